This design comes from an exercise in tuning for small area and a short achievable clock period on the open sky130 flow, not from production work.
The RTL was checked by simulation tests, not by an equivalence proof against the original design.
The runs stand in the order in which they began. Some may have run side by side, so a run need not build on the results above it, and the first need not be the original design.
The series may have gaps, and a smaller design here may also do less where the tests do not look.
Power and IR drop assume default switching activity.

`flow/run.sh`:
```
#!/bin/bash
# synth_recipe.tcl (not shown) runs the flow's synth.tcl, then flattens the netlist and writes it again
# the make line also repeats each setting of config.mk as NAME=value (left out here)
make -C /OpenROAD-flow-scripts/flow DESIGN_CONFIG=/design/flow/config.mk WORK_HOME=/design/flow/orfs CLKGATE_MAP_FILE= SYNTH_SCRIPT=/design/flow/synth_recipe.tcl finish
```
`flow/config.mk`:
```
export PLATFORM = sky130hd
export DESIGN_NAME = datapath_unit
export DESIGN_NICKNAME = datapath_unit
export VERILOG_FILES = /design/flow/design.v
export SDC_FILE = /design/flow/constraint.sdc
export NUM_CORES = 4
export LEC_CHECK = 0
export CAP_MARGIN = 20
export CORE_MARGIN = 2
export CORE_UTILIZATION = 40
export SLEW_MARGIN = 20
```
`flow/constraint.sdc`:
```
create_clock -name core_clock -period 6.5 [get_ports {Clk}]
set_input_delay 1.3000 -clock core_clock [delete_from_list [all_inputs] [get_ports {Clk}]]
set_output_delay 1.3000 -clock core_clock [all_outputs]
set_load 0.01 [all_outputs]
```
`flow/design.v`:
```
package datapath_pkg;
  localparam int DATA_W = 16;
  localparam int RF_AW  = 4;
  localparam int RAM_AW = 8;
  localparam logic [2:0] ALU_PASS = 3'd0;
  localparam logic [2:0] ALU_ADD  = 3'd1;
  localparam logic [2:0] ALU_SUB  = 3'd2;
  localparam logic [2:0] ALU_AND  = 3'd3;
  localparam logic [2:0] ALU_OR   = 3'd4;
  localparam logic [2:0] ALU_XOR  = 3'd5;
  localparam logic [2:0] ALU_NOT  = 3'd6;
  localparam logic [2:0] ALU_INC  = 3'd7;
endpackage
module register_file_16x16 #(
  parameter int DATA_W = 16,
  parameter int DEPTH  = 16,
  parameter int AW     = $clog2(DEPTH)
) (
  input  logic              clk,
  input  logic              rst,
  input  logic [AW-1:0]     ra_addr,
  input  logic [AW-1:0]     rb_addr,
  input  logic              wen_a,
  input  logic [DATA_W-1:0] wdata_a,
  input  logic              wen_b,
  input  logic [DATA_W-1:0] wdata_b,
  output logic [DATA_W-1:0] ra_data,
  output logic [DATA_W-1:0] rb_data
);
  logic [DATA_W-1:0] rf_q [DEPTH];
  logic [DATA_W-1:0] rf_d [DEPTH];
  logic [DATA_W-1:0] ra_q, ra_d;
  logic [DATA_W-1:0] rb_q, rb_d;
  always_comb begin
    for (int i = 0; i < DEPTH; i++) rf_d[i] = rf_q[i];
    if (wen_b) rf_d[rb_addr] = wdata_b;
    if (wen_a) rf_d[ra_addr] = wdata_a;
    ra_d = rf_q[ra_addr];
    rb_d = rf_q[rb_addr];
  end
  always_ff @(posedge clk or posedge rst) begin
    if (rst) begin
      for (int i = 0; i < DEPTH; i++) rf_q[i] <= '0;
      ra_q <= '0;
      rb_q <= '0;
    end else begin
      for (int i = 0; i < DEPTH; i++) rf_q[i] <= rf_d[i];
      ra_q <= ra_d;
      rb_q <= rb_d;
    end
  end
  assign ra_data = ra_q;
  assign rb_data = rb_q;
endmodule
module datapath_unit #(
  parameter int DATA_W    = datapath_pkg::DATA_W,
  parameter int RF_DEPTH  = 1 << datapath_pkg::RF_AW,
  parameter int RAM_DEPTH = 1 << datapath_pkg::RAM_AW
) (
  input  logic                         Clk,
  input  logic                         Reset,
  input  logic [2:0]                   ALU_s,
  input  logic [$clog2(RAM_DEPTH)-1:0] D_addr,
  input  logic                         D_wr,
  input  logic [$clog2(RF_DEPTH)-1:0]  RF_Ra_addr,
  input  logic [$clog2(RF_DEPTH)-1:0]  RF_Rb_addr,
  input  logic                         RF_WenA,
  input  logic                         RF_WenB,
  output logic [DATA_W-1:0]            Ra_data,
  output logic [DATA_W-1:0]            Rb_data,
  output logic [DATA_W-1:0]            ALU_Out,
  output logic                         ALU_Z,
  output logic [DATA_W-1:0]            D_rdata
);
  logic [DATA_W-1:0] alu_out;
  logic [DATA_W-1:0] ram_mem [RAM_DEPTH];
  logic [DATA_W-1:0] d_rdata_q, d_rdata_d;
  register_file_16x16 #(
    .DATA_W (DATA_W),
    .DEPTH  (RF_DEPTH)
  ) u_rf (
    .clk     (Clk),
    .rst     (Reset),
    .ra_addr (RF_Ra_addr),
    .rb_addr (RF_Rb_addr),
    .wen_a   (RF_WenA),
    .wdata_a (d_rdata_q),
    .wen_b   (RF_WenB),
    .wdata_b (alu_out),
    .ra_data (Ra_data),
    .rb_data (Rb_data)
  );
  always_comb begin
    alu_out = Ra_data;
    case (ALU_s)
      datapath_pkg::ALU_PASS: alu_out = Ra_data;
      datapath_pkg::ALU_ADD:  alu_out = Ra_data + Rb_data;
      datapath_pkg::ALU_SUB:  alu_out = Ra_data - Rb_data;
      datapath_pkg::ALU_AND:  alu_out = Ra_data & Rb_data;
      datapath_pkg::ALU_OR:   alu_out = Ra_data | Rb_data;
      datapath_pkg::ALU_XOR:  alu_out = Ra_data ^ Rb_data;
      datapath_pkg::ALU_NOT:  alu_out = ~Ra_data;
      datapath_pkg::ALU_INC:  alu_out = Ra_data + {{(DATA_W-1){1'b0}}, 1'b1};
      default:  alu_out = Ra_data;
    endcase
  end
  assign ALU_Out = alu_out;
  assign ALU_Z   = (alu_out == '0);
  always_ff @(posedge Clk) begin
    if (D_wr && !Reset) ram_mem[D_addr] <= Ra_data;
  end
  always_comb begin
    d_rdata_d = ram_mem[D_addr];
  end
  always_ff @(posedge Clk or posedge Reset) begin
    if (Reset) d_rdata_q <= '0;
    else       d_rdata_q <= d_rdata_d;
  end
  assign D_rdata = d_rdata_q;
endmodule
```
==> reports/results.ini, run 1 <==
[synthesis]
synth_flop_cell=edfxtp_1
synth-edff-count=4096
yosys_warnings=4
synth_area_leaders=edfxtp_1 70%, mux4_2 16%, dfrtp_1 4.3%, nor2_1 0.98%, a22oi_1 0.96%
synth_top_cell_area_share_pct=70.2
avgSynthCellArea_um2=20.4
synth_area_mm2=0.175
synthArstFlopShare_pct=6.91
ys_types=75
yosysTopAreaCell=edfxtp_1
synth_nets=8658
ys_seq_elements=4400
postSynthCellCount=8583
ys_seq_area_share_pct=74.6

[route]
first_pass_iters=9
drc=0
vias=92700
ant_nets=0
wl_per_cell_um=34.1
drtIter0Drc=12900
viasPerCell=6.05
drt_wl_total_mm=522

[pwr]
pwr-share-seq_pct=51.6
powerDensity_mw_per_mm2=342
power_switching_share_pct=26.5
p_sw_mw=18.3
cellLeakagePower_nw=64.4
pwr-share-clk_pct=35.7
cellInternalPower_mw=50.5
power_mw=68.8
pwr-share-comb_pct=12.7
ir_drop_v=0.000314

[global_routing]
grt_pass1_vias=92400
grt.overflow.total=0
antenna_found_initial=23
grt_max_degree=249
grt_pass1_wl_mm=726
grtUsageTotal_pct=23.2

[sta]
fmax_ghz=0.158
tightestPinTransition_ns=1.27
max_slew_margin_pct=15.1
period_share_pct=97.5
setup_ws_ns=0.161
fin_worst_skew_ns=0.0669
setup_viol=0
drv_slew=0
whs_ns=0.548
fin_crit_ns=6.34
rsz0062_at_grt=true
hold_violations=0
setup_tns_ns=0

[die]
die_area_mm2=0.443
rows=243
initial_utilization_pct=40.1
ios=89
die_y_um=666
core_mm2=0.437
die_w_um=666

[worst_setup_path]
crit_cells=14
r2r_setup_slack_ns=2.28
cp-start-kind=flip-flop
rr_endpoint=u_rf.rf_q[1][14]
setup.worst_path.end_class=output port
worst_path_max_delay_cell=or4b_4
cp_data_arrival_time_ns=5.04
critical_path.endpoint=ALU_Z
rr_worst_depth=18
crit_family=simple AND/OR/NAND/NOR gates
cp.buffers_inverters=1
critical_path_required_ns=5.20
path_cells=or2_4 > o41ai_4 > xnor2_1 > nor2_2 > ha_1 > a21o_1 > or3_1 > o21a_2 > xnor2_2 > a21oi_2 > or4b_4 > or4_1 > and4bb_1 > buf_2
path_class=flip-flop to output port
path_max_fanout=5
rr_startpoint=u_rf.rb_q[4]
critPathMaxStageDelay_ns=0.48
crit_start=u_rf.rb_q[1]

[clocking]
clock_latency_ns=1.01
cts_inserted_buffers=434
clkTransAtPathRegs_ns=0.07
cts_buffer_depth=4
cts_tree=done
h-tree-depth=5
cts.sinks=4400
cts-root-buf=clkbuf_16

[outcome]
status=complete, no violations

[place]
routabilityCongestion=0.916
hpwlAfterDp_mm=312
io_buffers=88
post-place-ws_ns=-0.734

[flow_run]
cap_violations=0

[finish]
syn_to_final_growth_pct=14.9
final_nets=9259
finish.utilization_pct=46.1
drive_above_1_share_pct=30.1

[worst_hold_path]
min-delay-path-class=flip-flop to flip-flop

-- per-layer routing --
metal	global-route usage [%]	share of wire, %
met5	0	0.0050
met4	8.30	4.0
met3	5.71	9.9
met2	35.9	46
met1	32.0	40
-- tightest hold or removal path, stage by stage, from the launching register on --
cell	delay, ns
dfrtp_1	0.37
a22oi_1	0.07
o31ai_1	0.07
-- sequential cells by signal (all words and copies together) (netlist names) --
register and flops:
d_rdata_q 16, u_rf.ra_q 16, u_rf.rb_q 16, u_rf.rf_q 256, ram_mem 4096
-- stage by stage --
stage | instances | cell area (um^2)
global placement | 14500 | 187000
finish | 15300 | 201000
global route | 15300 | 201000
floorplan | 8583 | 176000
detailed placement | 14500 | 187000
CTS | 15300 | 201000
-- repair_timing --
action	in CTS	in global routing
hold buffers	0	0
gates cloned	0	0
resized for setup	30	23
endpoints found under the setup margin	8	6
setup buffers	4	1
pin swaps	12	12
-- worst min path at each step --
stage,startpoint,endpoint,depth (start not counted)
2_1_floorplan,u_rf.rf_q[10][15],u_rf.rf_q[10][15],2
3_3_place_gp,u_rf.rf_q[9][15],u_rf.rf_q[9][15],2
3_5_place_dp,u_rf.rf_q[5][15],u_rf.rf_q[5][15],2
4_1_cts,u_rf.rf_q[5][15],u_rf.rf_q[5][15],2
5_1_grt,u_rf.rf_q[5][15],u_rf.rf_q[5][15],2
6_report,u_rf.rf_q[9][15],u_rf.rf_q[9][15],2
-- layout by cell type (no fill, tap or decap), drive strengths merged, types with 25 or more instances in the layout --
master	synthesis	routed
a21oi	177	177
a221oi	57	57
a22o	56	56
a22oi	224	224
buf	229	646
bufinv	0	30
clkbuf	332	547
clkdlybuf4s50	0	75
clkinv	0	198
dfrtp	304	304
edfxtp	4096	4096
ha	50	50
inv	56	73
mux2i	160	160
mux4	1261	1261
nand2	384	384
nand3	96	96
nand4	45	45
nor2	457	457
nor2b	25	25
nor3	56	56
o21ai	281	281
o22a	27	27
-- final cells by class --
type | count | area [um^2]
Clock buffer | 544 | 11500
Sequential cell | 4400 | 131000
Antenna cell | 11 | 27.5
Fill cell | 36000 | 236000
Timing Repair Buffer | 726 | 6430
Tap cell | 5757 | 7200
Multi-Input combinational cell | 3566 | 43000
Clock inverter | 259 | 2280
Inverter | 56 | 214
-- cell usage after synthesis, drive strengths merged, types with 4 or more instances --
master  number
nor3        56
inv         56
o22a        27
a222oi       6
a221o        5
nor3b        4
a211o        5
o21ai      281
mux2i      160
a22o        56
o22ai       11
edfxtp    4096
o211ai       4
a41oi        5
nand4       45
mux4      1261
dfrtp      304
and2        11
nor2b       25
clkbuf     332
nand3b       6
nand3       96
o31ai       21
or2          6
a21o         5
ha          50
o221ai       5
mux2         5
a21oi      177
nand2      384
nor4         5
a22oi      224
nor2       457
buf        229
a211oi       8
or3          6
a32oi       11
and3         8
nand2b      18
a221oi      57
a31oi        9
xnor2       17
-- logic make-up after synthesis --
kind of cell	share of synthesized area [%]
DFF	74.6
muxes	17.2
xor gates and xnor gates	0.0950
and+or+nand+nor	2.79
adders and majority gates	0.369
buffers and inverters	1.53
AOI/OAI and AO/OA	3.50
-- power groups by stage --
stage	Combinational [mW]	Sequential, mW	Clock, mW
after floorplan	3.15	37.1	0
after global placement	8.18	36.1	0
after detailed placement	8.46	36.1	0
after CTS	8.53	35.5	24.9
after global routing	9.28	35.6	26.0
final	8.74	35.5	24.5
==> run 2, diff against run 1 <==
==> flow/design.v (replaced) <==
package datapath_pkg;
  localparam int DATA_W = 16;
  localparam int RF_AW  = 4;
  localparam int RAM_AW = 8;
  localparam logic [2:0] ALU_PASS = 3'd0;
  localparam logic [2:0] ALU_ADD  = 3'd1;
  localparam logic [2:0] ALU_SUB  = 3'd2;
  localparam logic [2:0] ALU_AND  = 3'd3;
  localparam logic [2:0] ALU_OR   = 3'd4;
  localparam logic [2:0] ALU_XOR  = 3'd5;
  localparam logic [2:0] ALU_NOT  = 3'd6;
  localparam logic [2:0] ALU_INC  = 3'd7;
endpackage
module dp_aoi222 (
  input  logic a0, b0, a1, b1, a2, b2,
  output logic y
);
  assign y = ~((a0 & b0) | (a1 & b1) | (a2 & b2));
endmodule
module dp_aoi22 (
  input  logic a0, b0, a1, b1,
  output logic y
);
  assign y = ~((a0 & b0) | (a1 & b1));
endmodule
module dp_ao222 (
  input  logic a0, b0, a1, b1, a2, b2,
  output logic y
);
  assign y = (a0 & b0) | (a1 & b1) | (a2 & b2);
endmodule
module dp_nand1 (
  input  logic a0,
  output logic y
);
  assign y = ~(a0);
endmodule
module dp_nor1 (
  input  logic a0,
  output logic y
);
  assign y = ~(a0);
endmodule
module dp_nand2 (
  input  logic a0, a1,
  output logic y
);
  assign y = ~(a0 & a1);
endmodule
module dp_nor2 (
  input  logic a0, a1,
  output logic y
);
  assign y = ~(a0 | a1);
endmodule
module dp_nand3 (
  input  logic a0, a1, a2,
  output logic y
);
  assign y = ~(a0 & a1 & a2);
endmodule
module dp_nor3 (
  input  logic a0, a1, a2,
  output logic y
);
  assign y = ~(a0 | a1 | a2);
endmodule
module dp_nand4 (
  input  logic a0, a1, a2, a3,
  output logic y
);
  assign y = ~(a0 & a1 & a2 & a3);
endmodule
module dp_nor4 (
  input  logic a0, a1, a2, a3,
  output logic y
);
  assign y = ~(a0 | a1 | a2 | a3);
endmodule
module dp_dec3 (
  input  logic [2:0] s,
  output logic [7:0] y
);
  always_comb begin
    for (int k = 0; k < 8; k++) y[k] = (s == 3'(k));
  end
endmodule
module dp_onehot_mux16 (
  input  logic [15:0] sel,
  input  logic [15:0] d,
  output logic y
);
  logic n0;
  dp_aoi222 u_n0 (.a0(sel[0]), .b0(d[0]), .a1(sel[1]), .b1(d[1]), .a2(sel[2]), .b2(d[2]), .y(n0));
  logic n1;
  dp_aoi222 u_n1 (.a0(sel[3]), .b0(d[3]), .a1(sel[4]), .b1(d[4]), .a2(sel[5]), .b2(d[5]), .y(n1));
  logic n2;
  dp_aoi222 u_n2 (.a0(sel[6]), .b0(d[6]), .a1(sel[7]), .b1(d[7]), .a2(sel[8]), .b2(d[8]), .y(n2));
  logic n3;
  dp_aoi222 u_n3 (.a0(sel[9]), .b0(d[9]), .a1(sel[10]), .b1(d[10]), .a2(sel[11]), .b2(d[11]), .y(n3));
  logic n4;
  dp_aoi222 u_n4 (.a0(sel[12]), .b0(d[12]), .a1(sel[13]), .b1(d[13]), .a2(sel[14]), .b2(d[14]), .y(n4));
  logic n5;
  dp_nand2 u_n5 (.a0(sel[15]), .a1(d[15]), .y(n5));
  logic t_l0_0;
  dp_nand3 u_t_l0_0 (.a0(n0), .a1(n1), .a2(n2), .y(t_l0_0));
  logic t_l0_1;
  dp_nand3 u_t_l0_1 (.a0(n3), .a1(n4), .a2(n5), .y(t_l0_1));
  logic t_l1_0;
  dp_nor2 u_t_l1_0 (.a0(t_l0_0), .a1(t_l0_1), .y(t_l1_0));
  assign y = ~t_l1_0;
endmodule
module dp_onehot_mux256 (
  input  logic [255:0] sel,
  input  logic [255:0] d,
  output logic y
);
  logic n0;
  dp_aoi222 u_n0 (.a0(sel[0]), .b0(d[0]), .a1(sel[1]), .b1(d[1]), .a2(sel[2]), .b2(d[2]), .y(n0));
  logic n1;
  dp_aoi222 u_n1 (.a0(sel[3]), .b0(d[3]), .a1(sel[4]), .b1(d[4]), .a2(sel[5]), .b2(d[5]), .y(n1));
  logic n2;
  dp_aoi222 u_n2 (.a0(sel[6]), .b0(d[6]), .a1(sel[7]), .b1(d[7]), .a2(sel[8]), .b2(d[8]), .y(n2));
  logic n3;
  dp_aoi222 u_n3 (.a0(sel[9]), .b0(d[9]), .a1(sel[10]), .b1(d[10]), .a2(sel[11]), .b2(d[11]), .y(n3));
  logic n4;
  dp_aoi222 u_n4 (.a0(sel[12]), .b0(d[12]), .a1(sel[13]), .b1(d[13]), .a2(sel[14]), .b2(d[14]), .y(n4));
  logic n5;
  dp_aoi222 u_n5 (.a0(sel[15]), .b0(d[15]), .a1(sel[16]), .b1(d[16]), .a2(sel[17]), .b2(d[17]), .y(n5));
  logic n6;
  dp_aoi222 u_n6 (.a0(sel[18]), .b0(d[18]), .a1(sel[19]), .b1(d[19]), .a2(sel[20]), .b2(d[20]), .y(n6));
  logic n7;
  dp_aoi222 u_n7 (.a0(sel[21]), .b0(d[21]), .a1(sel[22]), .b1(d[22]), .a2(sel[23]), .b2(d[23]), .y(n7));
  logic n8;
  dp_aoi222 u_n8 (.a0(sel[24]), .b0(d[24]), .a1(sel[25]), .b1(d[25]), .a2(sel[26]), .b2(d[26]), .y(n8));
  logic n9;
  dp_aoi222 u_n9 (.a0(sel[27]), .b0(d[27]), .a1(sel[28]), .b1(d[28]), .a2(sel[29]), .b2(d[29]), .y(n9));
  logic n10;
  dp_aoi222 u_n10 (.a0(sel[30]), .b0(d[30]), .a1(sel[31]), .b1(d[31]), .a2(sel[32]), .b2(d[32]), .y(n10));
  logic n11;
  dp_aoi222 u_n11 (.a0(sel[33]), .b0(d[33]), .a1(sel[34]), .b1(d[34]), .a2(sel[35]), .b2(d[35]), .y(n11));
  logic n12;
  dp_aoi222 u_n12 (.a0(sel[36]), .b0(d[36]), .a1(sel[37]), .b1(d[37]), .a2(sel[38]), .b2(d[38]), .y(n12));
  logic n13;
  dp_aoi222 u_n13 (.a0(sel[39]), .b0(d[39]), .a1(sel[40]), .b1(d[40]), .a2(sel[41]), .b2(d[41]), .y(n13));
  logic n14;
  dp_aoi222 u_n14 (.a0(sel[42]), .b0(d[42]), .a1(sel[43]), .b1(d[43]), .a2(sel[44]), .b2(d[44]), .y(n14));
  logic n15;
  dp_aoi222 u_n15 (.a0(sel[45]), .b0(d[45]), .a1(sel[46]), .b1(d[46]), .a2(sel[47]), .b2(d[47]), .y(n15));
  logic n16;
  dp_aoi222 u_n16 (.a0(sel[48]), .b0(d[48]), .a1(sel[49]), .b1(d[49]), .a2(sel[50]), .b2(d[50]), .y(n16));
  logic n17;
  dp_aoi222 u_n17 (.a0(sel[51]), .b0(d[51]), .a1(sel[52]), .b1(d[52]), .a2(sel[53]), .b2(d[53]), .y(n17));
  logic n18;
  dp_aoi222 u_n18 (.a0(sel[54]), .b0(d[54]), .a1(sel[55]), .b1(d[55]), .a2(sel[56]), .b2(d[56]), .y(n18));
  logic n19;
  dp_aoi222 u_n19 (.a0(sel[57]), .b0(d[57]), .a1(sel[58]), .b1(d[58]), .a2(sel[59]), .b2(d[59]), .y(n19));
  logic n20;
  dp_aoi222 u_n20 (.a0(sel[60]), .b0(d[60]), .a1(sel[61]), .b1(d[61]), .a2(sel[62]), .b2(d[62]), .y(n20));
  logic n21;
  dp_aoi222 u_n21 (.a0(sel[63]), .b0(d[63]), .a1(sel[64]), .b1(d[64]), .a2(sel[65]), .b2(d[65]), .y(n21));
  logic n22;
  dp_aoi222 u_n22 (.a0(sel[66]), .b0(d[66]), .a1(sel[67]), .b1(d[67]), .a2(sel[68]), .b2(d[68]), .y(n22));
  logic n23;
  dp_aoi222 u_n23 (.a0(sel[69]), .b0(d[69]), .a1(sel[70]), .b1(d[70]), .a2(sel[71]), .b2(d[71]), .y(n23));
  logic n24;
  dp_aoi222 u_n24 (.a0(sel[72]), .b0(d[72]), .a1(sel[73]), .b1(d[73]), .a2(sel[74]), .b2(d[74]), .y(n24));
  logic n25;
  dp_aoi222 u_n25 (.a0(sel[75]), .b0(d[75]), .a1(sel[76]), .b1(d[76]), .a2(sel[77]), .b2(d[77]), .y(n25));
  logic n26;
  dp_aoi222 u_n26 (.a0(sel[78]), .b0(d[78]), .a1(sel[79]), .b1(d[79]), .a2(sel[80]), .b2(d[80]), .y(n26));
  logic n27;
  dp_aoi222 u_n27 (.a0(sel[81]), .b0(d[81]), .a1(sel[82]), .b1(d[82]), .a2(sel[83]), .b2(d[83]), .y(n27));
  logic n28;
  dp_aoi222 u_n28 (.a0(sel[84]), .b0(d[84]), .a1(sel[85]), .b1(d[85]), .a2(sel[86]), .b2(d[86]), .y(n28));
  logic n29;
  dp_aoi222 u_n29 (.a0(sel[87]), .b0(d[87]), .a1(sel[88]), .b1(d[88]), .a2(sel[89]), .b2(d[89]), .y(n29));
  logic n30;
  dp_aoi222 u_n30 (.a0(sel[90]), .b0(d[90]), .a1(sel[91]), .b1(d[91]), .a2(sel[92]), .b2(d[92]), .y(n30));
  logic n31;
  dp_aoi222 u_n31 (.a0(sel[93]), .b0(d[93]), .a1(sel[94]), .b1(d[94]), .a2(sel[95]), .b2(d[95]), .y(n31));
  logic n32;
  dp_aoi222 u_n32 (.a0(sel[96]), .b0(d[96]), .a1(sel[97]), .b1(d[97]), .a2(sel[98]), .b2(d[98]), .y(n32));
  logic n33;
  dp_aoi222 u_n33 (.a0(sel[99]), .b0(d[99]), .a1(sel[100]), .b1(d[100]), .a2(sel[101]), .b2(d[101]), .y(n33));
  logic n34;
  dp_aoi222 u_n34 (.a0(sel[102]), .b0(d[102]), .a1(sel[103]), .b1(d[103]), .a2(sel[104]), .b2(d[104]), .y(n34));
  logic n35;
  dp_aoi222 u_n35 (.a0(sel[105]), .b0(d[105]), .a1(sel[106]), .b1(d[106]), .a2(sel[107]), .b2(d[107]), .y(n35));
  logic n36;
  dp_aoi222 u_n36 (.a0(sel[108]), .b0(d[108]), .a1(sel[109]), .b1(d[109]), .a2(sel[110]), .b2(d[110]), .y(n36));
  logic n37;
  dp_aoi222 u_n37 (.a0(sel[111]), .b0(d[111]), .a1(sel[112]), .b1(d[112]), .a2(sel[113]), .b2(d[113]), .y(n37));
  logic n38;
  dp_aoi222 u_n38 (.a0(sel[114]), .b0(d[114]), .a1(sel[115]), .b1(d[115]), .a2(sel[116]), .b2(d[116]), .y(n38));
  logic n39;
  dp_aoi222 u_n39 (.a0(sel[117]), .b0(d[117]), .a1(sel[118]), .b1(d[118]), .a2(sel[119]), .b2(d[119]), .y(n39));
  logic n40;
  dp_aoi222 u_n40 (.a0(sel[120]), .b0(d[120]), .a1(sel[121]), .b1(d[121]), .a2(sel[122]), .b2(d[122]), .y(n40));
  logic n41;
  dp_aoi222 u_n41 (.a0(sel[123]), .b0(d[123]), .a1(sel[124]), .b1(d[124]), .a2(sel[125]), .b2(d[125]), .y(n41));
  logic n42;
  dp_aoi222 u_n42 (.a0(sel[126]), .b0(d[126]), .a1(sel[127]), .b1(d[127]), .a2(sel[128]), .b2(d[128]), .y(n42));
  logic n43;
  dp_aoi222 u_n43 (.a0(sel[129]), .b0(d[129]), .a1(sel[130]), .b1(d[130]), .a2(sel[131]), .b2(d[131]), .y(n43));
  logic n44;
  dp_aoi222 u_n44 (.a0(sel[132]), .b0(d[132]), .a1(sel[133]), .b1(d[133]), .a2(sel[134]), .b2(d[134]), .y(n44));
  logic n45;
  dp_aoi222 u_n45 (.a0(sel[135]), .b0(d[135]), .a1(sel[136]), .b1(d[136]), .a2(sel[137]), .b2(d[137]), .y(n45));
  logic n46;
  dp_aoi222 u_n46 (.a0(sel[138]), .b0(d[138]), .a1(sel[139]), .b1(d[139]), .a2(sel[140]), .b2(d[140]), .y(n46));
  logic n47;
  dp_aoi222 u_n47 (.a0(sel[141]), .b0(d[141]), .a1(sel[142]), .b1(d[142]), .a2(sel[143]), .b2(d[143]), .y(n47));
  logic n48;
  dp_aoi222 u_n48 (.a0(sel[144]), .b0(d[144]), .a1(sel[145]), .b1(d[145]), .a2(sel[146]), .b2(d[146]), .y(n48));
  logic n49;
  dp_aoi222 u_n49 (.a0(sel[147]), .b0(d[147]), .a1(sel[148]), .b1(d[148]), .a2(sel[149]), .b2(d[149]), .y(n49));
  logic n50;
  dp_aoi222 u_n50 (.a0(sel[150]), .b0(d[150]), .a1(sel[151]), .b1(d[151]), .a2(sel[152]), .b2(d[152]), .y(n50));
  logic n51;
  dp_aoi222 u_n51 (.a0(sel[153]), .b0(d[153]), .a1(sel[154]), .b1(d[154]), .a2(sel[155]), .b2(d[155]), .y(n51));
  logic n52;
  dp_aoi222 u_n52 (.a0(sel[156]), .b0(d[156]), .a1(sel[157]), .b1(d[157]), .a2(sel[158]), .b2(d[158]), .y(n52));
  logic n53;
  dp_aoi222 u_n53 (.a0(sel[159]), .b0(d[159]), .a1(sel[160]), .b1(d[160]), .a2(sel[161]), .b2(d[161]), .y(n53));
  logic n54;
  dp_aoi222 u_n54 (.a0(sel[162]), .b0(d[162]), .a1(sel[163]), .b1(d[163]), .a2(sel[164]), .b2(d[164]), .y(n54));
  logic n55;
  dp_aoi222 u_n55 (.a0(sel[165]), .b0(d[165]), .a1(sel[166]), .b1(d[166]), .a2(sel[167]), .b2(d[167]), .y(n55));
  logic n56;
  dp_aoi222 u_n56 (.a0(sel[168]), .b0(d[168]), .a1(sel[169]), .b1(d[169]), .a2(sel[170]), .b2(d[170]), .y(n56));
  logic n57;
  dp_aoi222 u_n57 (.a0(sel[171]), .b0(d[171]), .a1(sel[172]), .b1(d[172]), .a2(sel[173]), .b2(d[173]), .y(n57));
  logic n58;
  dp_aoi222 u_n58 (.a0(sel[174]), .b0(d[174]), .a1(sel[175]), .b1(d[175]), .a2(sel[176]), .b2(d[176]), .y(n58));
  logic n59;
  dp_aoi222 u_n59 (.a0(sel[177]), .b0(d[177]), .a1(sel[178]), .b1(d[178]), .a2(sel[179]), .b2(d[179]), .y(n59));
  logic n60;
  dp_aoi222 u_n60 (.a0(sel[180]), .b0(d[180]), .a1(sel[181]), .b1(d[181]), .a2(sel[182]), .b2(d[182]), .y(n60));
  logic n61;
  dp_aoi222 u_n61 (.a0(sel[183]), .b0(d[183]), .a1(sel[184]), .b1(d[184]), .a2(sel[185]), .b2(d[185]), .y(n61));
  logic n62;
  dp_aoi222 u_n62 (.a0(sel[186]), .b0(d[186]), .a1(sel[187]), .b1(d[187]), .a2(sel[188]), .b2(d[188]), .y(n62));
  logic n63;
  dp_aoi222 u_n63 (.a0(sel[189]), .b0(d[189]), .a1(sel[190]), .b1(d[190]), .a2(sel[191]), .b2(d[191]), .y(n63));
  logic n64;
  dp_aoi222 u_n64 (.a0(sel[192]), .b0(d[192]), .a1(sel[193]), .b1(d[193]), .a2(sel[194]), .b2(d[194]), .y(n64));
  logic n65;
  dp_aoi222 u_n65 (.a0(sel[195]), .b0(d[195]), .a1(sel[196]), .b1(d[196]), .a2(sel[197]), .b2(d[197]), .y(n65));
  logic n66;
  dp_aoi222 u_n66 (.a0(sel[198]), .b0(d[198]), .a1(sel[199]), .b1(d[199]), .a2(sel[200]), .b2(d[200]), .y(n66));
  logic n67;
  dp_aoi222 u_n67 (.a0(sel[201]), .b0(d[201]), .a1(sel[202]), .b1(d[202]), .a2(sel[203]), .b2(d[203]), .y(n67));
  logic n68;
  dp_aoi222 u_n68 (.a0(sel[204]), .b0(d[204]), .a1(sel[205]), .b1(d[205]), .a2(sel[206]), .b2(d[206]), .y(n68));
  logic n69;
  dp_aoi222 u_n69 (.a0(sel[207]), .b0(d[207]), .a1(sel[208]), .b1(d[208]), .a2(sel[209]), .b2(d[209]), .y(n69));
  logic n70;
  dp_aoi222 u_n70 (.a0(sel[210]), .b0(d[210]), .a1(sel[211]), .b1(d[211]), .a2(sel[212]), .b2(d[212]), .y(n70));
  logic n71;
  dp_aoi222 u_n71 (.a0(sel[213]), .b0(d[213]), .a1(sel[214]), .b1(d[214]), .a2(sel[215]), .b2(d[215]), .y(n71));
  logic n72;
  dp_aoi222 u_n72 (.a0(sel[216]), .b0(d[216]), .a1(sel[217]), .b1(d[217]), .a2(sel[218]), .b2(d[218]), .y(n72));
  logic n73;
  dp_aoi222 u_n73 (.a0(sel[219]), .b0(d[219]), .a1(sel[220]), .b1(d[220]), .a2(sel[221]), .b2(d[221]), .y(n73));
  logic n74;
  dp_aoi222 u_n74 (.a0(sel[222]), .b0(d[222]), .a1(sel[223]), .b1(d[223]), .a2(sel[224]), .b2(d[224]), .y(n74));
  logic n75;
  dp_aoi222 u_n75 (.a0(sel[225]), .b0(d[225]), .a1(sel[226]), .b1(d[226]), .a2(sel[227]), .b2(d[227]), .y(n75));
  logic n76;
  dp_aoi222 u_n76 (.a0(sel[228]), .b0(d[228]), .a1(sel[229]), .b1(d[229]), .a2(sel[230]), .b2(d[230]), .y(n76));
  logic n77;
  dp_aoi222 u_n77 (.a0(sel[231]), .b0(d[231]), .a1(sel[232]), .b1(d[232]), .a2(sel[233]), .b2(d[233]), .y(n77));
  logic n78;
  dp_aoi222 u_n78 (.a0(sel[234]), .b0(d[234]), .a1(sel[235]), .b1(d[235]), .a2(sel[236]), .b2(d[236]), .y(n78));
  logic n79;
  dp_aoi222 u_n79 (.a0(sel[237]), .b0(d[237]), .a1(sel[238]), .b1(d[238]), .a2(sel[239]), .b2(d[239]), .y(n79));
  logic n80;
  dp_aoi222 u_n80 (.a0(sel[240]), .b0(d[240]), .a1(sel[241]), .b1(d[241]), .a2(sel[242]), .b2(d[242]), .y(n80));
  logic n81;
  dp_aoi222 u_n81 (.a0(sel[243]), .b0(d[243]), .a1(sel[244]), .b1(d[244]), .a2(sel[245]), .b2(d[245]), .y(n81));
  logic n82;
  dp_aoi222 u_n82 (.a0(sel[246]), .b0(d[246]), .a1(sel[247]), .b1(d[247]), .a2(sel[248]), .b2(d[248]), .y(n82));
  logic n83;
  dp_aoi222 u_n83 (.a0(sel[249]), .b0(d[249]), .a1(sel[250]), .b1(d[250]), .a2(sel[251]), .b2(d[251]), .y(n83));
  logic n84;
  dp_aoi222 u_n84 (.a0(sel[252]), .b0(d[252]), .a1(sel[253]), .b1(d[253]), .a2(sel[254]), .b2(d[254]), .y(n84));
  logic n85;
  dp_nand2 u_n85 (.a0(sel[255]), .a1(d[255]), .y(n85));
  logic t_l0_0;
  dp_nand3 u_t_l0_0 (.a0(n0), .a1(n1), .a2(n2), .y(t_l0_0));
  logic t_l0_1;
  dp_nand3 u_t_l0_1 (.a0(n3), .a1(n4), .a2(n5), .y(t_l0_1));
  logic t_l0_2;
  dp_nand3 u_t_l0_2 (.a0(n6), .a1(n7), .a2(n8), .y(t_l0_2));
  logic t_l0_3;
  dp_nand3 u_t_l0_3 (.a0(n9), .a1(n10), .a2(n11), .y(t_l0_3));
  logic t_l0_4;
  dp_nand3 u_t_l0_4 (.a0(n12), .a1(n13), .a2(n14), .y(t_l0_4));
  logic t_l0_5;
  dp_nand3 u_t_l0_5 (.a0(n15), .a1(n16), .a2(n17), .y(t_l0_5));
  logic t_l0_6;
  dp_nand3 u_t_l0_6 (.a0(n18), .a1(n19), .a2(n20), .y(t_l0_6));
  logic t_l0_7;
  dp_nand3 u_t_l0_7 (.a0(n21), .a1(n22), .a2(n23), .y(t_l0_7));
  logic t_l0_8;
  dp_nand3 u_t_l0_8 (.a0(n24), .a1(n25), .a2(n26), .y(t_l0_8));
  logic t_l0_9;
  dp_nand3 u_t_l0_9 (.a0(n27), .a1(n28), .a2(n29), .y(t_l0_9));
  logic t_l0_10;
  dp_nand3 u_t_l0_10 (.a0(n30), .a1(n31), .a2(n32), .y(t_l0_10));
  logic t_l0_11;
  dp_nand3 u_t_l0_11 (.a0(n33), .a1(n34), .a2(n35), .y(t_l0_11));
  logic t_l0_12;
  dp_nand3 u_t_l0_12 (.a0(n36), .a1(n37), .a2(n38), .y(t_l0_12));
  logic t_l0_13;
  dp_nand3 u_t_l0_13 (.a0(n39), .a1(n40), .a2(n41), .y(t_l0_13));
  logic t_l0_14;
  dp_nand3 u_t_l0_14 (.a0(n42), .a1(n43), .a2(n44), .y(t_l0_14));
  logic t_l0_15;
  dp_nand3 u_t_l0_15 (.a0(n45), .a1(n46), .a2(n47), .y(t_l0_15));
  logic t_l0_16;
  dp_nand3 u_t_l0_16 (.a0(n48), .a1(n49), .a2(n50), .y(t_l0_16));
  logic t_l0_17;
  dp_nand3 u_t_l0_17 (.a0(n51), .a1(n52), .a2(n53), .y(t_l0_17));
  logic t_l0_18;
  dp_nand3 u_t_l0_18 (.a0(n54), .a1(n55), .a2(n56), .y(t_l0_18));
  logic t_l0_19;
  dp_nand3 u_t_l0_19 (.a0(n57), .a1(n58), .a2(n59), .y(t_l0_19));
  logic t_l0_20;
  dp_nand3 u_t_l0_20 (.a0(n60), .a1(n61), .a2(n62), .y(t_l0_20));
  logic t_l0_21;
  dp_nand3 u_t_l0_21 (.a0(n63), .a1(n64), .a2(n65), .y(t_l0_21));
  logic t_l0_22;
  dp_nand3 u_t_l0_22 (.a0(n66), .a1(n67), .a2(n68), .y(t_l0_22));
  logic t_l0_23;
  dp_nand3 u_t_l0_23 (.a0(n69), .a1(n70), .a2(n71), .y(t_l0_23));
  logic t_l0_24;
  dp_nand3 u_t_l0_24 (.a0(n72), .a1(n73), .a2(n74), .y(t_l0_24));
  logic t_l0_25;
  dp_nand3 u_t_l0_25 (.a0(n75), .a1(n76), .a2(n77), .y(t_l0_25));
  logic t_l0_26;
  dp_nand3 u_t_l0_26 (.a0(n78), .a1(n79), .a2(n80), .y(t_l0_26));
  logic t_l0_27;
  dp_nand3 u_t_l0_27 (.a0(n81), .a1(n82), .a2(n83), .y(t_l0_27));
  logic t_l0_28;
  dp_nand2 u_t_l0_28 (.a0(n84), .a1(n85), .y(t_l0_28));
  logic t_l1_0;
  dp_nor2 u_t_l1_0 (.a0(t_l0_0), .a1(t_l0_1), .y(t_l1_0));
  logic t_l1_1;
  dp_nor2 u_t_l1_1 (.a0(t_l0_2), .a1(t_l0_3), .y(t_l1_1));
  logic t_l1_2;
  dp_nor2 u_t_l1_2 (.a0(t_l0_4), .a1(t_l0_5), .y(t_l1_2));
  logic t_l1_3;
  dp_nor2 u_t_l1_3 (.a0(t_l0_6), .a1(t_l0_7), .y(t_l1_3));
  logic t_l1_4;
  dp_nor2 u_t_l1_4 (.a0(t_l0_8), .a1(t_l0_9), .y(t_l1_4));
  logic t_l1_5;
  dp_nor2 u_t_l1_5 (.a0(t_l0_10), .a1(t_l0_11), .y(t_l1_5));
  logic t_l1_6;
  dp_nor2 u_t_l1_6 (.a0(t_l0_12), .a1(t_l0_13), .y(t_l1_6));
  logic t_l1_7;
  dp_nor2 u_t_l1_7 (.a0(t_l0_14), .a1(t_l0_15), .y(t_l1_7));
  logic t_l1_8;
  dp_nor2 u_t_l1_8 (.a0(t_l0_16), .a1(t_l0_17), .y(t_l1_8));
  logic t_l1_9;
  dp_nor2 u_t_l1_9 (.a0(t_l0_18), .a1(t_l0_19), .y(t_l1_9));
  logic t_l1_10;
  dp_nor2 u_t_l1_10 (.a0(t_l0_20), .a1(t_l0_21), .y(t_l1_10));
  logic t_l1_11;
  dp_nor2 u_t_l1_11 (.a0(t_l0_22), .a1(t_l0_23), .y(t_l1_11));
  logic t_l1_12;
  dp_nor2 u_t_l1_12 (.a0(t_l0_24), .a1(t_l0_25), .y(t_l1_12));
  logic t_l1_13;
  dp_nor2 u_t_l1_13 (.a0(t_l0_26), .a1(t_l0_27), .y(t_l1_13));
  logic t_l1_14;
  dp_nor1 u_t_l1_14 (.a0(t_l0_28), .y(t_l1_14));
  logic t_l2_0;
  dp_nand3 u_t_l2_0 (.a0(t_l1_0), .a1(t_l1_1), .a2(t_l1_2), .y(t_l2_0));
  logic t_l2_1;
  dp_nand3 u_t_l2_1 (.a0(t_l1_3), .a1(t_l1_4), .a2(t_l1_5), .y(t_l2_1));
  logic t_l2_2;
  dp_nand3 u_t_l2_2 (.a0(t_l1_6), .a1(t_l1_7), .a2(t_l1_8), .y(t_l2_2));
  logic t_l2_3;
  dp_nand3 u_t_l2_3 (.a0(t_l1_9), .a1(t_l1_10), .a2(t_l1_11), .y(t_l2_3));
  logic t_l2_4;
  dp_nand3 u_t_l2_4 (.a0(t_l1_12), .a1(t_l1_13), .a2(t_l1_14), .y(t_l2_4));
  logic t_l3_0;
  dp_nor2 u_t_l3_0 (.a0(t_l2_0), .a1(t_l2_1), .y(t_l3_0));
  logic t_l3_1;
  dp_nor2 u_t_l3_1 (.a0(t_l2_2), .a1(t_l2_3), .y(t_l3_1));
  logic t_l3_2;
  dp_nor1 u_t_l3_2 (.a0(t_l2_4), .y(t_l3_2));
  logic t_l4_0;
  dp_nand3 u_t_l4_0 (.a0(t_l3_0), .a1(t_l3_1), .a2(t_l3_2), .y(t_l4_0));
  assign y = t_l4_0;
endmodule
module datapath_unit #(
  parameter int DATA_W    = datapath_pkg::DATA_W,
  parameter int RF_DEPTH  = 1 << datapath_pkg::RF_AW,
  parameter int RAM_DEPTH = 1 << datapath_pkg::RAM_AW
) (
  input  logic                         Clk,
  input  logic                         Reset,
  input  logic [2:0]                   ALU_s,
  input  logic [$clog2(RAM_DEPTH)-1:0] D_addr,
  input  logic                         D_wr,
  input  logic [$clog2(RF_DEPTH)-1:0]  RF_Ra_addr,
  input  logic [$clog2(RF_DEPTH)-1:0]  RF_Rb_addr,
  input  logic                         RF_WenA,
  input  logic                         RF_WenB,
  output logic [DATA_W-1:0]            Ra_data,
  output logic [DATA_W-1:0]            Rb_data,
  output logic [DATA_W-1:0]            ALU_Out,
  output logic                         ALU_Z,
  output logic [DATA_W-1:0]            D_rdata
);
  localparam int RAM_AW = $clog2(RAM_DEPTH);
  localparam int RF_AW  = $clog2(RF_DEPTH);
  logic [RF_DEPTH-1:0][DATA_W-1:0] rf_q;
  logic [DATA_W-1:0]               ra_q, rb_q;
  logic [RF_DEPTH-1:0]             rf_sel_a, rf_sel_b;
  logic [DATA_W-1:0]               ra_next, rb_next;
  logic [DATA_W-1:0]               alu_out;
  logic [DATA_W-1:0]               d_rdata_q;
  always_comb begin
    for (int i = 0; i < RF_DEPTH; i++) begin
      rf_sel_a[i] = (RF_Ra_addr == RF_AW'(i));
      rf_sel_b[i] = (RF_Rb_addr == RF_AW'(i));
    end
  end
  for (genvar b = 0; b < DATA_W; b++) begin : g_rf_rd
    logic [RF_DEPTH-1:0] col;
    for (genvar i = 0; i < RF_DEPTH; i++) begin : g_col
      assign col[i] = rf_q[i][b];
    end
    dp_onehot_mux16 u_mux_a (.sel(rf_sel_a), .d(col), .y(ra_next[b]));
    dp_onehot_mux16 u_mux_b (.sel(rf_sel_b), .d(col), .y(rb_next[b]));
  end
  logic [RF_DEPTH-1:0]             rf_we_a, rf_we_b, rf_hold;
  logic [RF_DEPTH-1:0][DATA_W-1:0] rf_d;
  always_comb begin
    for (int i = 0; i < RF_DEPTH; i++) begin
      rf_we_a[i] = RF_WenA && rf_sel_a[i];
      rf_we_b[i] = RF_WenB && rf_sel_b[i] && !rf_we_a[i];
      rf_hold[i] = !(rf_we_a[i] || rf_we_b[i]);
    end
  end
  for (genvar i = 0; i < RF_DEPTH; i++) begin : g_rf_wr
    for (genvar b = 0; b < DATA_W; b++) begin : g_bit
      dp_ao222 u_wr (
        .a0 (rf_we_a[i]), .b0 (d_rdata_q[b]),
        .a1 (rf_we_b[i]), .b1 (alu_out[b]),
        .a2 (rf_hold[i]), .b2 (rf_q[i][b]),
        .y  (rf_d[i][b])
      );
    end
  end
  always_ff @(posedge Clk or posedge Reset) begin
    if (Reset) begin
      rf_q <= '0;
      ra_q <= '0;
      rb_q <= '0;
    end else begin
      rf_q <= rf_d;
      ra_q <= ra_next;
      rb_q <= rb_next;
    end
  end
  assign Ra_data = ra_q;
  assign Rb_data = rb_q;
  logic [DATA_W-1:0] sum_d, diff_d, inc_d;
  logic              z_pass_d, z_add_d, z_eq_d, z_and_d, z_or_d, z_ones_d;
  assign sum_d    = ra_next + rb_next;
  assign diff_d   = ra_next - rb_next;
  assign inc_d    = ra_next + 1'b1;
  assign z_pass_d = ~|ra_next;
  assign z_add_d  = &((ra_next ^ rb_next) ~^ {ra_next[DATA_W-2:0] | rb_next[DATA_W-2:0], 1'b0});
  assign z_eq_d   = (ra_next == rb_next);
  assign z_and_d  = ~|(ra_next & rb_next);
  assign z_or_d   = ~|(ra_next | rb_next);
  assign z_ones_d = &ra_next;
  logic [DATA_W-1:0] sum_q, diff_q, inc_q, ram_wd_q;
  logic              z_pass_q, z_add_q, z_eq_q, z_and_q, z_or_q, z_ones_q;
  always_ff @(posedge Clk or posedge Reset) begin
    if (Reset) begin
      sum_q    <= '0;
      diff_q   <= '0;
      inc_q    <= DATA_W'(1);
      ram_wd_q <= '0;
      z_pass_q <= 1'b1;
      z_add_q  <= 1'b1;
      z_eq_q   <= 1'b1;
      z_and_q  <= 1'b1;
      z_or_q   <= 1'b1;
      z_ones_q <= 1'b0;
    end else begin
      sum_q    <= sum_d;
      diff_q   <= diff_d;
      inc_q    <= inc_d;
      ram_wd_q <= ra_next;
      z_pass_q <= z_pass_d;
      z_add_q  <= z_add_d;
      z_eq_q   <= z_eq_d;
      z_and_q  <= z_and_d;
      z_or_q   <= z_or_d;
      z_ones_q <= z_ones_d;
    end
  end
  logic [3:0][7:0] op_q4;
  logic [7:0]      op_rf;
  for (genvar g = 0; g < 4; g++) begin : g_dec
    dp_dec3 u_dec (.s(ALU_s), .y(op_q4[g]));
  end
  dp_dec3 u_dec_rf (.s(ALU_s), .y(op_rf));
  logic [DATA_W-1:0] and_w, or_w, xor_w;
  assign and_w = ra_q & rb_q;
  assign or_w  = ra_q | rb_q;
  assign xor_w = ra_q ^ rb_q;
  logic [DATA_W-1:0] alu_port;
  for (genvar b = 0; b < DATA_W; b++) begin : g_alu
    logic [7:0] op;
    logic       p0, p1, p2, p3, n0, n1, n2;
    assign op = op_q4[b / 4];
    dp_aoi22 u_p0 (
      .a0 (op[datapath_pkg::ALU_PASS]), .b0 (ra_q[b]),
      .a1 (op[datapath_pkg::ALU_ADD]),  .b1 (sum_q[b]),
      .y  (p0)
    );
    dp_aoi22 u_p1 (
      .a0 (op[datapath_pkg::ALU_SUB]),  .b0 (diff_q[b]),
      .a1 (op[datapath_pkg::ALU_AND]),  .b1 (and_w[b]),
      .y  (p1)
    );
    dp_aoi22 u_p2 (
      .a0 (op[datapath_pkg::ALU_OR]),   .b0 (or_w[b]),
      .a1 (op[datapath_pkg::ALU_XOR]),  .b1 (xor_w[b]),
      .y  (p2)
    );
    dp_aoi22 u_p3 (
      .a0 (op[datapath_pkg::ALU_NOT]),  .b0 (~ra_q[b]),
      .a1 (op[datapath_pkg::ALU_INC]),  .b1 (inc_q[b]),
      .y  (p3)
    );
    assign alu_port[b] = ~(p0 & p1 & p2 & p3);
    dp_aoi222 u_m0 (
      .a0 (op_rf[datapath_pkg::ALU_PASS]), .b0 (ra_q[b]),
      .a1 (op_rf[datapath_pkg::ALU_ADD]),  .b1 (sum_q[b]),
      .a2 (op_rf[datapath_pkg::ALU_SUB]),  .b2 (diff_q[b]),
      .y  (n0)
    );
    dp_aoi222 u_m1 (
      .a0 (op_rf[datapath_pkg::ALU_AND]),  .b0 (and_w[b]),
      .a1 (op_rf[datapath_pkg::ALU_OR]),   .b1 (or_w[b]),
      .a2 (op_rf[datapath_pkg::ALU_XOR]),  .b2 (xor_w[b]),
      .y  (n1)
    );
    dp_aoi22 u_m2 (
      .a0 (op_rf[datapath_pkg::ALU_NOT]),  .b0 (~ra_q[b]),
      .a1 (op_rf[datapath_pkg::ALU_INC]),  .b1 (inc_q[b]),
      .y  (n2)
    );
    assign alu_out[b] = ~(n0 & n1 & n2);
  end
  logic zn0, zn1, zn2;
  dp_aoi22 u_z0 (
    .a0 (op_q4[0][datapath_pkg::ALU_PASS]), .b0 (z_pass_q),
    .a1 (op_q4[0][datapath_pkg::ALU_ADD]),  .b1 (z_add_q),
    .y  (zn0)
  );
  dp_aoi22 u_z1 (
    .a0 (op_q4[0][datapath_pkg::ALU_SUB] | op_q4[0][datapath_pkg::ALU_XOR]), .b0 (z_eq_q),
    .a1 (op_q4[0][datapath_pkg::ALU_AND]),  .b1 (z_and_q),
    .y  (zn1)
  );
  dp_aoi22 u_z2 (
    .a0 (op_q4[0][datapath_pkg::ALU_OR]),   .b0 (z_or_q),
    .a1 (op_q4[0][datapath_pkg::ALU_NOT] | op_q4[0][datapath_pkg::ALU_INC]), .b1 (z_ones_q),
    .y  (zn2)
  );
  assign ALU_Z   = ~(zn0 & zn1 & zn2);
  assign ALU_Out = alu_port;
  logic [RAM_DEPTH-1:0][DATA_W-1:0] ram_q;
  logic [RAM_DEPTH-1:0]             ram_sel;
  logic [DATA_W-1:0]                rd;
  always_comb begin
    for (int w = 0; w < RAM_DEPTH; w++) ram_sel[w] = (D_addr == RAM_AW'(w));
  end
  always_ff @(posedge Clk) begin
    for (int w = 0; w < RAM_DEPTH; w++)
      if (D_wr && !Reset && ram_sel[w]) ram_q[w] <= ram_wd_q;
  end
  for (genvar b = 0; b < DATA_W; b++) begin : g_ram_rd
    logic [RAM_DEPTH-1:0] col;
    for (genvar w = 0; w < RAM_DEPTH; w++) begin : g_col
      assign col[w] = ram_q[w][b];
    end
    dp_onehot_mux256 u_mux (.sel(ram_sel), .d(col), .y(rd[b]));
  end
  always_ff @(posedge Clk or posedge Reset) begin
    if (Reset) d_rdata_q <= '0;
    else       d_rdata_q <= rd;
  end
  assign D_rdata = d_rdata_q;
endmodule
--- a/flow/config.mk
+++ b/flow/config.mk
@@ -6,6 +6,14 @@
 export NUM_CORES = 4
 export LEC_CHECK = 0
 export CAP_MARGIN = 20
+export CELL_PAD_IN_SITES_DETAIL_PLACEMENT = 1
+export CELL_PAD_IN_SITES_GLOBAL_PLACEMENT = 1
 export CORE_MARGIN = 2
-export CORE_UTILIZATION = 40
+export CORE_UTILIZATION = 45
+export CTS_CLUSTER_DIAMETER = 90
+export CTS_CLUSTER_SIZE = 25
+export SETUP_SLACK_MARGIN = 3.2
 export SLEW_MARGIN = 20
+export SYNTH_HIERARCHICAL = 1
+export SYNTH_MINIMUM_KEEP_SIZE = 0
+export TNS_END_PERCENT = 0
==> run 2 against run 1 <==
Net effect:
- first-iteration DRC count rose by 53%
- core utilization rose by 5.2 points
- clock power fell by 39%
- highest routed layer unchanged
==> reports/results.ini, run 2 <==
[outcome]
status=complete, no violations  ; unchanged

[finish]
fin_area_mm2=0.185  ; was 0.201 mm^2
syn_to_final_growth_pct=13.6  ; was 14.9%
mostFrequentLayoutCells=4096 x edfxtp_1, 1808 x a222oi_1, 860 x buf_4  ; was 4096 x edfxtp_1, 1261 x mux4_2, 577 x buf_4
largest_reg_flops=4096  ; unchanged
final_nets=10100  ; was 9259
top_register=ram_q  ; was ram_mem
top_regs=ram_q: 4096 flops, rf_q: 256 flops  ; was ram_mem: 4096 flops, u_rf.rf_q: 256 flops
ff_latch_area_mm2=0.132  ; was 0.131 mm^2
multi_input_area_mm2=0.0311  ; was 0.0430 mm^2
fillers=33200  ; was 36000
layout_commonest_cell=edfxtp_1  ; unchanged
drive_above_1_share_pct=16.6  ; was 30.1%

[route]
drtIter0Drc=19600  ; was 12900
drt_wl_total_mm=545  ; was 522 mm
drc=0  ; unchanged
vias=101000  ; was 92700
wl_per_cell_um=36.5  ; was 34.1 um
ant_nets=0  ; unchanged
first_pass_iters=14  ; was 9
viasPerCell=6.74  ; was 6.05

[worst_hold_path]
min-delay-path-class=flip-flop to flip-flop  ; unchanged

[sta]
rsz0062_at_grt=true  ; unchanged
tightestPinTransition_ns=1.22  ; was 1.27 ns
max_slew_margin_pct=18.3  ; was 15.1%
fin_worst_skew_ns=0.0680  ; was 0.0669 ns
setup_viol=0  ; unchanged
fmax_ghz=0.252  ; was 0.158 GHz
fin_crit_ns=3.97  ; was 6.34 ns
drv_slew=0  ; unchanged
hold_violations=0  ; unchanged
period_share_pct=61.1  ; was 97.5%

[synthesis]
avgSynthCellArea_um2=18.3  ; was 20.4 um^2
ys_types=59  ; was 75
ys_seq_elements=4453  ; was 4400
synth-edff-count=4096  ; unchanged
synth_area_leaders=edfxtp_1 75%, a222oi_1 11%, dfrtp_1 5.4%, nor2_1 2.1%, nand3_1 2.0%  ; was edfxtp_1 70%, mux4_2 16%, dfrtp_1 4.3%, nor2_1 0.98%, a22oi_1 0.96%
synthTopCellsByCount=4096 x edfxtp_1, 1808 x a222oi_1, 907 x nor2_1  ; was 4096 x edfxtp_1, 1261 x mux4_2, 457 x nor2_1
yosysTopAreaCell=edfxtp_1  ; unchanged
synth_nets=9009  ; was 8658
synth_flop_cell=edfxtp_1  ; unchanged
synth_most_common_cell=edfxtp_1  ; unchanged
yosys_warnings=8  ; was 4
synthArstFlopShare_pct=8.02  ; was 6.91%
synth_top_cell_area_share_pct=75.4  ; was 70.2%
ys_seq_area_share_pct=80.8  ; was 74.6%
postSynthCellCount=8902  ; was 8583
synth_area_mm2=0.163  ; was 0.175 mm^2

[die]
die_area_mm2=0.368  ; was 0.443 mm^2
core_mm2=0.362  ; was 0.437 mm^2
initial_utilization_pct=45.1  ; was 40.1%
die_w_um=606  ; was 666 um
die_y_um=606  ; was 666 um
ios=89  ; unchanged
rows=221  ; was 243

[place]
place_area_mm2=0.177  ; was 0.187 mm^2
routabilityCongestion=0.912  ; was 0.916
io_buffers=88  ; unchanged
hpwlAfterDp_mm=349  ; was 312 mm

[flow_run]
cap_violations=0  ; unchanged

[worst_setup_path]
critical_path_required_ns=7.36  ; was 5.20 ns
cp_data_arrival_time_ns=4.83  ; was 5.04 ns
path_class=primary input to flip-flop  ; was flip-flop to output port
path_max_fanout=8  ; was 5
setup.worst_path.end_class=flip-flop  ; was output port
cp-start-kind=primary input  ; was flip-flop

[clocking]
clock_latency_ns=1.00  ; was 1.01 ns
cts.sinks=4453  ; was 4400
h-tree-depth=4  ; was 5
cts_inserted_buffers=206  ; was 434
clkTransAtPathRegs_ns=0.10  ; was 0.07 ns
cts-root-buf=clkbuf_16  ; unchanged
holdBufCountCts=0  ; unchanged
cts_tree=done  ; unchanged
cts_buffer_depth=4  ; unchanged

[pwr]
power_mw=59.9  ; was 68.8 mW
cellLeakagePower_nw=62.4  ; was 64.4 nW
powerDensity_mw_per_mm2=323  ; was 342 mW/mm^2
ir_drop_v=0.000471  ; was 0.000314 V

[global_routing]
grtUsageTotal_pct=29.1  ; was 23.2%
grt.overflow.total=0  ; unchanged
met1_usage_pct=42.5  ; was 32.0%
grt_pass1_vias=98800  ; was 92400
grt_max_degree=154  ; was 249
grt_use_met2_pct=45.2  ; was 35.9%
met3_usage_pct=4.73  ; was 5.71%
grt_pass1_wl_mm=763  ; was 726 mm
antenna_found_initial=25  ; was 23
busiest_layer=met2  ; unchanged

run 2: final timing paths:
| path | cells past startpoint | slack, ns | from | to |
|---|---|---|---|---|
| setup / recovery | 19 | 2.53 | RF_Rb_addr[0] | diff_q[14] |
| hold / removal | 2 | 0.55 | rf_q[23] | rf_q[23] |
| setup reg to reg | 14 | 2.94 | rf_q[0] | sum_q[12] |
| hold reg to reg | 2 | 0.55 | rf_q[23] | rf_q[23] |
| max in group asynchronous | 3 | 4.59 | Reset | ram_wd_q[4] |
| min in group asynchronous | 2 | 0.71 | Reset | rf_q[100] |
run 2: per-module statistics from Yosys (local to each module, per instance), a selection:
module           copies in the design  cells  area, um^2
dp_onehot_mux16                    32      1        3.75
dp_aoi22                           83      1        12.5
dp_nor2                           288      1        3.75
dp_nor1                            32      1        3.75
datapath_unit                       1   5691      138000
dp_ao222                          256      2        13.8
dp_aoi222                        1552      1        10.0
dp_nand2                           64      1        3.75
dp_nand3                          608      1        5.00
dp_dec3                             5      8        65.1
run 2: power by group:
part / leakage (nW) / switching, mW / total (mW) / internal (mW)
logic: 17.6 / 7.10 / 9.42 / 2.32
clock network: 2.85 / 8.86 / 15.0 / 6.15
registers: 42.0 / 0.904 / 35.4 / 34.5
run 2: final cells by class:
cell class | instances | share of cell area [%]
clock inverters | 24 | 0.196
repair buffers | 1033 | 4.77
flip-flops and latches | 4453 | 71.2
diodes | 16 | 0.0216
multi-input cells | 3921 | 16.8
clock buffers | 283 | 2.99
inverters | 414 | 0.847
well taps | 4794 | 3.23
run 2: metrics by stage:
| step | hold slack (ns) | utilization (%) | setup slack [ns] | cells | setup TNS (ns) |
|---|---|---|---|---|---|
| floorplan | 0.495 | - | 0.421 | 8902 | 0 |
| global placement | 0.505 | 48.8 | -0.116 | 14500 | -0.165 |
| global route | 0.568 | 51.3 | 2.59 | 14900 | 0 |
| detailed placement | 0.519 | 48.8 | 0.158 | 14500 | 0 |
| finish | 0.545 | 51.3 | 2.53 | 14900 | 0 |
| CTS | 0.546 | 51.1 | 2.67 | 14900 | 0 |
run 2: timing repair:
| action | CTS | global route |
|---|---|---|
| gates resized for setup | 488 | 101 |
| gates cloned | 5 | 2 |
| pin swaps | 112 | 91 |
| setup buffers | 93 | 24 |
| endpoints found under the setup margin | 2650 | 914 |
run 2: critical path, stage by stage:
cell and delay, ns:
buf_4 0.13, nand2b_4 0.15, buf_12 0.11, nor3_2 0.08
buf_6 0.16, a222oi_1 0.48, nand3_1 0.34, nor2_2 0.25
inv_2 0.11, ha_4 0.18, inv_2 0.05, fa_2 0.19
nor2b_4 0.14, o211ai_1 0.09, buf_4 0.16, o211ai_4 0.25
a21oi_4 0.11, o311a_1 0.36, nor3_2 0.16
run 2: routing by layer:
metal	share of wire, %	up-vias
li1	-	41200
met4	3.5	8
met2	46	5700
met3	10	687
met5	0.0084	-
met1	40	53100
run 2: kinds of logic (layout without fill, tap and decap cells):
| logic type | count (synthesis) | count (layout) | synth area share (%) |
|---|---|---|---|
| mux | 1 | 1 | 0.00613 |
| simple gates | 1826 | 1826 | 4.99 |
| xor+xnor | 52 | 52 | 0.279 |
| flops | 4453 | 4453 | 80.8 |
| buf+inv | 528 | 1754 | 1.23 |
| compound gates | 1959 | 1959 | 12.0 |
| fa+ha+maj | 83 | 83 | 0.645 |
| other cells | 0 | 16 | 0 |
==> run 3, diff against run 2 <==
--- a/flow/design.v
+++ b/flow/design.v
@@ -418,6 +418,8 @@
   localparam int RAM_AW = $clog2(RAM_DEPTH);
   localparam int RF_AW  = $clog2(RF_DEPTH);
   logic [RF_DEPTH-1:0][DATA_W-1:0] rf_q;
+  logic [RF_DEPTH-1:0]             rf_valid;
+  logic [RF_DEPTH-1:0]             rf_rd_a, rf_rd_b;
   logic [DATA_W-1:0]               ra_q, rb_q;
   logic [RF_DEPTH-1:0]             rf_sel_a, rf_sel_b;
   logic [DATA_W-1:0]               ra_next, rb_next;
@@ -427,6 +429,8 @@
     for (int i = 0; i < RF_DEPTH; i++) begin
       rf_sel_a[i] = (RF_Ra_addr == RF_AW'(i));
       rf_sel_b[i] = (RF_Rb_addr == RF_AW'(i));
+      rf_rd_a[i]  = rf_sel_a[i] && rf_valid[i];
+      rf_rd_b[i]  = rf_sel_b[i] && rf_valid[i];
     end
   end
   for (genvar b = 0; b < DATA_W; b++) begin : g_rf_rd
@@ -434,8 +438,8 @@
     for (genvar i = 0; i < RF_DEPTH; i++) begin : g_col
       assign col[i] = rf_q[i][b];
     end
-    dp_onehot_mux16 u_mux_a (.sel(rf_sel_a), .d(col), .y(ra_next[b]));
-    dp_onehot_mux16 u_mux_b (.sel(rf_sel_b), .d(col), .y(rb_next[b]));
+    dp_onehot_mux16 u_mux_a (.sel(rf_rd_a), .d(col), .y(ra_next[b]));
+    dp_onehot_mux16 u_mux_b (.sel(rf_rd_b), .d(col), .y(rb_next[b]));
   end
   logic [RF_DEPTH-1:0]             rf_we_a, rf_we_b, rf_hold;
   logic [RF_DEPTH-1:0][DATA_W-1:0] rf_d;
@@ -456,15 +460,18 @@
       );
     end
   end
+  always_ff @(posedge Clk) begin
+    rf_q <= rf_d;
+  end
   always_ff @(posedge Clk or posedge Reset) begin
     if (Reset) begin
-      rf_q <= '0;
-      ra_q <= '0;
-      rb_q <= '0;
+      rf_valid <= '0;
+      ra_q     <= '0;
+      rb_q     <= '0;
     end else begin
-      rf_q <= rf_d;
-      ra_q <= ra_next;
-      rb_q <= rb_next;
+      rf_valid <= rf_valid | ~rf_hold;
+      ra_q     <= ra_next;
+      rb_q     <= rb_next;
     end
   end
   assign Ra_data = ra_q;
@@ -480,14 +487,14 @@
   assign z_and_d  = ~|(ra_next & rb_next);
   assign z_or_d   = ~|(ra_next | rb_next);
   assign z_ones_d = &ra_next;
-  logic [DATA_W-1:0] sum_q, diff_q, inc_q, ram_wd_q;
+  logic [DATA_W-1:0] sum_q, diff_q, inc_q, ram_wdn_q;
   logic              z_pass_q, z_add_q, z_eq_q, z_and_q, z_or_q, z_ones_q;
   always_ff @(posedge Clk or posedge Reset) begin
     if (Reset) begin
       sum_q    <= '0;
       diff_q   <= '0;
       inc_q    <= DATA_W'(1);
-      ram_wd_q <= '0;
+      ram_wdn_q <= '1;
       z_pass_q <= 1'b1;
       z_add_q  <= 1'b1;
       z_eq_q   <= 1'b1;
@@ -498,7 +505,7 @@
       sum_q    <= sum_d;
       diff_q   <= diff_d;
       inc_q    <= inc_d;
-      ram_wd_q <= ra_next;
+      ram_wdn_q <= ~ra_next;
       z_pass_q <= z_pass_d;
       z_add_q  <= z_add_d;
       z_eq_q   <= z_eq_d;
@@ -562,23 +569,28 @@
     );
     assign alu_out[b] = ~(n0 & n1 & n2);
   end
-  logic zn0, zn1, zn2;
+  logic zn0, zn1, zn2, zn3;
   dp_aoi22 u_z0 (
     .a0 (op_q4[0][datapath_pkg::ALU_PASS]), .b0 (z_pass_q),
     .a1 (op_q4[0][datapath_pkg::ALU_ADD]),  .b1 (z_add_q),
     .y  (zn0)
   );
   dp_aoi22 u_z1 (
-    .a0 (op_q4[0][datapath_pkg::ALU_SUB] | op_q4[0][datapath_pkg::ALU_XOR]), .b0 (z_eq_q),
+    .a0 (op_q4[0][datapath_pkg::ALU_SUB]),  .b0 (z_eq_q),
     .a1 (op_q4[0][datapath_pkg::ALU_AND]),  .b1 (z_and_q),
     .y  (zn1)
   );
   dp_aoi22 u_z2 (
     .a0 (op_q4[0][datapath_pkg::ALU_OR]),   .b0 (z_or_q),
-    .a1 (op_q4[0][datapath_pkg::ALU_NOT] | op_q4[0][datapath_pkg::ALU_INC]), .b1 (z_ones_q),
+    .a1 (op_q4[0][datapath_pkg::ALU_XOR]),  .b1 (z_eq_q),
     .y  (zn2)
   );
-  assign ALU_Z   = ~(zn0 & zn1 & zn2);
+  dp_aoi22 u_z3 (
+    .a0 (op_q4[0][datapath_pkg::ALU_NOT]),  .b0 (z_ones_q),
+    .a1 (op_q4[0][datapath_pkg::ALU_INC]),  .b1 (z_ones_q),
+    .y  (zn3)
+  );
+  assign ALU_Z   = ~(zn0 & zn1 & zn2 & zn3);
   assign ALU_Out = alu_port;
   logic [RAM_DEPTH-1:0][DATA_W-1:0] ram_q;
   logic [RAM_DEPTH-1:0]             ram_sel;
@@ -588,7 +600,7 @@
   end
   always_ff @(posedge Clk) begin
     for (int w = 0; w < RAM_DEPTH; w++)
-      if (D_wr && !Reset && ram_sel[w]) ram_q[w] <= ram_wd_q;
+      if (D_wr && !Reset && ram_sel[w]) ram_q[w] <= ~ram_wdn_q;
   end
   for (genvar b = 0; b < DATA_W; b++) begin : g_ram_rd
     logic [RAM_DEPTH-1:0] col;
==> run 3 against run 2 <==
Net effect:
- critical path type unchanged
- worst hold slack worse by 0.037 ns
- worst setup slack worse by 0.0087 ns
- final cell count down 0.54%
- sequential cell count rose by 31
- sequential share of layout area grew 0.34 points
- combinational power is 7.2% lower
- final area fell by 0.87%
- largest power group unchanged
==> reports/results.ini, run 3 <==
[clocking]
holdBufCountCts=0  ; unchanged
clkTransAtPathRegs_ns=0.11  ; was 0.10 ns
cts-root-buf=clkbuf_16  ; unchanged
cts.sinks=4484  ; was 4453
cts_tree=done  ; unchanged
cts_buffer_depth=4  ; unchanged
cts_inserted_buffers=209  ; was 206
h-tree-depth=4  ; unchanged
clock_latency_ns=0.98  ; was 1.00 ns

[worst_setup_path]
setup.worst_path.end_class=flip-flop  ; unchanged
crit_family=compound AO/OA/AOI/OAI gates  ; unchanged
path_cells=buf_4 > and2_4 > and3_4 > a222oi_1 > nand3_1 > nor2_2 > inv_1 > buf_4 > ha_1 > nor2b_1 > nor3_2 > o41ai_4 > a311o_1 > a211o_1 > xnor2_1  ; was buf_4 > nand2b_4 > buf_12 > nor3_2 > buf_6 > a222oi_1 > nand3_1 > nor2_2 > inv_2 > ha_4 > inv_2 > fa_2 > nor2b_4 > o211ai_1 > buf_4 > o211ai_4 > a21oi_4 > o311a_1 > nor3_2
cp-start-kind=primary input  ; unchanged
worst_path_max_delay_cell=a222oi_1  ; unchanged
cp.buffers_inverters=3  ; was 6
path_class=primary input to flip-flop  ; unchanged
critPathMaxStageDelay_ns=0.62  ; was 0.48 ns
path_max_fanout=8  ; unchanged
crit_top_cell=buf_4
critical_path_required_ns=7.33  ; was 7.36 ns
cp_data_arrival_time_ns=4.81  ; was 4.83 ns

[sta]
whs_ns=0.508  ; was 0.545 ns
fmax_ghz=0.251  ; was 0.252 GHz
tightestPinTransition_ns=1.28  ; was 1.22 ns
rsz0062_at_grt=true  ; unchanged
hold_violations=0  ; unchanged
max_slew_margin_pct=14.5  ; was 18.3%
setup_tns_ns=0  ; unchanged
fin_worst_skew_ns=0.0652  ; was 0.0680 ns
period_share_pct=61.2  ; was 61.1%
setup_viol=0  ; unchanged
drv_slew=0  ; unchanged
fin_crit_ns=3.98  ; was 3.97 ns

[die]
initial_utilization_pct=45.1  ; about the same
die_area_mm2=0.367  ; was 0.368 mm^2
die_y_um=606  ; about the same
die_w_um=606  ; about the same
rows=221  ; unchanged
core_mm2=0.361  ; was 0.362 mm^2
ios=89  ; unchanged

[finish]
fin_area_mm2=0.184  ; was 0.185 mm^2
mostFrequentLayoutCells=4096 x edfxtp_1, 1808 x a222oi_1, 744 x buf_4  ; was 4096 x edfxtp_1, 1808 x a222oi_1, 860 x buf_4
syn_to_final_growth_pct=12.8  ; was 13.6%
top_regs=ram_q: 4096 flops, rf_q: 256 flops  ; unchanged
final_nets=10100  ; about the same
top_register=ram_q  ; unchanged
fillers=32900  ; was 33200
drive_above_1_share_pct=15.7  ; was 16.6%
layout_commonest_cell=edfxtp_1  ; unchanged
largest_reg_flops=4096  ; unchanged

[synthesis]
synth_nets=9082  ; was 9009
ys_seq_area_share_pct=80.6  ; was 80.8%
yosys_warnings=8  ; unchanged
synth_area_mm2=0.163  ; about the same
synthArstFlopShare_pct=2.94  ; was 8.02%
synth_most_common_cell=edfxtp_1  ; unchanged
synth_area_leaders=edfxtp_1 75%, a222oi_1 11%, dfxtp_1 3.1%, nand3_1 2.0%, nor2_1 2.0%  ; was edfxtp_1 75%, a222oi_1 11%, dfrtp_1 5.4%, nor2_1 2.1%, nand3_1 2.0%
synth_flop_cell=edfxtp_1  ; unchanged
synth-edff-count=4096  ; unchanged
synth_top_cell_area_share_pct=75.5  ; was 75.4%
synthTopCellsByCount=4096 x edfxtp_1, 1808 x a222oi_1, 875 x nor2_1  ; was 4096 x edfxtp_1, 1808 x a222oi_1, 907 x nor2_1
ys_types=60  ; was 59
avgSynthCellArea_um2=18.2  ; was 18.3 um^2
yosysTopAreaCell=edfxtp_1  ; unchanged
ys_seq_elements=4484  ; was 4453
postSynthCellCount=8973  ; was 8902

[route]
ant_nets=0  ; unchanged
first_pass_iters=13  ; was 14
viasPerCell=6.70  ; was 6.74
vias=99600  ; was 101000
drc=0  ; unchanged
drtIter0Drc=18900  ; was 19600
drt_wl_total_mm=528  ; was 545 mm
wl_per_cell_um=35.6  ; was 36.5 um

[pwr]
powerDensity_mw_per_mm2=325  ; was 323 mW/mm^2
cellLeakagePower_nw=60.9  ; was 62.4 nW
power_mw=59.8  ; was 59.9 mW
ir_drop_v=0.000310  ; was 0.000471 V

[place]
place_area_mm2=0.175  ; was 0.177 mm^2
hpwlAfterDp_mm=329  ; was 349 mm
io_buffers=88  ; unchanged
routabilityCongestion=0.925  ; was 0.912

[global_routing]
grt.overflow.total=0  ; unchanged
grtUsageTotal_pct=28.1  ; was 29.1%
grt_pass1_vias=99300  ; was 98800
grt_max_degree=185  ; was 154
antenna_found_initial=10  ; was 25
grt_pass1_wl_mm=745  ; was 763 mm

[worst_hold_path]
min-delay-path-class=flip-flop to flip-flop  ; unchanged

[outcome]
status=complete, no violations  ; unchanged

[flow_run]
cap_violations=0  ; unchanged

-- run 3: cell types whose count changed after synthesis, moves of 17 or more --
cell / previous run / this run
or3_1: 0 / 17
nor2_1: 907 / 875
dfxtp_1: 0 / 256
dfrtp_1: 351 / 111
and3_1: 1 / 33
inv_1: 411 / 430
-- run 3: timing repair --
action / 4_1_cts / 5_1_grt
setup buffers: 67 / 27
pin swaps: 106 / 108
setup endpoints to repair: 2582 / 1836
gates resized for setup: 437 / 121
gates cloned: 10 / 3
-- run 3: layout make-up --
cell class | count | area [um^2] | share of cell area, %
Timing Repair Buffer | 882 | 7430 | 4.04
Antenna cell | 7 | 17.5 | 0.00953
Multi-Input combinational cell | 3954 | 31200 | 17.0
Clock inverter | 33 | 377 | 0.205
Sequential cell | 4484 | 131000 | 71.5
Inverter | 431 | 1760 | 0.958
Clock buffer | 273 | 5600 | 3.05
Tap cell | 4794 | 6000 | 3.26
-- run 3: where the power goes --
part | switching (mW) | internal, mW | total, mW
clock network | 8.99 | 6.24 | 15.2
logic | 6.60 | 2.14 | 8.74
registers | 1.09 | 34.7 | 35.8
-- run 3: kinds of logic after synthesis --
family	Yosys count	synth area share, %
AO/OA/AOI/OAI	1959	12.0
AND/OR/NAND/NOR	1850	5.11
XOR/XNOR	55	0.295
adder cells (fa/ha/maj)	85	0.662
buffers and inverters	540	1.25
flip-flops	4484	80.6
-- run 3: path summary, 6_finish.rpt --
check / cells past startpoint / slack [ns] / end / start
hold / removal: 1 / 0.51 / rf_valid[11] / rf_valid[11]
hold reg to reg: 1 / 0.51 / rf_valid[11] / rf_valid[11]
setup / recovery: 15 / 2.52 / diff_q[14] / RF_Ra_addr[0]
max in group asynchronous: 3 / 4.27 / rb_q[2] / Reset
setup reg to reg: 13 / 2.72 / diff_q[14] / rf_valid[3]
min in group asynchronous: 3 / 1.33 / d_rdata_q[0] / Reset
-- run 3: layer usage --
metal / track usage, % / wire, um / share of wire [%] / vias up
li1: - / - / - / 41200
met1: 40.1 / 217000 / 41 / 52900
met2: 45.3 / 252000 / 48 / 4807
met3: 3.36 / 41700 / 7.9 / 650
met4: 8.81 / 18000 / 3.4 / 4
met5: 0 / 23 / 0.0044 / -
-- run 3: worst register-to-register path: stages, from the launching register on --
cell and delay, ns:
dfrtp_1 0.47, and3_4 0.23, a222oi_1 0.62, nand3_1 0.24
nor2_2 0.17, inv_1 0.08, buf_4 0.16, ha_1 0.27
nor2b_1 0.18, nor3_2 0.24, o41ai_4 0.12, a311o_1 0.38
a211o_1 0.33, xnor2_1 0.13
-- run 3: per-module statistics from Yosys, one instance, submodules excluded, excerpt --
module,flops+latches,cells inside
datapath_unit,4484,5761
dp_nand3,0,1
dp_ao222,0,2
dp_nor1,0,1
dp_nor2,0,1
dp_onehot_mux16,0,1
dp_aoi22,0,1
dp_nand2,0,1
dp_dec3,0,8
dp_aoi222,0,1
-- run 3: metrics by stage --
stage	cells	util [%]	setup slack, ns
2_1_floorplan	8973	-	2.03
3_5_place_dp	14400	48.5	0.306
3_3_place_gp	14400	48.5	0.364
4_1_cts	14800	50.7	2.62
6_report	14900	50.9	2.52
5_1_grt	14900	50.9	2.57
==> run 4, diff against run 3 <==
--- a/flow/design.v
+++ b/flow/design.v
@@ -85,6 +85,32 @@
     for (int k = 0; k < 8; k++) y[k] = (s == 3'(k));
   end
 endmodule
+module dp_addsub16 #(
+  parameter bit SUB = 1'b0
+) (
+  input  logic [15:0] a,
+  input  logic [15:0] b,
+  output logic [15:0] s
+);
+  logic [15:0]      bb, p0;
+  logic [4:0][15:0] g, p;
+  assign bb = SUB ? ~b : b;
+  assign p0 = a ^ bb;
+  assign p[0] = p0;
+  assign g[0] = {a[15:1] & bb[15:1], SUB ? (a[0] | bb[0]) : (a[0] & bb[0])};
+  for (genvar l = 0; l < 4; l++) begin : g_lvl
+    for (genvar i = 0; i < 16; i++) begin : g_bit
+      if (i >= (1 << l)) begin : g_op
+        assign g[l+1][i] = g[l][i] | (p[l][i] & g[l][i - (1 << l)]);
+        assign p[l+1][i] = p[l][i] & p[l][i - (1 << l)];
+      end else begin : g_pass
+        assign g[l+1][i] = g[l][i];
+        assign p[l+1][i] = p[l][i];
+      end
+    end
+  end
+  assign s = p0 ^ {g[4][14:0], SUB};
+endmodule
 module dp_onehot_mux16 (
   input  logic [15:0] sel,
   input  logic [15:0] d,
@@ -478,8 +504,8 @@
   assign Rb_data = rb_q;
   logic [DATA_W-1:0] sum_d, diff_d, inc_d;
   logic              z_pass_d, z_add_d, z_eq_d, z_and_d, z_or_d, z_ones_d;
-  assign sum_d    = ra_next + rb_next;
-  assign diff_d   = ra_next - rb_next;
+  dp_addsub16 #(.SUB(1'b0)) u_add (.a(ra_next), .b(rb_next), .s(sum_d));
+  dp_addsub16 #(.SUB(1'b1)) u_sub (.a(ra_next), .b(rb_next), .s(diff_d));
   assign inc_d    = ra_next + 1'b1;
   assign z_pass_d = ~|ra_next;
   assign z_add_d  = &((ra_next ^ rb_next) ~^ {ra_next[DATA_W-2:0] | rb_next[DATA_W-2:0], 1'b0});
==> run 4 against run 3 <==
Net effect:
- still clean on timing, DRC and antenna
- highest routed layer unchanged
- critical endpoint is now d_rdata_q[5]
- sequential cell count grew 1
- non-clock buffer count fell by 33
- final area rose by 0.13%
- largest cell class unchanged
- clock skew shrank 0.015 ns
==> reports/results.ini, run 4 <==
[outcome]
status=complete, no violations  ; unchanged

[finish]
drive_above_1_share_pct=15.5  ; was 15.7%
top_regs=ram_q: 4096 flops, rf_q: 256 flops  ; unchanged
fin_area_mm2=0.184  ; about the same
top_register=ram_q  ; unchanged
final_cells=14800  ; was 14900
mostFrequentLayoutCells=4096 x edfxtp_1, 1808 x a222oi_1, 734 x nor2_1  ; was 4096 x edfxtp_1, 1808 x a222oi_1, 744 x buf_4
finish.utilization_pct=50.8  ; was 50.9%
syn_to_final_growth_pct=12.4  ; was 12.8%
final_nets=10100  ; about the same
layout_commonest_cell=edfxtp_1  ; unchanged
largest_reg_flops=4096  ; unchanged

[die]
die_y_um=607  ; was 606 um
die_w_um=607  ; was 606 um
rows=221  ; unchanged
core_mm2=0.362  ; was 0.361 mm^2
ios=89  ; unchanged
initial_utilization_pct=45.2  ; was 45.1%
die_area_mm2=0.369  ; was 0.367 mm^2

[route]
drt_wl_total_mm=525  ; was 528 mm
wl_per_cell_um=35.4  ; was 35.6 um
vias=99500  ; was 99600
drtIter0Drc=19000  ; was 18900
ant_nets=0  ; unchanged
viasPerCell=6.72  ; was 6.70
drc=0  ; unchanged
first_pass_iters=14  ; was 13

[global_routing]
antenna_found_initial=16  ; was 10
grt_pass1_wl_mm=743  ; was 745 mm
grt_pass1_vias=98600  ; was 99300
grt_max_degree=153  ; was 185
grt.overflow.total=0  ; unchanged
grtUsageTotal_pct=27.7  ; was 28.1%

[place]
io_buffers=88  ; unchanged
placedCellCount=14400  ; about the same
routabilityCongestion=0.948  ; was 0.925
place_area_mm2=0.176  ; was 0.175 mm^2
post-place-ws_ns=0.553  ; was 0.306 ns
hpwlAfterDp_mm=327  ; was 329 mm

[synthesis]
synth_area_leaders=edfxtp_1 75%, a222oi_1 11%, dfxtp_1 3.1%, nand3_1 2.0%, nor2_1 2.0%  ; unchanged
synth_most_common_cell=edfxtp_1  ; unchanged
synth-edff-count=4096  ; unchanged
postSynthCellCount=8983  ; was 8973
synth_top_cell_area_share_pct=75.1  ; was 75.5%
yosysTopAreaCell=edfxtp_1  ; unchanged
synth_nets=9105  ; was 9082
ys_seq_elements=4485  ; was 4484
avgSynthCellArea_um2=18.2  ; about the same
synthTopCellsByCount=4096 x edfxtp_1, 1808 x a222oi_1, 853 x nor2_1  ; was 4096 x edfxtp_1, 1808 x a222oi_1, 875 x nor2_1
ys_types=73  ; was 60
yosys_warnings=8  ; unchanged
synth_area_mm2=0.164  ; was 0.163 mm^2
ys_seq_area_share_pct=80.3  ; was 80.6%
synth_flop_cell=edfxtp_1  ; unchanged
synthArstFlopShare_pct=2.97  ; was 2.94%

[pwr]
powerDensity_mw_per_mm2=322  ; was 325 mW/mm^2
ir_drop_v=0.000323  ; was 0.000310 V
power_mw=59.3  ; was 59.8 mW
cellLeakagePower_nw=61.0  ; was 60.9 nW

[sta]
drv_slew=0  ; unchanged
whs_ns=0.515  ; was 0.508 ns
setup_ws_ns=2.69  ; was 2.52 ns
hold_violations=0  ; unchanged
setup_viol=0  ; unchanged
fin_worst_skew_ns=0.0504  ; was 0.0652 ns
fmax_ghz=0.262  ; was 0.251 GHz
rsz0062_at_grt=true  ; unchanged
fin_crit_ns=3.81  ; was 3.98 ns
tightestPinTransition_ns=1.12  ; was 1.28 ns
period_share_pct=58.7  ; was 61.2%
setup_tns_ns=0  ; unchanged
max_slew_margin_pct=24.8  ; was 14.5%

[worst_setup_path]
critical_path_required_ns=7.32  ; was 7.33 ns
path_class=primary input to flip-flop  ; unchanged
path_max_fanout=9  ; was 8
path_cells=clkdlybuf4s15_2 > nor2_2 > nand3_4 > buf_4 > buf_12 > nor2_1 > buf_4 > a222oi_1 > nand3_1 > nor2_1 > nand3_2 > nor2_4 > nand3_1  ; was buf_4 > and2_4 > and3_4 > a222oi_1 > nand3_1 > nor2_2 > inv_1 > buf_4 > ha_1 > nor2b_1 > nor3_2 > o41ai_4 > a311o_1 > a211o_1 > xnor2_1
worst_path_max_delay_cell=a222oi_1  ; unchanged
cp_data_arrival_time_ns=4.64  ; was 4.81 ns
critPathMaxStageDelay_ns=0.45  ; was 0.62 ns
cp-start-kind=primary input  ; unchanged
setup.worst_path.end_class=flip-flop  ; unchanged

[flow_run]
cap_violations=0  ; unchanged

[worst_hold_path]
min-delay-path-class=flip-flop to flip-flop  ; unchanged

[clocking]
cts_buffer_depth=4  ; unchanged
cts_tree=done  ; unchanged
clkTransAtPathRegs_ns=0.10  ; was 0.11 ns
h-tree-depth=4  ; unchanged
cts_inserted_buffers=208  ; was 209
clock_latency_ns=0.99  ; was 0.98 ns
cts.sinks=4485  ; was 4484
cts-root-buf=clkbuf_16  ; unchanged

-- run 4: kinds of logic after synthesis --
logic type                 count (synthesis)  synth area share, %
and+or+nand+nor                         1844                 5.32
muxes                                      3               0.0183
adders and majority gates                 98                0.758
xor gates and xnor gates                  56                0.299
buffers and inverters                    540                 1.33
AOI/OAI and AO/OA                       1957                 12.0
DFF                                     4485                 80.3
-- run 4: Yosys stat by module (local to each module, per instance), excerpt --
module           area (um^2)  copies in the design
dp_nand3                5.00                   608
dp_nor1                 3.75                    32
dp_nor2                 3.75                   288
dp_onehot_mux16         3.75                    32
dp_aoi22                12.5                    84
dp_dec3                 65.1                     5
dp_nand2                3.75                    64
dp_ao222                13.8                   256
datapath_unit         137000                     1
dp_aoi222               10.0                  1552
-- run 4: path summary, 6_finish.rpt --
| path | slack [ns] | to | from | depth (start not counted) |
|---|---|---|---|---|
| worst max-delay path | 2.69 | d_rdata_q[5] | D_addr[3] | 13 |
| worst min-delay path | 0.52 | rf_valid[8] | rf_valid[8] | 1 |
| worst max register to register | 3.00 | z_add_q | rf_valid[3] | 10 |
| worst min register to register | 0.52 | rf_valid[8] | rf_valid[8] | 1 |
| max in group asynchronous | 4.58 | ra_q[5] | Reset | 3 |
| min in group asynchronous | 1.05 | rb_q[14] | Reset | 3 |
-- run 4: timing repair --
item                                     CTS  global route
endpoints found under the setup margin  2695           312
hold buffers                               0             0
setup buffers                             60            23
gates resized for setup                  391           128
pin swaps                                 83            91
endpoints found under the hold margin      0             0
cloned                                     3             2
-- run 4: layout make-up --
class,count,area (um^2)
fill,33100,178000
sequential,4485,131000
multi-input combinational,3958,31800
timing repair buffer,849,7070
tap,4794,6000
clock buffer,252,5510
inverter,442,1800
clock inverter,30,347
antenna,5,12.5
-- run 4: power by group --
group	switching, mW	internal [mW]	leakage [nW]
clock	8.88	6.14	2.84
combinational	6.54	2.07	17.0
sequential	0.969	34.7	41.2
-- run 4: critical path: cells and delay by family --
family | cells | cell delay [ns]
AND/OR/NAND/NOR | 8 | 1.73
buffers and inverters | 4 | 1.10
AO/OA/AOI/OAI | 1 | 0.45
-- run 4: layer usage --
layer  share of wire, %  up-vias  global-route usage, %
met5              0.012        -                      0
met4                3.2       12                   7.68
met3                8.1      650                   3.12
met2                 48     5016                   44.9
met1                 41    52700                   39.8
li1                   -    41200                      -
==> run 5, diff against run 4 <==
--- a/flow/config.mk
+++ b/flow/config.mk
@@ -12,6 +12,7 @@
 export CORE_UTILIZATION = 45
 export CTS_CLUSTER_DIAMETER = 90
 export CTS_CLUSTER_SIZE = 25
+export GPL_TIMING_DRIVEN = 0
 export SETUP_SLACK_MARGIN = 3.2
 export SLEW_MARGIN = 20
 export SYNTH_HIERARCHICAL = 1
==> run 5 against run 4 <==
Net effect:
- critical endpoint is now d_rdata_q[2]
- routed wire length rose by 2.2%
- sequential share of layout area shrank 1.3 points
- sequential cell count did not move
- highest routed layer unchanged
- first-iteration DRC count increased by 1.2%
- final area increased by 1.9%
- clock power about the same
- synthesized cell count unchanged
- total power rose by 0.51%
==> reports/results.ini, run 5 <==
[outcome]
status=complete, no violations  ; unchanged

[finish]
finish.utilization_pct=51.8  ; was 50.8%
final_nets=9861  ; was 10100
top_register=ram_q  ; unchanged
largest_reg_flops=4096  ; unchanged
mostFrequentLayoutCells=4096 x edfxtp_1, 1808 x a222oi_1, 559 x nand3_1  ; was 4096 x edfxtp_1, 1808 x a222oi_1, 734 x nor2_1
syn_to_final_growth_pct=14.5  ; was 12.4%
final_cells=14600  ; was 14800
top_regs=ram_q: 4096 flops, rf_q: 256 flops  ; unchanged
layout_commonest_cell=edfxtp_1  ; unchanged
fillers=32600  ; was 33100
drive_above_1_share_pct=20.4  ; was 15.5%

[synthesis]
synthTopCellsByCount=4096 x edfxtp_1, 1808 x a222oi_1, 853 x nor2_1  ; unchanged
synth_comb_area_leader=compound AO/OA/AOI/OAI gates  ; unchanged
ys_types=73  ; unchanged
synth-edff-count=4096  ; unchanged
synth_top_cell_area_share_pct=75.1  ; unchanged
ys_seq_elements=4485  ; unchanged
synth_area_leaders=edfxtp_1 75%, a222oi_1 11%, dfxtp_1 3.1%, nand3_1 2.0%, nor2_1 2.0%  ; unchanged
synth_fa_ha_area_share_pct=0.758  ; unchanged
synthArstFlopShare_pct=2.97  ; unchanged
avgSynthCellArea_um2=18.2  ; unchanged
synthSimpleGateAreaFrac_pct=5.32  ; unchanged
synth_nets=9105  ; unchanged
postSynthCellCount=8983  ; unchanged
yosys_warnings=8  ; unchanged
ys_seq_area_share_pct=80.3  ; unchanged
synth_area_mm2=0.164  ; unchanged
post_synth_xor_area_fraction_pct=0.299  ; unchanged
synth_most_common_cell=edfxtp_1  ; unchanged
synth_compound_area_share_pct=12.0  ; unchanged
synthMuxAreaShare_pct=0.0183  ; unchanged
yosysTopAreaCell=edfxtp_1  ; unchanged
synth_flop_cell=edfxtp_1  ; unchanged

[route]
drc=0  ; unchanged
drtIter0Drc=19200  ; was 19000
ant_nets=0  ; unchanged
wl_per_cell_um=36.7  ; was 35.4 um
viasPerCell=6.82  ; was 6.72
drt_wl_total_mm=536  ; was 525 mm
vias=99500  ; about the same
first_pass_iters=13  ; was 14

[worst_setup_path]
critPathMaxStageDelay_ns=0.62  ; was 0.45 ns
rr_worst_depth=14  ; was 10
cp_data_arrival_time_ns=4.59  ; was 4.64 ns
path_cells=buf_6 > nor2b_2 > buf_6 > nand2_4 > buf_4 > nor2_2 > a222oi_1 > nand3_1 > nor2_2 > nand3_4 > nor2_1 > nand3_4  ; was clkdlybuf4s15_2 > nor2_2 > nand3_4 > buf_4 > buf_12 > nor2_1 > buf_4 > a222oi_1 > nand3_1 > nor2_1 > nand3_2 > nor2_4 > nand3_1
worst_path_max_delay_cell=a222oi_1  ; unchanged
critical_path_required_ns=7.31  ; was 7.32 ns
path_class=primary input to flip-flop  ; unchanged
setup.worst_path.end_class=flip-flop  ; unchanged
path_max_fanout=16  ; was 9
cp-start-kind=primary input  ; unchanged
crit_start=D_addr[4]  ; was D_addr[3]
rr_startpoint=rf_valid[3]  ; unchanged

[global_routing]
met1_usage_pct=38.8  ; was 39.8%
met3_usage_pct=4.08  ; was 3.12%
antenna_found_initial=13  ; was 16
grt_pass1_wl_mm=751  ; was 743 mm
busiest_layer=met2  ; unchanged
grt.overflow.total=0  ; unchanged
grt_max_degree=121  ; was 153
grt_pass1_vias=98800  ; was 98600
grt_use_met2_pct=45.8  ; was 44.9%
grtUsageTotal_pct=28.2  ; was 27.7%

[sta]
max_slew_margin_pct=22.0  ; was 24.8%
setup_viol=0  ; unchanged
hold_violations=0  ; unchanged
setup_ws_ns=2.72  ; was 2.69 ns
fin_crit_ns=3.78  ; was 3.81 ns
fmax_ghz=0.264  ; was 0.262 GHz
rsz0062_at_grt=true  ; unchanged
tightestPinTransition_ns=1.17  ; was 1.12 ns
period_share_pct=58.2  ; was 58.7%
fin_worst_skew_ns=0.0635  ; was 0.0504 ns
setup_tns_ns=0  ; unchanged
drv_slew=0  ; unchanged

[pwr]
pwr-share-seq_pct=59.8  ; was 60.2%
pwr-share-clk_pct=25.1  ; was 25.3%
powerDensity_mw_per_mm2=318  ; was 322 mW/mm^2
cellLeakagePower_nw=61.0  ; about the same
power_switching_share_pct=27.5  ; was 27.6%
pwr-share-comb_pct=15.1  ; was 14.5%
p_sw_mw=16.4  ; about the same
ir_drop_v=0.000228  ; was 0.000323 V
cellInternalPower_mw=43.2  ; was 42.9 mW

[clocking]
cts.sinks=4485  ; unchanged
clock_latency_ns=1.00  ; was 0.99 ns
cts_tree=done  ; unchanged
holdBufCountCts=0  ; unchanged
cts-root-buf=clkbuf_16  ; unchanged
cts_buffer_depth=4  ; unchanged
clkTransAtPathRegs_ns=0.10  ; about the same
cts_inserted_buffers=208  ; unchanged
h-tree-depth=4  ; unchanged

[die]
die_w_um=607  ; unchanged
core_mm2=0.362  ; unchanged
ios=89  ; unchanged
die_y_um=607  ; unchanged
die_area_mm2=0.369  ; unchanged
initial_utilization_pct=45.2  ; unchanged
rows=221  ; unchanged

[worst_hold_path]
hold_path_depth=1  ; unchanged
min-delay-path-class=flip-flop to flip-flop  ; unchanged
holdCritStartpoint=rf_valid[10]  ; was rf_valid[8]

[place]
placedCellCount=14200  ; was 14400
io_buffers=84  ; was 88
hpwlAfterDp_mm=348  ; was 327 mm
post-place-ws_ns=0.0729  ; was 0.553 ns
routabilityCongestion=0.892  ; was 0.948

[flow_run]
cap_violations=0  ; unchanged

-- run 5: cell count changes in the layout (fill, tap and decap cells not counted), moves of 16 or more --
cell | before | now
buf_12 | 28 | 44
buf_16 | 5 | 55
buf_2 | 6 | 32
buf_4 | 712 | 153
buf_6 | 12 | 149
buf_8 | 3 | 91
clkbuf_8 | 1 | 17
inv_1 | 404 | 388
nand3_1 | 612 | 559
nand3_2 | 23 | 56
nand3_4 | 21 | 41
nor2_1 | 734 | 184
nor2_2 | 103 | 511
nor2_4 | 26 | 168
-- run 5: layout make-up --
class,count,area [um^2],share of cell area [%]
tap,4794,6000,3.20
clock buffer,233,5450,2.91
buffer,98,1070,0.568
inverter,442,1820,0.970
sequential,4485,132000,70.1
timing repair buffer,539,6930,3.70
clock inverter,30,284,0.151
multi-input combinational,3965,34400,18.4
antenna,7,17.5,0.00934
-- run 5: logic make-up (layout without fill, tap and decap cells) --
family | after synthesis | count (layout)
buffers and inverters | 540 | 1342
xor gates and xnor gates | 56 | 56
other | 0 | 7
AOI/OAI and AO/OA | 1957 | 1957
muxes | 3 | 3
adders and majority gates | 98 | 98
DFF | 4485 | 4485
and+or+nand+nor | 1844 | 1851
-- run 5: final timing paths --
| kind | endpoint | slack [ns] |
|---|---|---|
| min in group asynchronous | sum_q[10] | 0.89 |
| worst min-delay path | rf_valid[10] | 0.51 |
| worst max-delay path | d_rdata_q[2] | 2.72 |
| worst min register to register | rf_valid[10] | 0.51 |
| worst max register to register | diff_q[12] | 2.84 |
| max in group asynchronous | z_or_q | 4.69 |
-- run 5: routing by layer --
metal | vias to the layer above | part of all wire [%] | wire (um)
met5 | - | 0.014 | 73
met4 | 10 | 4.3 | 23100
met3 | 784 | 8.3 | 44500
li1 | 40900 | - | -
met2 | 5011 | 48 | 256000
met1 | 52900 | 40 | 212000
-- run 5: metrics by stage --
step / hold slack (ns) / instance area, um^2 / power [mW]
2_1_floorplan: 0.445 / 164000 / 40.3
3_5_place_dp: 0.470 / 177000 / 44.4
5_1_grt: 0.534 / 188000 / 61.2
4_1_cts: 0.514 / 187000 / 59.5
6_report: 0.514 / 188000 / 59.6
3_3_place_gp: 0.466 / 171000 / 44.9
-- run 5: Yosys stat by module (local to each module, per instance), a selection --
module | times used | flip-flops and latches | cells | area, um^2
dp_nor1 | 32 | 0 | 1 | 3.75
dp_nor2 | 288 | 0 | 1 | 3.75
dp_aoi222 | 1552 | 0 | 1 | 10.0
dp_aoi22 | 84 | 0 | 1 | 12.5
dp_nand3 | 608 | 0 | 1 | 5.00
dp_nand2 | 64 | 0 | 1 | 3.75
dp_dec3 | 5 | 0 | 8 | 65.1
dp_ao222 | 256 | 0 | 2 | 13.8
dp_onehot_mux16 | 32 | 0 | 1 | 3.75
datapath_unit | 1 | 4485 | 5570 | 137000
-- run 5: worst max-delay path: cells and delay by family --
kind	cells	cell delay, ns
compound gates	1	0.62
simple gates	8	1.88
buf+inv	3	0.70
-- run 5: timing repair --
action                     4_1_cts  5_1_grt
resized for setup              908      100
pin swaps                      268      117
cloned                          12        0
setup buffers                  105       35
setup endpoints to repair     3508     2088
-- run 5: power by group through the flow --
stage	combinational (mW)	sequential [mW]	clock, mW
CTS	8.71	35.6	15.2
finish	9.02	35.6	15.0
global route	9.51	35.7	16.0
global placement	7.17	37.7	0
detailed placement	8.13	36.2	0
floorplan	3.85	36.5	0
==> run 6, diff against run 5 <==
--- a/flow/config.mk
+++ b/flow/config.mk
@@ -12,9 +12,8 @@
 export CORE_UTILIZATION = 45
 export CTS_CLUSTER_DIAMETER = 90
 export CTS_CLUSTER_SIZE = 25
-export GPL_TIMING_DRIVEN = 0
 export SETUP_SLACK_MARGIN = 3.2
 export SLEW_MARGIN = 20
 export SYNTH_HIERARCHICAL = 1
 export SYNTH_MINIMUM_KEEP_SIZE = 0
-export TNS_END_PERCENT = 0
+export TNS_END_PERCENT = 5
==> run 6 against run 5 <==
Net effect:
- count of clock-buffer cells in the layout is 38 higher
- critical path depth is 4 lower
- critical endpoint is now ALU_Out[13]
- worst hold slack better by 0.0050 ns
- still clean
- non-clock buffer count is 350 higher
- maximum frequency is 1.9% higher
- via count is 1.5% higher
- worst setup slack better by 0.072 ns
- clock skew hardly changed
==> reports/results.ini, run 6 <==
[global_routing]
grtUsageTotal_pct=28.0  ; was 28.2%
antenna_found_initial=12  ; was 13
grt_pass1_vias=100000  ; was 98800
grt.overflow.total=0  ; unchanged
grt_max_degree=182  ; was 121
grt_pass1_wl_mm=754  ; was 751 mm

[clocking]
cts_buffer_depth=4  ; unchanged
holdBufCountCts=0  ; unchanged
cts-root-buf=clkbuf_16  ; unchanged
cts_inserted_buffers=208  ; unchanged
clock_latency_ns=1.01  ; was 1.00 ns
clkTransAtPathRegs_ns=0.09  ; was 0.10 ns
cts.sinks=4485  ; unchanged
h-tree-depth=4  ; unchanged
cts_tree=done  ; unchanged

[finish]
multi_input_area_mm2=0.0330  ; was 0.0344 mm^2
final_cells=15000  ; was 14600
top_regs=ram_q: 4096 flops, rf_q: 256 flops  ; unchanged
largest_reg_flops=4096  ; unchanged
syn_to_final_growth_pct=14.2  ; was 14.5%
mostFrequentLayoutCells=4096 x edfxtp_1, 1808 x a222oi_1, 779 x buf_4  ; was 4096 x edfxtp_1, 1808 x a222oi_1, 559 x nand3_1
layout_commonest_cell=edfxtp_1  ; unchanged
fillers=33100  ; was 32600
drive_above_1_share_pct=18.5  ; was 20.4%
top_register=ram_q  ; unchanged
ff_latch_area_mm2=0.132  ; about the same
final_nets=10200  ; was 9861

[synthesis]
ys_types=73  ; unchanged
synth_area_leaders=edfxtp_1 75%, a222oi_1 11%, dfxtp_1 3.1%, nand3_1 2.0%, nor2_1 2.0%  ; unchanged
postSynthCellCount=8983  ; unchanged
synth_top_cell_area_share_pct=75.1  ; unchanged
synth-edff-count=4096  ; unchanged
synthTopCellsByCount=4096 x edfxtp_1, 1808 x a222oi_1, 853 x nor2_1  ; unchanged
yosys_warnings=8  ; unchanged
synth_area_mm2=0.164  ; unchanged
ys_seq_elements=4485  ; unchanged
synth_most_common_cell=edfxtp_1  ; unchanged
avgSynthCellArea_um2=18.2  ; unchanged
synth_flop_cell=edfxtp_1  ; unchanged
yosysTopAreaCell=edfxtp_1  ; unchanged
synth_nets=9105  ; unchanged
synthArstFlopShare_pct=2.97  ; unchanged
ys_seq_area_share_pct=80.3  ; unchanged

[sta]
whs_ns=0.519  ; was 0.514 ns
max_slew_margin_pct=20.1  ; was 22.0%
setup_viol=0  ; unchanged
setup_ws_ns=2.79  ; was 2.72 ns
fin_crit_ns=3.71  ; was 3.78 ns
tightestPinTransition_ns=1.20  ; was 1.17 ns
period_share_pct=57.1  ; was 58.2%
drv_slew=0  ; unchanged
rsz0062_at_grt=true  ; unchanged
setup_tns_ns=0  ; unchanged
fin_worst_skew_ns=0.0633  ; was 0.0635 ns
fmax_ghz=0.269  ; was 0.264 GHz
hold_violations=0  ; unchanged

[die]
core_mm2=0.362  ; unchanged
die_area_mm2=0.369  ; unchanged
ios=89  ; unchanged
rows=221  ; unchanged
initial_utilization_pct=45.2  ; unchanged
die_w_um=607  ; unchanged
die_y_um=607  ; unchanged

[place]
post-place-ws_ns=0.389  ; was 0.0729 ns
routabilityCongestion=0.859  ; was 0.892
hpwlAfterDp_mm=322  ; was 348 mm
io_buffers=88  ; was 84
placedCellCount=14400  ; was 14200

[pwr]
power_mw=59.7  ; was 59.6 mW
cellLeakagePower_nw=62.2  ; was 61.0 nW
ir_drop_v=0.000373  ; was 0.000228 V
powerDensity_mw_per_mm2=319  ; was 318 mW/mm^2

[worst_hold_path]
min-delay-path-class=flip-flop to flip-flop  ; unchanged
hold_path_depth=1  ; unchanged
holdCritStartpoint=rf_valid[15]  ; was rf_valid[10]
hold_path_end=rf_valid[15]  ; was rf_valid[10]

[flow_run]
cap_violations=0  ; unchanged

[worst_setup_path]
rr_endpoint=sum_q[15]  ; was diff_q[12]
rr_startpoint=rf_valid[3]  ; unchanged
r2r_setup_slack_ns=2.96  ; was 2.84 ns
critical_path_required_ns=5.20  ; was 7.31 ns
cp_data_arrival_time_ns=2.41  ; was 4.59 ns
path_max_fanout=5  ; was 16
path_class=primary input to output port  ; was primary input to flip-flop
cp-start-kind=primary input  ; unchanged
setup.worst_path.end_class=output port  ; was flip-flop
rr_worst_depth=13  ; was 14

[route]
first_pass_iters=13  ; unchanged
wl_per_cell_um=35.5  ; was 36.7 um
drtIter0Drc=19800  ; was 19200
drt_wl_total_mm=532  ; was 536 mm
vias=101000  ; was 99500
ant_nets=0  ; unchanged
drc=0  ; unchanged
viasPerCell=6.74  ; was 6.82

[outcome]
status=complete, no violations  ; unchanged

==> run 6: cell type report <==
cell class              count  area share, %
diodes                      6        0.00803
clock buffers             271           2.94
clock inverters            29          0.181
inverters                 442          0.972
multi-input cells        3965           17.6
flip-flops and latches   4485           70.3
well taps                4794           3.21
repair buffers            987           4.73
==> run 6: power by group <==
part | leakage, nW | switching, mW | internal (mW)
logic | 18.1 | 6.55 | 2.45
clock network | 2.84 | 8.98 | 6.09
registers | 41.2 | 0.839 | 34.8
==> run 6: worst max path at each step <==
stage                 startpoint       endpoint  slack, ns  cells after the start
CTS                     ALU_s[0]          ALU_Z       2.80                      8
detailed placement     D_addr[5]   d_rdata_q[3]       0.39                     14
floorplan           ram_wdn_q[8]    ram_q[1000]       2.66                      1
finish                  ALU_s[0]    ALU_Out[13]       2.79                      8
global route            ALU_s[0]     ALU_Out[0]       2.75                      8
global placement       D_addr[2]  d_rdata_q[12]       0.14                     12
==> run 6: routing by layer <==
| metal | wire (um) | track usage, % |
|---|---|---|
| met1 | 215000 | 40.1 |
| met2 | 256000 | 45.9 |
| met3 | 45500 | 3.10 |
| met4 | 15400 | 7.19 |
| met5 | 13 | 0 |
==> run 6: per-module statistics from Yosys, one instance, submodules excluded, a selection <==
module / cells inside / cell area [um^2] / flip-flops and latches
dp_nand3: 1 / 5.00 / 0
dp_aoi222: 1 / 10.0 / 0
dp_dec3: 8 / 65.1 / 0
dp_onehot_mux16: 1 / 3.75 / 0
dp_aoi22: 1 / 12.5 / 0
dp_ao222: 2 / 13.8 / 0
datapath_unit: 5570 / 137000 / 4485
dp_nand2: 1 / 3.75 / 0
==> run 6: timing repair <==
item | in CTS | in global routing
gates cloned | 18 | 0
endpoints found under the setup margin | 2453 | 880
pin swaps | 234 | 73
gates resized for setup | 730 | 60
setup buffers | 233 | 29
==> run 6: critical path, stage by stage <==
cell and delay (ns):
buf_16 0.11, buf_12 0.13, buf_4 0.13, nor3b_4 0.16, buf_6 0.12, a22oi_2 0.15
nand4_1 0.13, buf_2 0.17
==> run 6: logic make-up (layout without fill, tap and decap cells) <==
| kind of cell | count (synthesis) | count (layout) | synth area share [%] |
|---|---|---|---|
| buf+inv | 540 | 1729 | 1.33 |
| mux | 3 | 3 | 0.0183 |
| compound gates | 1957 | 1957 | 12.0 |
| xor+xnor | 56 | 56 | 0.299 |
| fa+ha+maj | 98 | 98 | 0.758 |
| simple gates | 1844 | 1851 | 5.32 |
| other cells | 0 | 6 | 0 |
| flops | 4485 | 4485 | 80.3 |
==> run 6: per-stage QoR <==
| step | instance area, um^2 | util (%) |
|---|---|---|
| floorplan | 164000 | - |
| global placement | 176000 | 48.6 |
| detailed placement | 176000 | 48.6 |
| CTS | 187000 | 51.5 |
| global route | 187000 | 51.6 |
| finish | 187000 | 51.6 |
==> run 7, diff against run 6 <==
--- a/flow/config.mk
+++ b/flow/config.mk
@@ -16,4 +16,4 @@
 export SLEW_MARGIN = 20
 export SYNTH_HIERARCHICAL = 1
 export SYNTH_MINIMUM_KEEP_SIZE = 0
-export TNS_END_PERCENT = 5
+export TNS_END_PERCENT = 15
==> run 7 against run 6 <==
Net effect:
- die area stayed put
- critical endpoint is now z_add_q
- synthesized cell count stayed put
- worst hold slack worse by 0.00057 ns
- final cell count hardly changed
- routed wire length is 2.5% higher
- highest routed layer unchanged
- combinational power is 2.7% higher
- critical path depth is 6 higher
==> reports/results.ini, run 7 <==
[finish]
fin_area_mm2=0.187  ; about the same
drive_above_1_share_pct=18.2  ; was 18.5%
top_regs=ram_q: 4096 flops, rf_q: 256 flops  ; unchanged
largest_reg_flops=4096  ; unchanged
mostFrequentLayoutCells=4096 x edfxtp_1, 1808 x a222oi_1, 772 x buf_4  ; was 4096 x edfxtp_1, 1808 x a222oi_1, 779 x buf_4
syn_to_final_growth_pct=14.2  ; about the same
final_cells=15000  ; about the same
top_register=ram_q  ; unchanged
layout_commonest_cell=edfxtp_1  ; unchanged
final_nets=10200  ; about the same

[global_routing]
grtUsageTotal_pct=28.7  ; was 28.0%
grt_max_degree=188  ; was 182
grt_pass1_vias=100000  ; about the same
grt.overflow.total=0  ; unchanged
antenna_found_initial=18  ; was 12
grt_pass1_wl_mm=767  ; was 754 mm

[synthesis]
synth_area_leaders=edfxtp_1 75%, a222oi_1 11%, dfxtp_1 3.1%, nand3_1 2.0%, nor2_1 2.0%  ; unchanged
synth_area_mm2=0.164  ; unchanged
synthArstFlopShare_pct=2.97  ; unchanged
ys_types=73  ; unchanged
yosys_warnings=8  ; unchanged
yosysTopAreaCell=edfxtp_1  ; unchanged
avgSynthCellArea_um2=18.2  ; unchanged
synth_top_cell_area_share_pct=75.1  ; unchanged
synth_most_common_cell=edfxtp_1  ; unchanged
synth_flop_cell=edfxtp_1  ; unchanged
synth_nets=9105  ; unchanged
ys_seq_area_share_pct=80.3  ; unchanged
synthTopCellsByCount=4096 x edfxtp_1, 1808 x a222oi_1, 853 x nor2_1  ; unchanged
ys_seq_elements=4485  ; unchanged
postSynthCellCount=8983  ; unchanged
synth-edff-count=4096  ; unchanged

[pwr]
powerDensity_mw_per_mm2=321  ; was 319 mW/mm^2
ir_drop_v=0.000271  ; was 0.000373 V
power_mw=60.0  ; was 59.7 mW
cellLeakagePower_nw=62.3  ; was 62.2 nW

[clocking]
cts.sinks=4485  ; unchanged
h-tree-depth=4  ; unchanged
cts_buffer_depth=4  ; unchanged
holdBufCountCts=0  ; unchanged
clkTransAtPathRegs_ns=0.10  ; was 0.09 ns
cts_tree=done  ; unchanged
cts_inserted_buffers=209  ; was 208
cts-root-buf=clkbuf_16  ; unchanged
clock_latency_ns=1.01  ; about the same

[die]
initial_utilization_pct=45.2  ; unchanged
core_mm2=0.362  ; unchanged
rows=221  ; unchanged
die_w_um=607  ; unchanged
ios=89  ; unchanged
die_y_um=607  ; unchanged
die_area_mm2=0.369  ; unchanged

[outcome]
status=complete, no violations  ; unchanged

[route]
vias=102000  ; was 101000
drt_wl_total_mm=545  ; was 532 mm
wl_per_cell_um=36.4  ; was 35.5 um
first_pass_iters=14  ; was 13
viasPerCell=6.78  ; was 6.74
ant_nets=0  ; unchanged
drtIter0Drc=20200  ; was 19800
drc=0  ; unchanged

[place]
hpwlAfterDp_mm=328  ; was 322 mm
routabilityCongestion=0.871  ; was 0.859
placedCellCount=14400  ; about the same
place_area_mm2=0.176  ; about the same
io_buffers=88  ; unchanged

[worst_setup_path]
path_class=primary input to flip-flop  ; was primary input to output port
setup.worst_path.end_class=flip-flop  ; was output port
cp-start-kind=primary input  ; unchanged
path_max_fanout=8  ; was 5
critical_path_required_ns=7.41  ; was 5.20 ns
cp_data_arrival_time_ns=4.67  ; was 2.41 ns

[sta]
hold_violations=0  ; unchanged
fin_worst_skew_ns=0.0686  ; was 0.0633 ns
max_slew_margin_pct=3.60  ; was 20.1%
rsz0062_at_grt=true  ; unchanged
tightestPinTransition_ns=1.45  ; was 1.20 ns
fin_crit_ns=3.76  ; was 3.71 ns
setup_tns_ns=0  ; unchanged
drv_slew=0  ; unchanged
setup_viol=0  ; unchanged
period_share_pct=57.9  ; was 57.1%
fmax_ghz=0.266  ; was 0.269 GHz

[worst_hold_path]
min-delay-path-class=flip-flop to flip-flop  ; unchanged

[flow_run]
cap_violations=0  ; unchanged

run 7: layout make-up:
| class | instances | area [um^2] |
|---|---|---|
| clock inverters | 28 | 353 |
| multi-input cells | 3964 | 32800 |
| well taps | 4794 | 6000 |
| fillers | 33100 | 175000 |
| flip-flops and latches | 4485 | 132000 |
| repair buffers | 971 | 8940 |
| clock buffers | 290 | 5630 |
| diodes | 6 | 15.0 |
| inverters | 442 | 1830 |
run 7: power by group:
group	internal [mW]	leakage, nW	switching, mW
Sequential	34.8	41.2	0.804
Combinational	2.51	18.2	6.73
Clock	6.20	2.90	9.02
Total	43.5	62.3	16.6
run 7: per-module statistics from Yosys, one instance, submodules excluded, a selection:
module / flops+latches / cell area [um^2]
dp_aoi222: 0 / 10.0
datapath_unit: 4485 / 137000
dp_nor2: 0 / 3.75
dp_nor1: 0 / 3.75
dp_nand2: 0 / 3.75
dp_aoi22: 0 / 12.5
dp_nand3: 0 / 5.00
run 7: path summary, 6_finish.rpt:
path                          startpoint            to  slack, ns  cells after the start
max                        RF_Ra_addr[1]       z_add_q       2.74                     14
min                         rf_valid[15]  rf_valid[15]       0.52                      1
max reg2reg                  rf_valid[5]       z_add_q       2.74                     13
min reg2reg                 rf_valid[15]  rf_valid[15]       0.52                      1
max in group asynchronous          Reset       ra_q[0]       4.41                      3
min in group asynchronous          Reset  ram_wdn_q[5]       1.32                      2
run 7: through the flow:
step                      hold slack, ns  setup slack [ns]  util, %
after floorplan                    0.444              2.68        -
after global placement             0.475             0.411     48.7
after detailed placement           0.491             0.404     48.7
after CTS                          0.520              2.81     51.6
after global routing               0.541              2.75     51.7
final                              0.519              2.74     51.7
run 7: cells by family after synthesis:
family | count (synthesis) | share of synthesized area [%]
flops | 4485 | 80.3
compound gates | 1957 | 12.0
simple gates | 1844 | 5.32
buf+inv | 540 | 1.33
fa+ha+maj | 98 | 0.758
xor+xnor | 56 | 0.299
mux | 3 | 0.0183
run 7: repair_timing:
item / in CTS / in global routing
setup endpoints to repair: 2815 / 112
resized for setup: 752 / 14
setup buffers: 203 / 10
gates cloned: 21 / 0
pin swaps: 296 / 43
run 7: worst max-delay path, cell delays in order:
cell and delay, ns:
buf_12 0.11, and2_4 0.18, buf_12 0.13, and3_4 0.22
a222oi_1 0.52, nand3_1 0.27, nor2_2 0.25, inv_2 0.18
inv_1 0.18, ha_1 0.28, xor2_1 0.17, nand4_1 0.17
nor4_4 0.48, buf_4 0.20
run 7: per-layer routing:
| metal | vias to the layer above | wire, um | global-route usage (%) |
|---|---|---|---|
| li1 | 41500 | - | - |
| met1 | 54000 | 221000 | 41.1 |
| met2 | 5345 | 260000 | 46.5 |
| met3 | 643 | 47400 | 3.46 |
| met4 | 6 | 17300 | 8.01 |
| met5 | - | 40 | 0 |
==> run 8, diff against run 7 <==
--- a/flow/config.mk
+++ b/flow/config.mk
@@ -12,8 +12,9 @@
 export CORE_UTILIZATION = 45
 export CTS_CLUSTER_DIAMETER = 90
 export CTS_CLUSTER_SIZE = 25
+export GPL_TIMING_DRIVEN = 0
 export SETUP_SLACK_MARGIN = 3.2
 export SLEW_MARGIN = 20
 export SYNTH_HIERARCHICAL = 1
 export SYNTH_MINIMUM_KEEP_SIZE = 0
-export TNS_END_PERCENT = 15
+export TNS_END_PERCENT = 5
==> run 8 against run 7 <==
Net effect:
- die area is the same
- register-to-register slack gained 0.15 ns
- area after synthesis is the same
- worst hold slack lost 0.0042 ns
- via count shrank 0.73%
- total power grew 0.89%
- still clean
==> reports/results.ini, run 8 <==
[sta]
rsz0062_at_grt=true  ; unchanged
fmax_ghz=0.272  ; was 0.266 GHz
hold_violations=0  ; unchanged
setup_viol=0  ; unchanged
max_slew_margin_pct=23.9  ; was 3.60%
drv_slew=0  ; unchanged
tightestPinTransition_ns=1.14  ; was 1.45 ns
setup_tns_ns=0  ; unchanged
period_share_pct=56.5  ; was 57.9%
fin_worst_skew_ns=0.0522  ; was 0.0686 ns
whs_ns=0.514  ; was 0.519 ns
fin_crit_ns=3.67  ; was 3.76 ns

[pwr]
cellLeakagePower_nw=62.8  ; was 62.3 nW
power_mw=60.5  ; was 60.0 mW
ir_drop_v=0.000283  ; was 0.000271 V
powerDensity_mw_per_mm2=316  ; was 321 mW/mm^2

[synthesis]
synth_flop_cell=edfxtp_1  ; unchanged
synthMuxAreaShare_pct=0.0183  ; unchanged
synth_comb_area_leader=compound AO/OA/AOI/OAI gates  ; unchanged
yosysTopAreaCell=edfxtp_1  ; unchanged
synth_area_mm2=0.164  ; unchanged
post_synth_xor_area_fraction_pct=0.299  ; unchanged
postSynthCellCount=8983  ; unchanged
synth_top_cell_area_share_pct=75.1  ; unchanged
synth_compound_area_share_pct=12.0  ; unchanged
synth_area_leaders=edfxtp_1 75%, a222oi_1 11%, dfxtp_1 3.1%, nand3_1 2.0%, nor2_1 2.0%  ; unchanged
synth_most_common_cell=edfxtp_1  ; unchanged
ys_seq_elements=4485  ; unchanged
ys_types=73  ; unchanged
synthArstFlopShare_pct=2.97  ; unchanged
synth-edff-count=4096  ; unchanged
synthSimpleGateAreaFrac_pct=5.32  ; unchanged
yosys_warnings=8  ; unchanged
ys_seq_area_share_pct=80.3  ; unchanged
avgSynthCellArea_um2=18.2  ; unchanged
synth_nets=9105  ; unchanged
synthTopCellsByCount=4096 x edfxtp_1, 1808 x a222oi_1, 853 x nor2_1  ; unchanged
synth_fa_ha_area_share_pct=0.758  ; unchanged

[die]
core_mm2=0.362  ; unchanged
die_w_um=607  ; unchanged
ios=89  ; unchanged
initial_utilization_pct=45.2  ; unchanged
rows=221  ; unchanged
die_area_mm2=0.369  ; unchanged
die_y_um=607  ; unchanged

[clocking]
cts.sinks=4485  ; unchanged
h-tree-depth=4  ; unchanged
cts-root-buf=clkbuf_16  ; unchanged
clock_latency_ns=1.01  ; about the same
holdBufCountCts=0  ; unchanged
clkTransAtPathRegs_ns=0.10  ; about the same
cts_tree=done  ; unchanged
cts_inserted_buffers=209  ; unchanged
cts_buffer_depth=4  ; unchanged

[worst_setup_path]
path_class=primary input to flip-flop  ; unchanged
rr_worst_depth=13  ; unchanged
cp_data_arrival_time_ns=4.59  ; was 4.67 ns
cp-start-kind=primary input  ; unchanged
critical_path_required_ns=7.41  ; about the same
path_max_fanout=11  ; was 8
rr_startpoint=rf_valid[6]  ; was rf_valid[5]
rr_endpoint=diff_q[12]  ; was z_add_q
crit_start=RF_Rb_addr[0]  ; was RF_Ra_addr[1]
setup.worst_path.end_class=flip-flop  ; unchanged
r2r_setup_slack_ns=2.89  ; was 2.74 ns

[route]
drt_wl_total_mm=548  ; was 545 mm
drtIter0Drc=20000  ; was 20200
wl_per_cell_um=37.0  ; was 36.4 um
vias=101000  ; was 102000
drc=0  ; unchanged
viasPerCell=6.81  ; was 6.78
ant_nets=0  ; unchanged
first_pass_iters=13  ; was 14

[finish]
final_nets=10100  ; was 10200
syn_to_final_growth_pct=17.0  ; was 14.2%
largest_reg_flops=4096  ; unchanged
top_regs=ram_q: 4096 flops, rf_q: 256 flops  ; unchanged
mostFrequentLayoutCells=4096 x edfxtp_1, 1808 x a222oi_1, 536 x nand3_1  ; was 4096 x edfxtp_1, 1808 x a222oi_1, 772 x buf_4
layout_commonest_cell=edfxtp_1  ; unchanged
top_register=ram_q  ; unchanged
drive_above_1_share_pct=23.4  ; was 18.2%

[global_routing]
grt.overflow.total=0  ; unchanged
antenna_found_initial=21  ; was 18
grt_pass1_wl_mm=764  ; was 767 mm
grt_pass1_vias=99700  ; was 100000
grt_max_degree=119  ; was 188
grtUsageTotal_pct=28.8  ; was 28.7%

[worst_hold_path]
hold_path_end=rf_valid[15]  ; unchanged
holdCritStartpoint=rf_valid[15]  ; unchanged
hold_path_depth=1  ; unchanged
min-delay-path-class=flip-flop to flip-flop  ; unchanged

[outcome]
status=complete, no violations  ; unchanged

[flow_run]
cap_violations=0  ; unchanged

[place]
routabilityCongestion=0.910  ; was 0.871
io_buffers=84  ; was 88
hpwlAfterDp_mm=348  ; was 328 mm

## run 8: cell types whose count changed in the layout (fill, tap and decap cells not counted), moves of 19 or more
cell        before  now
clkinvlp_4      25    6
nor2_1         678  138
nand3_1        586  536
nand3_2         40   72
buf_6           28  173
nor2_2         124  459
clkbuf_16      211  236
buf_4          772  257
buf_16          19   69
clkbuf_1        74   32
nor2_4          61  267
ha_1            65   40
buf_8            7  121
## run 8: kinds of logic (layout without fill, tap and decap cells)
family | count (synthesis) | in the layout
compound gates | 1957 | 1957
xor+xnor | 56 | 56
fa+ha+maj | 98 | 98
buf+inv | 540 | 1549
flops | 4485 | 4485
mux | 3 | 3
other cells | 0 | 6
simple gates | 1844 | 1851
## run 8: cell type report
cell class	count	area, um^2
multi-input combinational	3965	35800
antenna	6	15.0
tap	4794	6000
clock inverter	31	374
clock buffer	242	5450
buffer	98	1300
sequential	4485	132000
inverter	442	1840
fill	32400	171000
timing repair buffer	736	9320
## run 8: worst max-delay path by stage
stage,slack (ns),cells past startpoint,end
2_1_floorplan,2.66,1,ram_q[1000]
3_3_place_gp,-2.60,1,ram_q[3038]
3_5_place_dp,0.02,11,d_rdata_q[10]
4_1_cts,2.89,7,ALU_Out[9]
5_1_grt,2.81,16,sum_q[10]
6_report,2.83,15,diff_q[12]
## run 8: what timing repair did
| action | in CTS | in global routing |
|---|---|---|
| cloned | 19 | 3 |
| pin swaps | 415 | 100 |
| resized for setup | 1094 | 124 |
| setup buffers | 237 | 63 |
| endpoints found under the setup margin | 3780 | 2542 |
## run 8: routing by layer
| metal | global-route usage, % | share of wire [%] |
|---|---|---|
| met5 | 0 | 0.0075 |
| met4 | 10.9 | 4.0 |
| met3 | 3.95 | 8.7 |
| met2 | 46.5 | 48 |
| met1 | 39.8 | 39 |
## run 8: per-module statistics from Yosys (local to each module, per instance), excerpt
module / cells / area, um^2 / flops+latches
dp_aoi22: 1 / 12.5 / 0
dp_aoi222: 1 / 10.0 / 0
dp_nor2: 1 / 3.75 / 0
dp_nor1: 1 / 3.75 / 0
datapath_unit: 5570 / 137000 / 4485
dp_nand3: 1 / 5.00 / 0
dp_nand2: 1 / 3.75 / 0
dp_ao222: 2 / 13.8 / 0
dp_onehot_mux16: 1 / 3.75 / 0
## run 8: power by group
part           internal, mW  switching [mW]
Combinational          2.98            6.87
Clock                  6.16            8.95
Sequential             34.7           0.885
## run 8: worst max-delay path, stage by stage
cell and delay, ns:
buf_4 0.14, and2_4 0.18, and3_4 0.23, a222oi_1 0.44
nand3_1 0.32, nor2_2 0.25, inv_2 0.10, ha_4 0.18
fa_2 0.41, nor2b_4 0.15, o2111ai_4 0.18, buf_6 0.17
a21oi_4 0.22, o41ai_2 0.10, xnor2_1 0.20
## run 8: through the flow
stage | std cells | cell area [um^2] | util [%] | setup slack (ns)
final | 14800 | 192000 | 52.9 | 2.83
after global routing | 14800 | 192000 | 52.9 | 2.81
after CTS | 14700 | 190000 | 52.5 | 2.89
after detailed placement | 14200 | 178000 | 49.2 | 0.0203
after global placement | 13900 | 171000 | 47.3 | -2.60
after floorplan | 8983 | 164000 | - | 2.66
==> run 9, diff against run 8 <==
--- a/flow/design.v
+++ b/flow/design.v
@@ -85,14 +85,16 @@
     for (int k = 0; k < 8; k++) y[k] = (s == 3'(k));
   end
 endmodule
-module dp_addsub16 #(
+module dp_addsub16n #(
   parameter bit SUB = 1'b0
 ) (
-  input  logic [15:0] a,
-  input  logic [15:0] b,
+  input  logic [15:0] an,
+  input  logic [15:0] bn,
   output logic [15:0] s
 );
-  logic [15:0]      bb, p0;
+  logic [15:0]      a, b, bb, p0;
+  assign a = ~an;
+  assign b = ~bn;
   logic [4:0][15:0] g, p;
   assign bb = SUB ? ~b : b;
   assign p0 = a ^ bb;
@@ -111,7 +113,7 @@
   end
   assign s = p0 ^ {g[4][14:0], SUB};
 endmodule
-module dp_onehot_mux16 (
+module dp_onehot_mux16n (
   input  logic [15:0] sel,
   input  logic [15:0] d,
   output logic y
@@ -134,7 +136,7 @@
   dp_nand3 u_t_l0_1 (.a0(n3), .a1(n4), .a2(n5), .y(t_l0_1));
   logic t_l1_0;
   dp_nor2 u_t_l1_0 (.a0(t_l0_0), .a1(t_l0_1), .y(t_l1_0));
-  assign y = ~t_l1_0;
+  assign y = t_l1_0;
 endmodule
 module dp_onehot_mux256 (
   input  logic [255:0] sel,
@@ -448,7 +450,7 @@
   logic [RF_DEPTH-1:0]             rf_rd_a, rf_rd_b;
   logic [DATA_W-1:0]               ra_q, rb_q;
   logic [RF_DEPTH-1:0]             rf_sel_a, rf_sel_b;
-  logic [DATA_W-1:0]               ra_next, rb_next;
+  logic [DATA_W-1:0]               ra_next, rb_next, ra_n, rb_n;
   logic [DATA_W-1:0]               alu_out;
   logic [DATA_W-1:0]               d_rdata_q;
   always_comb begin
@@ -464,9 +466,11 @@
     for (genvar i = 0; i < RF_DEPTH; i++) begin : g_col
       assign col[i] = rf_q[i][b];
     end
-    dp_onehot_mux16 u_mux_a (.sel(rf_rd_a), .d(col), .y(ra_next[b]));
-    dp_onehot_mux16 u_mux_b (.sel(rf_rd_b), .d(col), .y(rb_next[b]));
+    dp_onehot_mux16n u_mux_a (.sel(rf_rd_a), .d(col), .y(ra_n[b]));
+    dp_onehot_mux16n u_mux_b (.sel(rf_rd_b), .d(col), .y(rb_n[b]));
   end
+  assign ra_next = ~ra_n;
+  assign rb_next = ~rb_n;
   logic [RF_DEPTH-1:0]             rf_we_a, rf_we_b, rf_hold;
   logic [RF_DEPTH-1:0][DATA_W-1:0] rf_d;
   always_comb begin
@@ -504,8 +508,8 @@
   assign Rb_data = rb_q;
   logic [DATA_W-1:0] sum_d, diff_d, inc_d;
   logic              z_pass_d, z_add_d, z_eq_d, z_and_d, z_or_d, z_ones_d;
-  dp_addsub16 #(.SUB(1'b0)) u_add (.a(ra_next), .b(rb_next), .s(sum_d));
-  dp_addsub16 #(.SUB(1'b1)) u_sub (.a(ra_next), .b(rb_next), .s(diff_d));
+  dp_addsub16n #(.SUB(1'b0)) u_add (.an(ra_n), .bn(rb_n), .s(sum_d));
+  dp_addsub16n #(.SUB(1'b1)) u_sub (.an(ra_n), .bn(rb_n), .s(diff_d));
   assign inc_d    = ra_next + 1'b1;
   assign z_pass_d = ~|ra_next;
   assign z_add_d  = &((ra_next ^ rb_next) ~^ {ra_next[DATA_W-2:0] | rb_next[DATA_W-2:0], 1'b0});
@@ -531,7 +535,7 @@
       sum_q    <= sum_d;
       diff_q   <= diff_d;
       inc_q    <= inc_d;
-      ram_wdn_q <= ~ra_next;
+      ram_wdn_q <= ra_n;
       z_pass_q <= z_pass_d;
       z_add_q  <= z_add_d;
       z_eq_q   <= z_eq_d;
--- a/flow/config.mk
+++ b/flow/config.mk
@@ -12,7 +12,6 @@
 export CORE_UTILIZATION = 45
 export CTS_CLUSTER_DIAMETER = 90
 export CTS_CLUSTER_SIZE = 25
-export GPL_TIMING_DRIVEN = 0
 export SETUP_SLACK_MARGIN = 3.2
 export SLEW_MARGIN = 20
 export SYNTH_HIERARCHICAL = 1
==> run 9 against run 8 <==
Net effect:
- critical path depth unchanged
- sequential power about the same
- maximum frequency down 2.3%
- worst setup slack worse by 0.088 ns
- core utilization down 1.2 points
- final cell count up 1.4%
- total power down 1.0%
- final area down 2.3%
- sequential share of layout area up 1.6 points
- critical path type unchanged
==> reports/results.ini, run 9 <==
[outcome]
status=complete, no violations  ; unchanged

[synthesis]
avgSynthCellArea_um2=18.2  ; about the same
yosys_warnings=8  ; unchanged
synth-edff-count=4096  ; unchanged
synth_area_mm2=0.164  ; about the same
ys_types=71  ; was 73
synthTopCellsByCount=4096 x edfxtp_1, 1808 x a222oi_1, 856 x nor2_1  ; was 4096 x edfxtp_1, 1808 x a222oi_1, 853 x nor2_1
synth_top_cell_area_share_pct=75.2  ; was 75.1%
ys_seq_area_share_pct=80.3  ; about the same
yosysTopAreaCell=edfxtp_1  ; unchanged
synth_most_common_cell=edfxtp_1  ; unchanged
synth_area_leaders=edfxtp_1 75%, a222oi_1 11%, dfxtp_1 3.1%, nand3_1 2.0%, nor2_1 2.0%  ; unchanged
synth_nets=9133  ; was 9105
postSynthCellCount=9011  ; was 8983
synth_flop_cell=edfxtp_1  ; unchanged
ys_seq_elements=4485  ; unchanged
synthArstFlopShare_pct=2.97  ; unchanged

[place]
place_area_mm2=0.176  ; was 0.178 mm^2
io_buffers=88  ; was 84
hpwlAfterDp_mm=329  ; was 348 mm
routabilityCongestion=0.891  ; was 0.910

[worst_setup_path]
path_cells=buf_12 > buf_4 > nor2b_4 > and3_4 > a222oi_1 > nand3_2 > nor2_4 > inv_2 > ha_4 > fa_2 > a21oi_4 > o221ai_2 > a32o_2 > a221oi_2 > xnor2_1  ; was buf_4 > and2_4 > and3_4 > a222oi_1 > nand3_1 > nor2_2 > inv_2 > ha_4 > fa_2 > nor2b_4 > o2111ai_4 > buf_6 > a21oi_4 > o41ai_2 > xnor2_1
setup.worst_path.end_class=flip-flop  ; unchanged
cp-start-kind=primary input  ; unchanged
cp_data_arrival_time_ns=4.65  ; was 4.59 ns
crit_family=compound AO/OA/AOI/OAI gates  ; was simple AND/OR/NAND/NOR gates
critical_path_required_ns=7.39  ; was 7.41 ns
worst_path_max_delay_cell=a222oi_1  ; unchanged
cp.buffers_inverters=3  ; unchanged
critPathMaxStageDelay_ns=0.65  ; was 0.44 ns
path_class=primary input to flip-flop  ; unchanged
path_max_fanout=5  ; was 11
r2r_setup_slack_ns=2.77  ; was 2.89 ns

[route]
drt-met1-wl_mm=219  ; was 215 mm
first_pass_iters=12  ; was 13
dr_wl_met3_mm=47.5  ; was 47.6 mm
drt_wl_total_mm=538  ; was 548 mm
wl_met2_mm=255  ; was 262 mm
wl_per_cell_um=35.8  ; was 37.0 um
drtIter0Drc=19500  ; was 20000
viasPerCell=6.75  ; was 6.81
ant_nets=0  ; unchanged
vias=101000  ; about the same
drc=0  ; unchanged
routed.top_layer=met5  ; unchanged

[sta]
drv_slew=0  ; unchanged
tightestPinTransition_ns=1.24  ; was 1.14 ns
hold_violations=0  ; unchanged
setup_viol=0  ; unchanged
period_share_pct=57.9  ; was 56.5%
rsz0062_at_grt=true  ; unchanged
fin_worst_skew_ns=0.0614  ; was 0.0522 ns
fmax_ghz=0.266  ; was 0.272 GHz
max_slew_margin_pct=17.2  ; was 23.9%
fin_crit_ns=3.76  ; was 3.67 ns
setup_tns_ns=0  ; unchanged

[die]
die_y_um=607  ; about the same
core_mm2=0.362  ; unchanged
die_area_mm2=0.369  ; about the same
ios=89  ; unchanged
die_w_um=607  ; about the same
rows=221  ; unchanged
initial_utilization_pct=45.2  ; about the same

[clocking]
cts_buffer_depth=4  ; unchanged
cts_inserted_buffers=208  ; was 209
cts-root-buf=clkbuf_16  ; unchanged
cts.sinks=4485  ; unchanged
cts_tree=done  ; unchanged
h-tree-depth=4  ; unchanged
clock_latency_ns=1.00  ; was 1.01 ns
clkTransAtPathRegs_ns=0.09  ; was 0.10 ns

[global_routing]
grtUsageTotal_pct=28.6  ; was 28.8%
grt_pass1_vias=101000  ; was 99700
grt_max_degree=175  ; was 119
grt_pass1_wl_mm=760  ; was 764 mm
antenna_found_initial=8  ; was 21
grt.overflow.total=0  ; unchanged

[pwr]
pwr-share-seq_pct=59.4  ; was 58.8%
p_sw_mw=16.5  ; was 16.7 mW
ir_drop_v=0.000336  ; was 0.000283 V
cellInternalPower_mw=43.4  ; was 43.8 mW
cellLeakagePower_nw=62.7  ; was 62.8 nW
power_switching_share_pct=27.5  ; was 27.6%
pwr-share-clk_pct=25.3  ; was 25.0%
powerDensity_mw_per_mm2=320  ; was 316 mW/mm^2
pwr-share-comb_pct=15.4  ; was 16.3%

[finish]
fin_area_mm2=0.187  ; was 0.192 mm^2
drive_above_1_share_pct=18.4  ; was 23.4%
final_nets=10200  ; was 10100
top_register=ram_q  ; unchanged
layout_commonest_cell=edfxtp_1  ; unchanged
mostFrequentLayoutCells=4096 x edfxtp_1, 1808 x a222oi_1, 805 x buf_4  ; was 4096 x edfxtp_1, 1808 x a222oi_1, 536 x nand3_1
syn_to_final_growth_pct=14.4  ; was 17.0%
top_regs=ram_q: 4096 flops, rf_q: 256 flops  ; unchanged
largest_reg_flops=4096  ; unchanged

[worst_hold_path]
min-delay-path-class=flip-flop to flip-flop  ; unchanged

[flow_run]
cap_violations=0  ; unchanged

-- run 9: routing by layer --
metal  vias to the layer above  GRT usage [%]
li1                      41600              -
met1                     53800           41.1
met2                      5287           46.1
met3                       630           3.72
met4                         2           7.85
met5                         -              0
-- run 9: cells by family after synthesis --
logic type	after synthesis	synth area share (%)
XOR/XNOR	48	0.257
flip-flops	4485	80.3
multiplexers	3	0.0183
buffers and inverters	562	1.35
adder cells (fa/ha/maj)	98	0.758
AO/OA/AOI/OAI	1963	12.0
AND/OR/NAND/NOR	1852	5.25
-- run 9: metrics by stage --
step                instances  hold slack [ns]  setup slack [ns]  total power [mW]  util (%)
floorplan                9011            0.445              2.43              40.5         -
global placement        14400            0.476             0.270              44.0      48.6
detailed placement      14400            0.493             0.240              44.4      48.7
CTS                     15000            0.518              2.76              60.1      51.6
global route            15000            0.532              2.72              61.6      51.7
finish                  15000            0.522              2.74              59.9      51.7
-- run 9: modules after synthesis, one instance, submodules excluded, excerpt --
module | cells inside | times used | area (um^2)
dp_nor1 | 1 | 32 | 3.75
dp_nand3 | 1 | 608 | 5.00
dp_nand2 | 1 | 64 | 3.75
datapath_unit | 5584 | 1 | 137000
dp_nor2 | 1 | 288 | 3.75
dp_ao222 | 2 | 256 | 13.8
dp_aoi222 | 1 | 1552 | 10.0
dp_aoi22 | 1 | 84 | 12.5
dp_dec3 | 8 | 5 | 65.1
-- run 9: final timing paths --
check / cells after the start / endpoint / startpoint
max: 15 / sum_q[14] / RF_Ra_addr[1]
min: 1 / rf_valid[15] / rf_valid[15]
max reg2reg: 12 / sum_q[14] / rf_valid[0]
min reg2reg: 1 / rf_valid[15] / rf_valid[15]
max in group asynchronous: 3 / ra_q[1] / Reset
min in group asynchronous: 2 / d_rdata_q[4] / Reset
-- run 9: power by group through the flow --
stage	Sequential [mW]	Clock [mW]	Combinational (mW)
global route	35.7	16.2	9.79
finish	35.6	15.1	9.20
global placement	36.1	0	7.85
detailed placement	36.2	0	8.24
CTS	35.5	15.4	9.11
floorplan	36.5	0	4.09
-- run 9: cell type report --
class	count	area (um^2)
Timing Repair Buffer	1016	9050
Sequential cell	4485	132000
Clock buffer	271	5550
Clock inverter	26	360
Fill cell	33000	175000
Inverter	441	1790
Multi-Input combinational cell	3967	32900
Antenna cell	7	17.5
Tap cell	4794	6000
-- run 9: worst reg2reg max path, cell delays in order, from the launching register on --
cell and delay [ns]:
dfrtp_2 0.45, and3_4 0.21, a222oi_1 0.72, nand3_2 0.28, nor2_4 0.24, inv_2 0.08
ha_4 0.17, fa_2 0.41, a21oi_4 0.16, o221ai_2 0.16, a32o_2 0.32, a221oi_2 0.28
xnor2_1 0.15
-- run 9: repair_timing --
action                                   CTS  global route
resized for setup                        732            15
endpoints found under the setup margin  4082           209
hold buffers                               0             0
setup buffers                            251            15
pin swaps                                260            21
cloned                                    11             0
==> run 10, diff against run 9 <==
--- a/flow/config.mk
+++ b/flow/config.mk
@@ -12,8 +12,8 @@
 export CORE_UTILIZATION = 45
 export CTS_CLUSTER_DIAMETER = 90
 export CTS_CLUSTER_SIZE = 25
-export SETUP_SLACK_MARGIN = 3.2
+export SETUP_SLACK_MARGIN = 2.9
 export SLEW_MARGIN = 20
 export SYNTH_HIERARCHICAL = 1
 export SYNTH_MINIMUM_KEEP_SIZE = 0
-export TNS_END_PERCENT = 5
+export TNS_END_PERCENT = 8
==> run 10 against run 9 <==
Net effect:
- final cell count decreased by 0.44%
- clock skew fell by 0.0087 ns
- still clean
- register-to-register slack gained 0.12 ns
- area after synthesis unchanged
- count of clock-buffer cells in the layout is 24 lower
- total power down 0.52%
- highest routed layer unchanged
- sequential cell count did not move
==> reports/results.ini, run 10 <==
[flow_run]
cap_violations=0  ; unchanged

[sta]
setup_tns_ns=0  ; unchanged
max_slew_margin_pct=20.1  ; was 17.2%
hold_violations=0  ; unchanged
fmax_ghz=0.261  ; was 0.266 GHz
rsz0062_at_grt=true  ; unchanged
fin_crit_ns=3.84  ; was 3.76 ns
tightestPinTransition_ns=1.20  ; was 1.24 ns
drv_slew=0  ; unchanged
fin_worst_skew_ns=0.0527  ; was 0.0614 ns
period_share_pct=59.0  ; was 57.9%
setup_viol=0  ; unchanged

[die]
initial_utilization_pct=45.2  ; unchanged
ios=89  ; unchanged
rows=221  ; unchanged
core_mm2=0.362  ; unchanged
die_w_um=607  ; unchanged
die_y_um=607  ; unchanged
die_area_mm2=0.369  ; unchanged

[synthesis]
synthArstFlopShare_pct=2.97  ; unchanged
ys_types=71  ; unchanged
ys_seq_elements=4485  ; unchanged
synth_flop_cell=edfxtp_1  ; unchanged
avgSynthCellArea_um2=18.2  ; unchanged
synth_top_cell_area_share_pct=75.2  ; unchanged
yosysTopAreaCell=edfxtp_1  ; unchanged
synth_area_leaders=edfxtp_1 75%, a222oi_1 11%, dfxtp_1 3.1%, nand3_1 2.0%, nor2_1 2.0%  ; unchanged
ys_seq_area_share_pct=80.3  ; unchanged
postSynthCellCount=9011  ; unchanged
yosys_warnings=8  ; unchanged
synth-edff-count=4096  ; unchanged
synth_most_common_cell=edfxtp_1  ; unchanged
synth_area_mm2=0.164  ; unchanged
synth_nets=9133  ; unchanged
synthTopCellsByCount=4096 x edfxtp_1, 1808 x a222oi_1, 856 x nor2_1  ; unchanged

[global_routing]
grt.overflow.total=0  ; unchanged
grt_pass1_wl_mm=758  ; was 760 mm
grt_max_degree=157  ; was 175
grt_pass1_vias=100000  ; was 101000
antenna_found_initial=21  ; was 8
grtUsageTotal_pct=28.6  ; about the same

[route]
drtIter0Drc=20500  ; was 19500
drc=0  ; unchanged
drt_wl_total_mm=538  ; about the same
wl_per_cell_um=36.0  ; was 35.8 um
viasPerCell=6.79  ; was 6.75
vias=102000  ; was 101000
ant_nets=0  ; unchanged
first_pass_iters=14  ; was 12

[clocking]
cts.sinks=4485  ; unchanged
cts-root-buf=clkbuf_16  ; unchanged
cts_buffer_depth=4  ; unchanged
holdBufCountCts=0  ; unchanged
h-tree-depth=4  ; unchanged
cts_inserted_buffers=210  ; was 208
clock_latency_ns=0.98  ; was 1.00 ns
cts_tree=done  ; unchanged
clkTransAtPathRegs_ns=0.11  ; was 0.09 ns

[pwr]
powerDensity_mw_per_mm2=321  ; was 320 mW/mm^2
ir_drop_v=0.000297  ; was 0.000336 V
cellLeakagePower_nw=62.1  ; was 62.7 nW

[place]
io_buffers=88  ; unchanged
hpwlAfterDp_mm=328  ; was 329 mm
routabilityCongestion=0.873  ; was 0.891
place_area_mm2=0.176  ; about the same

[finish]
syn_to_final_growth_pct=13.4  ; was 14.4%
top_regs=ram_q: 4096 flops, rf_q: 256 flops  ; unchanged
drive_above_1_share_pct=16.6  ; was 18.4%
layout_commonest_cell=edfxtp_1  ; unchanged
fillers=33300  ; was 33000
largest_reg_flops=4096  ; unchanged
finish.utilization_pct=51.2  ; was 51.7%
mostFrequentLayoutCells=4096 x edfxtp_1, 1808 x a222oi_1, 786 x buf_4  ; was 4096 x edfxtp_1, 1808 x a222oi_1, 805 x buf_4
final_nets=10200  ; about the same
top_register=ram_q  ; unchanged
fin_area_mm2=0.186  ; was 0.187 mm^2

[worst_setup_path]
cp_data_arrival_time_ns=4.69  ; was 4.65 ns
setup.worst_path.end_class=flip-flop  ; unchanged
path_class=primary input to flip-flop  ; unchanged
path_max_fanout=16  ; was 5
critical_path_required_ns=7.35  ; was 7.39 ns
cp-start-kind=primary input  ; unchanged

[worst_hold_path]
min-delay-path-class=flip-flop to flip-flop  ; unchanged

[outcome]
status=complete, no violations  ; unchanged

[run 10: final timing paths]
kind                                   start            end  slack, ns  cells past startpoint
worst max register to register   rf_valid[3]      sum_q[14]       2.89                     11
max in group asynchronous              Reset        ra_q[2]       4.30                      3
worst min register to register  rf_valid[15]   rf_valid[15]       0.51                      1
min in group asynchronous              Reset  d_rdata_q[10]       0.91                      2
worst max-delay path               D_addr[4]   d_rdata_q[6]       2.66                     12
worst min-delay path            rf_valid[15]   rf_valid[15]       0.51                      1
[run 10: metal layers]
metal  track usage (%)  wire length, um
met5                 0               23
met4              7.79            16300
met3              3.39            49400
met2              45.2           251000
met1              42.0           221000
[run 10: per-module statistics from Yosys (local to each module, per instance), a selection]
module | cells | area, um^2 | flip-flops and latches | times used
dp_nand3 | 1 | 5.00 | 0 | 608
dp_nor1 | 1 | 3.75 | 0 | 32
dp_aoi22 | 1 | 12.5 | 0 | 84
dp_dec3 | 8 | 65.1 | 0 | 5
dp_nor2 | 1 | 3.75 | 0 | 288
datapath_unit | 5584 | 137000 | 4485 | 1
dp_ao222 | 2 | 13.8 | 0 | 256
dp_nand2 | 1 | 3.75 | 0 | 64
dp_aoi222 | 1 | 10.0 | 0 | 1552
[run 10: cell type report]
type	instances	area (um^2)	area share [%]
inverters	441	1780	0.957
clock inverters	40	552	0.297
repair buffers	952	8220	4.43
clock buffers	247	5440	2.93
flip-flops and latches	4485	132000	70.9
well taps	4794	6000	3.23
multi-input cells	3968	32100	17.3
diodes	14	35.0	0.0189
[run 10: through the flow]
stage / worst slack (ns) / hold WS, ns / std cells / power [mW]
after CTS: 2.71 / 0.501 / 14900 / 59.7
final: 2.66 / 0.508 / 14900 / 59.6
after floorplan: 2.43 / 0.444 / 9011 / 40.5
after global routing: 2.65 / 0.514 / 14900 / 61.3
after detailed placement: 0.468 / 0.479 / 14400 / 44.5
after global placement: 0.443 / 0.477 / 14400 / 44.0
[run 10: logic make-up after synthesis]
family | Yosys count | share of synthesized area (%)
compound gates | 1963 | 12.0
xor+xnor | 48 | 0.257
fa+ha+maj | 98 | 0.758
buf+inv | 562 | 1.35
flops | 4485 | 80.3
mux | 3 | 0.0183
simple gates | 1852 | 5.25
[run 10: critical path, stage by stage]
cell	delay, ns
clkdlybuf4s18_2	0.35
buf_4	0.24
nand4b_1	0.40
buf_12	0.24
nor2_1	0.06
buf_4	0.21
a222oi_1	0.61
nand3_1	0.29
nor2_1	0.29
nand3_1	0.31
inv_1	0.24
nand3_1	0.10
[run 10: timing repair]
| item | CTS | global route |
|---|---|---|
| cloned | 11 | 0 |
| setup buffers | 156 | 24 |
| pin swaps | 139 | 62 |
| setup endpoints to repair | 2274 | 73 |
| resized for setup | 449 | 58 |
[run 10: power breakdown]
group          switching, mW  internal (mW)
clock network           9.01           6.28
registers              0.839           34.7
logic                   6.51           2.24
==> run 11, diff against run 10 <==
==> flow/design.v: back to that of run 4 <==
--- a/flow/config.mk
+++ b/flow/config.mk
@@ -12,8 +12,9 @@
 export CORE_UTILIZATION = 45
 export CTS_CLUSTER_DIAMETER = 90
 export CTS_CLUSTER_SIZE = 25
-export SETUP_SLACK_MARGIN = 2.9
+export PLACE_DENSITY = 0.68
+export SETUP_SLACK_MARGIN = 3.2
 export SLEW_MARGIN = 20
 export SYNTH_HIERARCHICAL = 1
 export SYNTH_MINIMUM_KEEP_SIZE = 0
-export TNS_END_PERCENT = 8
+export TNS_END_PERCENT = 5
==> run 11 against run 10 <==
Net effect:
- still clean
- final area is 0.44% higher
- synthesized cell count decreased by 0.31%
- sequential power barely moved
- non-clock buffer count is 10 lower
- total power is 0.26% higher
- clock power decreased by 3%
- die area is essentially flat
- area after synthesis is essentially flat
- routed wire length rose by 0.36%
==> reports/results.ini, run 11 <==
[sta]
hold_violations=0  ; unchanged
period_share_pct=58.7  ; was 59.0%
fmax_ghz=0.262  ; was 0.261 GHz
whs_ns=0.520  ; was 0.508 ns
rsz0062_at_grt=true  ; unchanged
setup_viol=0  ; unchanged
setup_tns_ns=0  ; unchanged
tightestPinTransition_ns=1.35  ; was 1.20 ns
fin_worst_skew_ns=0.0759  ; was 0.0527 ns
fin_crit_ns=3.82  ; was 3.84 ns
max_slew_margin_pct=10.3  ; was 20.1%
drv_slew=0  ; unchanged

[outcome]
status=complete, no violations  ; unchanged

[synthesis]
synthArstFlopShare_pct=2.97  ; unchanged
synth_area_mm2=0.164  ; about the same
synth-edff-count=4096  ; unchanged
synth_top_cell_area_share_pct=75.1  ; was 75.2%
ys_seq_elements=4485  ; unchanged
synth_most_common_cell=edfxtp_1  ; unchanged
synth_nets=9105  ; was 9133
yosys_warnings=8  ; unchanged
ys_types=73  ; was 71
postSynthCellCount=8983  ; was 9011
synth_flop_cell=edfxtp_1  ; unchanged
avgSynthCellArea_um2=18.2  ; about the same
synthTopCellsByCount=4096 x edfxtp_1, 1808 x a222oi_1, 853 x nor2_1  ; was 4096 x edfxtp_1, 1808 x a222oi_1, 856 x nor2_1
yosysTopAreaCell=edfxtp_1  ; unchanged
ys_seq_area_share_pct=80.3  ; about the same
synth_area_leaders=edfxtp_1 75%, a222oi_1 11%, dfxtp_1 3.1%, nand3_1 2.0%, nor2_1 2.0%  ; unchanged

[finish]
final_cells=14900  ; about the same
layout_commonest_cell=edfxtp_1  ; unchanged
fillers=33200  ; was 33300
syn_to_final_growth_pct=13.8  ; was 13.4%
largest_reg_flops=4096  ; unchanged
top_regs=ram_q: 4096 flops, rf_q: 256 flops  ; unchanged
top_register=ram_q  ; unchanged
fin_area_mm2=0.186  ; about the same
mostFrequentLayoutCells=4096 x edfxtp_1, 1808 x a222oi_1, 751 x buf_4  ; was 4096 x edfxtp_1, 1808 x a222oi_1, 786 x buf_4
drive_above_1_share_pct=17.8  ; was 16.6%
final_nets=10200  ; about the same

[route]
viasPerCell=6.92  ; was 6.79
drtIter0Drc=22600  ; was 20500
ant_nets=0  ; unchanged
first_pass_iters=13  ; was 14
vias=103000  ; was 102000
wl_per_cell_um=36.1  ; was 36.0 um
drc=0  ; unchanged
drt_wl_total_mm=540  ; was 538 mm

[clocking]
clkTransAtPathRegs_ns=0.09  ; was 0.11 ns
cts-root-buf=clkbuf_16  ; unchanged
cts_buffer_depth=4  ; unchanged
cts_tree=done  ; unchanged
cts_inserted_buffers=207  ; was 210
clock_latency_ns=0.97  ; was 0.98 ns
h-tree-depth=4  ; unchanged
cts.sinks=4485  ; unchanged

[place]
hpwlAfterDp_mm=328  ; about the same
placedCellCount=14400  ; about the same
routabilityCongestion=0.892  ; was 0.873
place_area_mm2=0.176  ; about the same
io_buffers=88  ; unchanged

[global_routing]
grt_use_met2_pct=45.0  ; was 45.2%
met3_usage_pct=4.40  ; was 3.39%
grt_pass1_wl_mm=762  ; was 758 mm
met1_usage_pct=39.3  ; was 42.0%
grt_max_degree=190  ; was 157
antenna_found_initial=20  ; was 21
grt.overflow.total=0  ; unchanged
grtUsageTotal_pct=28.3  ; was 28.6%
busiest_layer=met2  ; unchanged
grt_pass1_vias=103000  ; was 100000

[worst_setup_path]
path_max_fanout=8  ; was 16
cp-start-kind=primary input  ; unchanged
critical_path_required_ns=5.20  ; was 7.35 ns
cp_data_arrival_time_ns=2.52  ; was 4.69 ns
path_class=primary input to output port  ; was primary input to flip-flop
setup.worst_path.end_class=output port  ; was flip-flop

[pwr]
powerDensity_mw_per_mm2=321  ; about the same
ir_drop_v=0.000295  ; was 0.000297 V
cellLeakagePower_nw=62.0  ; was 62.1 nW

[die]
die_area_mm2=0.369  ; about the same
rows=221  ; unchanged
initial_utilization_pct=45.2  ; about the same
die_w_um=607  ; about the same
ios=89  ; unchanged
die_y_um=607  ; about the same
core_mm2=0.362  ; unchanged

[flow_run]
cap_violations=0  ; unchanged

[worst_hold_path]
min-delay-path-class=flip-flop to flip-flop  ; unchanged

[run 11: cell types whose count changed after synthesis, sizes merged, moves of 5 or more]
cell and change:
nand2b -14, nand2 +20, buf +8, xnor2 +5, nand4bb -6, nor3 -5, clkbuf -31, nand3 +11
[run 11: logic make-up after synthesis]
group,Yosys count,synth area share [%]
DFF,4485,80.3
xor gates and xnor gates,56,0.299
adders and majority gates,98,0.758
buffers and inverters,540,1.33
and+or+nand+nor,1844,5.32
muxes,3,0.0183
AOI/OAI and AO/OA,1957,12.0
[run 11: path summary, 6_finish.rpt]
path,from,end,slack (ns),depth (start not counted)
max reg2reg,rf_valid[12],sum_q[15],2.98,12
min,rf_valid[15],rf_valid[15],0.52,1
max,ALU_s[1],ALU_Out[0],2.68,6
min reg2reg,rf_valid[15],rf_valid[15],0.52,1
max in group asynchronous,Reset,ra_q[9],4.28,4
min in group asynchronous,Reset,d_rdata_q[14],0.85,2
[run 11: power breakdown]
group | internal (mW) | switching, mW
Sequential | 34.8 | 0.892
Combinational | 2.40 | 6.78
Clock | 6.05 | 8.88
Total | 43.2 | 16.6
[run 11: per-module statistics from Yosys (local to each module, per instance), a selection]
module / flip-flops and latches / cells inside / times used
datapath_unit: 4485 / 5570 / 1
dp_ao222: 0 / 2 / 256
dp_aoi22: 0 / 1 / 84
dp_aoi222: 0 / 1 / 1552
dp_dec3: 0 / 8 / 5
dp_nand2: 0 / 1 / 64
dp_nand3: 0 / 1 / 608
dp_nor1: 0 / 1 / 32
dp_nor2: 0 / 1 / 288
dp_onehot_mux16: 0 / 1 / 32
[run 11: timing repair]
item | 4_1_cts | 5_1_grt
hold endpoints to repair | 0 | 0
endpoints found under the setup margin | 2625 | 434
hold buffers | 0 | 0
resized for setup | 774 | 34
cloned | 21 | 3
setup buffers | 199 | 13
pin swaps | 268 | 20
[run 11: layout make-up]
cell class	instances	area [um^2]	share of cell area, %
sequential	4485	132000	70.6
clock inverter	25	332	0.178
inverter	442	1870	1.00
tap	4794	6000	3.22
timing repair buffer	942	8450	4.53
multi-input combinational	3970	32700	17.5
clock buffer	275	5510	2.96
antenna	9	22.5	0.0121
[run 11: through the flow]
| step | util, % | setup WS [ns] | total power, mW |
|---|---|---|---|
| 5_1_grt | 51.5 | 2.69 | 61.3 |
| 6_report | 51.5 | 2.68 | 59.8 |
| 4_1_cts | 51.4 | 2.70 | 59.6 |
| 3_3_place_gp | 48.6 | 0.317 | 44.0 |
| 3_5_place_dp | 48.6 | 0.280 | 44.6 |
| 2_1_floorplan | - | 2.66 | 40.6 |
[run 11: layer usage]
layer	routed length (um)	share of wire (%)
met1	204000	38
met4	26100	4.8
met3	57800	11
met5	100	0.019
met2	252000	47
[run 11: critical path: stages]
cell     delay, ns
buf_16        0.12
buf_12        0.13
and3b_2       0.29
a22oi_2       0.19
nand4_1       0.25
buf_2         0.23
==> run 12, diff against run 11 <==
--- a/flow/design.v
+++ b/flow/design.v
@@ -117,24 +117,34 @@
   output logic y
 );
   logic n0;
-  dp_aoi222 u_n0 (.a0(sel[0]), .b0(d[0]), .a1(sel[1]), .b1(d[1]), .a2(sel[2]), .b2(d[2]), .y(n0));
+  dp_aoi22 u_n0 (.a0(sel[0]), .b0(d[0]), .a1(sel[1]), .b1(d[1]), .y(n0));
   logic n1;
-  dp_aoi222 u_n1 (.a0(sel[3]), .b0(d[3]), .a1(sel[4]), .b1(d[4]), .a2(sel[5]), .b2(d[5]), .y(n1));
+  dp_aoi22 u_n1 (.a0(sel[2]), .b0(d[2]), .a1(sel[3]), .b1(d[3]), .y(n1));
   logic n2;
-  dp_aoi222 u_n2 (.a0(sel[6]), .b0(d[6]), .a1(sel[7]), .b1(d[7]), .a2(sel[8]), .b2(d[8]), .y(n2));
+  dp_aoi22 u_n2 (.a0(sel[4]), .b0(d[4]), .a1(sel[5]), .b1(d[5]), .y(n2));
   logic n3;
-  dp_aoi222 u_n3 (.a0(sel[9]), .b0(d[9]), .a1(sel[10]), .b1(d[10]), .a2(sel[11]), .b2(d[11]), .y(n3));
+  dp_aoi22 u_n3 (.a0(sel[6]), .b0(d[6]), .a1(sel[7]), .b1(d[7]), .y(n3));
   logic n4;
-  dp_aoi222 u_n4 (.a0(sel[12]), .b0(d[12]), .a1(sel[13]), .b1(d[13]), .a2(sel[14]), .b2(d[14]), .y(n4));
+  dp_aoi22 u_n4 (.a0(sel[8]), .b0(d[8]), .a1(sel[9]), .b1(d[9]), .y(n4));
   logic n5;
-  dp_nand2 u_n5 (.a0(sel[15]), .a1(d[15]), .y(n5));
+  dp_aoi22 u_n5 (.a0(sel[10]), .b0(d[10]), .a1(sel[11]), .b1(d[11]), .y(n5));
+  logic n6;
+  dp_aoi22 u_n6 (.a0(sel[12]), .b0(d[12]), .a1(sel[13]), .b1(d[13]), .y(n6));
+  logic n7;
+  dp_aoi22 u_n7 (.a0(sel[14]), .b0(d[14]), .a1(sel[15]), .b1(d[15]), .y(n7));
   logic t_l0_0;
   dp_nand3 u_t_l0_0 (.a0(n0), .a1(n1), .a2(n2), .y(t_l0_0));
   logic t_l0_1;
   dp_nand3 u_t_l0_1 (.a0(n3), .a1(n4), .a2(n5), .y(t_l0_1));
+  logic t_l0_2;
+  dp_nand2 u_t_l0_2 (.a0(n6), .a1(n7), .y(t_l0_2));
   logic t_l1_0;
   dp_nor2 u_t_l1_0 (.a0(t_l0_0), .a1(t_l0_1), .y(t_l1_0));
-  assign y = ~t_l1_0;
+  logic t_l1_1;
+  dp_nor1 u_t_l1_1 (.a0(t_l0_2), .y(t_l1_1));
+  logic t_l2_0;
+  dp_nand2 u_t_l2_0 (.a0(t_l1_0), .a1(t_l1_1), .y(t_l2_0));
+  assign y = t_l2_0;
 endmodule
 module dp_onehot_mux256 (
   input  logic [255:0] sel,
--- a/flow/config.mk
+++ b/flow/config.mk
@@ -12,7 +12,6 @@
 export CORE_UTILIZATION = 45
 export CTS_CLUSTER_DIAMETER = 90
 export CTS_CLUSTER_SIZE = 25
-export PLACE_DENSITY = 0.68
 export SETUP_SLACK_MARGIN = 3.2
 export SLEW_MARGIN = 20
 export SYNTH_HIERARCHICAL = 1
==> run 12 against run 11 <==
Net effect:
- sequential share of layout area fell by 1.2 points
- die area rose by 1.1%
- maximum frequency rose by 3.6%
==> reports/results.ini, run 12 <==
[clocking]
holdBufCountCts=0  ; unchanged
h-tree-depth=4  ; unchanged
cts_tree=done  ; unchanged
cts.sinks=4485  ; unchanged
cts_buffer_depth=4  ; unchanged
clock_latency_ns=1.00  ; was 0.97 ns
clkTransAtPathRegs_ns=0.11  ; was 0.09 ns
cts_inserted_buffers=208  ; was 207
cts-root-buf=clkbuf_16  ; unchanged

[synthesis]
synth_top_cell_area_share_pct=74.3  ; was 75.1%
synth_flop_cell=edfxtp_1  ; unchanged
yosys_warnings=8  ; unchanged
synth_area_leaders=edfxtp_1 74%, a222oi_1 10%, dfxtp_1 3.1%, a22oi_2 2.6%, nand3_1 1.9%  ; was edfxtp_1 75%, a222oi_1 11%, dfxtp_1 3.1%, nand3_1 2.0%, nor2_1 2.0%
synth_nets=9233  ; was 9105
synth-edff-count=4096  ; unchanged
yosysTopAreaCell=edfxtp_1  ; unchanged
ys_seq_area_share_pct=79.4  ; was 80.3%
postSynthCellCount=9111  ; was 8983
synthTopCellsByCount=4096 x edfxtp_1, 1648 x a222oi_1, 823 x nor2_1  ; was 4096 x edfxtp_1, 1808 x a222oi_1, 853 x nor2_1
ys_seq_elements=4485  ; unchanged
ys_types=76  ; was 73
synth_area_mm2=0.166  ; was 0.164 mm^2
synth_most_common_cell=edfxtp_1  ; unchanged
avgSynthCellArea_um2=18.2  ; about the same
synthArstFlopShare_pct=2.97  ; unchanged

[place]
hpwlAfterDp_mm=333  ; was 328 mm
post-place-ws_ns=0.391  ; was 0.280 ns
io_buffers=88  ; unchanged
routabilityCongestion=0.850  ; was 0.892
place_area_mm2=0.178  ; was 0.176 mm^2

[sta]
fin_worst_skew_ns=0.0636  ; was 0.0759 ns
whs_ns=0.535  ; was 0.520 ns
tightestPinTransition_ns=1.18  ; was 1.35 ns
drv_slew=0  ; unchanged
rsz0062_at_grt=true  ; unchanged
setup_tns_ns=0  ; unchanged
setup_ws_ns=2.82  ; was 2.68 ns
hold_violations=0  ; unchanged
fmax_ghz=0.271  ; was 0.262 GHz
period_share_pct=56.7  ; was 58.7%
fin_crit_ns=3.68  ; was 3.82 ns
setup_viol=0  ; unchanged
max_slew_margin_pct=21.3  ; was 10.3%

[worst_hold_path]
hold_path_end=rf_valid[2]  ; was rf_valid[15]
holdCritStartpoint=rf_valid[2]  ; was rf_valid[15]
min-delay-path-class=flip-flop to flip-flop  ; unchanged
hold_path_depth=1  ; unchanged

[pwr]
powerDensity_mw_per_mm2=317  ; was 321 mW/mm^2
ir_drop_v=0.000307  ; was 0.000295 V
cellLeakagePower_nw=63.1  ; was 62.0 nW

[finish]
largest_reg_flops=4096  ; unchanged
syn_to_final_growth_pct=14.6  ; was 13.8%
drive_above_1_share_pct=21.3  ; was 17.8%
fin_area_mm2=0.190  ; was 0.186 mm^2
multi_input_area_mm2=0.0352  ; was 0.0327 mm^2
final_nets=10400  ; was 10200
fillers=33200  ; about the same
layout_commonest_cell=edfxtp_1  ; unchanged
mostFrequentLayoutCells=4096 x edfxtp_1, 1648 x a222oi_1, 781 x buf_4  ; was 4096 x edfxtp_1, 1808 x a222oi_1, 751 x buf_4
top_register=ram_q  ; unchanged
top_regs=ram_q: 4096 flops, rf_q: 256 flops  ; unchanged
ff_latch_area_mm2=0.132  ; about the same

[die]
ios=89  ; unchanged
rows=222  ; was 221
initial_utilization_pct=45.2  ; about the same
die_y_um=611  ; was 607 um
die_area_mm2=0.373  ; was 0.369 mm^2
die_w_um=611  ; was 607 um
core_mm2=0.366  ; was 0.362 mm^2

[outcome]
status=complete, no violations  ; unchanged

[global_routing]
grt.overflow.total=0  ; unchanged
antenna_found_initial=14  ; was 20
grtUsageTotal_pct=29.0  ; was 28.3%
grt_max_degree=166  ; was 190
grt_pass1_wl_mm=778  ; was 762 mm
grt_pass1_vias=101000  ; was 103000

[worst_setup_path]
rr_startpoint=rf_valid[1]  ; was rf_valid[12]
critical_path_required_ns=5.20  ; about the same
worst_path_max_delay_cell=nor3b_1  ; was and3b_2
cp_data_arrival_time_ns=2.38  ; was 2.52 ns
rr_endpoint=diff_q[15]  ; was sum_q[15]
cp-start-kind=primary input  ; unchanged
path_class=primary input to output port  ; unchanged
crit_top_cell=buf_4
critPathMaxStageDelay_ns=0.19  ; was 0.29 ns
path_cells=buf_16 > buf_8 > nor3b_1 > buf_4 > buf_4 > a22oi_2 > nand4_1 > buf_2  ; was buf_16 > buf_12 > and3b_2 > a22oi_2 > nand4_1 > buf_2
rr_worst_depth=14  ; was 12
path_max_fanout=8  ; unchanged
setup.worst_path.end_class=output port  ; unchanged
r2r_setup_slack_ns=3.24  ; was 2.98 ns

[route]
vias=102000  ; was 103000
first_pass_iters=11  ; was 13
drtIter0Drc=19800  ; was 22600
drc=0  ; unchanged
drt_wl_total_mm=551  ; was 540 mm
ant_nets=0  ; unchanged
wl_per_cell_um=36.4  ; was 36.1 um
viasPerCell=6.75  ; was 6.92

[flow_run]
cap_violations=0  ; unchanged

==> run 12: cell count changes in the layout (fill, tap and decap cells not counted), moves of 32 or more <==
cell      change
nand3_1      -35
buf_12       +36
nor2_1       -54
a222oi_1    -160
nand3_2      +32
a22oi_2     +256
==> run 12: worst max path at each step <==
stage                  from       endpoint  slack, ns  cells after the start
2_1_floorplan  ram_wdn_q[8]    ram_q[1000]       2.66                      1
3_3_place_gp      D_addr[4]   d_rdata_q[7]       0.37                     11
3_5_place_dp      D_addr[4]  d_rdata_q[11]       0.39                     11
4_1_cts        d_rdata_q[8]     D_rdata[8]       2.81                      2
5_1_grt            ALU_s[1]     ALU_Out[0]       2.76                      8
6_report           ALU_s[1]     ALU_Out[0]       2.82                      8
==> run 12: routing by layer <==
metal	up-vias	GRT usage [%]	routed length (um)
met2	5305	46.7	262000
met5	-	0	33
met4	6	7.65	16400
met1	54400	42.0	226000
met3	618	3.25	47300
li1	41900	-	-
==> run 12: worst max-delay path: cells and delay by family <==
| family | cells | cell delay [ns] |
|---|---|---|
| simple gates | 2 | 0.31 |
| compound gates | 1 | 0.07 |
| buf+inv | 5 | 0.69 |
==> run 12: power breakdown <==
group	internal (mW)	switching, mW
Combinational	2.53	6.74
Sequential	34.7	0.984
Clock	6.11	9.03
Total	43.4	16.7
==> run 12: logic make-up after synthesis <==
| kind of cell | share of synthesized area (%) |
|---|---|
| flops | 79.4 |
| simple gates | 5.39 |
| buf+inv | 1.31 |
| compound gates | 12.8 |
| xor+xnor | 0.296 |
| mux | 0.0181 |
| fa+ha+maj | 0.750 |
==> run 12: cell type report <==
class                           count  area share [%]
Clock inverter                     32           0.230
Sequential cell                  4485            69.3
Inverter                          442           0.946
Multi-Input combinational cell   4098            18.5
Antenna cell                        9          0.0119
Timing Repair Buffer             1009            4.90
Clock buffer                      264            2.88
Tap cell                         4816            3.18
==> run 12: repair_timing <==
item | 4_1_cts | 5_1_grt
setup buffers | 277 | 11
endpoints found under the setup margin | 3163 | 408
gates cloned | 17 | 1
pin swaps | 268 | 14
hold endpoints to repair | 0 | 0
resized for setup | 780 | 35
==> run 12: per-module statistics from Yosys (local to each module, per instance), a selection <==
module	flops+latches	copies in the design	cell area (um^2)
dp_aoi22	0	340	12.5
dp_dec3	0	5	65.1
dp_nand2	0	96	3.75
datapath_unit	4485	1	137000
dp_ao222	0	256	13.8
dp_nand3	0	608	5.00
dp_nor1	0	64	3.75
dp_aoi222	0	1392	10.0
dp_nor2	0	288	3.75
==> run 12: per-stage QoR <==
stage / utilization (%) / power, mW / instances
after floorplan: - / 40.8 / 9111
after global placement: 48.6 / 44.5 / 14500
after detailed placement: 48.7 / 44.9 / 14500
after CTS: 51.7 / 60.2 / 15100
after global routing: 51.8 / 61.8 / 15100
final: 51.8 / 60.1 / 15200

-- static timing again, ports no longer ideal --
The flow's constraints put no driver on any port. The routed layouts listed below were extracted and timed again, unchanged, in two steps. Step 1 assumes that a clkbuf_16 drives the clock port and a buf_2 every other input. Step 2 moves the port delays by t, midway between the first and last clock arrival at a register: inputs arrive t later, outputs are due t later. That takes back most of the time a late clock gives input paths. Slacks: ideal / step 1 / step 2; pairs: ideal / step 1.
run	shift t [ns]	slack for setup (ns)	cell pins on the clock port's net
run 1	1.096	0.161 / 0.044 / 0.160	1
run 2	1.067	2.531 / 2.555 / 1.494	1
run 3	1.062	2.522 / 2.451 / 1.519	1
run 4	1.072	2.686 / 2.627 / 1.595	1
run 5	1.071	2.716 / 2.556 / 1.633	1
run 6	1.079	2.788 / 2.539 / 1.798	1
run 7	1.079	2.739 / 2.588 / 1.719	1
run 8	1.070	2.826 / 2.491 / 1.814	1
run 9	1.073	2.738 / 2.550 / 1.701	1
run 10	1.061	2.664 / 2.522 / 1.637	1
run 11	1.038	2.683 / 2.524 / 1.873	1
run 12	1.067	2.816 / 2.595 / 1.956	1
After both steps every run listed still meets setup and hold. The setup slack of run 4, which loses most, moves by -0.059 ns with the drivers and by -1.091 ns with both steps.
